What follows belongs to an exercise in optimizing a design on an open flow for small area and a short achievable clock period; a production flow would make more cautious choices.
In this exercise RTL edits were held to simulation tests only and were not proved equivalent to the original.
The runs stand in the order in which they began. Some may have run side by side, so a run need not build on the results above it, and the first need not be the original design.
Some runs may be left out. An edit can pass the tests and still lose a function that they never use.
Power figures rest on the tool's default switching activity, not on a simulated workload.

--- flow/design.v ---
package match_pkg;
    typedef logic [2:0] cell_t;
    localparam cell_t CELL_EMPTY = 3'd0;
    typedef logic [2:0] coord_t;
endpackage
`timescale 1ns/1ps
module input_controller (
    input  logic       clk,
    input  logic       reset,
    input  logic       left,
    input  logic       right,
    input  logic       up,
    input  logic       down,
    input  logic       enter,
    input  logic       game_reset,
    output logic       fill_we,      
    output logic [5:0] wp,           
    output logic [2:0] fill_code,    
    output logic       full,         
    output logic       swap_h,       
    output logic       swap_v,       
    output logic       swap_neg,     
    output match_pkg::coord_t cur_row,
    output match_pkg::coord_t cur_col,
    output logic       selected,
    output logic       board_ready
);
    logic        filling;
    logic [15:0] lfsr;
    logic        rand_ok;
    logic        fill_end;
    logic        issue;
    logic        dl, dr, du, dd;
    logic        ok_l, ok_r, ok_u, ok_d;
    logic        move_ok;
    logic        idle;
    always_ff @(posedge clk or posedge reset) begin
        if (reset)
            lfsr <= 16'hace1;
        else
            lfsr <= {lfsr[14:0], lfsr[15] ^ lfsr[13] ^ lfsr[12] ^ lfsr[10]};
    end
    assign rand_ok   = (lfsr[2:0] != 3'd0) && (lfsr[2:0] < 3'd6);
    assign fill_code = lfsr[3:1];
    assign dl = left;
    assign dr = !left && right;
    assign du = !left && !right && up;
    assign dd = !left && !right && !up && down;
    assign ok_l = dl && (cur_col != 3'd0);
    assign ok_r = dr && (cur_col != 3'd7);
    assign ok_u = du && (cur_row != 3'd0);
    assign ok_d = dd && (cur_row != 3'd7);
    assign move_ok = ok_l || ok_r || ok_u || ok_d;
    assign fill_end = fill_we && (wp == 6'd63);
    assign issue    = filling && !fill_end && rand_ok;
    assign idle     = !filling && !enter && !game_reset;
    always_ff @(posedge clk or posedge reset) begin
        if (reset) begin
            filling  <= 1'b0;
            selected <= 1'b0;
            cur_row  <= '0;
            cur_col  <= '0;
            wp       <= '0;
            fill_we  <= 1'b0;
            full     <= 1'b0;
            swap_h   <= 1'b0;
            swap_v   <= 1'b0;
        end else begin
            fill_we <= issue;
            swap_h  <= idle && selected && (ok_l || ok_r);
            swap_v  <= idle && selected && (ok_u || ok_d);
            if (fill_we)
                wp <= wp + 6'd1;
            if (fill_end)
                full <= 1'b1;
            if (filling) begin
                if (fill_end)
                    filling <= 1'b0;
            end else if (enter) begin
                selected <= !selected;
            end else if (game_reset) begin
                filling  <= 1'b1;
                selected <= 1'b0;
                wp       <= '0;
            end else if (move_ok) begin
                if (selected) begin
                    selected <= 1'b0;
                end else begin
                    if (ok_l) cur_col <= cur_col - 3'd1;
                    if (ok_r) cur_col <= cur_col + 3'd1;
                    if (ok_u) cur_row <= cur_row - 3'd1;
                    if (ok_d) cur_row <= cur_row + 3'd1;
                end
            end
        end
    end
    always_ff @(posedge clk) begin
        swap_neg <= dl || du;
    end
    assign board_ready = !filling;
endmodule
`timescale 1ns/1ps
module board_store (
    input  logic         clk,
    input  logic         fill_we,
    input  logic [5:0]   wp,
    input  logic [2:0]   fill_code,
    input  logic         full,
    input  logic         swap_h,
    input  logic         swap_v,
    input  logic         swap_neg,
    input  match_pkg::coord_t cur_row,
    input  match_pkg::coord_t cur_col,
    output logic [191:0] board
);
    localparam int N = 8;
    logic [191:0] q;
    logic [191:0] t;
    logic [N-1:0] row_oh, col_oh;
    logic [N-1:0] arow, acol;
    logic [N*N-1:0] hp, vp;        
    logic [N*N-1:0] nz;
    logic [N*N-1:0] eqh, eqv;      
    logic [N*N-1:0] runh, runv;    
    logic [N*N-1:0] mark;
    logic [N*N-1:0] wsel;
    logic           go;
    assign board = q;
    always_comb begin
        for (int i = 0; i < N; i++) begin
            row_oh[i] = (cur_row == 3'(i));
            col_oh[i] = (cur_col == 3'(i));
        end
        for (int i = 0; i < N; i++) begin
            arow[i] = swap_v & ((swap_neg && i < N - 1) ? row_oh[(i + 1) % N] : row_oh[i]);
            acol[i] = swap_h & ((swap_neg && i < N - 1) ? col_oh[(i + 1) % N] : col_oh[i]);
        end
        for (int r = 0; r < N; r++)
            for (int c = 0; c < N; c++) begin
                hp[r*N+c] = (c < N - 1) && row_oh[r] && acol[c];
                vp[r*N+c] = (r < N - 1) && arow[r] && col_oh[c];
            end
    end
    always_comb begin
        for (int r = 0; r < N; r++)
            for (int c = 0; c < N; c++) begin
                t[(r*N+c)*3 +: 3] = q[(r*N+c)*3 +: 3];
                if (c < N - 1 && hp[r*N+c])     t[(r*N+c)*3 +: 3] = q[(r*N+c+1)*3 +: 3];
                if (c > 0 && hp[r*N+c-1])       t[(r*N+c)*3 +: 3] = q[(r*N+c-1)*3 +: 3];
                if (r < N - 1 && vp[r*N+c])     t[(r*N+c)*3 +: 3] = q[((r+1)*N+c)*3 +: 3];
                if (r > 0 && vp[(r-1)*N+c])     t[(r*N+c)*3 +: 3] = q[((r-1)*N+c)*3 +: 3];
            end
    end
    always_comb begin
        for (int i = 0; i < N * N; i++)
            nz[i] = |t[i*3 +: 3];
        eqh = '0;
        eqv = '0;
        runh = '0;
        runv = '0;
        for (int r = 0; r < N; r++)
            for (int c = 0; c < N; c++) begin
                if (c < N - 1) eqh[r*N+c] = (t[(r*N+c)*3 +: 3] == t[(r*N+c+1)*3 +: 3]);
                if (r < N - 1) eqv[r*N+c] = (t[(r*N+c)*3 +: 3] == t[((r+1)*N+c)*3 +: 3]);
            end
        for (int r = 0; r < N; r++)
            for (int c = 0; c < N; c++) begin
                if (c < N - 2) runh[r*N+c] = nz[r*N+c] && eqh[r*N+c] && eqh[r*N+c+1];
                if (r < N - 2) runv[r*N+c] = nz[r*N+c] && eqv[r*N+c] && eqv[(r+1)*N+c];
            end
        for (int r = 0; r < N; r++)
            for (int c = 0; c < N; c++) begin
                mark[r*N+c] = runh[r*N+c] || runv[r*N+c];
                if (c > 0) mark[r*N+c] = mark[r*N+c] || runh[r*N+c-1];
                if (c > 1) mark[r*N+c] = mark[r*N+c] || runh[r*N+c-2];
                if (r > 0) mark[r*N+c] = mark[r*N+c] || runv[(r-1)*N+c];
                if (r > 1) mark[r*N+c] = mark[r*N+c] || runv[(r-2)*N+c];
            end
    end
    assign go = full && (swap_h || swap_v) && (|runh || |runv);
    always_comb begin
        for (int r = 0; r < N; r++)
            for (int c = 0; c < N; c++)
                wsel[r*N+c] = fill_we && (wp == 6'(c * N + r));
    end
    always_ff @(posedge clk) begin
        for (int i = 0; i < N * N; i++) begin
            if (wsel[i])
                q[i*3 +: 3] <= fill_code;
            else if (go)
                q[i*3 +: 3] <= mark[i] ? match_pkg::CELL_EMPTY : t[i*3 +: 3];
        end
    end
endmodule
`timescale 1ns/1ps
module pixel_renderer (
    input  logic        video_on,
    input  logic [9:0]  pix_x,
    input  logic [9:0]  pix_y,
    input  logic [191:0] board,
    input  logic [5:0]  wp,
    input  logic        full,
    input  match_pkg::coord_t cur_row,
    input  match_pkg::coord_t cur_col,
    input  logic        selected,
    output logic [11:0] graph_rgb
);
    localparam logic [9:0] X0      = 10'(272);
    localparam logic [9:0] Y0      = 10'(112);
    localparam logic [9:0] SPAN    = 10'(8 * 32);
    logic [9:0] off_x;
    logic [9:0] off_y;
    logic       in_board;
    logic       on_border;
    logic [2:0] cell_row;
    logic [2:0] cell_col;
    logic [4:0] in_x;
    logic [4:0] in_y;
    logic [2:0] code;
    logic       written;
    assign off_x    = pix_x - X0;
    assign off_y    = pix_y - Y0;
    assign in_board = (pix_x >= X0) && (off_x < SPAN) && (pix_y >= Y0) && (off_y < SPAN);
    assign cell_col = off_x[7:5];
    assign cell_row = off_y[7:5];
    assign in_x     = off_x[4:0];
    assign in_y     = off_y[4:0];
    assign on_border = (cell_row == cur_row) && (cell_col == cur_col) &&
                       ((in_x[4:1] == 4'd0) || (in_x[4:1] == 4'd15) ||
                        (in_y[4:1] == 4'd0) || (in_y[4:1] == 4'd15));
    assign written = full || ({cell_col, cell_row} < wp);
    assign code    = board[{cell_row, cell_col}*3 +: 3];
    always_comb begin
        if (!video_on)
            graph_rgb = 12'h000;
        else if (!in_board)
            graph_rgb = 12'hfff;
        else if (on_border)
            graph_rgb = selected ? 12'hf00 : 12'hff0;
        else if (!written)
            graph_rgb = 12'hfff;
        else begin
            case (code)
                3'd1:    graph_rgb = 12'h00f;
                3'd2:    graph_rgb = 12'h0a0;
                3'd3:    graph_rgb = 12'hf0f;
                3'd4:    graph_rgb = 12'h0ff;
                3'd5:    graph_rgb = 12'hf80;
                default: graph_rgb = 12'hfff;
            endcase
        end
    end
endmodule
`timescale 1ns/1ps
module match_top (
    input  logic        clk,
    input  logic        reset,
    input  logic        left,
    input  logic        right,
    input  logic        up,
    input  logic        down,
    input  logic        enter,
    input  logic        game_reset,
    input  logic        video_on,
    input  logic [9:0]  pix_x,
    input  logic [9:0]  pix_y,
    output logic [11:0] graph_rgb,
    output logic        board_ready
);
    logic        fill_we;
    logic [5:0]  wp;
    logic [2:0]  fill_code;
    logic        full;
    logic        swap_h;
    logic        swap_v;
    logic        swap_neg;
    match_pkg::coord_t cur_row;
    match_pkg::coord_t cur_col;
    logic        selected;
    logic [191:0] board;
    input_controller u_ctrl (
        .clk         (clk),
        .reset       (reset),
        .left        (left),
        .right       (right),
        .up          (up),
        .down        (down),
        .enter       (enter),
        .game_reset  (game_reset),
        .fill_we     (fill_we),
        .wp          (wp),
        .fill_code   (fill_code),
        .full        (full),
        .swap_h      (swap_h),
        .swap_v      (swap_v),
        .swap_neg    (swap_neg),
        .cur_row     (cur_row),
        .cur_col     (cur_col),
        .selected    (selected),
        .board_ready (board_ready)
    );
    board_store u_board (
        .clk       (clk),
        .fill_we   (fill_we),
        .wp        (wp),
        .fill_code (fill_code),
        .full      (full),
        .swap_h    (swap_h),
        .swap_v    (swap_v),
        .swap_neg  (swap_neg),
        .cur_row   (cur_row),
        .cur_col   (cur_col),
        .board     (board)
    );
    pixel_renderer u_render (
        .video_on  (video_on),
        .pix_x     (pix_x),
        .pix_y     (pix_y),
        .board     (board),
        .wp        (wp),
        .full      (full),
        .cur_row   (cur_row),
        .cur_col   (cur_col),
        .selected  (selected),
        .graph_rgb (graph_rgb)
    );
endmodule
--- flow/run.sh ---
#!/bin/bash
# synth_recipe.tcl (not shown) runs the flow's synth.tcl, then flattens the netlist and writes it again
# the make line also repeats each setting of config.mk as NAME=value (left out here)
make -C /OpenROAD-flow-scripts/flow DESIGN_CONFIG=/design/flow/config.mk WORK_HOME=/design/flow/orfs CLKGATE_MAP_FILE= SYNTH_SCRIPT=/design/flow/synth_recipe.tcl finish
--- flow/config.mk ---
export PLATFORM = sky130hd
export DESIGN_NAME = match_top
export DESIGN_NICKNAME = match_top
export VERILOG_FILES = /design/flow/design.v
export SDC_FILE = /design/flow/constraint.sdc
export NUM_CORES = 4
export LEC_CHECK = 0
export CAP_MARGIN = 20
export CORE_MARGIN = 2
export CORE_UTILIZATION = 40
export SLEW_MARGIN = 20
--- flow/constraint.sdc ---
create_clock -name core_clock -period 10.0 [get_ports {clk}]
set_input_delay 2.0000 -clock core_clock [delete_from_list [all_inputs] [get_ports {clk}]]
set_output_delay 2.0000 -clock core_clock [all_outputs]
set_load 0.01 [all_outputs]
==> flow_summary.ini, run 1 <==
[critical_path]
cp-start-kind = input port
crit_arrival_ns = 7.02
required_ns = 8.00
end_kind = primary output
critical_path_class = input port to primary output
worst-path-max-fanout = 34

[route]
wl_met3_um = 26300
avgRoutedWirePerCell_um = 36.8
first_pass_iters = 7
route.met2.wl_um = 63800
via_count = 33597
drc = 0
via_per_inst = 7.66
top_layer_used = met5
initialDrtViolationCount = 6491
ant_nets = 0
wl_met1_um = 57200
wl_um = 161000

[placed_design]
placed_cell_area_um2 = 29700
gp_congestion = 1.08
numPortBuffers = 39
hpwl_um = 118000

[power_and_ir_drop]
irDropWorstVdd_mv = 0.141
power.share.combinational_pct = 7.8
clkPwrFrac_pct = 49.7
p_per_area_nw_per_um2 = 78.1
p_leak_nw = 9.90
switching_share_pct = 25.5
p_sw_mw = 0.614
p_seq_share_pct = 42.5
p_int_mw = 1.79

[synthesis]
synth-edff-count = 192
synthMuxAreaShare_pct = 6.88
synthAdderAreaFrac_pct = 1.09
syn_nets = 3577
ys_ff_latch = 227
synth_xor_area_share_pct = 10.2
syn_area_um2 = 28700
synth_comb_area_leader = compound AO/OA/AOI/OAI gates
ys.flop_type = edfxtp_1
yosys.area_share.simple_pct = 20.7
synth_compound_area_share_pct = 31.7
ys_warn_count = 30
postSynthAreaPerCell_um2 = 8.14
ys_seq_area_share_pct = 23.2
async_flop_share_pct = 15.0
ys_types = 121
postSynthCellCount = 3523

[sta]
finalMaxSlewViolations = 0
rsz0062_at_grt = no
relSlewSlack_pct = 15.0
finClkSkew_ns = 0.0187
finalSetupViolCount = 0
post-route-period-util_pct = 90.2
max_freq_ghz = 0.111
finalCriticalPeriod_ns = 9.02
worst_pin_slew_ns = 1.28
setup_tns_ns = 0
hold_violations = 0

[final_layout]
final_common_cell = nand2_1
fin_area_um2 = 30800
fill_cells = 7130
final_net_count = 3459
layout_common_cells = nand2_1 (308), nor2_1 (246), o21ai_0 (236)
seq_area_um2 = 6660
multi_input_area_um2 = 20300
drive_gt1_share_pct = 10.4
area_delta_synth_final_pct = 7.25

[cts]
clockBufferDepth = 3
ctsHoldBuffers = 0
h-tree-depth = 1
cts_resized = 0
cts_setup_buffers = 0
cts_root_buffer = clkbuf_16
cts_tree = done
clk_transition_reported_paths_ns = 0.06
clock-sinks = 227
clock_latency_ns = 0.65
cts_made_buffers = 31

[global_routing]
grt_pass1_vias = 30762
grt_max_degree = 65
grt_pass1_wl_um = 227000
track_usage_pct = 41.9
grt_overflow_total = 0
antenna_found_initial = 13

[floorplanning]
num_rows = 98
dieArea_um2 = 73900
core_um2 = 71200
io_pins = 42
start_util_pct = 40.3
die_h_um = 272
die_width_um = 272

[flow_run]
maxCapViolCount = 0

[hold_path]
holdCritPathClass = flip-flop to flip-flop

[outcome]
status = complete, no violations
## synth_stat cells (all sizes together), types with 23 or more instances
cell type / number / area, um2
nor3: 126 / 631
xor2: 128 / 1120
nand3: 130 / 661
ha: 25 / 313
a211o: 26 / 228
a21o: 26 / 195
nand2b: 29 / 181
nor4: 38 / 253
o31ai: 31 / 258
nand3b: 23 / 176
dfrtp: 26 / 651
a221oi: 30 / 288
a21oi: 189 / 983
and3: 36 / 225
o211ai: 27 / 203
a22o: 87 / 762
xnor2: 207 / 1810
nand2: 310 / 1170
mux4: 60 / 1350
o32ai: 45 / 443
o22ai: 152 / 963
o221ai: 37 / 362
mux2i: 48 / 484
or3: 33 / 206
and2: 29 / 181
a31oi: 40 / 314
inv: 110 / 413
buf: 138 / 828
a211oi: 41 / 313
o21ai: 259 / 1320
edfxtp: 192 / 5770
nor2: 251 / 955
clkbuf: 143 / 539
a22oi: 50 / 418
nand4: 42 / 275
## state kept, by name, indices dropped and copies added (netlist names)
name / cells
u_ctrl.lfsr: 16
u_ctrl.cur_row: 3
u_ctrl.swap_h: 1
u_ctrl.filling: 1
u_ctrl.swap_neg: 1
u_ctrl.wp: 6
u_ctrl.selected: 1
u_ctrl.cur_col: 3
u_ctrl.swap_v: 1
u_ctrl.full: 1
u_board.q: 192
u_ctrl.fill_we: 1
## power by group through the flow
stage | Clock (mW) | Sequential [mW] | Combinational, mW
floorplan | 0 | 1.04 | 0.123
global placement | 0 | 1.04 | 0.179
finish | 1.20 | 1.02 | 0.187
detailed placement | 0 | 1.04 | 0.180
CTS | 1.19 | 1.02 | 0.181
global route | 1.22 | 1.02 | 0.194
## layout make-up
cell class | instances | area share [%]
Timing Repair Buffer | 130 | 3.53
Clock inverter | 20 | 0.850
Multi-Input combinational cell | 2903 | 66.1
Sequential cell | 227 | 21.6
Clock buffer | 35 | 2.57
Tap cell | 950 | 3.86
Inverter | 112 | 1.37
Antenna cell | 11 | 0.0895
## worst paths after layout
check / slack, ns / start / cells after the start / endpoint
setup / recovery: 0.98 / pix_x[4] / 15 / graph_rgb[3]
hold / removal: 0.35 / u_ctrl.lfsr[9] / 0 / u_ctrl.lfsr[10]
setup reg to reg: 2.33 / u_ctrl.cur_col[2] / 17 / u_board.q[51]
hold reg to reg: 0.35 / u_ctrl.lfsr[9] / 0 / u_ctrl.lfsr[10]
max in group asynchronous: 7.91 / reset / 3 / u_ctrl.cur_col[2]
min in group asynchronous: 1.74 / reset / 3 / u_ctrl.lfsr[4]
## per-layer routing
metal / track usage (%) / vias to the layer above
met5: 1.35 / -
met4: 28.2 / 12
met3: 16.3 / 935
met2: 58.9 / 3315
met1: 52.6 / 15841
li1: - / 13494
## worst max-delay path, stage by stage
cell	delay (ns)
clkdlybuf4s50_1	0.52
inv_1	0.09
ha_2	0.33
buf_4	0.56
mux4_2	0.59
mux4_2	0.50
nor2b_1	0.15
a211oi_1	0.64
a21oi_1	0.32
mux2i_1	0.25
o21ai_0	0.15
nor2_1	0.12
nor2_1	0.05
o21a_1	0.22
clkdlybuf4s50_1	0.49
## stage by stage
stage          hold slack [ns]  instances  total power, mW  setup slack (ns)  util, %
6_report                 0.352       4388             2.40             0.977     43.2
5_1_grt                  0.357       4377             2.44             0.874     43.2
3_3_place_gp             0.335       4322             1.22              1.25     41.6
4_1_cts                  0.355       4377             2.39              1.26     43.1
2_1_floorplan            0.331       3523             1.16              2.59        -
3_5_place_dp             0.343       4322             1.22              1.28     41.7
## cells by family (layout without fill, tap and decap cells)
family                     count (synthesis)  in the layout
and+or+nand+nor                         1175           1175
muxes                                    120            120
DFF                                      227            227
AOI/OAI and AO/OA                       1248           1248
buffers and inverters                    393            297
adders and majority gates                 25             25
xor gates and xnor gates                 335            335
other                                      0             11
==> run 2: changes to the inputs <==
==> flow/design.v (replaced) <==
package match_pkg;
    typedef logic [2:0] cell_t;
    localparam cell_t CODE_SYM0  = 3'b110;    
    localparam cell_t CODE_SYM1  = 3'b101;    
    localparam cell_t CODE_SYM2  = 3'b010;    
    localparam cell_t CODE_SYM3  = 3'b100;    
    localparam cell_t CODE_SYM4  = 3'b001;    
    localparam cell_t CELL_EMPTY = 3'b000;    
    typedef logic [2:0] coord_t;
endpackage
`timescale 1ns/1ps
module input_controller (
    input  logic       clk,
    input  logic       reset,
    input  logic       left,
    input  logic       right,
    input  logic       up,
    input  logic       down,
    input  logic       enter,
    input  logic       game_reset,
    output logic       fill_we,      
    output logic [5:0] wp,           
    output logic [2:0] fill_code,    
    output logic       full,         
    output logic       now_h,        
    output logic       now_v,        
    output logic       now_neg,      
    output logic       pend_h,       
    output logic       pend_v,
    output logic       pend_neg,
    output match_pkg::coord_t cur_row,
    output match_pkg::coord_t cur_col,
    output logic       selected,
    output logic       board_ready
);
    logic        filling;
    logic [15:0] lfsr;
    logic        rand_ok;
    logic        fill_end;
    logic        issue;
    logic        dl, dr, du, dd;
    logic        ok_l, ok_r, ok_u, ok_d;
    logic        move_ok;
    logic        idle;
    always_ff @(posedge clk or posedge reset) begin
        if (reset)
            lfsr <= 16'hace1;
        else
            lfsr <= {lfsr[14:0], lfsr[15] ^ lfsr[13] ^ lfsr[12] ^ lfsr[10]};
    end
    assign rand_ok = (lfsr[2:0] != 3'd0) && (lfsr[2:0] < 3'd6);
    always_comb begin
        case (lfsr[3:1])
            3'd1:    fill_code = match_pkg::CODE_SYM0;
            3'd2:    fill_code = match_pkg::CODE_SYM1;
            3'd3:    fill_code = match_pkg::CODE_SYM2;
            3'd4:    fill_code = match_pkg::CODE_SYM3;
            default: fill_code = match_pkg::CODE_SYM4;
        endcase
    end
    assign dl = left;
    assign dr = !left && right;
    assign du = !left && !right && up;
    assign dd = !left && !right && !up && down;
    assign ok_l = dl && (cur_col != 3'd0);
    assign ok_r = dr && (cur_col != 3'd7);
    assign ok_u = du && (cur_row != 3'd0);
    assign ok_d = dd && (cur_row != 3'd7);
    assign move_ok = ok_l || ok_r || ok_u || ok_d;
    assign fill_end = fill_we && (wp == 6'd63);
    assign issue    = filling && !fill_end && rand_ok;
    assign idle     = !filling && !enter && !game_reset;
    assign now_h   = idle && selected && full && (ok_l || ok_r);
    assign now_v   = idle && selected && full && (ok_u || ok_d);
    assign now_neg = dl || du;
    always_ff @(posedge clk or posedge reset) begin
        if (reset) begin
            filling  <= 1'b0;
            selected <= 1'b0;
            cur_row  <= '0;
            cur_col  <= '0;
            wp       <= '0;
            fill_we  <= 1'b0;
            full     <= 1'b0;
            pend_h   <= 1'b0;
            pend_v   <= 1'b0;
        end else begin
            fill_we <= issue;
            pend_h  <= now_h;
            pend_v  <= now_v;
            if (fill_we)
                wp <= wp + 6'd1;
            if (fill_end)
                full <= 1'b1;
            if (filling) begin
                if (fill_end)
                    filling <= 1'b0;
            end else if (enter) begin
                selected <= !selected;
            end else if (game_reset) begin
                filling  <= 1'b1;
                selected <= 1'b0;
                wp       <= '0;
            end else if (move_ok) begin
                if (selected) begin
                    selected <= 1'b0;
                end else begin
                    if (ok_l) cur_col <= cur_col - 3'd1;
                    if (ok_r) cur_col <= cur_col + 3'd1;
                    if (ok_u) cur_row <= cur_row - 3'd1;
                    if (ok_d) cur_row <= cur_row + 3'd1;
                end
            end
        end
    end
    always_ff @(posedge clk) begin
        pend_neg <= now_neg;
    end
    assign board_ready = !filling;
endmodule
`timescale 1ns/1ps
module board_store (
    input  logic         clk,
    input  logic         fill_we,
    input  logic [5:0]   wp,
    input  logic [2:0]   fill_code,
    input  logic         now_h,
    input  logic         now_v,
    input  logic         now_neg,
    input  logic         pend_h,
    input  logic         pend_v,
    input  logic         pend_neg,
    input  match_pkg::coord_t cur_row,
    input  match_pkg::coord_t cur_col,
    output logic [191:0] board
);
    localparam int N = 8;
    logic [191:0]   q;
    logic [N-1:0]   row_oh, col_oh;
    logic [N-1:0]   arow, acol;
    logic [N-1:0]   wrow, wcol;
    logic [N*N-1:0] hp, vp;          
    logic [N*N-1:0] sl, sr, su, sd, s0;
    logic [N*N-1:0] nz;
    logic [N*N-1:0] eqh, eqv;        
    logic [N*N-1:0] runh, runv;      
    logic [N*N-1:0] mark;
    logic [N*N-1:0] wsel;
    logic           anyrun;
    logic           clear;
    logic           act_h, act_v, neg;
    assign board = q;
    always_comb begin
        for (int i = 0; i < N * N; i++)
            nz[i] = (q[i*3 +: 3] != match_pkg::CELL_EMPTY);
        eqh = '0;
        eqv = '0;
        runh = '0;
        runv = '0;
        for (int r = 0; r < N; r++)
            for (int c = 0; c < N; c++) begin
                if (c < N - 1) eqh[r*N+c] = (q[(r*N+c)*3 +: 3] == q[(r*N+c+1)*3 +: 3]);
                if (r < N - 1) eqv[r*N+c] = (q[(r*N+c)*3 +: 3] == q[((r+1)*N+c)*3 +: 3]);
            end
        for (int r = 0; r < N; r++)
            for (int c = 0; c < N; c++) begin
                if (c < N - 2) runh[r*N+c] = nz[r*N+c+1] && eqh[r*N+c] && eqh[r*N+c+1];
                if (r < N - 2) runv[r*N+c] = nz[(r+1)*N+c] && eqv[r*N+c] && eqv[(r+1)*N+c];
            end
        for (int r = 0; r < N; r++)
            for (int c = 0; c < N; c++) begin
                mark[r*N+c] = runh[r*N+c] || runv[r*N+c];
                if (c > 0) mark[r*N+c] = mark[r*N+c] || runh[r*N+c-1];
                if (c > 1) mark[r*N+c] = mark[r*N+c] || runh[r*N+c-2];
                if (r > 0) mark[r*N+c] = mark[r*N+c] || runv[(r-1)*N+c];
                if (r > 1) mark[r*N+c] = mark[r*N+c] || runv[(r-2)*N+c];
            end
    end
    assign anyrun = |runh || |runv;
    assign clear = (pend_h || pend_v) && anyrun;
    assign act_h = now_h || (pend_h && !anyrun);
    assign act_v = now_v || (pend_v && !anyrun);
    assign neg   = (pend_h || pend_v) ? pend_neg : now_neg;
    always_comb begin
        for (int i = 0; i < N; i++) begin
            wrow[i] = fill_we && (wp[2:0] == 3'(i));
            wcol[i] = (wp[5:3] == 3'(i));
        end
        for (int r = 0; r < N; r++)
            for (int c = 0; c < N; c++)
                wsel[r*N+c] = wrow[r] && wcol[c];
    end
    always_comb begin
        for (int i = 0; i < N; i++) begin
            row_oh[i] = (cur_row == 3'(i));
            col_oh[i] = (cur_col == 3'(i));
        end
        for (int i = 0; i < N; i++) begin
            arow[i] = act_v & ((neg && i < N - 1) ? row_oh[(i + 1) % N] : row_oh[i]);
            acol[i] = act_h & ((neg && i < N - 1) ? col_oh[(i + 1) % N] : col_oh[i]);
        end
        for (int r = 0; r < N; r++)
            for (int c = 0; c < N; c++) begin
                hp[r*N+c] = (c < N - 1) && row_oh[r] && acol[c];
                vp[r*N+c] = (r < N - 1) && arow[r] && col_oh[c];
            end
        for (int r = 0; r < N; r++)
            for (int c = 0; c < N; c++) begin
                sr[r*N+c] = hp[r*N+c];
                sl[r*N+c] = (c > 0) ? hp[r*N+c-1] : 1'b0;
                sd[r*N+c] = vp[r*N+c];
                su[r*N+c] = (r > 0) ? vp[(r-1)*N+c] : 1'b0;
                s0[r*N+c] = !(sr[r*N+c] | sl[r*N+c] | sd[r*N+c] | su[r*N+c] |
                              wsel[r*N+c] | (clear & mark[r*N+c]));
            end
    end
    always_ff @(posedge clk) begin
        for (int r = 0; r < N; r++)
            for (int c = 0; c < N; c++)
                q[(r*N+c)*3 +: 3] <= ({3{wsel[r*N+c]}} & fill_code)
                    | ({3{s0[r*N+c]}} & q[(r*N+c)*3 +: 3])
                    | ({3{sr[r*N+c]}} & ((c < N - 1) ? q[(r*N+c+1)*3 +: 3] : 3'b0))
                    | ({3{sl[r*N+c]}} & ((c > 0) ? q[(r*N+c-1)*3 +: 3] : 3'b0))
                    | ({3{sd[r*N+c]}} & ((r < N - 1) ? q[((r+1)*N+c)*3 +: 3] : 3'b0))
                    | ({3{su[r*N+c]}} & ((r > 0) ? q[((r-1)*N+c)*3 +: 3] : 3'b0));
    end
endmodule
`timescale 1ns/1ps
module pixel_renderer (
    input  logic        video_on,
    input  logic [9:0]  pix_x,
    input  logic [9:0]  pix_y,
    input  logic [191:0] board,
    input  logic [5:0]  wp,
    input  logic        full,
    input  logic        pend_h,
    input  logic        pend_v,
    input  logic        pend_neg,
    input  match_pkg::coord_t cur_row,
    input  match_pkg::coord_t cur_col,
    input  logic        selected,
    output logic [11:0] graph_rgb
);
    localparam logic [9:0] X0   = 10'(272);
    localparam logic [9:0] Y0   = 10'(112);
    localparam logic [9:0] SPAN = 10'(8 * 32);
    logic [9:0] off_x;
    logic [9:0] off_y;
    logic       in_board;
    logic       on_border;
    logic       edge_px;
    logic [2:0] cell_row;
    logic [2:0] cell_col;
    logic [7:0] row_oh, col_oh;        
    logic [7:0] cur_row_oh, cur_col_oh;
    logic [7:0] ha, va;                
    logic [7:0] hrow;                  
    logic [7:0] col_sw, row_sw;        
    logic       on_vcol;               
    logic [7:0] row_sel;
    logic [2:0] wrow [8];
    logic [2:0] code;
    logic       written;
    logic       blank;
    logic       r_on, g3_on, g2_on, g1_on, b_on;
    assign off_x    = pix_x - X0;
    assign off_y    = pix_y - Y0;
    assign in_board = (pix_x >= X0) && (off_x < SPAN) && (pix_y >= Y0) && (off_y < SPAN);
    assign cell_col = off_x[7:5];
    assign cell_row = off_y[7:5];
    always_comb begin
        for (int i = 0; i < 8; i++) begin
            row_oh[i]     = (cell_row == 3'(i));
            col_oh[i]     = (cell_col == 3'(i));
            cur_row_oh[i] = (cur_row == 3'(i));
            cur_col_oh[i] = (cur_col == 3'(i));
        end
        for (int i = 0; i < 8; i++) begin
            ha[i]   = pend_h && ((pend_neg && i < 7) ? cur_col_oh[(i + 1) % 8] : cur_col_oh[i]);
            va[i]   = pend_v && ((pend_neg && i < 7) ? cur_row_oh[(i + 1) % 8] : cur_row_oh[i]);
            hrow[i] = pend_h && cur_row_oh[i];
        end
        for (int i = 0; i < 8; i++) begin
            col_sw[i] = col_oh[i];
            row_sw[i] = row_oh[i];
            if (i < 7 && ha[i])     col_sw[i] = col_oh[i + 1];
            if (i > 0 && ha[i - 1]) col_sw[i] = col_oh[i - 1];
            if (i < 7 && va[i])     row_sw[i] = row_oh[i + 1];
            if (i > 0 && va[i - 1]) row_sw[i] = row_oh[i - 1];
        end
    end
    assign on_vcol = (cell_col == cur_col);
    assign row_sel = on_vcol ? row_sw : row_oh;
    always_comb begin
        for (int r = 0; r < 8; r++) begin
            wrow[r] = 3'b000;
            for (int c = 0; c < 8; c++)
                wrow[r] = wrow[r] | ({3{hrow[r] ? col_sw[c] : col_oh[c]}} & board[(r*8+c)*3 +: 3]);
        end
        code = 3'b000;
        for (int r = 0; r < 8; r++)
            code = code | ({3{row_sel[r]}} & wrow[r]);
    end
    assign edge_px   = (off_x[4:1] == 4'd0) || (off_x[4:1] == 4'd15) ||
                       (off_y[4:1] == 4'd0) || (off_y[4:1] == 4'd15);
    assign on_border = in_board && (cell_row == cur_row) && (cell_col == cur_col) && edge_px;
    assign written = full || ({cell_col, cell_row} < wp);
    assign blank   = !in_board || !written;
    assign r_on  = on_border || blank || !code[2];
    assign g3_on = on_border ? !selected : (blank || !code[1]);
    assign g2_on = on_border ? !selected : (blank || (!code[1] && !code[0]));
    assign g1_on = on_border ? !selected : (blank || (!code[1] && (code[2] || !code[0])));
    assign b_on  = !on_border && (blank || !code[0]);
    assign graph_rgb = video_on ? {{4{r_on}}, g3_on, g2_on, g1_on, g2_on, {4{b_on}}} : 12'h000;
endmodule
`timescale 1ns/1ps
module match_top (
    input  logic        clk,
    input  logic        reset,
    input  logic        left,
    input  logic        right,
    input  logic        up,
    input  logic        down,
    input  logic        enter,
    input  logic        game_reset,
    input  logic        video_on,
    input  logic [9:0]  pix_x,
    input  logic [9:0]  pix_y,
    output logic [11:0] graph_rgb,
    output logic        board_ready
);
    logic        fill_we;
    logic [5:0]  wp;
    logic [2:0]  fill_code;
    logic        full;
    logic        now_h, now_v, now_neg;
    logic        pend_h, pend_v, pend_neg;
    match_pkg::coord_t cur_row;
    match_pkg::coord_t cur_col;
    logic        selected;
    logic [191:0] board;
    input_controller u_ctrl (
        .clk         (clk),
        .reset       (reset),
        .left        (left),
        .right       (right),
        .up          (up),
        .down        (down),
        .enter       (enter),
        .game_reset  (game_reset),
        .fill_we     (fill_we),
        .wp          (wp),
        .fill_code   (fill_code),
        .full        (full),
        .now_h       (now_h),
        .now_v       (now_v),
        .now_neg     (now_neg),
        .pend_h      (pend_h),
        .pend_v      (pend_v),
        .pend_neg    (pend_neg),
        .cur_row     (cur_row),
        .cur_col     (cur_col),
        .selected    (selected),
        .board_ready (board_ready)
    );
    board_store u_board (
        .clk       (clk),
        .fill_we   (fill_we),
        .wp        (wp),
        .fill_code (fill_code),
        .now_h     (now_h),
        .now_v     (now_v),
        .now_neg   (now_neg),
        .pend_h    (pend_h),
        .pend_v    (pend_v),
        .pend_neg  (pend_neg),
        .cur_row   (cur_row),
        .cur_col   (cur_col),
        .board     (board)
    );
    pixel_renderer u_render (
        .video_on  (video_on),
        .pix_x     (pix_x),
        .pix_y     (pix_y),
        .board     (board),
        .wp        (wp),
        .full      (full),
        .pend_h    (pend_h),
        .pend_v    (pend_v),
        .pend_neg  (pend_neg),
        .cur_row   (cur_row),
        .cur_col   (cur_col),
        .selected  (selected),
        .graph_rgb (graph_rgb)
    );
endmodule
==> run 2 against run 1 <==
  * Final cell count shrank 5.7%
  * Still clean on timing, DRC and antenna
  * Via count shrank 8.6%
  * Largest power group unchanged
  * Core utilization grew 0.58 points
  * Sequential share of layout area shrank 4.2 points
  * Global-route usage grew 2.0 points
  * Power grew 6.9%
  * Sequential power shrank 11%
  * Flip-flop and latch count is the same
==> flow_summary.ini, run 2 <==
[critical_path]
cp_top_family = buffers and inverters
cp_slowest_stage_delay_ns = 0.68
critical_path_buf_inv_count = 5
cp-start-kind = input port
critical_path_class = input port to primary output
crit_arrival_ns = 7.20
worst-path-max-fanout = 27
required_ns = 8.00
cp_cell_sequence = clkdlybuf4s50_1 > inv_1 > ha_2 > buf_4 > xor2_1 > nand2_1 > nor4b_1 > o311ai_0 > a21oi_1 > o21ai_0 > buf_4 > a31oi_1 > nor4_1 > a31oi_1 > nor2_1 > o41a_1 > clkdlybuf4s50_1
crit_slowest_cell = nor4b_1
end_kind = primary output

[cts]
cts_made_buffers = 31
ctsHoldBuffers = 0
h-tree-depth = 1
cts_root_buffer = clkbuf_16
clock_latency_ns = 0.62
clk_transition_reported_paths_ns = 0.06
cts_setup_buffers = 0
cts_resized = 0
cts_tree = done
clockBufferDepth = 3
clock-sinks = 227

[final_layout]
fill_cells = 6441
largestRegisters = u_board.q x192, u_ctrl.lfsr x16, u_ctrl.wp x6
layout_common_cells = nor2_1 (309), nand2_1 (273), a22oi_1 (227)
area_delta_synth_final_pct = 7.97
final_common_cell = nor2_1
multi_input_area_um2 = 18600
final_util_pct = 43.8
seq_area_um2 = 4720
regMostFlops = u_board.q
final_net_count = 3329
largest_reg_flops = 192
final_cell_count_no_fill = 4137
drive_gt1_share_pct = 8.98

[route]
via_per_inst = 7.43
via_count = 30724
wl_um = 147000
drc = 0
ant_nets = 0
avgRoutedWirePerCell_um = 35.4
first_pass_iters = 10
initialDrtViolationCount = 5782

[sta]
finClkSkew_ns = 0.0298
max_freq_ghz = 0.109
post-route-period-util_pct = 92.0
relSlewSlack_pct = 8.65
finalCriticalPeriod_ns = 9.20
finalSetupViolCount = 0
rsz0062_at_grt = no
hold_violations = 0
finalMaxSlewViolations = 0
worst_pin_slew_ns = 1.36
finalWorstSetupSlack_ns = 0.804
setup_tns_ns = 0

[global_routing]
grt_overflow_total = 0
grt_max_degree = 54
grt_pass1_wl_um = 206000
track_usage_pct = 43.9
grt_pass1_vias = 27826
antenna_found_initial = 9

[placed_design]
gp_congestion = 1.11
hpwl_um = 107000
detailedPlace.worstSlack_ns = 0.924
place_inst = 4076
numPortBuffers = 39

[floorplanning]
num_rows = 91
start_util_pct = 40.5
core_um2 = 61900
die_h_um = 255
dieArea_um2 = 64800
die_width_um = 255
io_pins = 42

[synthesis]
syn_nets = 3531
postSynthAreaPerCell_um2 = 7.23
ys_seq_area_share_pct = 18.8
synth.top_cell.area_share_pct = 15.4
synth_largest_area_cell = dfxtp_1
syn_area_um2 = 25100
synthTopCellsByArea = dfxtp_1 (15%), a22oi_1 (6.8%), xor2_1 (6.2%)
ys_ff_latch = 227
synth_most_common_cell = nor2_1
synth_commonest_cells = nor2_1 (317), nand2_1 (274), clkbuf_1 (244)
ys.flop_type = dfxtp_1
synth-edff-count = 0
ys_types = 106
postSynthCellCount = 3475
async_flop_share_pct = 15.0
ys_warn_count = 10

[power_and_ir_drop]
irDropWorstVdd_mv = 0.139
p_leak_nw = 9.31
p_per_area_nw_per_um2 = 94.8

[flow_run]
maxCapViolCount = 0

[outcome]
status = complete, no violations

[hold_path]
holdCritPathClass = flip-flop to flip-flop
-- run 2: cell types whose count changed after synthesis, sizes merged, moves of 80 or more --
cell / change
a221o: +140
a22oi: +178
clkbuf: +103
dfxtp: +192
edfxtp: -192
xnor2: -80
-- run 2: final timing paths --
check / slack [ns] / start / depth (start not counted) / to
hold reg to reg: 0.35 / u_ctrl.lfsr[14] / 0 / u_ctrl.lfsr[15]
setup / recovery: 0.80 / pix_x[4] / 17 / graph_rgb[5]
max in group asynchronous: 7.88 / reset / 3 / u_ctrl.lfsr[10]
min in group asynchronous: 1.78 / reset / 3 / u_ctrl.cur_row[0]
hold / removal: 0.35 / u_ctrl.lfsr[14] / 0 / u_ctrl.lfsr[15]
setup reg to reg: 4.13 / u_board.q[175] / 10 / u_board.q[122]
-- run 2: through the flow --
stage	cell area [um2]	total power, mW	hold slack [ns]
after CTS	27100	2.55	0.354
after global routing	27100	2.61	0.359
after floorplan	25100	1.12	0.331
final	27100	2.57	0.351
after detailed placement	25900	1.27	0.344
after global placement	25900	1.27	0.334
-- run 2: metal layers --
layer / share of wire (%) / GRT usage [%]
met3: 15 / 14.3
met1: 37 / 56.5
met4: 7.5 / 25.8
met2: 40 / 63.6
met5: 0.025 / 0
-- run 2: area by class of cell --
class,count,area share (%)
Multi-Input combinational cell,2781,68.6
Sequential cell,227,17.4
Inverter,74,1.02
Antenna cell,3,0.0277
Clock inverter,18,1.14
Clock buffer,39,3.12
Timing Repair Buffer,158,4.76
Tap cell,837,3.86
-- run 2: cells by family after synthesis --
group | Yosys count | share of synthesized area [%]
DFF | 227 | 18.8
adders and majority gates | 27 | 1.35
AOI/OAI and AO/OA | 1374 | 40.3
buffers and inverters | 467 | 7.88
xor gates and xnor gates | 308 | 10.9
muxes | 23 | 0.962
and+or+nand+nor | 1049 | 19.8
-- run 2: report_power, final --
| part | leakage, nW | switching [mW] | internal, mW |
|---|---|---|---|
| Sequential | 1.96 | 0.00359 | 0.908 |
| Clock | 0.556 | 0.502 | 0.802 |
| Combinational | 6.80 | 0.239 | 0.115 |
| Total | 9.31 | 0.744 | 1.83 |
==> run 3: changes to the inputs <==
--- a/flow/config.mk
+++ b/flow/config.mk
@@ -9,3 +9,4 @@
 export CORE_MARGIN = 2
 export CORE_UTILIZATION = 40
+export SETUP_SLACK_MARGIN = 4
 export SLEW_MARGIN = 20
==> run 3 against run 2 <==
  * Still clean on timing, DRC and antenna
  * Die area unchanged
  * Synthesized cell count unchanged
  * Clock-buffer cell count up 12
  * Clock skew down 0.0019 ns
  * Highest routed layer unchanged
==> flow_summary.ini, run 3 <==
[sta]
finalCriticalPeriod_ns = 7.35
finalSetupViolCount = 0
hold_violations = 0
setup_tns_ns = 0
finClkSkew_ns = 0.0279
relSlewSlack_pct = 16.2
post-route-period-util_pct = 73.5
max_freq_ghz = 0.136
rsz0062_at_grt = yes
worst_pin_slew_ns = 1.25
finalMaxSlewViolations = 0

[route]
via_per_inst = 7.38
initialDrtViolationCount = 5422
avgRoutedWirePerCell_um = 35.0
drc = 0
first_pass_iters = 10
wl_um = 147000
via_count = 31000
ant_nets = 0

[placed_design]
placed_cell_area_um2 = 26200
numPortBuffers = 39
hpwl_um = 107000
gp_congestion = 1.11

[global_routing]
track_usage_pct = 44.1
grt_overflow_total = 0
antenna_found_initial = 8
grt_pass1_wl_um = 207000
grt_pass1_vias = 28465
grt_max_degree = 52

[synthesis]
ys.flop_type = dfxtp_1
postSynthCellCount = 3475
syn_area_um2 = 25100
synth_most_common_cell = nor2_1
synth_commonest_cells = nor2_1 (317), nand2_1 (274), clkbuf_1 (244)
ys_ff_latch = 227
synthTopCellsByArea = dfxtp_1 (15%), a22oi_1 (6.8%), xor2_1 (6.2%)
syn_nets = 3531
ys_warn_count = 10
synth.top_cell.area_share_pct = 15.4
postSynthAreaPerCell_um2 = 7.23
async_flop_share_pct = 15.0
ys_types = 106
ys_seq_area_share_pct = 18.8
synth_largest_area_cell = dfxtp_1
synth-edff-count = 0

[floorplanning]
num_rows = 91
io_pins = 42
core_um2 = 61900
start_util_pct = 40.5
die_h_um = 255
die_width_um = 255
dieArea_um2 = 64800

[critical_path]
end_kind = primary output
crit_arrival_ns = 5.35
rrSetupSlack_ns = 4.24
worst-path-max-fanout = 8
critical_path_class = input port to primary output
required_ns = 8.00
cp-start-kind = input port

[cts]
cts_made_buffers = 34
cts_tree = done
ctsHoldBuffers = 0
clock_latency_ns = 0.59
clk_transition_reported_paths_ns = 0.05
clock-sinks = 227
h-tree-depth = 2
cts_root_buffer = clkbuf_16
clockBufferDepth = 3

[final_layout]
final_net_count = 3390
area_delta_synth_final_pct = 13.9
final_common_cell = nor2_1
fill_cells = 6420
layout_common_cells = nor2_1 (297), nand2_1 (266), a22oi_1 (224)
drive_gt1_share_pct = 14.2
regMostFlops = u_board.q
largest_reg_flops = 192
fin_area_um2 = 28600
largestRegisters = u_board.q x192, u_ctrl.lfsr x16, u_ctrl.wp x6

[power_and_ir_drop]
p_seq_share_pct = 34.7
switching_share_pct = 30.5
p_sw_mw = 0.801
irDropWorstVdd_mv = 0.0927
p_int_mw = 1.83
power.share.combinational_pct = 17.0
p_per_area_nw_per_um2 = 91.9
p_leak_nw = 9.94
clkPwrFrac_pct = 48.3

[hold_path]
holdCritPathClass = flip-flop to flip-flop

[flow_run]
maxCapViolCount = 0

[outcome]
status = complete, no violations
[run 3: cell counts after synthesis]
Identical to the previous run, type by type.
[run 3: worst max-delay path: stages]
cell and delay, ns:
buf_12 0.09, inv_8 0.03, ha_4 0.25, buf_12 0.13
buf_12 0.12, inv_6 0.13, buf_12 0.12, a21oi_2 0.07
o21ai_1 0.19, o21ai_0 0.10, a22o_1 0.32, a222oi_1 0.40
a31oi_1 0.17, or4_4 0.65, o41a_1 0.39, buf_2 0.14
[run 3: what timing repair did]
action	in CTS	in global routing
setup buffers	38	17
resized for setup	216	45
setup endpoints to repair	12	12
pin swaps	45	38
cloned	1	0
[run 3: area by class of cell]
type | instances | area, um2 | share of cell area [%]
clock buffer | 51 | 1040 | 3.62
timing repair buffer | 216 | 2010 | 7.04
inverter | 74 | 293 | 1.02
sequential | 227 | 4720 | 16.5
multi-input combinational | 2781 | 19400 | 67.8
clock inverter | 9 | 98.8 | 0.346
tap | 837 | 1050 | 3.66
antenna | 3 | 7.51 | 0.0263
[run 3: power by group through the flow]
stage	registers [mW]	logic (mW)	clock network [mW]
floorplan	0.929	0.211	0
global placement	0.931	0.352	0
detailed placement	0.931	0.350	0
CTS	0.912	0.410	1.26
global route	0.912	0.459	1.29
finish	0.912	0.448	1.27
[run 3: logic make-up after synthesis]
kind of cell / share of synthesized area (%)
AOI/OAI and AO/OA: 40.3
xor gates and xnor gates: 10.9
adders and majority gates: 1.35
buffers and inverters: 7.88
DFF: 18.8
muxes: 0.962
and+or+nand+nor: 19.8
[run 3: path summary, 6_finish.rpt]
path / depth (start not counted) / to / startpoint
setup reg to reg: 11 / u_board.q[93] / u_board.q[100]
hold reg to reg: 0 / u_ctrl.lfsr[10] / u_ctrl.lfsr[9]
setup / recovery: 16 / graph_rgb[5] / pix_x[4]
max in group asynchronous: 3 / u_ctrl.lfsr[7] / reset
hold / removal: 0 / u_ctrl.lfsr[10] / u_ctrl.lfsr[9]
min in group asynchronous: 3 / u_ctrl.wp[4] / reset
[run 3: routing by layer]
metal	global-route usage (%)	vias up	share of wire [%]
met2	62.6	2581	40
met5	0.150	-	0.031
met3	13.1	663	14
met1	56.5	14792	38
li1	-	12956	-
met4	31.6	8	8.4
[run 3: stage by stage]
| stage | instances | total power, mW | worst slack (ns) | utilization [%] | hold slack (ns) |
|---|---|---|---|---|---|
| 4_1_cts | 4178 | 2.58 | 2.73 | 45.6 | 0.351 |
| 3_3_place_gp | 4079 | 1.28 | 0.784 | 42.2 | 0.335 |
| 5_1_grt | 4195 | 2.67 | 2.61 | 46.2 | 0.354 |
| 2_1_floorplan | 3475 | 1.14 | 3.17 | - | 0.331 |
| 6_report | 4198 | 2.63 | 2.65 | 46.2 | 0.347 |
| 3_5_place_dp | 4079 | 1.28 | 0.818 | 42.2 | 0.342 |
==> run 4: changes to the inputs <==
--- a/flow/design.v
+++ b/flow/design.v
@@ -242,59 +242,70 @@
     output logic [11:0] graph_rgb
 );
-    localparam logic [9:0] X0   = 10'(272);
-    localparam logic [9:0] Y0   = 10'(112);
-    localparam logic [9:0] SPAN = 10'(8 * 32);
-    logic [9:0] off_x;
-    logic [9:0] off_y;
-    logic       in_board;
+    logic [3:0] px;                    
+    logic [4:0] py;                    
+    logic       in_x, in_y, in_board;
+    logic       edge_x, edge_y;
     logic       on_border;
-    logic       edge_px;
-    logic [2:0] cell_row;
-    logic [2:0] cell_col;
     logic [7:0] row_oh, col_oh;        
     logic [7:0] cur_row_oh, cur_col_oh;
     logic [7:0] ha, va;                
     logic [7:0] hrow;                  
-    logic [7:0] col_sw, row_sw;        
-    logic       on_vcol;               
+    logic [7:0] cs [8];                
+    logic [7:0] row_sw;                
+    logic       on_cur_row, on_cur_col;
     logic [7:0] row_sel;
     logic [2:0] wrow [8];
     logic [2:0] code;
+    logic [7:0] col_lt, col_eq, row_lt;
     logic       written;
     logic       blank;
     logic       r_on, g3_on, g2_on, g1_on, b_on;
-    assign off_x    = pix_x - X0;
-    assign off_y    = pix_y - Y0;
-    assign in_board = (pix_x >= X0) && (off_x < SPAN) && (pix_y >= Y0) && (off_y < SPAN);
-    assign cell_col = off_x[7:5];
-    assign cell_row = off_y[7:5];
+    assign px   = pix_x[7:4];
+    assign in_x = (pix_x[9:8] == 2'b01 && px != 4'd0) || (pix_x[9:8] == 2'b10 && px == 4'd0);
+    assign py   = pix_y[8:4];
+    assign in_y = !pix_y[9] && py >= 5'd7 && py <= 5'd22;
+    assign in_board = in_x && in_y;
+    always_comb begin
+        for (int j = 0; j < 8; j++) begin
+            col_oh[j] = (px == 4'((2 * j + 1) % 16) || px == 4'((2 * j + 2) % 16));
+            row_oh[j] = (py == 5'(2 * j + 7) || py == 5'(2 * j + 8));
+        end
+    end
+    assign edge_x = (pix_x[4] && pix_x[3:1] == 3'd0) || (!pix_x[4] && pix_x[3:1] == 3'd7);
+    assign edge_y = (pix_y[4] && pix_y[3:1] == 3'd0) || (!pix_y[4] && pix_y[3:1] == 3'd7);
     always_comb begin
         for (int i = 0; i < 8; i++) begin
-            row_oh[i]     = (cell_row == 3'(i));
-            col_oh[i]     = (cell_col == 3'(i));
             cur_row_oh[i] = (cur_row == 3'(i));
             cur_col_oh[i] = (cur_col == 3'(i));
         end
         for (int i = 0; i < 8; i++) begin
-            ha[i]   = pend_h && ((pend_neg && i < 7) ? cur_col_oh[(i + 1) % 8] : cur_col_oh[i]);
-            va[i]   = pend_v && ((pend_neg && i < 7) ? cur_row_oh[(i + 1) % 8] : cur_row_oh[i]);
+            ha[i]   = pend_h && i < 7 && (pend_neg ? cur_col_oh[(i + 1) % 8] : cur_col_oh[i]);
+            va[i]   = pend_v && i < 7 && (pend_neg ? cur_row_oh[(i + 1) % 8] : cur_row_oh[i]);
             hrow[i] = pend_h && cur_row_oh[i];
         end
-        for (int i = 0; i < 8; i++) begin
-            col_sw[i] = col_oh[i];
-            row_sw[i] = row_oh[i];
-            if (i < 7 && ha[i])     col_sw[i] = col_oh[i + 1];
-            if (i > 0 && ha[i - 1]) col_sw[i] = col_oh[i - 1];
-            if (i < 7 && va[i])     row_sw[i] = row_oh[i + 1];
-            if (i > 0 && va[i - 1]) row_sw[i] = row_oh[i - 1];
+        for (int r = 0; r < 8; r++)
+            for (int c = 0; c < 8; c++) begin
+                cs[r][c] = col_oh[c] && !(hrow[r] && (ha[c] || (c > 0 && ha[(c + 7) % 8])));
+                if (c < 7)
+                    cs[r][c] = cs[r][c] || (hrow[r] && ha[c] && col_oh[(c + 1) % 8]);
+                if (c > 0)
+                    cs[r][c] = cs[r][c] || (hrow[r] && ha[(c + 7) % 8] && col_oh[(c + 7) % 8]);
+            end
+        for (int r = 0; r < 8; r++) begin
+            row_sw[r] = row_oh[r] && !(va[r] || (r > 0 && va[(r + 7) % 8]));
+            if (r < 7)
+                row_sw[r] = row_sw[r] || (va[r] && row_oh[(r + 1) % 8]);
+            if (r > 0)
+                row_sw[r] = row_sw[r] || (va[(r + 7) % 8] && row_oh[(r + 7) % 8]);
         end
     end
-    assign on_vcol = (cell_col == cur_col);
-    assign row_sel = on_vcol ? row_sw : row_oh;
+    assign on_cur_row = |(row_oh & cur_row_oh);
+    assign on_cur_col = |(col_oh & cur_col_oh);
+    assign row_sel = on_cur_col ? row_sw : row_oh;
     always_comb begin
         for (int r = 0; r < 8; r++) begin
             wrow[r] = 3'b000;
             for (int c = 0; c < 8; c++)
-                wrow[r] = wrow[r] | ({3{hrow[r] ? col_sw[c] : col_oh[c]}} & board[(r*8+c)*3 +: 3]);
+                wrow[r] = wrow[r] | ({3{cs[r][c]}} & board[(r*8+c)*3 +: 3]);
         end
         code = 3'b000;
@@ -302,8 +313,13 @@
             code = code | ({3{row_sel[r]}} & wrow[r]);
     end
-    assign edge_px   = (off_x[4:1] == 4'd0) || (off_x[4:1] == 4'd15) ||
-                       (off_y[4:1] == 4'd0) || (off_y[4:1] == 4'd15);
-    assign on_border = in_board && (cell_row == cur_row) && (cell_col == cur_col) && edge_px;
-    assign written = full || ({cell_col, cell_row} < wp);
+    assign on_border = in_board && on_cur_row && on_cur_col && (edge_x || edge_y);
+    always_comb begin
+        for (int j = 0; j < 8; j++) begin
+            col_lt[j] = (3'(j) < wp[5:3]);
+            col_eq[j] = (3'(j) == wp[5:3]);
+            row_lt[j] = (3'(j) < wp[2:0]);
+        end
+    end
+    assign written = full || |(col_oh & col_lt) || (|(col_oh & col_eq) && |(row_oh & row_lt));
     assign blank   = !in_board || !written;
     assign r_on  = on_border || blank || !code[2];
==> flow/flow/run.sh (new file) <==
#!/bin/bash
# Standard ORFS layout, with the standard synthesis script except that ABC maps
# the board and controller logic for area (abc_area.script); the renderer, whose
# path from the beam inputs to the colour outputs sets the period, keeps ORFS's
# speed script. Registers, names and every later step are the standard ones.
set -euo pipefail
export MY_ABC_SCRIPT="$PWD/flow/abc_area.script"
export MY_AREA_MODULES="board_store input_controller"
export MY_SPEED_MODULES="pixel_renderer match_top"
bash standard.sh SYNTH_SCRIPT="$PWD/flow/synth.tcl" finish > flow_make.log 2>&1
==> flow/flow/abc_area.script (new file) <==
strash
dch
map -a
topo
stime -c
==> flow/flow/synth.tcl (new file) <==
# synth_recipe.tcl, with abc split: modules in MY_AREA_MODULES are mapped with
# MY_ABC_SCRIPT and no delay target, those in MY_SPEED_MODULES as ORFS maps them
proc synth {args} { yosys synth -nofsm -noshare {*}$args }
proc abc {args} {
  set area_args $args
  set i [lsearch -exact $area_args -script]
  lset area_args [expr {$i + 1}] $::env(MY_ABC_SCRIPT)
  set j [lsearch -exact $area_args -D]
  if { $j >= 0 } { set area_args [lreplace $area_args $j [expr {$j + 1}]] }
  yosys abc {*}$area_args {*}$::env(MY_AREA_MODULES)
  yosys abc {*}$args {*}$::env(MY_SPEED_MODULES)
}
source $::env(SCRIPTS_DIR)/synth.tcl
# left out here: clear keep_hierarchy, flatten, clean up, hide names made inside functions, write 1_2_yosys.v
==> flow/standard.sh (new file) <==
#!/bin/bash
# synth_recipe.tcl (not shown) runs the flow's synth.tcl, then flattens the netlist and writes it again
# the make line also repeats each setting of config.mk as NAME=value (left out here)
make -C /OpenROAD-flow-scripts/flow DESIGN_CONFIG=/design/flow/config.mk WORK_HOME=/design/flow/orfs CLKGATE_MAP_FILE= SYNTH_SCRIPT=/design/flow/synth_recipe.tcl "${@:-finish}"
--- a/flow/config.mk
+++ b/flow/config.mk
@@ -11,2 +11,3 @@
 export SETUP_SLACK_MARGIN = 4
 export SLEW_MARGIN = 20
+export SYNTH_HIERARCHICAL = 1
removed: flow/run.sh
==> run 4 against run 3 <==
  * Critical path depth down 4
  * Still clean
  * Fmax is 5.7% higher
  * First-iteration DRC count is 18% lower
  * Critical endpoint is now graph_rgb[6]
  * Highest routed layer is now met4
  * Power down 12%
  * Critical path type unchanged
  * Global-route usage is 1.2 points lower
==> flow_summary.ini, run 4 <==
[global_routing]
grt_overflow_total = 0
grt_pass1_wl_um = 191000
track_usage_pct = 42.8
antenna_found_initial = 1
grt_max_degree = 54
grt_pass1_vias = 27865

[cts]
clk_transition_reported_paths_ns = 0.06
h-tree-depth = 1
ctsHoldBuffers = 0
clockBufferDepth = 3
cts_root_buffer = clkbuf_16
clock-sinks = 227
cts_made_buffers = 30
clock_latency_ns = 0.64
cts_tree = done

[placed_design]
hpwl_um = 98200
numPortBuffers = 39
place_inst = 4184
placed_cell_area_um2 = 24600
gp_congestion = 1.03

[final_layout]
fin_area_um2 = 27200
regMostFlops = u_board.q
final_cell_count_no_fill = 4323
fill_cells = 5906
largestRegisters = u_board.q x192, u_ctrl.lfsr x16, u_ctrl.wp x6
final_net_count = 3574
seq_area_um2 = 4730
final_common_cell = clkinv_1
drive_gt1_share_pct = 9.93
multi_input_area_um2 = 17200
layout_common_cells = clkinv_1 (412), nor2_1 (403), nand2_1 (371)
area_delta_synth_final_pct = 17.9
largest_reg_flops = 192
final_util_pct = 47.9

[sta]
post-route-period-util_pct = 69.5
max_freq_ghz = 0.144
worst_pin_slew_ns = 1.24
relSlewSlack_pct = 16.8
setup_tns_ns = 0
hold_violations = 0
rsz0062_at_grt = yes
finClkSkew_ns = 0.0501
finalMaxSlewViolations = 0
hold_ws_ns = 0.353
finalCriticalPeriod_ns = 6.95
finalSetupViolCount = 0

[route]
avgRoutedWirePerCell_um = 30.6
first_pass_iters = 10
wl_um = 132000
initialDrtViolationCount = 4438
via_count = 30194
ant_nets = 0
drc = 0
via_per_inst = 6.98

[synthesis]
ys_types = 102
synth_commonest_cells = clkinv_1 (415), nor2_1 (409), nand2_1 (374)
postSynthCellCount = 3394
synth.top_cell.area_share_pct = 16.8
syn_nets = 3426
postSynthAreaPerCell_um2 = 6.79
synth_compound_area_share_pct = 32.1
ys_seq_area_share_pct = 20.5
synth-edff-count = 0
syn_area_um2 = 23000
synth_xor_area_share_pct = 10.6
synthAdderAreaFrac_pct = 0.228
ys_warn_count = 11
synth_most_common_cell = clkinv_1
async_flop_share_pct = 15.0
ys_ff_latch = 227
synth_comb_area_leader = compound AO/OA/AOI/OAI gates
ys.flop_type = dfxtp_1
synth_largest_area_cell = dfxtp_1
yosys.area_share.simple_pct = 26.9
synthTopCellsByArea = dfxtp_1 (17%), o221ai_1 (7.5%), xnor2_1 (6.8%)
synthMuxAreaShare_pct = 1.04

[floorplanning]
dieArea_um2 = 59500
io_pins = 42
start_util_pct = 40.6
die_width_um = 244
die_h_um = 244
num_rows = 87
core_um2 = 56700

[power_and_ir_drop]
p_per_area_nw_per_um2 = 85.3
p_leak_nw = 9.91
irDropWorstVdd_mv = 0.143

[critical_path]
crit_slowest_cell = or4_4
worst-path-max-fanout = 7
cp_top_family = simple AND/OR/NAND/NOR gates
cp_cell_sequence = buf_16 > or4_4 > a21oi_4 > o31ai_4 > and3_4 > a211o_4 > o31ai_4 > nand2_1 > or4_4 > buf_6 > a21oi_4 > buf_2
cp_slowest_stage_delay_ns = 0.54
end_kind = primary output
required_ns = 8.00
critical_path_class = input port to primary output
crit_arrival_ns = 4.95
cp-start-kind = input port
critical_path_buf_inv_count = 3

[outcome]
status = complete, no violations

[flow_run]
maxCapViolCount = 0

[hold_path]
holdCritPathClass = flip-flop to flip-flop
## run 4: cell count changes in the layout (fill, tap and decap cells not counted), moves of 74 or more
cell      previous run  this run
a21oi_1            146       239
a221o_1            146         1
clkinv_1             6       412
nand2_1            266       371
nand4_1             14        88
nor2_1             297       403
o21ai_0            175       101
o221ai_1            30       196
o22ai_1            124        38
xor2_1             179        92
## run 4: layer usage
layer	routed length, um	up-vias	part of all wire, %	GRT usage [%]
li1	-	13069	-	-
met3	17000	601	13	11.9
met5	0	-	0	0
met1	50900	14197	38	55.3
met2	53100	2327	40	61.2
met4	11300	0	8.6	30.3
## run 4: final cells by class
class                   count  area share [%]
inverters                 424            5.86
well taps                 756            3.48
repair buffers            182            6.35
clock buffers              47            3.37
multi-input cells        2677            63.1
diodes                      2          0.0184
flip-flops and latches    227            17.4
clock inverters             8           0.364
## run 4: worst paths after layout
kind | cells past startpoint | from | to | slack, ns
worst min-delay path | 0 | u_ctrl.lfsr[4] | u_ctrl.lfsr[5] | 0.35
worst max-delay path | 12 | pix_x[4] | graph_rgb[6] | 3.05
max in group asynchronous | 3 | reset | u_ctrl.lfsr[7] | 7.85
worst max register to register | 21 | u_board.q[127] | u_board.q[66] | 4.06
worst min register to register | 0 | u_ctrl.lfsr[4] | u_ctrl.lfsr[5] | 0.35
min in group asynchronous | 3 | reset | u_ctrl.selected | 1.78
## run 4: timing repair
item	CTS	global route
endpoints found under the setup margin	12	16
cloned	5	0
pin swaps	43	20
setup buffers	58	17
gates resized for setup	209	41
## run 4: cell families (layout without fill, tap and decap cells)
logic type / Yosys count / count (layout)
other: 0 / 2
muxes: 23 / 23
buffers and inverters: 491 / 661
xor gates and xnor gates: 275 / 275
and+or+nand+nor: 1334 / 1334
DFF: 227 / 227
adders and majority gates: 3 / 3
AOI/OAI and AO/OA: 1041 / 1042
## run 4: modules after synthesis, one instance, submodules excluded, a selection
module,times used,cells
pixel_renderer,1,714
input_controller,1,128
board_store,1,2552
## run 4: per-stage QoR
stage | setup slack [ns] | total power, mW
after detailed placement | 1.07 | 1.11
after floorplan | 3.62 | 1.05
final | 3.05 | 2.32
after global routing | 3.06 | 2.35
after CTS | 3.17 | 2.30
after global placement | 1.12 | 1.11
## run 4: power breakdown
part           internal (mW)  total, mW  switching (mW)
registers              0.908      0.912         0.00396
logic                 0.0972      0.244           0.147
clock network          0.674       1.16           0.487
total                   1.68       2.32           0.638
==> run 5: changes to the inputs <==
==> flow/flow/run.sh (replaced) <==
#!/bin/bash
# Standard ORFS layout (standard.sh), with the standard synthesis script except
# for ABC's mapping: the board store and controller are mapped for area, the
# renderer, whose path from the beam inputs to the colour outputs sets the
# period, for delay (see synth.tcl). Registers, names and every later step are
# the standard ones. make's output goes to flow_make.log; ORFS keeps each
# step's log under orfs/logs.
set -euo pipefail
export MY_FLOW_DIR="$PWD/flow"
export MY_AREA_MODULES="board_store input_controller"
export MY_SPEED_MODULES="pixel_renderer match_top"
export MY_SPEED_D=1500
bash standard.sh SYNTH_SCRIPT="$PWD/flow/synth.tcl" finish > flow_make.log 2>&1
==> flow/flow/abc_speed.script (new file) <==
strash
dch
map {D}
topo
stime -c
buffer -c
upsize -c {D}
dnsize -c {D}
==> flow/flow/synth.tcl (replaced) <==
# synth_recipe.tcl, with ABC run per module group: the modules in MY_AREA_MODULES
# are mapped for area with abc_area.script, those in MY_SPEED_MODULES for delay
# with abc_speed.script and a delay target of MY_SPEED_D ps
proc synth {args} { yosys synth -nofsm -noshare {*}$args }
proc abc_with {args script d} {
  set i [lsearch -exact $args -script]
  set f [open $script r]
  set body [string map {"\n" ";"} [string trim [read $f]]]
  close $f
  lset args [expr {$i + 1}] "+$body"
  set j [lsearch -exact $args -D]
  if { $j >= 0 } { set args [lreplace $args $j [expr {$j + 1}]] }
  if { $d ne "" } { lappend args -D $d }
  return $args
}
proc abc {args} {
  set dir $::env(MY_FLOW_DIR)
  yosys abc {*}[abc_with $args $dir/abc_area.script ""] {*}$::env(MY_AREA_MODULES)
  yosys abc {*}[abc_with $args $dir/abc_speed.script $::env(MY_SPEED_D)] {*}$::env(MY_SPEED_MODULES)
}
source $::env(SCRIPTS_DIR)/synth.tcl
# left out here: clear keep_hierarchy, flatten, clean up, hide names made inside functions, write 1_2_yosys.v
--- a/flow/config.mk
+++ b/flow/config.mk
@@ -8,5 +8,5 @@
 export CAP_MARGIN = 20
 export CORE_MARGIN = 2
-export CORE_UTILIZATION = 40
+export CORE_UTILIZATION = 55
 export SETUP_SLACK_MARGIN = 4
 export SLEW_MARGIN = 20
==> run 5 against run 4 <==
  * Still clean on timing, DRC and antenna
  * Final cell count fell by 4.2%
  * Design area shrank 4.6%
  * Synthesized cell count increased by 1.7%
  * Fmax up 0.56%
  * Power up 0.47%
  * First-iteration DRC count rose by 49%
  * Global-route usage is 13 points higher
  * Die area down 29%
  * Non-clock buffer count is 53 lower
  * Synthesized area fell by 3.2%
  * Critical path depth grew 2
  * Worst hold slack improved by 0.011 ns
  * Largest cell class unchanged
==> flow_summary.ini, run 5 <==
[outcome]
status = complete, no violations

[synthesis]
synth.top_cell.area_share_pct = 17.3
synthTopCellsByArea = dfxtp_1 (17%), nand2_1 (8.1%), o221ai_1 (7.9%)
async_flop_share_pct = 15.0
ys_warn_count = 11
syn_nets = 3483
syn_area_um2 = 22300
postSynthCellCount = 3451
ys_ff_latch = 227
synth-edff-count = 0
postSynthAreaPerCell_um2 = 6.46
synth_largest_area_cell = dfxtp_1
ys_types = 69
ys_seq_area_share_pct = 21.2
synth_most_common_cell = nand2_1
ys.flop_type = dfxtp_1
synth_commonest_cells = nand2_1 (483), nor2_1 (456), clkinv_1 (418)

[final_layout]
drive_gt1_share_pct = 10.4
largestRegisters = u_board.q x192, u_ctrl.lfsr x16, u_ctrl.wp x6
fill_cells = 3485
layout_common_cells = nand2_1 (469), nor2_1 (442), clkinv_1 (412)
final_cell_count_no_fill = 4142
regMostFlops = u_board.q
final_net_count = 3620
area_delta_synth_final_pct = 16.3
largest_reg_flops = 192
final_util_pct = 64.9
final_common_cell = nand2_1

[critical_path]
end_kind = primary output
critical_path_buf_inv_count = 3
worst-path-max-fanout = 14
cp-start-kind = flip-flop
required_ns = 8.00
cp.depth = 14
critPathMostFrequentCell = nand4_1
r2r_cells = 20
crit_arrival_ns = 4.91
crit_slowest_cell = o21ai_1
cp_slowest_stage_delay_ns = 0.72
cp_top_family = compound AO/OA/AOI/OAI gates
cp_cell_sequence = inv_2 > o31ai_1 > nand3_2 > inv_1 > nand2_1 > o21ai_1 > nor2_1 > a21oi_1 > nand4_1 > o21ai_2 > nand4_1 > o21a_1 > nor3_4 > buf_2
critical_path_class = flip-flop to primary output

[sta]
max_freq_ghz = 0.145
rsz0062_at_grt = yes
hold_ws_ns = 0.364
hold_violations = 0
finalCriticalPeriod_ns = 6.91
post-route-period-util_pct = 69.1
finClkSkew_ns = 0.0163
setup_tns_ns = 0
finalMaxSlewViolations = 0
finalSetupViolCount = 0
worst_pin_slew_ns = 1.16
relSlewSlack_pct = 21.7

[floorplanning]
io_pins = 42
start_util_pct = 55.8
dieArea_um2 = 42200
core_um2 = 39900
num_rows = 73
die_h_um = 205
die_width_um = 205

[cts]
h-tree-depth = 1
clock-sinks = 227
clk_transition_reported_paths_ns = 0.07
clock_latency_ns = 0.62
clockBufferDepth = 3
cts_root_buffer = clkbuf_16
ctsHoldBuffers = 0
cts_made_buffers = 30
cts_tree = done

[route]
avgRoutedWirePerCell_um = 29.7
initialDrtViolationCount = 6594
wl_um = 123000
first_pass_iters = 12
via_per_inst = 7.56
ant_nets = 0
via_count = 31313
drc = 0

[power_and_ir_drop]
p_per_area_nw_per_um2 = 89.8
p_leak_nw = 9.57
p_total_mw = 2.33
irDropWorstVdd_mv = 0.147

[placed_design]
hpwl_um = 88100
numPortBuffers = 39
place_inst = 4015
gp_congestion = 1.13

[global_routing]
grt_pass1_wl_um = 176000
grt_max_degree = 65
track_usage_pct = 55.6
grt_pass1_vias = 28510
grt_overflow_total = 0
antenna_found_initial = 6

[hold_path]
holdPathStages = 0
holdCritPathClass = flip-flop to flip-flop

[flow_run]
maxCapViolCount = 0
run 5: logic make-up (layout without fill, tap and decap cells):
group	after synthesis	after routing	synth area share, %
mux	2	2	0.0954
simple gates	1486	1487	30.0
buf+inv	507	667	8.76
other cells	0	5	0
xor+xnor	261	261	10.3
flops	227	227	21.2
compound gates	965	965	29.5
fa+ha+maj	3	3	0.236
run 5: final timing paths:
check | start | to | slack (ns)
max | u_ctrl.cur_col[0] | graph_rgb[1] | 3.09
min | u_ctrl.lfsr[4] | u_ctrl.lfsr[5] | 0.36
max reg2reg | u_board.q[148] | u_board.q[39] | 3.97
min reg2reg | u_ctrl.lfsr[4] | u_ctrl.lfsr[5] | 0.36
max in group asynchronous | reset | u_ctrl.lfsr[0] | 7.69
min in group asynchronous | reset | u_ctrl.lfsr[3] | 1.60
run 5: final cells by class:
type	instances	area [um2]	area share, %
repair buffers	129	1190	4.60
multi-input cells	2718	16400	63.2
well taps	525	657	2.53
clock buffers	40	861	3.32
repair inverters	3	22.5	0.0869
flip-flops and latches	227	4730	18.3
diodes	5	12.5	0.0483
inverters	479	1860	7.18
clock inverters	16	200	0.772
run 5: power breakdown:
part	leakage, nW	internal, mW	switching (mW)
clock	0.519	0.707	0.499
combinational	7.06	0.0747	0.133
sequential	1.98	0.908	0.00628
run 5: per-module statistics from Yosys (local to each module, per instance), excerpt:
module / cells / flops+latches / times used
input_controller: 128 / 35 / 1
pixel_renderer: 771 / 0 / 1
board_store: 2552 / 192 / 1
run 5: layer usage:
metal  part of all wire [%]  wire (um)  GRT usage [%]
met1                     33      40900           65.3
met2                     39      47600           79.0
met3                     17      20400           21.4
met4                     11      14000           47.5
met5                  0.091        112              0
run 5: repair_timing:
item,4_1_cts,5_1_grt
pin swaps,48,37
setup buffers,43,16
gates cloned,5,0
gates resized for setup,242,55
endpoints found under the setup margin,14,22
run 5: per-stage QoR:
step | area (um2) | setup WS [ns]
after detailed placement | 23400 | 1.90
final | 25900 | 3.09
after floorplan | 22300 | 3.93
after global routing | 25900 | 3.09
after global placement | 23400 | 1.95
after CTS | 25600 | 3.43
==> run 6: changes to the inputs <==
--- a/flow/config.mk
+++ b/flow/config.mk
@@ -8,5 +8,5 @@
 export CAP_MARGIN = 20
 export CORE_MARGIN = 2
-export CORE_UTILIZATION = 55
+export CORE_UTILIZATION = 40
 export SETUP_SLACK_MARGIN = 4
 export SLEW_MARGIN = 20
==> run 6 against run 5 <==
  * Still clean on timing, DRC and antenna
  * Wire length decreased by 4.8%
  * Register-to-register slack improved by 0.14 ns
  * Final cell count increased by 5.2%
  * Sequential share of layout area about the same
  * Largest cell class unchanged
  * Highest routed layer is now met4
==> flow_summary.ini, run 6 <==
[outcome]
status = complete, no violations

[floorplanning]
dieArea_um2 = 57600
num_rows = 86
io_pins = 42
die_width_um = 240
die_h_um = 240
core_um2 = 55100
start_util_pct = 40.5

[cts]
clockBufferDepth = 3
clock-sinks = 227
h-tree-depth = 1
clock_latency_ns = 0.62
ctsHoldBuffers = 0
cts_root_buffer = clkbuf_16
clk_transition_reported_paths_ns = 0.06
cts_tree = done
cts_made_buffers = 30

[final_layout]
layout_common_cells = nand2_1 (474), nor2_1 (443), clkinv_1 (412)
area_delta_synth_final_pct = 16.5
largestRegisters = u_board.q x192, u_ctrl.lfsr x16, u_ctrl.wp x6
final_util_pct = 47.1
final_common_cell = nand2_1
regMostFlops = u_board.q
final_net_count = 3617
largest_reg_flops = 192
drive_gt1_share_pct = 9.81
n_antenna_cell = 0

[placed_design]
hpwl_um = 87900
numPortBuffers = 39
gp_congestion = 1.02

[route]
drc = 0
via_count = 29083
initialDrtViolationCount = 4397
first_pass_iters = 8
ant_nets = 0
via_per_inst = 6.68
avgRoutedWirePerCell_um = 26.9
wl_um = 117000

[synthesis]
synthMuxAreaShare_pct = 0.0954
ys_ff_latch = 227
postSynthCellCount = 3451
syn_area_um2 = 22300
synth-edff-count = 0
synthAdderAreaFrac_pct = 0.236
synth.top_cell.area_share_pct = 17.3
synth_comb_area_leader = simple AND/OR/NAND/NOR gates
ys_types = 69
ys_seq_area_share_pct = 21.2
synthTopCellsByArea = dfxtp_1 (17%), nand2_1 (8.1%), o221ai_1 (7.9%)
async_flop_share_pct = 15.0
yosys.area_share.simple_pct = 30.0
synth_most_common_cell = nand2_1
synth_commonest_cells = nand2_1 (483), nor2_1 (456), clkinv_1 (418)
synth_xor_area_share_pct = 10.3
ys_warn_count = 11
ys.flop_type = dfxtp_1
syn_nets = 3483
synth_largest_area_cell = dfxtp_1
postSynthAreaPerCell_um2 = 6.46
synth_compound_area_share_pct = 29.5

[critical_path]
critical_path_class = input port to primary output
r2r_cells = 19
required_ns = 8.00
crit_slowest_cell = a32o_2
cp_slowest_stage_delay_ns = 0.32
crit_arrival_ns = 4.64
cp_top_family = simple AND/OR/NAND/NOR gates
end_kind = primary output
worst-path-max-fanout = 5
critical_path_buf_inv_count = 5
cp-start-kind = input port
cp_cell_sequence = buf_6 > inv_4 > nand2_4 > o22ai_2 > buf_6 > a22oi_2 > nand2_2 > or2_4 > a32o_2 > o22ai_2 > nand4_1 > buf_4 > o21a_1 > nor3_4 > buf_2
cp.depth = 15

[sta]
rsz0062_at_grt = yes
relSlewSlack_pct = 23.9
worst_pin_slew_ns = 1.14
finClkSkew_ns = 0.0188
finalCriticalPeriod_ns = 6.64
finalMaxSlewViolations = 0
post-route-period-util_pct = 66.4
finalSetupViolCount = 0
hold_violations = 0
setup_tns_ns = 0
hold_ws_ns = 0.350
max_freq_ghz = 0.151

[flow_run]
maxCapViolCount = 0

[global_routing]
grt_pass1_vias = 26253
grt_pass1_wl_um = 172000
antenna_found_initial = 0
track_usage_pct = 39.5
grt_overflow_total = 0
grt_max_degree = 65

[power_and_ir_drop]
irDropWorstVdd_mv = 0.135
p_leak_nw = 9.49
p_per_area_nw_per_um2 = 87.0

[hold_path]
holdCritPathClass = flip-flop to flip-flop
holdPathStages = 0
[run 6: cell counts after synthesis]
No cell type changed its count.
[run 6: metal layers]
metal / track usage (%) / vias to the layer above / share of wire, %
met5: 0 / - / 0
met4: 27.5 / 0 / 8.7
met3: 7.47 / 474 / 12
met2: 56.1 / 2203 / 40
met1: 53.7 / 13505 / 39
li1: - / 12901 / -
[run 6: metrics by stage]
| stage | power [mW] | instance area (um2) | instances | worst slack, ns |
|---|---|---|---|---|
| 5_1_grt | 2.30 | 26000 | 4356 | 3.31 |
| 2_1_floorplan | 1.02 | 22300 | 3451 | 3.93 |
| 3_5_place_dp | 1.07 | 23700 | 4244 | 1.85 |
| 4_1_cts | 2.24 | 25600 | 4346 | 3.38 |
| 3_3_place_gp | 1.07 | 23700 | 4242 | 1.83 |
| 6_report | 2.26 | 26000 | 4356 | 3.36 |
[run 6: power by group]
| group | switching, mW | leakage, nW | total (mW) | internal (mW) |
|---|---|---|---|---|
| Sequential | 0.00606 | 1.98 | 0.914 | 0.908 |
| Combinational | 0.120 | 7.00 | 0.189 | 0.0699 |
| Clock | 0.484 | 0.505 | 1.15 | 0.670 |
| Total | 0.609 | 9.49 | 2.26 | 1.65 |
[run 6: path summary, 6_finish.rpt]
check	start	end	slack, ns
max	pix_x[7]	graph_rgb[3]	3.36
min	u_ctrl.lfsr[14]	u_ctrl.lfsr[15]	0.35
max reg2reg	u_board.q[148]	u_board.q[42]	4.11
min reg2reg	u_ctrl.lfsr[14]	u_ctrl.lfsr[15]	0.35
max in group asynchronous	reset	u_ctrl.lfsr[7]	7.87
min in group asynchronous	reset	u_ctrl.selected	1.78
[run 6: kinds of logic after synthesis]
kind of cell,count (synthesis)
buffers and inverters,507
AOI/OAI and AO/OA,965
DFF,227
and+or+nand+nor,1486
muxes,2
adders and majority gates,3
xor gates and xnor gates,261
[run 6: final cells by class]
cell class | count | area [um2]
multi-input combinational | 2717 | 16300
clock inverter | 15 | 160
timing repair buffer | 129 | 1130
inverter | 479 | 1850
tap | 748 | 936
timing repair inverter | 1 | 7.51
fill | 5888 | 29100
sequential | 227 | 4730
clock buffer | 40 | 850
[run 6: modules after synthesis, one instance, submodules excluded, a selection]
module | cell area (um2) | flip-flops and latches | copies in the design
input_controller | 1380 | 35 | 1
board_store | 16800 | 192 | 1
pixel_renderer | 4080 | 0 | 1
[run 6: what timing repair did]
item	4_1_cts	5_1_grt
gates resized for setup	200	67
setup buffers	45	10
setup endpoints to repair	12	149
pin swaps	34	37
gates cloned	2	0
==> run 7: changes to the inputs <==
==> flow/flow/run.sh (replaced) <==
#!/bin/bash
# Standard ORFS layout (standard.sh), with the standard synthesis script except
# for ABC's mapping, chosen per module (see synth.tcl): the board store and the
# controller are mapped for area, the renderer, whose path from the beam inputs
# to the colour outputs sets the period, to a tight delay target. Registers,
# names and every later step are the standard ones. make's output goes to
# flow_make.log; ORFS keeps each step's log under orfs/logs.
set -euo pipefail
export MY_FLOW_DIR="$PWD/flow"
export MY_ABC="board_store:abc_amap.script:0 input_controller:abc_area.script:0 pixel_renderer:abc_speed.script:1500 match_top:abc_speed.script:1500"
bash standard.sh SYNTH_SCRIPT="$PWD/flow/synth.tcl" finish > flow_make.log 2>&1
==> flow/flow/abc_amap.script (new file) <==
strash
dch -f
amap -F 2
topo
==> flow/flow/synth.tcl (replaced) <==
# synth_recipe.tcl, with ABC's mapping chosen per module: MY_ABC lists
# module:script:delay entries (script in MY_FLOW_DIR, delay target in ps, 0 for
# none), and each module is mapped by its own ABC run
proc synth {args} { yosys synth -nofsm -noshare {*}$args }
proc abc_with {args script d} {
  set i [lsearch -exact $args -script]
  set f [open $script r]
  set body [string map {"\n" ";"} [string trim [read $f]]]
  close $f
  lset args [expr {$i + 1}] "+$body"
  set j [lsearch -exact $args -D]
  if { $j >= 0 } { set args [lreplace $args $j [expr {$j + 1}]] }
  if { $d > 0 } { lappend args -D $d }
  return $args
}
proc abc {args} {
  foreach entry $::env(MY_ABC) {
    lassign [split $entry :] module script d
    yosys abc {*}[abc_with $args $::env(MY_FLOW_DIR)/$script $d] $module
  }
}
source $::env(SCRIPTS_DIR)/synth.tcl
# left out here: clear keep_hierarchy, flatten, clean up, hide names made inside functions, write 1_2_yosys.v
==> run 7 against run 6 <==
  * Still clean
  * Synthesized area down 6.8%
  * Clock skew rose by 0.020 ns
  * Worst setup slack worse by 0.023 ns
  * Flip-flop and latch count is the same
  * Synthesized cell count fell by 14%
  * Non-clock buffer count down 5
  * Final cell count fell by 13%
  * Critical path type unchanged
  * Largest power group unchanged
==> flow_summary.ini, run 7 <==
[hold_path]
holdPathStages = 0
hp-start = u_ctrl.lfsr[14]
holdCritPathClass = flip-flop to flip-flop
whs_endpoint = u_ctrl.lfsr[15]

[cts]
clockBufferDepth = 3
cts_tree = done
cts_made_buffers = 29
clk_transition_reported_paths_ns = 0.06
clock-sinks = 227
h-tree-depth = 1
cts_root_buffer = clkbuf_16
clock_latency_ns = 0.63

[route]
avgRoutedWirePerCell_um = 33.1
ant_nets = 0
initialDrtViolationCount = 5567
drc = 0
via_per_inst = 7.75
wl_um = 126000
via_count = 29518
first_pass_iters = 9

[floorplanning]
dieArea_um2 = 53800
start_util_pct = 40.5
die_h_um = 232
num_rows = 83
core_um2 = 51300
io_pins = 42
die_width_um = 232

[critical_path]
rrSetupSlack_ns = 3.94
required_ns = 8.00
crit_arrival_ns = 4.67
cp-start-kind = input port
r2r_cells = 18
r2r_end = u_board.q[115]
worst-path-max-fanout = 20
r2r-start = u_board.q[126]
end_kind = primary output
startpoint = pix_x[5]
critical_path_class = input port to primary output

[synthesis]
syn_area_um2 = 20800
async_flop_share_pct = 15.0
synth_commonest_cells = nor2_1 (369), clkinv_1 (327), o22ai_1 (298)
synth-edff-count = 0
ys_warn_count = 11
postSynthAreaPerCell_um2 = 6.97
ys_seq_area_share_pct = 22.7
ys_types = 73
ys.flop_type = dfxtp_1
ys_ff_latch = 227
postSynthCellCount = 2979
synthTopCellsByArea = dfxtp_1 (19%), o221ai_1 (9.2%), o22ai_1 (9.0%)
synth_largest_area_cell = dfxtp_1
syn_nets = 3011
synth_most_common_cell = nor2_1
synth.top_cell.area_share_pct = 18.6

[placed_design]
gp_congestion = 1.04
hpwl_um = 94800
place_inst = 3702
numPortBuffers = 39

[sta]
finalMaxSlewViolations = 0
finalCriticalPeriod_ns = 6.67
post-route-period-util_pct = 66.7
finalSetupViolCount = 0
relSlewSlack_pct = 15.5
max_freq_ghz = 0.150
finClkSkew_ns = 0.0383
worst_pin_slew_ns = 1.24
hold_violations = 0
setup_tns_ns = 0
rsz0062_at_grt = yes

[global_routing]
grt-busiest-layer = met2
antenna_found_initial = 3
met2_usage_pct = 65.1
grt_pass1_vias = 26832
use_met3_pct = 11.2
use_met1_pct = 58.8
grt_max_degree = 65
track_usage_pct = 45.1
grt_pass1_wl_um = 182000
grt_overflow_total = 0

[power_and_ir_drop]
irDropWorstVdd_mv = 0.139
p_leak_nw = 7.72
p_per_area_nw_per_um2 = 90.2
p_total_mw = 2.21

[final_layout]
largest_reg_flops = 192
final_util_pct = 47.7
layout_common_cells = nor2_1 (334), clkinv_1 (317), o22ai_1 (293)
final_net_count = 3138
area_delta_synth_final_pct = 17.9
regMostFlops = u_board.q
largestRegisters = u_board.q x192, u_ctrl.lfsr x16, u_ctrl.wp x6
final_common_cell = nor2_1
drive_gt1_share_pct = 12.2
final_cell_count_no_fill = 3810

[outcome]
status = complete, no violations

[flow_run]
maxCapViolCount = 0
-- run 7: stage by stage --
step	setup slack (ns)	hold slack, ns	cell area (um2)
global route	3.29	0.366	24500
global placement	1.84	0.339	22100
detailed placement	1.77	0.338	22100
CTS	3.43	0.360	24100
floorplan	3.93	0.331	20800
finish	3.33	0.355	24500
-- run 7: final cells by class --
cell class	instances	area, um2
Antenna cell	2	5.00
Clock buffer	38	790
Clock inverter	15	168
Fill cell	5328	26800
Inverter	388	1530
Multi-Input combinational cell	2336	15300
Sequential cell	227	4750
Tap cell	680	851
Timing Repair Buffer	124	1150
-- run 7: cell families (layout without fill, tap and decap cells) --
logic type	Yosys count	count (layout)	share of synthesized area [%]
XOR/XNOR	7	7	0.295
flip-flops	227	227	22.7
other	0	2	0
multiplexers	1	1	0.0542
buffers and inverters	416	565	7.75
AND/OR/NAND/NOR	1049	1049	24.2
adder cells (fa/ha/maj)	3	3	0.253
AO/OA/AOI/OAI	1276	1276	44.7
-- run 7: power breakdown --
| part | internal, mW | switching [mW] | leakage (nW) |
|---|---|---|---|
| clock network | 0.632 | 0.473 | 0.479 |
| logic | 0.0694 | 0.120 | 5.26 |
| registers | 0.908 | 0.00721 | 1.98 |
| total | 1.61 | 0.600 | 7.72 |
-- run 7: critical path, stage by stage --
cell and delay, ns:
buf_12 0.10, inv_6 0.04, nand2_8 0.10, o22ai_4 0.14, buf_12 0.16, inv_1 0.12, buf_12 0.19, a21oi_1 0.09
o21ai_1 0.16, o2111a_1 0.18, nand4_1 0.25, a22oi_2 0.37, nand4_1 0.20, a21oi_2 0.23, buf_4 0.16, buf_6 0.09
buf_6 0.09
-- run 7: worst max-delay path by stage --
| stage | to | depth (start not counted) |
|---|---|---|
| 4_1_cts | graph_rgb[1] | 17 |
| 5_1_grt | graph_rgb[10] | 18 |
| 6_report | graph_rgb[10] | 17 |
| 3_3_place_gp | graph_rgb[5] | 16 |
| 2_1_floorplan | graph_rgb[1] | 14 |
| 3_5_place_dp | graph_rgb[5] | 16 |
-- run 7: metal layers --
metal  vias to the layer above  part of all wire [%]
li1                      12445                     -
met4                         4                   8.3
met5                         -                 0.021
met2                      2520                    41
met1                     14024                    38
met3                       525                    13
-- run 7: modules after synthesis (local to each module, per instance), a selection --
module | flops+latches | area, um2 | cells
input_controller | 35 | 1380 | 128
board_store | 192 | 15300 | 2080
pixel_renderer | 0 | 4080 | 771
-- run 7: repair_timing --
action / CTS / global route
hold buffers: 0 / 0
gates resized for setup: 233 / 82
cloned: 1 / 0
pin swaps: 41 / 25
endpoints found under the setup margin: 12 / 108
setup buffers: 43 / 9
==> run 8: changes to the inputs <==
==> flow/flow/abc_speed.script (replaced) <==
strash
dch -f
map {D}
topo
stime -c
buffer -c
upsize -c {D}
dnsize -c {D}
==> run 8 against run 7 <==
  * Worst setup slack lost 0.077 ns
  * Die area shrank 0.96%
  * Flip-flop and latch count is the same
  * Core utilization shrank 0.46 points
  * Non-clock buffer count shrank 12
  * Via count grew 0.18%
  * Synthesized cell count shrank 0.84%
  * Sequential power is essentially flat
  * Still clean
  * Fmax shrank 1.1%
  * Power grew 7.2%
  * Wire length shrank 4.0%
==> flow_summary.ini, run 8 <==
[route]
initialDrtViolationCount = 5715
first_pass_iters = 10
via_per_inst = 7.83
via_count = 29570
ant_nets = 0
drc = 0
wl_um = 121000
avgRoutedWirePerCell_um = 32.1

[sta]
finalCriticalPeriod_ns = 6.74
finalMaxSlewViolations = 0
finalSetupViolCount = 0
finClkSkew_ns = 0.0203
finalWorstSetupSlack_ns = 3.26
post-route-period-util_pct = 67.4
hold_ws_ns = 0.354
max_freq_ghz = 0.148
relSlewSlack_pct = 22.1
rsz0062_at_grt = yes
hold_violations = 0
worst_pin_slew_ns = 1.17
setup_tns_ns = 0

[floorplanning]
io_pins = 42
start_util_pct = 40.3
num_rows = 83
core_um2 = 51100
die_width_um = 231
dieArea_um2 = 53300
die_h_um = 231

[cts]
cts_root_buffer = clkbuf_16
clock_latency_ns = 0.62
cts_tree = done
cts_made_buffers = 30
clock-sinks = 227
ctsHoldBuffers = 0
clockBufferDepth = 3
h-tree-depth = 1
clk_transition_reported_paths_ns = 0.05

[placed_design]
gp_congestion = 1.06
hpwl_um = 89600
detailedPlace.worstSlack_ns = 1.74
numPortBuffers = 39

[critical_path]
cp-start-kind = input port
end_kind = primary output
cp_slowest_stage_delay_ns = 0.35
cp_cell_sequence = buf_12 > nor2_4 > inv_2 > nand2_4 > nor2_1 > buf_6 > clkinvlp_4 > o221ai_1 > a22oi_1 > nand2_1 > o21ai_0 > nand4_1 > o21bai_1 > nand2_1 > buf_6 > a21oi_4 > buf_6
critical_path_buf_inv_count = 6
cp_top_family = compound AO/OA/AOI/OAI gates
crit_slowest_cell = o21ai_0
critical_path_class = input port to primary output
required_ns = 8.00
critPathMostFrequentCell = buf_6
crit_arrival_ns = 4.74
worst-path-max-fanout = 17

[hold_path]
holdCritPathClass = flip-flop to flip-flop

[global_routing]
grt_overflow_total = 0
grt_pass1_wl_um = 178000
grt_pass1_vias = 27199
antenna_found_initial = 3
grt_max_degree = 65
track_usage_pct = 43.7

[flow_run]
maxCapViolCount = 0

[synthesis]
postSynthAreaPerCell_um2 = 6.96
synth-edff-count = 0
ys_ff_latch = 227
async_flop_share_pct = 15.0
synth.top_cell.area_share_pct = 18.8
ys_seq_area_share_pct = 23.0
synth_most_common_cell = nor2_1
postSynthCellCount = 2954
synth_commonest_cells = nor2_1 (360), clkinv_1 (323), o22ai_1 (301)
ys.flop_type = dfxtp_1
synth_largest_area_cell = dfxtp_1
ys_types = 66
syn_nets = 2986
synthTopCellsByArea = dfxtp_1 (19%), o221ai_1 (10%), o22ai_1 (9.2%)
syn_area_um2 = 20600
ys_warn_count = 11

[power_and_ir_drop]
power.share.combinational_pct = 7.4
clkPwrFrac_pct = 54.1
irDropWorstVdd_mv = 0.136
p_leak_nw = 7.72
switching_share_pct = 25.4
p_sw_mw = 0.603
p_int_mw = 1.77
p_per_area_nw_per_um2 = 98.1
p_seq_share_pct = 38.5
p_total_mw = 2.37

[outcome]
status = complete, no violations

[final_layout]
largestRegisters = u_board.q x192, u_ctrl.lfsr x16, u_ctrl.wp x6
final_common_cell = nor2_1
drive_gt1_share_pct = 10.7
regMostFlops = u_board.q
largest_reg_flops = 192
area_delta_synth_final_pct = 17.4
final_net_count = 3100
layout_common_cells = nor2_1 (324), clkinv_1 (319), o22ai_1 (293)
==> run 8: changes by cell type after synthesis, sizes merged, moves of 9 or more <==
cell / change
nand3: -10
o21ai: -37
o221ai: +16
inv: +9
nor2: -11
a21oi: +10
a22oi: +19
==> run 8: cell type report <==
type	count	area, um2
Antenna cell	3	7.51
Clock buffer	40	880
Clock inverter	16	270
Fill cell	5238	26900
Inverter	390	1500
Multi-Input combinational cell	2306	14900
Sequential cell	227	4750
Tap cell	680	851
Timing Repair Buffer	112	1030
Timing Repair inverter	1	7.51
==> run 8: per-layer routing <==
layer,vias up,track usage (%),part of all wire [%]
met5,-,0,0
met4,0,30.1,8.8
met3,613,12.2,14
met2,2710,61.1,40
met1,13888,57.6,38
li1,12359,-,-
==> run 8: timing repair <==
action                     CTS  global route
pin swaps                   32            21
setup endpoints to repair   12           122
cloned                       2             0
resized for setup          181            89
setup buffers               34             2
==> run 8: logic make-up after synthesis <==
logic type	after synthesis	share of synthesized area (%)
flip-flops	227	23.0
XOR/XNOR	7	0.298
AND/OR/NAND/NOR	1022	23.2
AO/OA/AOI/OAI	1273	45.3
multiplexers	1	0.0547
adder cells (fa/ha/maj)	3	0.255
buffers and inverters	421	7.90
==> run 8: final timing paths <==
check / start / slack (ns) / cells after the start / end
min: u_ctrl.lfsr[9] / 0.35 / 0 / u_ctrl.lfsr[10]
min reg2reg: u_ctrl.lfsr[9] / 0.35 / 0 / u_ctrl.lfsr[10]
max reg2reg: u_board.q[66] / 4.13 / 17 / u_board.q[85]
max in group asynchronous: reset / 7.88 / 3 / u_ctrl.lfsr[5]
min in group asynchronous: reset / 1.78 / 3 / u_ctrl.cur_col[2]
max: pix_x[4] / 3.26 / 17 / graph_rgb[6]
==> run 8: Yosys stat by module, one instance, submodules excluded, excerpt <==
module            cells inside  cell area (um2)  times used
board_store               2080            15300           1
input_controller           128             1380           1
pixel_renderer             746             3870           1
==> run 8: stage by stage <==
| step | instance area, um2 | utilization (%) | std cells |
|---|---|---|---|
| 2_1_floorplan | 20600 | - | 2954 |
| 3_3_place_gp | 22000 | 43.0 | 3677 |
| 3_5_place_dp | 22000 | 43.0 | 3677 |
| 4_1_cts | 23800 | 46.7 | 3769 |
| 5_1_grt | 24200 | 47.3 | 3772 |
| 6_report | 24200 | 47.3 | 3775 |
==> run 8: power groups by stage <==
stage | Combinational (mW) | Sequential [mW] | Clock, mW
after CTS | 0.161 | 0.912 | 1.27
after detailed placement | 0.132 | 0.932 | 0
after global placement | 0.131 | 0.932 | 0
after global routing | 0.185 | 0.912 | 1.31
after floorplan | 0.0814 | 0.930 | 0
final | 0.176 | 0.913 | 1.28
==> run 9: changes to the inputs <==
--- a/flow/config.mk
+++ b/flow/config.mk
@@ -9,4 +9,5 @@
 export CORE_MARGIN = 2
 export CORE_UTILIZATION = 40
+export CTS_BUF_LIST = sky130_fd_sc_hd__clkbuf_4 sky130_fd_sc_hd__clkbuf_8
 export SETUP_SLACK_MARGIN = 4
 export SLEW_MARGIN = 20
==> run 9 against run 8 <==
  * Core utilization shrank 0.28 points
  * Fmax grew 0.32%
  * Worst hold slack lost 0.0013 ns
  * Synthesized area is the same
  * Clock skew grew 0.013 ns
  * Final cell count grew 0.72%
  * Clock-buffer cell count grew 30
  * Critical path depth is the same
  * Combinational power is essentially flat
  * Clock power shrank 14%
  * Global-route usage grew 0.27 points
  * Critical endpoint unchanged
  * Largest power group unchanged
==> flow_summary.ini, run 9 <==
[route]
wl_met3_um = 18000
avgRoutedWirePerCell_um = 32.1
ant_nets = 0
via_count = 29664
first_pass_iters = 12
top_layer_used = met4
drc = 0
wl_um = 122000
via_per_inst = 7.80
initialDrtViolationCount = 5574
route.met2.wl_um = 47900
wl_met1_um = 45100

[synthesis]
synth.top_cell.area_share_pct = 18.8
synth-edff-count = 0
async_flop_share_pct = 15.0
ys_seq_area_share_pct = 23.0
ys.flop_type = dfxtp_1
ys_warn_count = 11
synth_most_common_cell = nor2_1
postSynthCellCount = 2954
ys_types = 66
syn_area_um2 = 20600
syn_nets = 2986
synth_commonest_cells = nor2_1 (360), clkinv_1 (323), o22ai_1 (301)
ys_ff_latch = 227
synth_largest_area_cell = dfxtp_1
postSynthAreaPerCell_um2 = 6.96
synthTopCellsByArea = dfxtp_1 (19%), o221ai_1 (10%), o22ai_1 (9.2%)

[cts]
clock_latency_ns = 0.67
clockBufferDepth = 3
h-tree-depth = 2
cts_root_buffer = clkbuf_8
ctsHoldBuffers = 0
cts_made_buffers = 47
clock-sinks = 227
cts_tree = done
clk_transition_reported_paths_ns = 0.05

[critical_path]
cp_top_family = compound AO/OA/AOI/OAI gates
rrSetupSlack_ns = 4.10
critical_path_class = input port to primary output
end_kind = primary output
critPathMostFrequentCell = buf_6
cp_slowest_stage_delay_ns = 0.33
r2r-start = u_board.q[153]
startpoint = pix_x[4]
critical_path_buf_inv_count = 6
required_ns = 8.00
cp-start-kind = input port
worst-path-max-fanout = 17
crit_arrival_ns = 4.72
crit_slowest_cell = o21ai_0
cp_cell_sequence = buf_12 > nor2_4 > inv_2 > nand2_4 > nor2_1 > buf_6 > clkinvlp_4 > o221ai_1 > a22oi_1 > nand2_1 > o21ai_0 > nand4_1 > o21bai_1 > nand2_1 > buf_6 > a21oi_4 > buf_6

[sta]
rsz0062_at_grt = yes
finClkSkew_ns = 0.0338
worst_pin_slew_ns = 1.26
finalCriticalPeriod_ns = 6.72
setup_tns_ns = 0
hold_violations = 0
max_freq_ghz = 0.149
hold_ws_ns = 0.353
post-route-period-util_pct = 67.2
relSlewSlack_pct = 14.1
finalSetupViolCount = 0
finalMaxSlewViolations = 0

[global_routing]
grt_overflow_total = 0
grt_max_degree = 65
grt_pass1_wl_um = 178000
grt_pass1_vias = 27415
track_usage_pct = 43.9
antenna_found_initial = 2

[placed_design]
placed_cell_area_um2 = 22000
gp_congestion = 1.06
hpwl_um = 89600
numPortBuffers = 39

[floorplanning]
dieArea_um2 = 53300
core_um2 = 51100
die_h_um = 231
die_width_um = 231
io_pins = 42
num_rows = 83
start_util_pct = 40.3

[power_and_ir_drop]
irDropWorstVdd_mv = 0.0872
p_leak_nw = 7.69
p_per_area_nw_per_um2 = 91.0

[hold_path]
holdCritPathClass = flip-flop to flip-flop
hp-start = u_ctrl.lfsr[9]

[final_layout]
area_delta_synth_final_pct = 16.7
largest_reg_flops = 192
drive_gt1_share_pct = 11.8
regMostFlops = u_board.q
final_net_count = 3116
layout_common_cells = clkinv_1 (320), nor2_1 (311), o22ai_1 (293)
fin_area_um2 = 24000
largestRegisters = u_board.q x192, u_ctrl.lfsr x16, u_ctrl.wp x6
final_common_cell = clkinv_1

[outcome]
status = complete, no violations

[flow_run]
maxCapViolCount = 0
-- run 9: kinds of logic after synthesis --
family,share of synthesized area (%)
xor+xnor,0.298
fa+ha+maj,0.255
compound gates,45.3
flops,23.0
buf+inv,7.90
mux,0.0547
simple gates,23.2
-- run 9: what timing repair did --
| action | CTS | global route |
|---|---|---|
| pin swaps | 32 | 20 |
| endpoints found under the setup margin | 12 | 123 |
| resized for setup | 182 | 97 |
| setup buffers | 34 | 2 |
| cloned | 2 | 0 |
-- run 9: worst paths after layout --
check | cells past startpoint | to
hold / removal | 0 | u_ctrl.lfsr[10]
setup / recovery | 17 | graph_rgb[6]
setup reg to reg | 17 | u_board.q[92]
max in group asynchronous | 3 | u_ctrl.lfsr[5]
hold reg to reg | 0 | u_ctrl.lfsr[10]
min in group asynchronous | 3 | u_ctrl.selected
-- run 9: per-module statistics from Yosys, one instance, submodules excluded, a selection --
| module | flip-flops and latches | area, um2 | copies in the design | cells |
|---|---|---|---|---|
| input_controller | 35 | 1380 | 1 | 128 |
| pixel_renderer | 0 | 3870 | 1 | 746 |
| board_store | 192 | 15300 | 1 | 2080 |
-- run 9: stage by stage --
stage | std cells | util, % | total power [mW] | setup slack [ns]
after floorplan | 2954 | - | 1.01 | 4.00
after global placement | 3677 | 43.0 | 1.06 | 1.85
after detailed placement | 3677 | 43.0 | 1.06 | 1.74
after CTS | 3795 | 46.3 | 2.16 | 3.41
after global routing | 3798 | 47.0 | 2.22 | 3.15
final | 3802 | 47.0 | 2.18 | 3.28
-- run 9: where the power goes --
part           leakage (nW)  switching (mW)  internal [mW]
Clock                 0.531           0.487          0.608
Combinational          5.18           0.111         0.0643
Sequential             1.98         0.00507          0.908
Total                  7.69           0.603           1.58
-- run 9: worst reg2reg max path: stages, from the launching register on --
cell	delay, ns
dfxtp_1	0.68
clkinv_1	0.40
a22oi_1	0.27
a221oi_1	0.07
o221ai_1	0.18
o22ai_1	0.31
nor4_1	0.65
nand4_1	0.26
nor4b_1	0.36
buf_4	0.23
a21o_2	0.32
o221ai_1	0.53
nor2_1	0.31
clkinv_1	0.28
nand3_1	0.21
o22ai_1	0.11
a221oi_1	0.36
o221ai_1	0.19
-- run 9: per-layer routing --
layer	track usage [%]	up-vias
met5	0	-
met4	32.3	0
met3	13.7	614
met2	60.7	2654
met1	57.0	13980
li1	-	12416
-- run 9: cell type report --
cell class / instances / area, um2
clock inverters: 12 / 113
diodes: 5 / 12.5
clock buffers: 70 / 876
repair buffers: 111 / 1020
well taps: 680 / 851
flip-flops and latches: 227 / 4740
inverters: 390 / 1500
multi-input cells: 2306 / 14900
fillers: 5277 / 27100
repair inverters: 1 / 7.51
==> run 10: changes to the inputs <==
--- a/flow/config.mk
+++ b/flow/config.mk
@@ -10,5 +10,5 @@
 export CORE_UTILIZATION = 40
 export CTS_BUF_LIST = sky130_fd_sc_hd__clkbuf_4 sky130_fd_sc_hd__clkbuf_8
-export SETUP_SLACK_MARGIN = 4
+export SETUP_SLACK_MARGIN = 3.5
 export SLEW_MARGIN = 20
 export SYNTH_HIERARCHICAL = 1
==> run 10 against run 9 <==
  * Still clean
  * Worst setup slack improved by 0.040 ns
  * Critical path depth stayed put
  * Core utilization fell by 0.24 points
  * Fmax grew 0.60%
  * Clock-buffer cell count increased by 7
  * Combinational power barely moved
  * Sequential share of layout area barely moved
  * Die area did not move
  * Flip-flop and latch count is the same
  * Non-clock buffer count grew 9
  * Via count up 1.0%
==> flow_summary.ini, run 10 <==
[final_layout]
layout_common_cells = nor2_1 (346), clkinv_1 (322), o22ai_1 (294)
drive_gt1_share_pct = 10.6
final_net_count = 3124
largest_reg_flops = 192
seq_area_um2 = 4730
largestRegisters = u_board.q x192, u_ctrl.lfsr x16, u_ctrl.wp x6
multi_input_area_um2 = 14800
final_common_cell = nor2_1
final_cell_count_no_fill = 3813
fin_area_um2 = 23900
area_delta_synth_final_pct = 16.1
fill_cells = 5247
regMostFlops = u_board.q
final_util_pct = 46.8

[critical_path]
crit_slowest_cell = o32ai_2
end_kind = primary output
critical_path_class = input port to primary output
cp-start-kind = input port
cp_cell_sequence = buf_4 > nand2_4 > inv_2 > a22oi_2 > buf_6 > buf_6 > clkinvlp_4 > a22oi_2 > nor3_1 > o32ai_2 > o2111ai_2 > and2_4 > nand2_2 > o21bai_1 > nand2_2 > a21oi_2 > buf_2
required_ns = 8.00
crit_arrival_ns = 4.68
cp_slowest_stage_delay_ns = 0.29
worst-path-max-fanout = 5
cp_top_family = compound AO/OA/AOI/OAI gates
critical_path_buf_inv_count = 6

[sta]
setup_tns_ns = 0
finalCriticalPeriod_ns = 6.68
finClkSkew_ns = 0.0496
worst_pin_slew_ns = 1.30
hold_ws_ns = 0.355
post-route-period-util_pct = 66.8
max_freq_ghz = 0.150
rsz0062_at_grt = yes
finalWorstSetupSlack_ns = 3.32
finalSetupViolCount = 0
hold_violations = 0
finalMaxSlewViolations = 0
relSlewSlack_pct = 13.0

[placed_design]
gp_congestion = 1.06
hpwl_um = 88300
place_inst = 3672
detailedPlace.worstSlack_ns = 1.72
numPortBuffers = 39
placed_cell_area_um2 = 21900

[global_routing]
antenna_found_initial = 5
grt_pass1_vias = 27152
track_usage_pct = 43.3
grt_overflow_total = 0
grt_pass1_wl_um = 176000
grt_max_degree = 65

[cts]
clk_transition_reported_paths_ns = 0.06
cts_made_buffers = 45
cts_tree = done
clockBufferDepth = 3
clock_latency_ns = 0.70
cts_root_buffer = clkbuf_8
ctsHoldBuffers = 0
clock-sinks = 227
h-tree-depth = 2

[power_and_ir_drop]
p_total_mw = 2.15
irDropWorstVdd_mv = 0.0736
p_leak_nw = 7.67
power.share.combinational_pct = 8.1
clkPwrFrac_pct = 49.4
p_seq_share_pct = 42.5
p_sw_mw = 0.600
p_int_mw = 1.55
p_per_area_nw_per_um2 = 90.1
switching_share_pct = 27.9

[synthesis]
ys.flop_type = dfxtp_1
synth.top_cell.area_share_pct = 18.8
synth_commonest_cells = nor2_1 (360), clkinv_1 (323), o22ai_1 (301)
ys_ff_latch = 227
ys_seq_area_share_pct = 23.0
postSynthCellCount = 2954
synthTopCellsByArea = dfxtp_1 (19%), o221ai_1 (10%), o22ai_1 (9.2%)
postSynthAreaPerCell_um2 = 6.96
ys_warn_count = 11
synth_largest_area_cell = dfxtp_1
synth-edff-count = 0
syn_area_um2 = 20600
ys_types = 66
async_flop_share_pct = 15.0
syn_nets = 2986
synth_most_common_cell = nor2_1

[outcome]
status = complete, no violations

[route]
ant_nets = 0
via_count = 29966
first_pass_iters = 7
avgRoutedWirePerCell_um = 31.8
via_per_inst = 7.86
drc = 0
initialDrtViolationCount = 5931
wl_um = 121000

[flow_run]
maxCapViolCount = 0

[floorplanning]
die_h_um = 231
io_pins = 42
start_util_pct = 40.3
dieArea_um2 = 53300
core_um2 = 51100
num_rows = 83
die_width_um = 231

[hold_path]
holdCritPathClass = flip-flop to flip-flop
run 10: power by group through the flow:
stage / Sequential (mW) / Clock [mW] / Combinational (mW)
floorplan: 0.930 / 0 / 0.0791
global placement: 0.933 / 0 / 0.125
detailed placement: 0.933 / 0 / 0.127
CTS: 0.914 / 1.05 / 0.158
global route: 0.914 / 1.09 / 0.182
finish: 0.915 / 1.06 / 0.174
run 10: cells by family (layout without fill, tap and decap cells):
logic type | after synthesis | count (layout) | share of synthesized area, %
other | 0 | 6 | 0
flip-flops | 227 | 227 | 23.0
XOR/XNOR | 7 | 7 | 0.298
AND/OR/NAND/NOR | 1022 | 1023 | 23.2
multiplexers | 1 | 1 | 0.0547
buffers and inverters | 421 | 593 | 7.90
adder cells (fa/ha/maj) | 3 | 3 | 0.255
AO/OA/AOI/OAI | 1273 | 1273 | 45.3
run 10: repair_timing:
action	in CTS	in global routing
setup buffers	39	8
pin swaps	43	23
cloned	3	1
setup endpoints to repair	12	12
resized for setup	212	35
run 10: path summary, 6_finish.rpt:
check	from	endpoint	slack, ns	cells past startpoint
max	pix_x[6]	graph_rgb[6]	3.32	17
min	u_ctrl.lfsr[9]	u_ctrl.lfsr[10]	0.35	0
max reg2reg	u_board.q[66]	u_board.q[103]	3.78	16
min reg2reg	u_ctrl.lfsr[9]	u_ctrl.lfsr[10]	0.35	0
max in group asynchronous	reset	u_ctrl.lfsr[7]	7.92	2
min in group asynchronous	reset	u_ctrl.cur_col[0]	1.68	2
run 10: final cells by class:
class,count,share of cell area [%]
inverter,390,6.23
timing repair inverter,1,0.0314
clock inverter,5,0.147
antenna,6,0.0628
clock buffer,77,3.89
timing repair buffer,120,4.28
sequential,227,19.8
tap,680,3.56
multi-input combinational,2307,62.0
run 10: layer usage:
metal,vias up,GRT usage (%),routed length [um]
met1,13982,54.8,44000
met5,-,0,19
met3,732,14.4,18100
met2,2853,61.1,47700
met4,4,31.4,11500
li1,12395,-,-
run 10: per-module statistics from Yosys, one instance, submodules excluded, excerpt:
module / cells / flip-flops and latches / times used
board_store: 2080 / 192 / 1
pixel_renderer: 746 / 0 / 1
input_controller: 128 / 35 / 1
==> run 11: changes to the inputs <==
--- a/flow/config.mk
+++ b/flow/config.mk
@@ -10,4 +10,5 @@
 export CORE_UTILIZATION = 40
 export CTS_BUF_LIST = sky130_fd_sc_hd__clkbuf_4 sky130_fd_sc_hd__clkbuf_8
+export PLACE_DENSITY = 0.7
 export SETUP_SLACK_MARGIN = 3.5
 export SLEW_MARGIN = 20
==> run 11 against run 10 <==
  * Die area unchanged
  * Critical endpoint is now graph_rgb[2]
  * Clock skew is 0.021 ns lower
  * Core utilization fell by 0.27 points
  * Power down 0.35%
  * Sequential power about the same
  * Synthesized cell count unchanged
  * Design area down 0.57%
  * Still clean
  * Clock power hardly changed
  * Critical path type unchanged
  * First-iteration DRC count increased by 14%
  * Largest power group unchanged
  * Combinational power shrank 3%
  * Global-route usage down 1.3 points
==> flow_summary.ini, run 11 <==
[synthesis]
postSynthCellCount = 2954
syn_area_um2 = 20600
postSynthAreaPerCell_um2 = 6.96
ys.flop_type = dfxtp_1
async_flop_share_pct = 15.0
ys_seq_area_share_pct = 23.0
synth_most_common_cell = nor2_1
synth_commonest_cells = nor2_1 (360), clkinv_1 (323), o22ai_1 (301)
synthTopCellsByArea = dfxtp_1 (19%), o221ai_1 (10%), o22ai_1 (9.2%)
ys_warn_count = 11
ys_types = 66
synth_largest_area_cell = dfxtp_1
synth.top_cell.area_share_pct = 18.8
synth-edff-count = 0
ys_ff_latch = 227
syn_nets = 2986

[cts]
cts_tree = done
clk_transition_reported_paths_ns = 0.06
cts_made_buffers = 45
clock_latency_ns = 0.67
ctsHoldBuffers = 0
h-tree-depth = 2
clock-sinks = 227
clockBufferDepth = 3
cts_root_buffer = clkbuf_8

[power_and_ir_drop]
p_leak_nw = 7.63
p_per_area_nw_per_um2 = 90.3
p_total_mw = 2.15
irDropWorstVdd_mv = 0.0843

[final_layout]
seq_area_um2 = 4730
fill_cells = 5227
final_net_count = 3116
largestRegisters = u_board.q x192, u_ctrl.lfsr x16, u_ctrl.wp x6
regMostFlops = u_board.q
final_cell_count_no_fill = 3803
layout_common_cells = nor2_1 (345), clkinv_1 (323), o22ai_1 (297)
drive_gt1_share_pct = 9.43
area_delta_synth_final_pct = 15.5
largest_reg_flops = 192
final_common_cell = nor2_1
multi_input_area_um2 = 14700

[critical_path]
crit_arrival_ns = 4.58
required_ns = 8.00
worst-path-max-fanout = 6
end_kind = primary output
critical_path_class = input port to primary output
cp-start-kind = input port

[global_routing]
grt_max_degree = 65
grt_pass1_vias = 26940
grt_overflow_total = 0
grt_pass1_wl_um = 172000
track_usage_pct = 42.0
antenna_found_initial = 8

[route]
wl_um = 116000
via_count = 29706
first_pass_iters = 11
drc = 0
via_per_inst = 7.81
ant_nets = 0
initialDrtViolationCount = 6778
avgRoutedWirePerCell_um = 30.5

[sta]
relSlewSlack_pct = 12.8
finalMaxSlewViolations = 0
hold_violations = 0
setup_tns_ns = 0
max_freq_ghz = 0.152
post-route-period-util_pct = 65.8
finalCriticalPeriod_ns = 6.58
finClkSkew_ns = 0.0286
worst_pin_slew_ns = 1.31
finalSetupViolCount = 0
rsz0062_at_grt = yes

[hold_path]
holdCritPathClass = flip-flop to flip-flop

[outcome]
status = complete, no violations

[floorplanning]
start_util_pct = 40.3
die_h_um = 231
num_rows = 83
dieArea_um2 = 53300
die_width_um = 231
io_pins = 42
core_um2 = 51100

[placed_design]
place_inst = 3667
gp_congestion = 1.09
hpwl_um = 82000
numPortBuffers = 39

[flow_run]
maxCapViolCount = 0
## run 11: cell counts after synthesis
Identical to the previous run, type by type.
## run 11: report_power, final
part | internal [mW] | leakage [nW] | total [mW] | switching (mW)
registers | 0.908 | 1.98 | 0.913 | 0.00546
clock network | 0.580 | 0.509 | 1.06 | 0.484
logic | 0.0628 | 5.14 | 0.168 | 0.105
## run 11: critical path, cell delays in order
cell and delay (ns):
buf_6 0.12, nand2_4 0.09, inv_2 0.06, a22oi_2 0.22, buf_6 0.16, buf_12 0.12
a21oi_1 0.04, a31oi_1 0.24, o31ai_4 0.16, a22oi_1 0.21, nand2_1 0.09, o21ai_2 0.26
nand4_1 0.23, o21a_1 0.27, nor2_2 0.14, buf_2 0.16
## run 11: routing by layer
metal / vias up / global-route usage [%] / part of all wire [%]
met5: - / 0.735 / 0.032
met4: 4 / 30.9 / 9.4
met3: 746 / 16.6 / 17
met2: 2975 / 58.2 / 39
met1: 13592 / 52.2 / 35
li1: 12389 / - / -
## run 11: cell families (layout without fill, tap and decap cells)
logic type / count (synthesis) / count (layout) / share of synthesized area (%)
AOI/OAI and AO/OA: 1273 / 1273 / 45.3
buffers and inverters: 421 / 584 / 7.90
muxes: 1 / 1 / 0.0547
DFF: 227 / 227 / 23.0
other: 0 / 6 / 0
xor gates and xnor gates: 7 / 7 / 0.298
adders and majority gates: 3 / 3 / 0.255
and+or+nand+nor: 1022 / 1022 / 23.2
## run 11: layout make-up
| class | instances | share of cell area, % |
|---|---|---|
| diodes | 6 | 0.0632 |
| clock buffers | 74 | 3.89 |
| clock inverters | 6 | 0.147 |
| inverters | 390 | 6.28 |
| multi-input cells | 2306 | 61.9 |
| flip-flops and latches | 227 | 19.9 |
| well taps | 680 | 3.58 |
| repair buffers | 112 | 4.13 |
| repair inverters | 2 | 0.0632 |
## run 11: repair_timing
item	4_1_cts	5_1_grt
setup buffers	39	5
gates cloned	3	0
gates resized for setup	183	28
pin swaps	34	20
endpoints found under the setup margin	12	68
hold endpoints to repair	0	0
## run 11: through the flow
stage	worst slack [ns]	util (%)	hold WS (ns)	area, um2
floorplan	3.82	-	0.331	20600
global placement	1.95	42.8	0.335	21900
detailed placement	1.89	42.8	0.346	21900
CTS	3.50	46.2	0.355	23600
global route	3.37	46.5	0.364	23700
finish	3.42	46.5	0.349	23800
## run 11: worst paths after layout
check,cells past startpoint,from,endpoint,slack [ns]
max,16,pix_x[6],graph_rgb[2],3.42
min,0,u_ctrl.lfsr[14],u_ctrl.lfsr[15],0.35
max reg2reg,18,u_board.q[31],u_board.q[134],3.48
min reg2reg,0,u_ctrl.lfsr[14],u_ctrl.lfsr[15],0.35
max in group asynchronous,3,reset,u_ctrl.cur_col[1],7.87
min in group asynchronous,3,reset,u_ctrl.cur_row[0],1.75
## run 11: per-module statistics from Yosys, one instance, submodules excluded, a selection
module	cells inside	area [um2]	flops+latches	times used
input_controller	128	1380	35	1
pixel_renderer	746	3870	0	1
board_store	2080	15300	192	1
==> run 12: changes to the inputs <==
==> flow/run.sh (new file) <==
#!/bin/bash
# synth_recipe.tcl (not shown) runs the flow's synth.tcl, then flattens the netlist and writes it again
# the make line also repeats each setting of config.mk as NAME=value (left out here)
make -C /OpenROAD-flow-scripts/flow DESIGN_CONFIG=/design/flow/config.mk WORK_HOME=/design/flow/orfs CLKGATE_MAP_FILE= SYNTH_SCRIPT=/design/flow/synth_recipe.tcl finish
--- a/flow/config.mk
+++ b/flow/config.mk
@@ -13,3 +13,2 @@
 export SETUP_SLACK_MARGIN = 3.5
 export SLEW_MARGIN = 20
-export SYNTH_HIERARCHICAL = 1
removed: flow/flow/run.sh
removed: flow/flow/abc_amap.script
removed: flow/flow/abc_area.script
removed: flow/flow/abc_speed.script
removed: flow/flow/synth.tcl
removed: flow/standard.sh
==> run 12 against run 11 <==
  * Still clean on timing, DRC and antenna
  * Power is 12% higher
  * Sequential power about the same
  * Core utilization grew 0.20 points
  * Global-route usage grew 6.0 points
  * Fmax fell by 9.4%
  * Design area up 24%
  * First-iteration DRC count increased by 20%
  * Final cell count grew 14%
  * Synthesized cell count grew 19%
  * Critical endpoint is now graph_rgb[3]
  * Largest cell class unchanged
==> flow_summary.ini, run 12 <==
[outcome]
status = complete, no violations

[route]
via_per_inst = 8.03
wl_um = 165000
drc = 0
ant_nets = 0
initialDrtViolationCount = 8144
avgRoutedWirePerCell_um = 38.1
first_pass_iters = 15
via_count = 34766

[cts]
cts_made_buffers = 46
clockBufferDepth = 3
clk_transition_reported_paths_ns = 0.06
ctsHoldBuffers = 0
clock_latency_ns = 0.71
cts_tree = done
cts_root_buffer = clkbuf_8
h-tree-depth = 2
clock-sinks = 227

[placed_design]
gp_congestion = 1.13
place_inst = 4110
detailedPlace.worstSlack_ns = 1.15
placed_cell_area_um2 = 26300
numPortBuffers = 39
hpwl_um = 110000

[critical_path]
cp-endpoint = graph_rgb[3]
cp_cell_sequence = bufbuf_16 > xnor2_4 > nor4_1 > a21oi_2 > o21ai_0 > a222oi_1 > a41oi_1 > a221o_1 > a211o_1 > buf_6 > a21oi_4 > buf_2
critical_path_buf_inv_count = 3
end_kind = primary output
r2r_cells = 10
cp-start-kind = input port
crit_arrival_ns = 5.27
crit_slowest_cell = a21oi_2
r2r_end = u_board.q[50]
worst-path-max-fanout = 6
rrSetupSlack_ns = 3.28
cp.depth = 12
cp_top_family = compound AO/OA/AOI/OAI gates
startpoint = pix_x[5]
required_ns = 8.00
r2r-start = u_board.q[76]
critical_path_class = input port to primary output
cp_slowest_stage_delay_ns = 0.49

[synthesis]
ys.flop_type = dfxtp_1
synth_largest_area_cell = dfxtp_1
synth_commonest_cells = nand2_1 (289), clkbuf_1 (288), a22oi_1 (279)
ys_seq_area_share_pct = 18.6
postSynthAreaPerCell_um2 = 7.20
async_flop_share_pct = 15.0
synth.top_cell.area_share_pct = 15.2
synth_most_common_cell = nand2_1
syn_area_um2 = 25400
postSynthCellCount = 3530
ys_types = 86
ys_ff_latch = 227
synthTopCellsByArea = dfxtp_1 (15%), a22oi_1 (8.2%), xor2_1 (8.1%)
ys_warn_count = 5
synth-edff-count = 0
syn_nets = 3577

[flow_run]
maxCapViolCount = 0

[global_routing]
grt_pass1_vias = 31380
grt_pass1_wl_um = 232000
track_usage_pct = 48.1
grt_overflow_total = 0
grt_max_degree = 54
antenna_found_initial = 13

[sta]
worst_pin_slew_ns = 1.46
finalWorstSetupSlack_ns = 2.73
finalSetupViolCount = 0
finalCriticalPeriod_ns = 7.27
relSlewSlack_pct = 2.43
hold_violations = 0
rsz0062_at_grt = yes
setup_tns_ns = 0
finalMaxSlewViolations = 0
max_freq_ghz = 0.138
finClkSkew_ns = 0.0583
hold_ws_ns = 0.352
post-route-period-util_pct = 72.7

[final_layout]
fin_area_um2 = 29400
final_cell_count_no_fill = 4330
drive_gt1_share_pct = 16.1
seq_area_um2 = 4720
largestRegisters = u_board.q x192, u_ctrl.lfsr x16, u_ctrl.wp x6
largest_reg_flops = 192
regMostFlops = u_board.q
final_util_pct = 46.7
multi_input_area_um2 = 19900
area_delta_synth_final_pct = 15.7
final_common_cell = nand2_1
fill_cells = 6258
layout_common_cells = nand2_1 (282), a22oi_1 (275), nor2_1 (262)
final_net_count = 3484

[power_and_ir_drop]
p_total_mw = 2.41
irDropWorstVdd_mv = 0.0901
p_per_area_nw_per_um2 = 81.8
p_leak_nw = 10.4

[floorplanning]
die_h_um = 256
core_um2 = 63000
io_pins = 42
die_width_um = 256
dieArea_um2 = 65500
num_rows = 92
start_util_pct = 40.3

[hold_path]
holdCritPathClass = flip-flop to flip-flop
## run 12: cell count changes in the layout (fill, tap and decap cells not counted), moves of 140 or more
cell      change
xor2_1      +231
a22oi_1     +187
clkinv_1    -322
o221ai_1    -210
a221oi_1    -170
buf_4       +140
o22ai_1     -146
## run 12: layout make-up
type | instances | area share (%)
timing repair buffer | 276 | 8.60
inverter | 49 | 0.638
antenna | 15 | 0.128
tap | 846 | 3.60
sequential | 227 | 16.1
clock inverter | 12 | 0.400
clock buffer | 68 | 2.97
multi-input combinational | 2837 | 67.6
## run 12: what timing repair did
| item | 4_1_cts | 5_1_grt |
|---|---|---|
| pin swaps | 55 | 29 |
| resized for setup | 251 | 36 |
| endpoints found under the setup margin | 12 | 70 |
| gates cloned | 5 | 1 |
| setup buffers | 98 | 21 |
## run 12: kinds of logic (layout without fill, tap and decap cells)
group | Yosys count | in the layout | share of synthesized area [%]
other | 0 | 15 | 0
and+or+nand+nor | 1074 | 1075 | 20.5
adders and majority gates | 18 | 18 | 0.887
muxes | 27 | 27 | 1.09
DFF | 227 | 227 | 18.6
AOI/OAI and AO/OA | 1389 | 1389 | 40.0
xor gates and xnor gates | 328 | 328 | 11.3
buffers and inverters | 467 | 405 | 7.57
## run 12: worst register-to-register path: stages, from the launching register on
cell and delay, ns:
dfxtp_1 0.91, xnor2_1 0.19, and3_1 0.23, o211a_1 0.32
nor4_1 0.92, nand4b_1 0.93, or4b_4 0.95, nor2_4 1.04
o21ai_0 0.60, a32oi_1 0.34, o211ai_1 0.12
## run 12: power by group
group          internal [mW]  total [mW]  switching, mW  leakage (nW)
logic                  0.138       0.370          0.232          7.90
clock network          0.608        1.12          0.513         0.519
registers              0.909       0.914        0.00559          1.95
total                   1.65        2.41          0.751          10.4
## run 12: how the worst min path moves through the flow
stage,startpoint,to,depth (start not counted)
5_1_grt,u_ctrl.lfsr[5],u_ctrl.lfsr[6],0
2_1_floorplan,u_ctrl.lfsr[8],u_ctrl.lfsr[9],0
6_report,u_ctrl.lfsr[4],u_ctrl.lfsr[5],0
3_3_place_gp,u_ctrl.lfsr[8],u_ctrl.lfsr[9],0
4_1_cts,u_ctrl.lfsr[4],u_ctrl.lfsr[5],0
3_5_place_dp,u_ctrl.lfsr[9],u_ctrl.lfsr[10],0
## run 12: per-layer routing
metal | global-route usage [%] | wire length (um) | share of wire, % | vias up
met5 | 5.12 | 524 | 0.32 | -
li1 | - | - | - | 13352
met4 | 38.3 | 18500 | 11 | 18
met2 | 61.9 | 59400 | 36 | 3884
met3 | 30.8 | 31700 | 19 | 1439
met1 | 54.8 | 54800 | 33 | 16073
==> run 13: changes to the inputs <==
==> flow/flow/run.sh (new file) <==
#!/bin/bash
# Standard ORFS layout (standard.sh), with the standard synthesis script except
# for ABC's mapping, chosen per module (see synth.tcl): the board store and the
# controller are mapped for area, the renderer, whose path from the beam inputs
# to the colour outputs sets the period, to a tight delay target. Registers,
# names and every later step are the standard ones. make's output goes to
# flow_make.log; ORFS keeps each step's log under orfs/logs.
set -euo pipefail
export MY_FLOW_DIR="$PWD/flow"
export MY_ABC="board_store:abc_amap.script:0 input_controller:abc_area.script:0 pixel_renderer:abc_speed.script:1500 match_top:abc_speed.script:1500"
bash standard.sh SYNTH_SCRIPT="$PWD/flow/synth.tcl" finish > flow_make.log 2>&1
==> flow/flow/abc_amap.script (new file) <==
strash
dch -f
amap -F 2
topo
==> flow/flow/abc_area.script (new file) <==
strash
dch
map -a
topo
stime -c
==> flow/flow/abc_speed.script (new file) <==
strash
dch -f
map {D}
topo
stime -c
buffer -c
upsize -c {D}
dnsize -c {D}
==> flow/flow/synth.tcl (new file) <==
# synth_recipe.tcl, with ABC's mapping chosen per module: MY_ABC lists
# module:script:delay entries (script in MY_FLOW_DIR, delay target in ps, 0 for
# none), and each module is mapped by its own ABC run
proc synth {args} { yosys synth -nofsm -noshare {*}$args }
proc abc_with {args script d} {
  set i [lsearch -exact $args -script]
  set f [open $script r]
  set body [string map {"\n" ";"} [string trim [read $f]]]
  close $f
  lset args [expr {$i + 1}] "+$body"
  set j [lsearch -exact $args -D]
  if { $j >= 0 } { set args [lreplace $args $j [expr {$j + 1}]] }
  if { $d > 0 } { lappend args -D $d }
  return $args
}
proc abc {args} {
  foreach entry $::env(MY_ABC) {
    lassign [split $entry :] module script d
    yosys abc {*}[abc_with $args $::env(MY_FLOW_DIR)/$script $d] $module
  }
}
source $::env(SCRIPTS_DIR)/synth.tcl
# left out here: clear keep_hierarchy, flatten, clean up, hide names made inside functions, write 1_2_yosys.v
==> flow/standard.sh (new file) <==
#!/bin/bash
# synth_recipe.tcl (not shown) runs the flow's synth.tcl, then flattens the netlist and writes it again
# the make line also repeats each setting of config.mk as NAME=value (left out here)
make -C /OpenROAD-flow-scripts/flow DESIGN_CONFIG=/design/flow/config.mk WORK_HOME=/design/flow/orfs CLKGATE_MAP_FILE= SYNTH_SCRIPT=/design/flow/synth_recipe.tcl "${@:-finish}"
--- a/flow/config.mk
+++ b/flow/config.mk
@@ -9,6 +9,9 @@
 export CORE_MARGIN = 2
 export CORE_UTILIZATION = 40
-export CTS_BUF_LIST = sky130_fd_sc_hd__clkbuf_4 sky130_fd_sc_hd__clkbuf_8
+export CTS_BUF_LIST = sky130_fd_sc_hd__clkbuf_16
+export CTS_CLUSTER_DIAMETER = 80
+export CTS_CLUSTER_SIZE = 16
 export PLACE_DENSITY = 0.7
 export SETUP_SLACK_MARGIN = 3.5
 export SLEW_MARGIN = 20
+export SYNTH_HIERARCHICAL = 1
removed: flow/run.sh
==> run 13 against run 12 <==
  * First-iteration DRC count decreased by 21%
  * Synthesized cell count decreased by 16%
  * Clock-buffer cell count decreased by 45
  * Sequential power about the same
  * Flip-flop and latch count unchanged
  * Wire length decreased by 30%
  * Via count decreased by 15%
  * Design area decreased by 20%
  * Final cell count decreased by 13%
  * Worst hold slack got worse by 0.013 ns
  * Critical path type unchanged
  * Largest cell class unchanged
==> flow_summary.ini, run 13 <==
[cts]
clockBufferDepth = 3
cts_root_buffer = clkbuf_16
clk_transition_reported_paths_ns = 0.08
clock_latency_ns = 0.58
cts_made_buffers = 22
cts_tree = done
h-tree-depth = 1
clock-sinks = 227

[critical_path]
r2r_end = u_board.q[43]
crit_arrival_ns = 4.65
end_kind = primary output
rrSetupSlack_ns = 3.44
cp-endpoint = graph_rgb[2]
startpoint = pix_x[6]
r2r_cells = 18
cp-start-kind = input port
critPathMostFrequentCell = buf_6
r2r-start = u_board.q[31]
cp_cell_sequence = buf_6 > nand2_4 > inv_4 > a22oi_2 > buf_6 > buf_12 > o2111ai_4 > or2_4 > a32o_2 > o22ai_4 > nand4_1 > o21a_1 > nor2_2 > buf_2
required_ns = 8.00
critical_path_class = input port to primary output
cp_slowest_stage_delay_ns = 0.35
worst-path-max-fanout = 5
crit_slowest_cell = a32o_2

[route]
drc = 0
wl_um = 116000
initialDrtViolationCount = 6456
avgRoutedWirePerCell_um = 30.8
first_pass_iters = 14
ant_nets = 0
via_count = 29491
via_per_inst = 7.85

[global_routing]
grt_pass1_wl_um = 170000
track_usage_pct = 41.4
grt_overflow_total = 0
grt_pass1_vias = 26560
grt_max_degree = 65
antenna_found_initial = 5

[outcome]
status = complete, no violations

[synthesis]
ys_types = 66
ys.flop_type = dfxtp_1
postSynthCellCount = 2954
synth_largest_area_cell = dfxtp_1
synth_commonest_cells = nor2_1 (360), clkinv_1 (323), o22ai_1 (301)
ys_seq_area_share_pct = 23.0
postSynthAreaPerCell_um2 = 6.96
synth-edff-count = 0
syn_area_um2 = 20600
ys_warn_count = 11
async_flop_share_pct = 15.0
synth_most_common_cell = nor2_1
ys_ff_latch = 227
synthTopCellsByArea = dfxtp_1 (19%), o221ai_1 (10%), o22ai_1 (9.2%)
syn_nets = 2986
synth.top_cell.area_share_pct = 18.8

[sta]
worst_pin_slew_ns = 1.44
max_freq_ghz = 0.150
relSlewSlack_pct = 4.19
hold_violations = 0
finalCriticalPeriod_ns = 6.65
setup_tns_ns = 0
finalSetupViolCount = 0
rsz0062_at_grt = yes
finalMaxSlewViolations = 0
finClkSkew_ns = 0.0222
finalWorstSetupSlack_ns = 3.35
post-route-period-util_pct = 66.5

[final_layout]
multi_input_area_um2 = 14700
layout_common_cells = nor2_1 (342), clkinv_1 (327), o22ai_1 (297)
fill_cells = 5237
area_delta_synth_final_pct = 14.1
largestRegisters = u_board.q x192, u_ctrl.lfsr x16, u_ctrl.wp x6
seq_area_um2 = 4730
final_net_count = 3091
final_util_pct = 45.9
largest_reg_flops = 192
drive_gt1_share_pct = 7.97
final_common_cell = nor2_1
regMostFlops = u_board.q

[power_and_ir_drop]
p_sw_mw = 0.564
p_seq_share_pct = 46.5
switching_share_pct = 28.7
p_int_mw = 1.40
power.share.combinational_pct = 8.5
clkPwrFrac_pct = 45.0
irDropWorstVdd_mv = 0.0961
p_per_area_nw_per_um2 = 83.6
p_leak_nw = 7.46

[flow_run]
maxCapViolCount = 0

[floorplanning]
num_rows = 83
core_um2 = 51100
die_h_um = 231
dieArea_um2 = 53300
die_width_um = 231
start_util_pct = 40.3
io_pins = 42

[placed_design]
gp_congestion = 1.09
numPortBuffers = 39
detailedPlace.worstSlack_ns = 1.89
hpwl_um = 82000

[hold_path]
holdCritPathClass = flip-flop to flip-flop
hp-start = u_ctrl.lfsr[14]
## run 13: cell types whose count changed after synthesis, sizes merged, moves of 46 or more
cell,before,now
a211o,95,0
a21oi,125,79
a221o,81,5
a221oi,38,203
a22oi,279,89
buf,130,18
clkbuf,288,13
clkinv,1,323
nand2,289,211
nor2,278,363
o221ai,22,236
o22ai,153,302
xnor2,92,3
xor2,236,4
## run 13: per-layer routing
metal | vias to the layer above | global-route usage [%] | wire [um]
li1 | 12335 | - | -
met5 | - | 0.643 | 52
met3 | 745 | 15.5 | 19400
met2 | 2934 | 57.2 | 44600
met1 | 13471 | 52.1 | 40400
met4 | 6 | 30.5 | 11100
## run 13: area by class of cell
cell class,instances,share of cell area (%)
well taps,680,3.63
diodes,3,0.0320
clock inverters,17,0.501
inverters,390,6.37
repair inverters,2,0.0640
clock buffers,23,2.45
flip-flops and latches,227,20.1
repair buffers,110,4.12
multi-input cells,2306,62.7
## run 13: how the worst min path moves through the flow
stage	to	cells after the start
6_report	u_ctrl.lfsr[15]	0
5_1_grt	u_ctrl.lfsr[15]	0
4_1_cts	u_ctrl.lfsr[15]	0
3_5_place_dp	u_ctrl.lfsr[9]	0
3_3_place_gp	u_ctrl.lfsr[15]	0
2_1_floorplan	u_ctrl.lfsr[9]	0
## run 13: per-module statistics from Yosys, one instance, submodules excluded, a selection
| module | cell area [um2] | copies in the design | cells | flops+latches |
|---|---|---|---|---|
| board_store | 15300 | 1 | 2080 | 192 |
| input_controller | 1380 | 1 | 128 | 35 |
| pixel_renderer | 3870 | 1 | 746 | 0 |
## run 13: repair_timing
action                     4_1_cts  5_1_grt
gates cloned                     3        0
hold buffers                     0        0
setup endpoints to repair       12       22
gates resized for setup        182       26
setup buffers                   39        3
pin swaps                       34       18
## run 13: cell families (layout without fill, tap and decap cells)
kind of cell / count (synthesis) / after routing / share of synthesized area [%]
AOI/OAI and AO/OA: 1273 / 1273 / 45.3
adders and majority gates: 3 / 3 / 0.255
muxes: 1 / 1 / 0.0547
DFF: 227 / 227 / 23.0
buffers and inverters: 421 / 542 / 7.90
xor gates and xnor gates: 7 / 7 / 0.298
and+or+nand+nor: 1022 / 1022 / 23.2
other: 0 / 3 / 0
## run 13: critical path: cells and delay by family
family / cells / cell delay, ns
buffers and inverters: 5 / 0.59
AOI/OAI and AO/OA: 5 / 1.25
and+or+nand+nor: 4 / 0.79
## run 13: through the flow
step | hold slack [ns] | power [mW] | area, um2 | cells
5_1_grt | 0.356 | 1.99 | 23500 | 3755
3_3_place_gp | 0.335 | 1.06 | 21900 | 3667
3_5_place_dp | 0.346 | 1.06 | 21900 | 3667
6_report | 0.339 | 1.96 | 23500 | 3758
4_1_cts | 0.344 | 1.93 | 23300 | 3749
2_1_floorplan | 0.331 | 1.01 | 20600 | 2954
## run 13: power groups by stage
stage          logic, mW  clock network [mW]  registers [mW]
3_5_place_dp       0.124                   0           0.932
3_3_place_gp       0.124                   0           0.932
2_1_floorplan     0.0791                   0           0.930
4_1_cts            0.154               0.864           0.911
5_1_grt            0.176               0.900           0.912
6_report           0.167               0.883           0.912
==> run 14: changes to the inputs <==
--- a/flow/config.mk
+++ b/flow/config.mk
@@ -11,5 +11,5 @@
 export CTS_BUF_LIST = sky130_fd_sc_hd__clkbuf_16
 export CTS_CLUSTER_DIAMETER = 80
-export CTS_CLUSTER_SIZE = 16
+export CTS_CLUSTER_SIZE = 22
 export PLACE_DENSITY = 0.7
 export SETUP_SLACK_MARGIN = 3.5
==> run 14 against run 13 <==
  * Still clean
  * Sequential power about the same
  * Synthesized cell count unchanged
  * Clock power down 2%
  * Via count shrank 0.54%
  * Design area is essentially flat
  * Combinational power about the same
  * Largest cell class unchanged
  * Largest power group unchanged
  * Highest routed layer unchanged
==> flow_summary.ini, run 14 <==
[outcome]
status = complete, no violations

[synthesis]
synth_commonest_cells = nor2_1 (360), clkinv_1 (323), o22ai_1 (301)
postSynthCellCount = 2954
synthTopCellsByArea = dfxtp_1 (19%), o221ai_1 (10%), o22ai_1 (9.2%)
ys_types = 66
ys_seq_area_share_pct = 23.0
synth.top_cell.area_share_pct = 18.8
synth_most_common_cell = nor2_1
async_flop_share_pct = 15.0
synth-edff-count = 0
ys_ff_latch = 227
syn_area_um2 = 20600
syn_nets = 2986
ys.flop_type = dfxtp_1
synth_largest_area_cell = dfxtp_1
postSynthAreaPerCell_um2 = 6.96
ys_warn_count = 11

[global_routing]
grt_pass1_wl_um = 171000
grt_overflow_total = 0
antenna_found_initial = 4
grt_max_degree = 65
track_usage_pct = 41.5
grt_pass1_vias = 26531

[power_and_ir_drop]
p_total_mw = 1.95
p_per_area_nw_per_um2 = 82.9
irDropWorstVdd_mv = 0.100
p_leak_nw = 7.44

[critical_path]
critPathMostFrequentCell = o221ai_1
worst-path-max-fanout = 10
cp_slowest_stage_delay_ns = 0.84
critical_path_class = flip-flop to flip-flop
cp-start-kind = flip-flop
crit_slowest_cell = dfxtp_1
cp-endpoint = u_board.q[34]
required_ns = 10.42
cp_top_family = simple AND/OR/NAND/NOR gates
rrSetupSlack_ns = 3.35
crit_arrival_ns = 7.07
cp_cell_sequence = clkinv_1 > o221ai_1 > nor4_1 > buf_4 > nor4_1 > nor4b_1 > nand4_1 > nor4b_4 > a21o_1 > o221ai_1 > nor2_1 > nor3_1 > nand3_1 > o22ai_1 > a221oi_1 > o221ai_1
r2r-start = u_board.q[30]
r2r_cells = 16
end_kind = flip-flop
startpoint = u_board.q[30]
cp.depth = 16
r2r_end = u_board.q[34]
critical_path_buf_inv_count = 2

[placed_design]
gp_congestion = 1.09
hpwl_um = 82000
detailedPlace.worstSlack_ns = 1.89
numPortBuffers = 39

[route]
via_per_inst = 7.81
ant_nets = 0
first_pass_iters = 10
wl_um = 115000
drc = 0
via_count = 29331
initialDrtViolationCount = 6546
avgRoutedWirePerCell_um = 30.6

[final_layout]
drive_gt1_share_pct = 7.98
layout_common_cells = nor2_1 (344), clkinv_1 (327), o22ai_1 (297)
largest_reg_flops = 192
area_delta_synth_final_pct = 14.0
largestRegisters = u_board.q x192, u_ctrl.lfsr x16, u_ctrl.wp x6
final_net_count = 3090
final_common_cell = nor2_1
regMostFlops = u_board.q

[cts]
cts_made_buffers = 21
cts_tree = done
ctsHoldBuffers = 0
clk_transition_reported_paths_ns = 0.08
clockBufferDepth = 3
clock-sinks = 227
h-tree-depth = 1
clock_latency_ns = 0.57
cts_root_buffer = clkbuf_16

[floorplanning]
die_h_um = 231
start_util_pct = 40.3
dieArea_um2 = 53300
core_um2 = 51100
num_rows = 83
io_pins = 42
die_width_um = 231

[sta]
finalWorstSetupSlack_ns = 3.35
hold_violations = 0
max_freq_ghz = 0.150
relSlewSlack_pct = 9.86
worst_pin_slew_ns = 1.35
post-route-period-util_pct = 66.5
setup_tns_ns = 0
finalSetupViolCount = 0
finClkSkew_ns = 0.0322
finalCriticalPeriod_ns = 6.65
finalMaxSlewViolations = 0
rsz0062_at_grt = yes

[hold_path]
holdCritPathClass = flip-flop to flip-flop
holdPathStages = 0

[flow_run]
maxCapViolCount = 0
-- run 14: cell families after synthesis --
family | after synthesis | synth area share (%)
AO/OA/AOI/OAI | 1273 | 45.3
XOR/XNOR | 7 | 0.298
adder cells (fa/ha/maj) | 3 | 0.255
buffers and inverters | 421 | 7.90
flip-flops | 227 | 23.0
multiplexers | 1 | 0.0547
AND/OR/NAND/NOR | 1022 | 23.2
-- run 14: layout make-up --
type,count,area (um2)
fillers,5222,27600
multi-input cells,2306,14700
flip-flops and latches,227,4730
inverters,390,1490
repair buffers,110,973
well taps,680,851
clock buffers,21,526
clock inverters,16,145
repair inverters,2,15.0
diodes,5,12.5
-- run 14: modules after synthesis (local to each module, per instance), a selection --
module / cells / flip-flops and latches
board_store: 2080 / 192
input_controller: 128 / 35
pixel_renderer: 746 / 0
-- run 14: how the worst min path moves through the flow --
stage / startpoint / endpoint / slack, ns
final: u_ctrl.lfsr[14] / u_ctrl.lfsr[15] / 0.35
after detailed placement: u_ctrl.lfsr[8] / u_ctrl.lfsr[9] / 0.35
after global placement: u_ctrl.lfsr[14] / u_ctrl.lfsr[15] / 0.34
after floorplan: u_ctrl.lfsr[8] / u_ctrl.lfsr[9] / 0.33
after CTS: u_ctrl.lfsr[14] / u_ctrl.lfsr[15] / 0.36
after global routing: u_ctrl.lfsr[6] / u_ctrl.lfsr[7] / 0.36
-- run 14: stage by stage --
step | instance area [um2] | util (%) | instances | hold WS (ns)
after global placement | 21900 | 42.8 | 3667 | 0.335
after floorplan | 20600 | - | 2954 | 0.331
after detailed placement | 21900 | 42.8 | 3667 | 0.346
after global routing | 23400 | 45.9 | 3752 | 0.362
final | 23500 | 45.9 | 3757 | 0.354
after CTS | 23300 | 45.6 | 3746 | 0.358
-- run 14: per-layer routing --
| layer | part of all wire (%) | global-route usage (%) | wire, um |
|---|---|---|---|
| met4 | 9.4 | 29.3 | 10800 |
| met1 | 35 | 52.1 | 40400 |
| met3 | 17 | 16.3 | 19100 |
| met5 | 0.027 | 0.368 | 31 |
| met2 | 39 | 57.6 | 44700 |
-- run 14: power by group --
part           internal [mW]  leakage, nW  switching (mW)
clock network          0.423        0.322           0.444
registers              0.906         1.98         0.00537
logic                 0.0624         5.14           0.105
-- run 14: timing repair --
item | CTS | global route
setup endpoints to repair | 12 | 137
pin swaps | 34 | 18
gates resized for setup | 182 | 30
setup buffers | 39 | 3
gates cloned | 3 | 0
==> run 15: changes to the inputs <==
--- a/flow/config.mk
+++ b/flow/config.mk
@@ -9,9 +9,7 @@
 export CORE_MARGIN = 2
 export CORE_UTILIZATION = 40
-export CTS_BUF_LIST = sky130_fd_sc_hd__clkbuf_16
-export CTS_CLUSTER_DIAMETER = 80
-export CTS_CLUSTER_SIZE = 22
+export CTS_BUF_LIST = sky130_fd_sc_hd__clkbuf_4 sky130_fd_sc_hd__clkbuf_8
 export PLACE_DENSITY = 0.7
-export SETUP_SLACK_MARGIN = 3.5
+export SETUP_SLACK_MARGIN = 3.8
 export SLEW_MARGIN = 20
 export SYNTH_HIERARCHICAL = 1
==> run 15 against run 14 <==
  * Sequential power about the same
  * First-iteration DRC count up 5.4%
  * Via count up 2.0%
==> flow_summary.ini, run 15 <==
[outcome]
status = complete, no violations

[global_routing]
grt_pass1_wl_um = 172000
grt_overflow_total = 0
grt_pass1_vias = 26910
antenna_found_initial = 6
track_usage_pct = 42.0
grt_max_degree = 65

[synthesis]
synth_commonest_cells = nor2_1 (360), clkinv_1 (323), o22ai_1 (301)
ys_warn_count = 11
postSynthAreaPerCell_um2 = 6.96
postSynthCellCount = 2954
synth_most_common_cell = nor2_1
ys.flop_type = dfxtp_1
synth-edff-count = 0
ys_types = 66
ys_seq_area_share_pct = 23.0
synth_largest_area_cell = dfxtp_1
syn_nets = 2986
synth.top_cell.area_share_pct = 18.8
synthTopCellsByArea = dfxtp_1 (19%), o221ai_1 (10%), o22ai_1 (9.2%)
syn_area_um2 = 20600
ys_ff_latch = 227
async_flop_share_pct = 15.0

[final_layout]
drive_gt1_share_pct = 10.1
area_delta_synth_final_pct = 15.9
fill_cells = 5220
final_cell_count_no_fill = 3804
layout_common_cells = nor2_1 (337), clkinv_1 (323), o22ai_1 (296)
seq_area_um2 = 4730
final_common_cell = nor2_1
fin_area_um2 = 23800
largest_reg_flops = 192
multi_input_area_um2 = 14800
final_net_count = 3116
largestRegisters = u_board.q x192, u_ctrl.lfsr x16, u_ctrl.wp x6
final_util_pct = 46.7
regMostFlops = u_board.q

[power_and_ir_drop]
irDropWorstVdd_mv = 0.0834
p_leak_nw = 7.66
p_per_area_nw_per_um2 = 90.0

[route]
avgRoutedWirePerCell_um = 30.6
ant_nets = 0
via_per_inst = 7.86
first_pass_iters = 9
initialDrtViolationCount = 6901
drc = 0
wl_um = 116000
via_count = 29916

[critical_path]
r2r-start = u_board.q[104]
end_kind = primary output
cp-start-kind = flip-flop
rrSetupSlack_ns = 3.74
required_ns = 8.00
critical_path_class = flip-flop to primary output
r2r_end = u_board.q[43]
crit_arrival_ns = 4.64
worst-path-max-fanout = 18
r2r_cells = 16

[flow_run]
maxCapViolCount = 0

[placed_design]
hpwl_um = 82000
gp_congestion = 1.09
numPortBuffers = 39
place_inst = 3667
placed_cell_area_um2 = 21900
detailedPlace.worstSlack_ns = 1.89

[sta]
worst_pin_slew_ns = 1.44
finalMaxSlewViolations = 0
post-route-period-util_pct = 66.4
finalCriticalPeriod_ns = 6.64
finClkSkew_ns = 0.0329
max_freq_ghz = 0.151
setup_tns_ns = 0
hold_violations = 0
finalWorstSetupSlack_ns = 3.36
finalSetupViolCount = 0
relSlewSlack_pct = 4.29
rsz0062_at_grt = yes

[cts]
cts_made_buffers = 45
clk_transition_reported_paths_ns = 0.06
cts_root_buffer = clkbuf_8
clock-sinks = 227
h-tree-depth = 2
cts_tree = done
clockBufferDepth = 3
clock_latency_ns = 0.67

[floorplanning]
io_pins = 42
start_util_pct = 40.3
num_rows = 83
dieArea_um2 = 53300
core_um2 = 51100
die_h_um = 231
die_width_um = 231

[hold_path]
whs_endpoint = u_ctrl.lfsr[15]
holdPathStages = 0
hp-start = u_ctrl.lfsr[14]
holdCritPathClass = flip-flop to flip-flop
==> run 15: cell families after synthesis <==
group / synth area share [%]
adder cells (fa/ha/maj): 0.255
flip-flops: 23.0
XOR/XNOR: 0.298
AND/OR/NAND/NOR: 23.2
AO/OA/AOI/OAI: 45.3
buffers and inverters: 7.90
multiplexers: 0.0547
==> run 15: how the worst max path moves through the flow <==
stage / from / end / slack [ns] / cells past startpoint
6_report: u_ctrl.pend_h / graph_rgb[2] / 3.36 / 14
5_1_grt: pix_x[4] / graph_rgb[1] / 3.35 / 16
4_1_cts: pix_x[7] / graph_rgb[11] / 3.54 / 15
3_5_place_dp: pix_x[4] / graph_rgb[2] / 1.89 / 13
3_3_place_gp: pix_x[4] / graph_rgb[3] / 1.95 / 13
2_1_floorplan: pix_x[5] / graph_rgb[6] / 3.82 / 15
==> run 15: Yosys stat by module (local to each module, per instance), a selection <==
| module | flops+latches | copies in the design |
|---|---|---|
| board_store | 192 | 1 |
| pixel_renderer | 0 | 1 |
| input_controller | 35 | 1 |
==> run 15: power by group <==
group | internal, mW | switching [mW] | leakage, nW
combinational | 0.0630 | 0.107 | 5.17
clock | 0.580 | 0.482 | 0.509
sequential | 0.908 | 0.00546 | 1.98
==> run 15: cell type report <==
type | instances | area share [%]
well taps | 680 | 3.57
inverters | 390 | 6.26
repair buffers | 112 | 4.13
repair inverters | 2 | 0.0630
clock buffers | 74 | 3.88
multi-input cells | 2306 | 62.0
diodes | 7 | 0.0735
flip-flops and latches | 227 | 19.8
clock inverters | 6 | 0.147
==> run 15: per-stage QoR <==
| stage | total power, mW | hold slack, ns |
|---|---|---|
| 3_3_place_gp | 1.06 | 0.335 |
| 5_1_grt | 2.18 | 0.364 |
| 3_5_place_dp | 1.06 | 0.346 |
| 2_1_floorplan | 1.01 | 0.331 |
| 6_report | 2.15 | 0.348 |
| 4_1_cts | 2.12 | 0.355 |
==> run 15: what timing repair did <==
item / CTS / global route
setup buffers: 41 / 3
gates resized for setup: 200 / 35
pin swaps: 40 / 19
hold buffers: 0 / 0
setup endpoints to repair: 14 / 175
cloned: 3 / 0
==> run 15: layer usage <==
layer  GRT usage [%]  wire length, um  vias up
li1                -                -    12414
met1            52.3            40400    13628
met2            57.9            44600     3049
met3            16.3            19600      813
met4            31.5            11800       12
met5           0.368               92        -
==> run 15: worst max-delay path, cell delays in order, from the launching register on <==
cell     delay [ns]
dfrtp_1        0.78
inv_1          0.34
a21oi_1        0.27
nand2_1        0.34
nand2_1        0.36
a21oi_1        0.11
a31oi_1        0.25
o31ai_4        0.16
a22oi_1        0.19
nand2_1        0.09
o21ai_2        0.25
nand4_1        0.24
o21a_1         0.28
nor2_2         0.14
buf_2          0.16

==> static timing again, ports no longer ideal <==
The results above use ideal ports. As a check the final layouts listed here were re-extracted and re-timed, cells and wires unchanged. Step 1: set_driving_cell puts a clkbuf_16 on clk and a buf_2 on each other input, an assumption about the parent block. Step 2 moves the port delays by t, midway between the first and last clock arrival at a register: inputs arrive t later, outputs are due t later. That takes back most of the time a late clock gives input paths. Slacks: ideal / step 1 / step 2; pairs: ideal / step 1.
run | t, ns | setup WS [ns] | hold slack, ns | worst data-port slew with drivers (ns) | pins driven straight from the clock port
run 1 | 0.708 | 0.977 / 0.946 / 0.946 | 0.352 / 0.352 / 0.352 | 0.04 | 1
run 2 | 0.673 | 0.804 / 0.781 / 0.781 | 0.351 / 0.351 / 0.351 | 0.03 | 1
run 3 | 0.639 | 2.653 / 2.588 / 2.588 | 0.347 / 0.347 / 0.347 | 0.07 | 1
run 4 | 0.677 | 3.052 / 2.960 / 2.960 | 0.353 / 0.353 / 0.353 | 0.15 | 1
run 5 | 0.676 | 3.090 / 3.030 / 3.087 | 0.364 / 0.364 / 0.364 | 0.11 | 1
run 6 | 0.666 | 3.356 / 3.301 / 3.301 | 0.350 / 0.350 / 0.350 | 0.07 | 1
run 7 | 0.671 | 3.333 / 3.253 / 3.253 | 0.355 / 0.355 / 0.355 | 0.08 | 1
run 8 | 0.671 | 3.256 / 3.210 / 3.210 | 0.354 / 0.354 / 0.354 | 0.06 | 1
run 9 | 0.716 | 3.277 / 3.232 / 3.232 | 0.353 / 0.353 / 0.353 | 0.06 | 1
run 10 | 0.734 | 3.317 / 3.261 / 3.275 | 0.355 / 0.355 / 0.355 | 0.05 | 1
run 11 | 0.716 | 3.417 / 3.365 / 3.365 | 0.349 / 0.349 / 0.349 | 0.06 | 1
run 12 | 0.743 | 2.732 / 2.654 / 2.654 | 0.352 / 0.352 / 0.352 | 0.11 | 1
run 13 | 0.627 | 3.353 / 3.300 / 3.300 | 0.339 / 0.339 / 0.339 | 0.06 | 1
run 14 | 0.618 | 3.346 / 3.307 / 3.307 | 0.354 / 0.354 / 0.354 | 0.06 | 1
run 15 | 0.710 | 3.362 / 3.302 / 3.371 | 0.348 / 0.348 / 0.348 | 0.07 | 1
After both steps every run listed still meets setup and hold. For run 4, which loses most, drivers alone change the setup slack by -0.092 ns; drivers and shift together by -0.092 ns.
